From an optimization exercise on the open Yosys and OpenROAD flow, aimed at small area; shortcuts taken in it are not production practice. Where RTL was checked, it was by simulation tests only, not by an equivalence proof against the original. Runs are listed by start time; runs that overlapped did not see each other's results, and the first one shown may already differ from the original design. The series may have gaps, and a smaller design here may also do less where the tests do not look. Function not checked in runs 2, 3 and 5: the RTL went through the layout flow alone. No activity file was given, so power comes from the tool's default toggle rates.

### design/flow/design.v
package qr_pkg;
   localparam int DATA_W    = 16;
   localparam int FRAME_LEN = 20;
   localparam int H_DIM     = 4;
   typedef struct packed {
      logic signed [DATA_W-1:0] re;
      logic signed [DATA_W-1:0] im;
   } cplx_t;
   typedef enum logic [1:0] {
      IDLE,
      SEND,
      GAP
   } state_t;
endpackage
module qr_sync_fifo #(
   parameter int WIDTH = 32,
   parameter int DEPTH = 64
) (
   input  logic                    clk,
   input  logic                    rst_n,
   input  logic                    flush,
   input  logic                    push,
   input  logic [WIDTH-1:0]        wdata,
   input  logic                    pop,
   output logic [WIDTH-1:0]        rdata,
   output logic [$clog2(DEPTH):0]  count,
   output logic                    full,
   output logic                    empty
);
   localparam int AW = $clog2(DEPTH);
   localparam logic [AW:0] FULL_CNT = DEPTH[AW:0];
   logic [WIDTH-1:0] mem [DEPTH];
   logic [AW-1:0]    wr_ptr;
   logic [AW-1:0]    rd_ptr;
   logic             do_push;
   logic             do_pop;
   assign full    = (count == FULL_CNT);
   assign empty   = (count == '0);
   assign do_push = push && !full && !flush;
   assign do_pop  = pop && !empty && !flush;
   always_ff @(posedge clk or negedge rst_n) begin
      if (!rst_n) begin
         wr_ptr <= '0;
         rd_ptr <= '0;
         count  <= '0;
      end else if (flush) begin
         wr_ptr <= '0;
         rd_ptr <= '0;
         count  <= '0;
      end else begin
         if (do_push) wr_ptr <= wr_ptr + 1'b1;
         if (do_pop)  rd_ptr <= rd_ptr + 1'b1;
         case ({do_push, do_pop})
            2'b10:   count <= count + 1'b1;
            2'b01:   count <= count - 1'b1;
            default: count <= count;
         endcase
      end
   end
   always_ff @(posedge clk) begin
      if (do_push) mem[wr_ptr] <= wdata;
   end
   always_ff @(posedge clk or negedge rst_n) begin
      if (!rst_n)      rdata <= '0;
      else if (do_pop) rdata <= mem[rd_ptr];
   end
endmodule
module qr_frame_tx #(
   parameter int DATA_W     = qr_pkg::DATA_W,
   parameter int FRAME_LEN  = qr_pkg::FRAME_LEN,
   parameter int DEPTH      = 64,
   parameter int GAP_CYCLES = 8
) (
   input  logic                i_clk,
   input  logic                i_rst_n,
   input  logic                i_clr,
   input  logic                s_valid,
   input  logic [2*DATA_W-1:0] s_data,
   output logic                s_ready,
   output logic                o_trig,
   output logic [2*DATA_W-1:0] o_data,
   output logic                o_busy,
   output logic [15:0]         o_frame_cnt
);
   localparam int CW = $clog2(DEPTH) + 1;
   localparam int IW = (FRAME_LEN > 2) ? $clog2(FRAME_LEN) : 1;
   localparam int GW = $clog2(GAP_CYCLES + 1);
   localparam logic [CW-1:0] FRAME_CNT = CW'(FRAME_LEN);
   localparam logic [IW-1:0] LAST_IDX  = IW'(FRAME_LEN - 2);
   localparam logic [GW-1:0] GAP_END   = GW'(GAP_CYCLES);
   qr_pkg::state_t  state;
   qr_pkg::state_t  state_nxt;
   logic [IW-1:0]   idx;
   logic [IW-1:0]   idx_nxt;
   logic [GW-1:0]   gap_cnt;
   logic [GW-1:0]   gap_nxt;
   logic            pop;
   logic            frame_done;
   logic            push;
   logic [CW-1:0]   count;
   logic            full;
   logic            empty;
   assign s_ready = i_rst_n && !full && !i_clr;
   assign push    = s_valid && s_ready;
   assign o_busy  = (state != qr_pkg::IDLE);
   qr_sync_fifo #(
      .WIDTH (2*DATA_W),
      .DEPTH (DEPTH)
   ) u_fifo (
      .clk   (i_clk),
      .rst_n (i_rst_n),
      .flush (i_clr),
      .push  (push),
      .wdata (s_data),
      .pop   (pop),
      .rdata (o_data),
      .count (count),
      .full  (full),
      .empty (empty)
   );
   always_comb begin
      state_nxt  = state;
      idx_nxt    = idx;
      gap_nxt    = gap_cnt;
      pop        = 1'b0;
      frame_done = 1'b0;
      case (state)
         qr_pkg::IDLE: begin
            if (count >= FRAME_CNT) begin
               pop       = 1'b1;
               idx_nxt   = '0;
               state_nxt = qr_pkg::SEND;
            end
         end
         qr_pkg::SEND: begin
            if (!empty) begin
               pop     = 1'b1;
               idx_nxt = idx + 1'b1;
               if (idx == LAST_IDX) begin
                  frame_done = 1'b1;
                  gap_nxt    = '0;
                  state_nxt  = qr_pkg::GAP;
               end
            end
         end
         qr_pkg::GAP: begin
            if (gap_cnt == GAP_END) state_nxt = qr_pkg::IDLE;
            else                    gap_nxt   = gap_cnt + 1'b1;
         end
         default: state_nxt = qr_pkg::IDLE;
      endcase
   end
   always_ff @(posedge i_clk or negedge i_rst_n) begin
      if (!i_rst_n) begin
         state       <= qr_pkg::IDLE;
         idx         <= '0;
         gap_cnt     <= '0;
         o_trig      <= 1'b0;
         o_frame_cnt <= '0;
      end else if (i_clr) begin
         state       <= qr_pkg::IDLE;
         idx         <= '0;
         gap_cnt     <= '0;
         o_trig      <= 1'b0;
         o_frame_cnt <= '0;
      end else begin
         state   <= state_nxt;
         idx     <= idx_nxt;
         gap_cnt <= gap_nxt;
         o_trig  <= pop;
         if (frame_done) o_frame_cnt <= o_frame_cnt + 16'd1;
      end
   end
endmodule
### design/flow/config.mk
export PLATFORM = sky130hd
export DESIGN_NAME = qr_frame_tx
export DESIGN_NICKNAME = qr_frame_tx
export VERILOG_FILES = /design/flow/design.v
export SDC_FILE = /design/flow/constraint.sdc
export NUM_CORES = 4
export LEC_CHECK = 0
export CAP_MARGIN = 20
export CORE_MARGIN = 2
export CORE_UTILIZATION = 40
export SLEW_MARGIN = 20
### design/flow/run.sh
#!/bin/bash
# synth_recipe.tcl (not shown) runs the flow's synth.tcl, then flattens the netlist and writes it again
# the make line also repeats each setting of config.mk as NAME=value (left out here)
make -C /OpenROAD-flow-scripts/flow DESIGN_CONFIG=/design/flow/config.mk WORK_HOME=/design/flow/orfs CLKGATE_MAP_FILE= SYNTH_SCRIPT=/design/flow/synth_recipe.tcl finish
### design/flow/constraint.sdc
create_clock -name core_clock -period 4.0 [get_ports {i_clk}]
set_input_delay 0.8000 -clock core_clock [delete_from_list [all_inputs] [get_ports {i_clk}]]
set_output_delay 0.8000 -clock core_clock [all_outputs]
set_load 0.01 [all_outputs]
==> results.txt, run 1 <==
Run status:
- The run finished with no timing, DRC or antenna violations.

Detailed routing:
- The number of iterations in the first detailed-routing pass is 7.
- Summing over every cut layer, the via total after detailed routing is 39,500.
- Dividing the detail-routed wire length by the instance count gives between 20 and 30 um.
- The post-detailed-route via-to-cell ratio is between 5 and 6.
- In the routed design, unresolved DRC markers number 0.
- The remaining antenna violation count is 0.
- The first routing iteration left around 4,400 violations.
- The total detailed-routing wirelength is roughly 200 mm.

Timing:
- Measured against its own limit, the worst slew margin works out to around a quarter.
- Setup violations remaining at the end of the flow were counted as 0.
- The summed negative setup slack over all endpoints is 0 ns.
- At the pin with the least slew margin, the transition time is roughly 1.1 ns.
- In the finished design, the share of the clock period the worst path needs comes to a little under 90%.
- The number of max-slew violations in the final report is 0.
- The shortest clock period the worst path allows after layout is 3.57 ns.
- The number of endpoints with negative hold slack in the final report is 0.
- Setup repair after global routing left no endpoint under its margin.
- Derived from the worst setup path, the maximum achievable clock frequency is 280 MHz.
- On the final layout, the worst clock skew is 0.0338 ns.

Power and ir drop:
- VDD sags by at most ~0.48 mV.
- In this run the power density over the cells is 590 nW/um2.
- The leakage power is 0.0291 uW.

Layout:
- The storage element area is 63,500 um2.
- Relative to the synthesized area, the layout overhead comes to 14.7%.
- Leaving out fill and tap cells, the most frequent cells in the layout are sky130_fd_sc_hd__edfxtp_1 (2,048), sky130_fd_sc_hd__mux4_2 (445), sky130_fd_sc_hd__mux2i_1 (260), sky130_fd_sc_hd__clkbuf_16 (210), sky130_fd_sc_hd__buf_4 (162).
- Excluding fillers, the count of instances in the completed layout stands at 7,000.
- The fill cell total of the finished layout is around 17,000.
- Summing all multi-input logic gate instances after layout gives 18,000 um2.
- The post-route netlist has 24.7% of its cells at a drive strength greater than 1.
- The post-layout net count is about 4,200.
- The most common library cell in the layout ignoring fill and taps is sky130_fd_sc_hd__edfxtp_1.
- Cells fill roughly 46% of the core in the end.

Floorplanning:
- The area of the die is 209,000 um2.
- The number of placement rows is 166.
- The floorplan step set the die width to 457 um.
- For this configuration, the core starts out at a cell density of roughly two fifths.
- The top-level port count is 87.
- The vertical die dimension is 457 um.
- The placeable core region is 204,000 um2.

Clock tree:
- CTS saw 2,127 sinks.
- The number of instances resized during post-cts repair is 0.
- The buffer count from post-CTS setup fixing is 0.
- The clock transition at the register clock pins on the worst setup and hold paths after CTS is 0.06 ns.
- TritonCTS built the clock tree.
- The number of buffers on the longest clock path is 3.
- The CTS root buffer is sky130_fd_sc_hd__clkbuf_16.
- The count of hold buffers inserted by post-cts repair is 1.
- The number of clock buffers inserted by TritonCTS is roughly 210.
- The later pin in the worst-skew pair is clocked with a latency of 0.85 ns.
- The number of levels the H-tree was split into is 4.

Synth:
- A synthesized cell averages about 21 um2.
- After synthesis the netlist holds a flip-flop and latch count of 2,127.
- The net count after synthesis is 3,905.
- Yosys mapped a number of flops with a built-in enable equal to ~2,000.
- The most frequently used flop master after synthesis is sky130_fd_sc_hd__edfxtp_1.
- After synthesis, flip-flops and latches occupy approximately 77% of the total area.
- Synthesis produced 3,856 cells.
- After synthesis the cells add up to 82,000 um2.
- The number of synthesis warnings is 2.
- The count of cell types in the netlist is between 60 and 70.
- Of all flip-flops after synthesis, the portion carrying an async set or reset was 3.71%.

Critical path:
- Walking the worst path, the cells encountered are dlygate4sd3_1 > buf_4 > nor2b_1 > and2_1 > clkdlybuf4s50_1.
- Broken down by cell family, the worst path's largest delay share belongs to buffers and inverters.
- The startpoint type of the worst setup path is an input pin.
- The required time of the critical path is 3.20 ns.
- The data arrival time of the critical path is 2.77 ns.
- STA classifies the critical path endpoint as an output port.
- The maximum single-stage delay on the critical path is slightly above 0.7 ns.
- The number of buffers and inverters on the critical path is 3.
- The master of the slowest instance on the critical path is sky130_fd_sc_hd__clkdlybuf4s50_1.
- The top fanout value on the critical path is 3.
- The classification of the worst setup path is input pin to output port.

Global routing:
- The initial antenna violation count is 11.
- The number of global-route vias before repair is roughly 40,000.
- The global-route congestion overflow total is 0.
- Global routing used 18.8% of the available tracks.
- The global-route wire length before repair is ~290 mm.
- The largest net degree at the start of global routing is 103.

Placement:
- The final weighted congestion in routability-driven placement is 0.850.
- The quantity of I/O buffers inserted on ports is between 80 and 90.
- In this run, placement finished with an instance count of 6,608.
- The detailed placement HPWL is 116 mm.

Run:
- The tool flagged a number of max-cap violations equal to 0.

Min path:
- The type of the most critical hold path is input pin to flop.
## Yosys cell counts, types with 2 or more instances
cell type	instances	share of area (%)
sky130_fd_sc_hd__and2_1	7	0.053
sky130_fd_sc_hd__a21oi_1	12	0.073
sky130_fd_sc_hd__mux2i_1	260	3.2
sky130_fd_sc_hd__buf_6	10	0.14
sky130_fd_sc_hd__o211ai_1	3	0.027
sky130_fd_sc_hd__buf_1	20	0.092
sky130_fd_sc_hd__nor3_1	11	0.067
sky130_fd_sc_hd__and4_1	3	0.032
sky130_fd_sc_hd__nand3b_1	3	0.027
sky130_fd_sc_hd__nand2b_1	2	0.015
sky130_fd_sc_hd__nor2_1	110	0.50
sky130_fd_sc_hd__or3_1	3	0.023
sky130_fd_sc_hd__a21o_1	2	0.018
sky130_fd_sc_hd__nand2_1	93	0.43
sky130_fd_sc_hd__a221o_1	31	0.38
sky130_fd_sc_hd__a22o_1	31	0.33
sky130_fd_sc_hd__nand3_1	142	0.87
sky130_fd_sc_hd__a31oi_1	2	0.015
sky130_fd_sc_hd__o21ai_0	76	0.46
sky130_fd_sc_hd__ha_1	12	0.18
sky130_fd_sc_hd__xor2_1	20	0.21
sky130_fd_sc_hd__and3_1	8	0.061
sky130_fd_sc_hd__mux4_2	445	12
sky130_fd_sc_hd__nor2b_1	7	0.053
sky130_fd_sc_hd__o21ai_1	32	0.20
sky130_fd_sc_hd__buf_4	35	0.32
sky130_fd_sc_hd__clkbuf_1	112	0.51
sky130_fd_sc_hd__xnor2_1	7	0.075
sky130_fd_sc_hd__dfrtp_1	79	2.4
sky130_fd_sc_hd__a211oi_1	3	0.027
sky130_fd_sc_hd__a22oi_1	127	1.2
sky130_fd_sc_hd__or4_1	2	0.018
sky130_fd_sc_hd__inv_1	12	0.055
sky130_fd_sc_hd__or2_2	4	0.031
sky130_fd_sc_hd__nor4_1	2	0.015
sky130_fd_sc_hd__buf_2	40	0.24
sky130_fd_sc_hd__mux2_2	4	0.055
sky130_fd_sc_hd__nand4_1	12	0.092
sky130_fd_sc_hd__edfxtp_1	2048	75
sky130_fd_sc_hd__mux2_1	2	0.027
## path summary, 6_finish.rpt
| kind | start | end | slack, ns | depth (start not counted) |
|---|---|---|---|---|
| worst max-delay path | i_rst_n | s_ready | 0.43 | 5 |
| worst min register to register | idx[1] | idx[1] | 0.54 | 2 |
| worst max register to register | u_fifo.count[5] | u_fifo.count[6] | 0.55 | 12 |
| min in group asynchronous | i_rst_n | o_frame_cnt[13] | 0.62 | 3 |
| worst min-delay path | i_clr | u_fifo.wr_ptr[4] | 0.36 | 2 |
| max in group asynchronous | i_rst_n | u_fifo.rd_ptr[0] | 2.05 | 4 |
## state kept, by name, summed over array words and instances, names as in the netlist
register and flops:
gap_cnt 4, u_fifo.wr_ptr 6, idx 5, state 2
o_trig 1, u_fifo.mem 2048, u_fifo.rdata 32, u_fifo.rd_ptr 6
o_frame_cnt 16, u_fifo.count 7
## layout make-up
cell class                 count  share of cell area, %
sequential                  2127                   67.5
multi-input combinational   1499                   19.1
clock buffer                 270                   5.91
tap                         2688                   3.58
timing repair buffer         282                   2.80
clock inverter               116                   1.05
inverter                      13                 0.0519
antenna                        5                 0.0133
## worst register-to-register path, delay by kind of cell, from the launching register on
family | cells | cell delay (ns)
DFF | 1 | 0.45
buffers and inverters | 1 | 0.16
adders and majority gates | 1 | 0.42
and+or+nand+nor | 6 | 1.61
AOI/OAI and AO/OA | 4 | 0.74
## through the flow
step                total power [uW]  area, um2  hold WS, ns  setup WS, ns
floorplan                      32900      82000        0.495         0.339
global placement               37100      87500        0.524         0.422
detailed placement             37100      87500        0.533         0.491
CTS                            55900      94000        0.279         0.360
global route                   57400      94100        0.343         0.299
finish                         55500      94100        0.358         0.434
## per-layer routing
metal	vias to the layer above	GRT usage (%)	share of wire, %
met5	-	0	0.0055
met4	2	6.70	3.3
met3	249	3.17	6.8
met2	1379	28.5	46
met1	21200	27.6	44
li1	16700	-	-
## logic make-up after synthesis
kind of cell	share of synthesized area, %
AO/OA/AOI/OAI	2.82
XOR/XNOR	0.308
adder cells (fa/ha/maj)	0.208
buffers and inverters	1.37
flip-flops	77.4
multiplexers	15.5
AND/OR/NAND/NOR	2.41
## power breakdown
group	switching, uW	internal [uW]
Clock	8260	10600
Sequential	416	24700
Combinational	6320	5170
Total	15000	40500
==> run 2, diff against run 1 <==
==> design/flow/design.v (replaced) <==
package qr_pkg;
   localparam int DATA_W    = 16;
   localparam int FRAME_LEN = 20;
   localparam int H_DIM     = 4;
   typedef struct packed {
      logic signed [DATA_W-1:0] re;
      logic signed [DATA_W-1:0] im;
   } cplx_t;
   typedef enum logic [1:0] {
      IDLE,
      SEND,
      GAP
   } state_t;
endpackage
module qr_sync_fifo #(
   parameter int WIDTH = 32,
   parameter int DEPTH = 64
) (
   input  logic                     clk,
   input  logic                     we,
   input  logic [$clog2(DEPTH)-1:0] waddr,
   input  logic [WIDTH-1:0]         wdata,
   output logic [WIDTH*DEPTH-1:0]   mem_q
);
   logic [WIDTH-1:0] mem [DEPTH];
   always_ff @(posedge clk) begin
      if (we) mem[waddr] <= wdata;
   end
   always_comb begin
      for (int i = 0; i < DEPTH; i++) mem_q[i*WIDTH +: WIDTH] = mem[i];
   end
endmodule
module qr_frame_tx #(
   parameter int DATA_W     = qr_pkg::DATA_W,
   parameter int FRAME_LEN  = qr_pkg::FRAME_LEN,
   parameter int DEPTH      = 64,
   parameter int GAP_CYCLES = 8
) (
   input  logic                i_clk,
   input  logic                i_rst_n,
   input  logic                i_clr,
   input  logic                s_valid,
   input  logic [2*DATA_W-1:0] s_data,
   output logic                s_ready,
   output logic                o_trig,
   output logic [2*DATA_W-1:0] o_data,
   output logic                o_busy,
   output logic [15:0]         o_frame_cnt
);
   localparam int W  = 2*DATA_W;
   localparam int AW = $clog2(DEPTH);
   localparam int CW = AW + 1;
   localparam int PW = $clog2(FRAME_LEN + GAP_CYCLES + 1);
   localparam logic [PW-1:0] LAST_POP = PW'(FRAME_LEN - 2);
   localparam logic [PW-1:0] LAST_TRG = PW'(FRAME_LEN - 1);
   localparam logic [PW-1:0] LAST_PH  = PW'(FRAME_LEN + GAP_CYCLES - 1);
   logic [CW-1:0] count;
   logic [AW-1:0] wr_ptr;
   logic [AW-1:0] rd_ptr;
   logic          busy;
   logic [PW-1:0] pcnt;
   logic          push;
   logic          pop;
   logic          frame_done;
   logic [W*DEPTH-1:0] mem_q;
   logic [W-1:0]  rd_word;
   assign s_ready    = i_rst_n && (count != CW'(DEPTH)) && !i_clr;
   assign push       = s_valid && s_ready;
   assign pop        = !i_clr && (busy ? (pcnt <= LAST_POP) : (count >= CW'(FRAME_LEN)));
   assign frame_done = !i_clr && busy && (pcnt == LAST_POP);
   assign o_busy     = busy;
   assign o_trig     = busy && (pcnt <= LAST_TRG);
   qr_sync_fifo #(
      .WIDTH (W),
      .DEPTH (DEPTH)
   ) u_fifo (
      .clk   (i_clk),
      .we    (push),
      .waddr (wr_ptr),
      .wdata (s_data),
      .mem_q (mem_q)
   );
   always_comb begin
      rd_word = pop ? '0 : o_data;
      for (int i = 0; i < DEPTH; i++)
         if (pop && rd_ptr == AW'(i)) rd_word = rd_word | mem_q[i*W +: W];
   end
   always_ff @(posedge i_clk or negedge i_rst_n) begin
      if (!i_rst_n) o_data <= '0;
      else          o_data <= rd_word;
   end
   always_ff @(posedge i_clk or negedge i_rst_n) begin
      if (!i_rst_n) begin
         count       <= '0;
         wr_ptr      <= '0;
         rd_ptr      <= '0;
         busy        <= 1'b0;
         pcnt        <= '0;
         o_frame_cnt <= '0;
      end else if (i_clr) begin
         count       <= '0;
         wr_ptr      <= '0;
         rd_ptr      <= '0;
         busy        <= 1'b0;
         pcnt        <= '0;
         o_frame_cnt <= '0;
      end else begin
         if (push) wr_ptr <= wr_ptr + 1'b1;
         if (pop)  rd_ptr <= rd_ptr + 1'b1;
         if (push && !pop)      count <= count + 1'b1;
         else if (pop && !push) count <= count - 1'b1;
         if (busy) begin
            pcnt <= pcnt + 1'b1;
            if (pcnt == LAST_PH) busy <= 1'b0;
         end else if (pop) begin
            busy <= 1'b1;
            pcnt <= '0;
         end
         if (frame_done) o_frame_cnt <= o_frame_cnt + 16'd1;
      end
   end
endmodule
--- a/design/flow/config.mk
+++ b/design/flow/config.mk
@@ -10,2 +10,4 @@
 export CORE_UTILIZATION = 40
+export CTS_BUF_LIST = sky130_fd_sc_hd__clkbuf_4 sky130_fd_sc_hd__clkbuf_8
+export CTS_CLUSTER_SIZE = 30
 export SLEW_MARGIN = 20
==> run 2 against run 1 <==
Net effect:
- now fails the layout checks on negative setup slack
- clock-buffer cell count rose by 227
- flip-flop and latch count down 6
- first-iteration DRC count rose to 3.0 times the previous value
- cell area rose by 2.7%
- clock power about the same
- worst setup slack worse by 0.69 ns
- clock skew grew 0.043 ns
- combinational power down 49%
- sequential share of layout area is 1.9 points lower
- via count up 49%
- final cell count up 19%
- critical endpoint is now o_data[0]
==> results.txt, run 2 <==
Layout:
- Leaving out fill and tap cells, the most frequent cells in the layout are sky130_fd_sc_hd__edfxtp_1 (2,048), sky130_fd_sc_hd__buf_4 (530), sky130_fd_sc_hd__a22oi_1 (488), sky130_fd_sc_hd__clkbuf_8 (374), sky130_fd_sc_hd__nand2_1 (183).
- The fill cell total of the finished layout was 16,600 (-2.1%).
- The most common library cell in the layout ignoring fill and taps is sky130_fd_sc_hd__edfxtp_1.
- u_fifo.mem holds more flip-flops than any other register.
- The final non-filler cell total was 8,339 (+19%).
- The final cell area excluding filler cells is 96,600 um2 (+2.7%).
- The post-layout net count came to 5,462 (+31%).
- The flip-flop count of the largest register, all copies and words added came to 2,048 (unchanged).
- The area overhead of the layout relative to synthesis is 21.2%.
- The end-of-flow core utilization is 48.9% (+2.8 points).
- In the final layout, the registers with the most flip-flops are u_fifo.mem x2048, o_data x32, o_frame_cnt x16.
- The ratio of cells with drive above 1 in the final layout was 25.0% (+0.29 points).
- The area occupied by multi-input gates is 15,900 um2 (-11%).
- The storage element area is 63,300 um2 (-0.24%).

Clock tree:
- The TritonCTS clock tree is built.
- The number of clock sinks is 2,121 (-0.28%).
- The number of levels the H-tree was split into is 5 (+1).
- Clock tree synthesis selected as its root buffer the cell sky130_fd_sc_hd__clkbuf_8.
- The clock transition at the register clock pins on the worst setup and hold paths after CTS is 0.06 ns (about the same).
- The number of buffers on the longest clock path is 4 (+1).
- The number of clock buffers inserted by TritonCTS is 351 (+69%).
- The worst-skew pair later-pin latency is 1.10 ns (+0.25 ns).

Timing:
- The worst hold slack across all endpoints is 0.159 ns (-0.199 ns).
- The number of endpoints with negative hold slack in the final report is 0 (unchanged).
- The worst slew margin relative to its limit is 17.4% (-9.3 points).
- The worst path setup slack after routing is -0.258 ns (-0.693 ns).
- The number of max-slew violations in the final report is 0 (unchanged).
- The post-route clock period utilization was 106% (+17 points).
- The number of failing setup endpoints in the final timing report is 6 (+6).
- The post-route clock skew came to 0.0770 ns (+0.0432 ns).
- The maximum clock frequency is 235 MHz (-16%).
- Setup repair after global routing left no endpoint under its margin.
- The slew at the pin closest to its max-slew limit is 1.22 ns (+0.124 ns).
- The shortest clock period the worst path allows after layout was 4.26 ns (+0.693 ns).

Floorplanning:
- The x dimension of the die is 450 um (-1.4%).
- The placeable core region was 198,000 um2 (-3.2%).
- The area of the die came to 203,000 um2 (-2.8%).
- The effective utilization at floorplan is 40.3% (+0.17 points).
- The top-level port count came to 87 (unchanged).
- The vertical die dimension is 450 um (-1.4%).
- The number of placement rows is 163 (-1.8%).

Synth:
- By area the synthesized netlist is led by sky130_fd_sc_hd__edfxtp_1 (77%), sky130_fd_sc_hd__a22oi_1 (4.6%), sky130_fd_sc_hd__dfrtp_1 (2.3%).
- The multiplexer fraction of the synthesized cell area is 0.956% (-15 points).
- The number of synthesis warnings came to 2 (unchanged).
- The share of async-settable or async-resettable flops after synthesis is 3.44% (-0.27 points).
- The largest family of logic cells by synthesized area is compound AO/OA/AOI/OAI gates.
- The count of state elements after synthesis is 2,121 (-0.28%).
- The commonest cells after synthesis are sky130_fd_sc_hd__edfxtp_1 (2,048), sky130_fd_sc_hd__a22oi_1 (488), sky130_fd_sc_hd__nand2_1 (185).
- The cell count after synthesis is 4,609 (+20%).
- The arithmetic-cell share of the synthesized area counting full adders, half adders and majority gates came to 0.229% (+0.022 points).
- The share of Yosys cell area claimed by the top area cell type is 77.1% (+2.2 points).
- The most frequently used flop master after synthesis is sky130_fd_sc_hd__edfxtp_1.
- The XOR/XNOR share of the synthesized area is 0.176% (-0.13 points).
- The fraction of the mapped netlist area in simple logic gates came to 5.63% (+3.2 points).
- Summed over all instances, the cell type with the most area after synthesis is sky130_fd_sc_hd__edfxtp_1.
- The part of the Yosys area used for sequential elements is 79.4% (+2.0 points).
- The post-synthesis compound-gate area fraction was 11.9% (+9.0 points).
- The net count after synthesis came to 4,659 (+19%).
- The cell area after technology mapping is 79,700 um2 (-2.8%).
- The number of synthesized flops with an enable pin is 2,048 (unchanged).
- In the post-synthesis netlist, the cell with the most instances is sky130_fd_sc_hd__edfxtp_1.
- The post-synthesis area per instance is 17.3 um2 (-19%).
- The count of cell types in the netlist is 86 (+39%).

Critical path:
- The required time of the critical path is 5.01 ns (+1.81 ns).
- The sort of element at the end of the critical path is a flop.
- The number of cells traversed by the worst register-to-register path is 10 (-2).
- The data arrival time of the critical path is 5.27 ns (+2.50 ns).
- The critical path goes through inv_1 > ha_2 > nand4b_1 > nor2b_4 > buf_4 > nand2_1 > a21oi_1 > a211oi_1 > nand4_1 > or4_1.
- STA classifies the critical path startpoint as a flop.
- The startpoint identified for the worst register-to-register timing path is rd_ptr[0].
- Grouping stages by cell kind, the critical path spends the most delay in simple AND/OR/NAND/NOR gates.
- The top fanout value on the critical path was 14 (+11).
- The master of the slowest instance on the critical path is sky130_fd_sc_hd__nand4b_1.
- The classification of the worst setup path is flop to flop.
- The maximum single-stage delay on the critical path is 0.72 ns (about the same).
- The number of buffers and inverters on the critical path was 2 (-1).
- The total stage count of the critical path came to 10 (+5).
- The flop-to-flop setup slack came to -0.26 ns (-0.81 ns).
- The endpoint of the most critical register-to-register path is o_data[0].

Run status:
- The run finished, with violations left.
- In this run the layout check failures are negative setup slack.

Global routing:
- The largest net degree at the start of global routing is 65 (-37%).
- The global-route total usage across every layer is 37.4% (+19 points).
- The global-route wire length before repair was 503 mm (+76%).
- The initial antenna violation count is 39 (+28).
- The number of global-route vias before repair is 53,300 (+34%).
- The global-route congestion overflow total is 0 (unchanged).

Detailed routing:
- The total detailed-routing wirelength was 389 mm (+96%).
- The post-detailed-route DRC marker count is 0 (unchanged).
- The total number of vias is 58,700 (+49%).
- The violation count after the first detailed-route iteration is 13,100 (+200%).
- The wire length per cell after detailed routing came to 46.6 um (+65%).
- The remaining antenna violation count came to 0 (unchanged).
- The post-detailed-route via-to-cell ratio came to 7.04 (+25%).
- The number of iterations in the first detailed-routing pass was 8 (+1).

Power and ir drop:
- The total power density per cell area is 515 nW/um2 (-13%).
- The worst-case vdd ir drop was 0.399 mV (-16%).
- The leakage power is 0.0310 uW (+6.3%).

Placement:
- The final weighted congestion in routability-driven placement is 1.04 (+22%).
- The post-place instance area is 89,700 um2 (+2.5%).
- The number of instances in the placed design is 7,687 (+16%).
- The worst slack at placement is -0.350 ns (-0.841 ns).
- The detailed placement HPWL is 248 mm (+110%).
- The quantity of I/O buffers inserted on ports came to 86 (unchanged).

Min path:
- The number of instances on the worst hold path is 1 (-1).
- The type of the most critical hold path is input pin to flop.
- The launch point of the worst hold path is s_data[12].
- The terminating pin of the worst hold path is u_fifo.mem[6][12].

Run:
- The max capacitance violation total is 0 (unchanged).
## run 2: changes by cell type after synthesis, moves of 70 or more
cell	delta
sky130_fd_sc_hd__mux2i_1	-203
sky130_fd_sc_hd__a21oi_1	+85
sky130_fd_sc_hd__nor2_1	+70
sky130_fd_sc_hd__mux4_2	-445
sky130_fd_sc_hd__a22oi_1	+361
sky130_fd_sc_hd__nand2_1	+92
sky130_fd_sc_hd__a221oi_1	+94
sky130_fd_sc_hd__nand4_1	+93
sky130_fd_sc_hd__a22o_1	+114
## run 2: worst max-delay path by stage
stage / slack [ns] / to / from
after floorplan: -0.51 / u_fifo.mem[56][0] / i_clr
after global placement: -0.24 / o_data[19] / i_clr
after detailed placement: -0.35 / o_data[19] / i_clr
after CTS: 0.004 / o_data[16] / rd_ptr[2]
after global routing: 0.06 / o_data[1] / rd_ptr[0]
final: -0.26 / o_data[0] / rd_ptr[0]
## run 2: report_power, final
group / leakage (uW) / switching (uW) / internal, uW / total [uW]
Combinational: 0.00808 / 4150 / 1730 / 5880
Sequential: 0.0194 / 477 / 24600 / 25000
Clock: 0.00354 / 8880 / 9910 / 18800
Total: 0.0310 / 13500 / 36200 / 49700
## run 2: cells by family (layout without fill, tap and decap cells)
group           count (synthesis)  after routing
other cells                     0             38
simple gates                  847            847
flops                        2121           2121
compound gates               1228           1228
xor+xnor                       16             16
mux                            74             74
buf+inv                       309           1361
fa+ha+maj                      14             14
## run 2: what timing repair did
item	4_1_cts	5_1_grt
pin swaps	0	4
hold buffers	2	0
setup buffers	0	4
resized for setup	3	9
gates cloned	0	0
hold endpoints to repair	42	0
endpoints found under the setup margin	2	5
## run 2: per-stage QoR
| step | total power [uW] | setup TNS [ns] |
|---|---|---|
| 2_1_floorplan | 27300 | -756.97 |
| 3_3_place_gp | 31000 | -0.469 |
| 3_5_place_dp | 30900 | -0.579 |
| 4_1_cts | 49100 | 0 |
| 5_1_grt | 50400 | 0 |
| 6_report | 49700 | -0.689 |
## run 2: cell type report
type	count	area share, %
diodes	38	0.0985
well taps	2640	3.42
inverters	14	0.0544
multi-input cells	2179	16.5
clock inverters	105	0.560
clock buffers	497	6.29
repair buffers	745	7.49
flip-flops and latches	2121	65.6
## run 2: metal layers
layer | vias to the layer above | share of wire, % | wire [um] | GRT usage (%)
met5 | - | 0.047 | 182 | 0
met4 | 28 | 9.9 | 38600 | 29.5
met3 | 1742 | 18 | 70100 | 17.0
met2 | 6966 | 40 | 155000 | 50.9
met1 | 29000 | 32 | 125000 | 45.9
li1 | 20900 | - | - | -
==> run 3, diff against run 2 <==
--- a/design/flow/config.mk
+++ b/design/flow/config.mk
@@ -9,5 +9,6 @@
 export CORE_MARGIN = 2
-export CORE_UTILIZATION = 40
-export CTS_BUF_LIST = sky130_fd_sc_hd__clkbuf_4 sky130_fd_sc_hd__clkbuf_8
-export CTS_CLUSTER_SIZE = 30
+export CORE_UTILIZATION = 55
+export CTS_BUF_LIST = sky130_fd_sc_hd__clkbuf_8
+export CTS_CLUSTER_SIZE = 20
+export PLACE_DENSITY = 0.7
 export SLEW_MARGIN = 20
==> run 3 against run 2 <==
Net effect:
- the layout still fails its checks (negative setup slack)
- power decreased by 3.3%
- non-clock buffer count decreased by 4
- worst hold slack got worse by 0.047 ns
- synthesized cell count unchanged
- final cell count decreased by 9.2%
- via count increased by 0.17%
- critical path depth unchanged
==> results.txt, run 3 <==
Floorplanning:
- The effective utilization at floorplan is 55.5% (+15 points).
- The x dimension of the die is 385 um (-15%).
- The vertical die dimension is 385 um (-15%).
- The number of placement rows is 139 (-15%).
- The placeable core region is 144,000 um2 (-27%).
- The area of the die is 148,000 um2 (-27%).
- The top-level port count came to 87 (unchanged).

Global routing:
- The global-route congestion overflow total is 0 (unchanged).
- The initial antenna violation count is 37 (-5.1%).
- The global-route total usage across every layer came to 50.3% (+13 points).
- The number of global-route vias before repair is 54,000 (+1.3%).
- The global-route wire length before repair is 485 mm (-3.4%).
- The largest net degree at the start of global routing is 65 (unchanged).

Timing:
- The summed negative setup slack over all endpoints is -0.807 ns (-0.119 ns).
- The post-route clock skew came to 0.0817 ns (+0.00468 ns).
- Setup repair after global routing left no endpoint under its margin.
- The shortest clock period the worst path allows after layout is 4.18 ns (-0.0766 ns).
- The worst slew margin relative to its limit is 11.1% (-6.3 points).
- The number of failing setup endpoints in the final timing report is 9 (+3).
- The maximum clock frequency is 239 MHz (+1.8%).
- The worst path setup slack after routing is -0.182 ns (+0.0766 ns).
- The number of max-slew violations in the final report is 0 (unchanged).
- The slew at the pin closest to its max-slew limit is 1.33 ns (+0.102 ns).
- The number of endpoints with negative hold slack in the final report is 0 (unchanged).
- The post-route clock period utilization is 105% (-1.9 points).

Synth:
- Ranked by instance count, the synthesized netlist is headed by sky130_fd_sc_hd__edfxtp_1 (2,048), sky130_fd_sc_hd__a22oi_1 (488), sky130_fd_sc_hd__nand2_1 (185).
- The fraction of the mapped netlist area in simple logic gates is 5.63% (unchanged).
- The multiplexer fraction of the synthesized cell area is 0.956% (unchanged).
- The net count after synthesis was 4,659 (unchanged).
- The cell accounting for the most synthesized area is sky130_fd_sc_hd__edfxtp_1.
- The number of synthesis warnings is 2 (unchanged).
- The count of cell types in the netlist is 86 (unchanged).
- The XOR/XNOR share of the synthesized area is 0.176% (unchanged).
- By instance count, the leading cell after synthesis is sky130_fd_sc_hd__edfxtp_1.
- The share of async-settable or async-resettable flops after synthesis is 3.44% (unchanged).
- The most frequently used flop master after synthesis is sky130_fd_sc_hd__edfxtp_1.
- The share of Yosys cell area claimed by the top area cell type is 77.1% (unchanged).
- The post-synthesis area per instance is 17.3 um2 (unchanged).
- The cell count after synthesis is 4,609 (unchanged).
- The largest family of logic cells by synthesized area is compound AO/OA/AOI/OAI gates.
- The part of the Yosys area used for sequential elements came to 79.4% (unchanged).
- The number of synthesized flops with an enable pin came to 2,048 (unchanged).
- The count of state elements after synthesis is 2,121 (unchanged).
- The arithmetic-cell share of the synthesized area counting full adders, half adders and majority gates is 0.229% (unchanged).
- The cell area after technology mapping is 79,700 um2 (unchanged).
- After synthesis, the cell types taking the most area are sky130_fd_sc_hd__edfxtp_1 (77%), sky130_fd_sc_hd__a22oi_1 (4.6%), sky130_fd_sc_hd__dfrtp_1 (2.3%).
- The post-synthesis compound-gate area fraction is 11.9% (unchanged).

Power and ir drop:
- The overall power was 48,100 uW (-3.3%).
- The total power density per cell area is 507 nW/um2 (-1.5%).
- The part of the power in registers is 52.0% (+1.6 points).
- The worst-case vdd ir drop came to 0.489 mV (+23%).
- The net switching fraction of the power is 27.2% (+0.080 points).
- The internal portion of total power is 35,000 uW (-3.4%).
- The part of the power in combinational logic came to 12.2% (+0.4 points).
- The proportion of power drawn by the clock network is 35.8% (-2.0 points).
- The net switching power is 13,100 uW (-3.0%).
- The leakage power is 0.0309 uW (-0.18%).

Layout:
- The largest registers in the layout are u_fifo.mem x2048, o_data x32, o_frame_cnt x16.
- The storage element area is 63,300 um2 (unchanged).
- The area overhead of the layout relative to synthesis is 18.9%.
- The final non-filler cell total is 7,573 (-9.2%).
- The fill cell total of the finished layout is 9,923 (-40%).
- Ranked by flip-flop count, first place goes to u_fifo.mem.
- The ratio of cells with drive above 1 in the final layout came to 22.3% (-2.7 points).
- The area occupied by multi-input gates came to 15,900 um2 (-0.34%).
- Leaving out fill and tap cells, the most frequent cell in the layout is sky130_fd_sc_hd__edfxtp_1.
- The library cells used most frequently in the layout, excluding fill and tap cells, are sky130_fd_sc_hd__edfxtp_1 (2,048), sky130_fd_sc_hd__buf_4 (546), sky130_fd_sc_hd__a22oi_1 (488), sky130_fd_sc_hd__clkbuf_8 (364), sky130_fd_sc_hd__nand2_1 (184).
- The post-layout net count is 5,449 (-0.24%).
- The flip-flop count of the largest register, all copies and words added came to 2,048 (unchanged).

Detailed routing:
- The number of iterations in the first detailed-routing pass is 10 (+2).
- The wire length per cell after detailed routing was 49.3 um (+5.7%).
- The remaining antenna violation count is 0 (unchanged).
- The length of routed met2 wiring is 146 mm (-6.2%).
- The post-detailed-route via-to-cell ratio is 7.76 (+10%).
- The detailed router used layers up to and including met5.
- The total detailed-routing wirelength is 373 mm (-4.0%).
- The total number of vias is 58,800 (+0.17%).
- The post-detailed-route DRC marker count is 0 (unchanged).
- The detailed route wirelength on metal3 is 72.2 mm (+2.9%).
- The detailed-routing wirelength on met1 is 113 mm (-9.1%).
- The violation count after the first detailed-route iteration is 13,100 (-0.19%).

Critical path:
- The cell occurring most often along the worst timing path is sky130_fd_sc_hd__buf_4.
- The maximum single-stage delay on the critical path is 0.80 ns (+0.08 ns).
- Traced cell by cell, the critical path runs through buf_12 > or4b_2 > nor2_2 > buf_4 > a22o_1 > a2111oi_0 > buf_4 > a31oi_1 > buf_4 > or4_1.
- By startpoint and endpoint, the worst setup path is classified as flop to flop.
- The start point of the critical path is rd_ptr[3].
- In this run the critical register-to-register path is launched from rd_ptr[3].
- The data arrival time of the critical path came to 5.16 ns (-0.11 ns).
- The number of buffers and inverters on the critical path is 4 (+2).
- The gate family responsible for the most delay along the worst path is simple AND/OR/NAND/NOR gates.
- The required time of the critical path is 4.98 ns (-0.03 ns).
- The worst setup path is launched from a flop.
- The flop-to-flop setup slack is -0.18 ns (+0.08 ns).
- The worst setup path is captured at a flop.
- The largest individual stage delay along the critical path comes from the cell sky130_fd_sc_hd__nor2_2.
- The worst register-to-register path ends at o_data[28].
- The number of cells traversed by the worst register-to-register path was 10 (unchanged).
- The top fanout value on the critical path is 25 (+11).

Clock tree:
- TritonCTS built the clock tree.
- The clock transition at the register clock pins on the worst setup and hold paths after CTS was 0.07 ns (about the same).
- The worst-skew pair later-pin latency is 1.08 ns (-0.02 ns).
- The number of clock buffers inserted by TritonCTS is 342 (-2.6%).
- The number of buffers on the longest clock path was 4 (unchanged).
- The tree is rooted in a sky130_fd_sc_hd__clkbuf_8.
- The number of clock sinks is 2,121 (unchanged).
- The number of levels the H-tree was split into is 5 (unchanged).

Placement:
- The final weighted congestion in routability-driven placement was 1.06 (+1.9%).
- The quantity of I/O buffers inserted on ports is 86 (unchanged).
- The number of instances in the placed design is 6,953 (-9.5%).
- The detailed placement HPWL is 238 mm (-4.2%).

Run:
- The max capacitance violation total is 0 (unchanged).

Min path:
- The worst hold path terminates at u_fifo.mem[46][29].
- The type of the most critical hold path is input pin to flop.
- The number of instances on the worst hold path is 1 (unchanged).
- The startpoint identified for the worst hold timing path is s_data[29].

Run status:
- The reasons given for failing layout checks are negative setup slack.
- The run finished, with violations left.
==> run 3: cell counts after synthesis <==
No cell type changed its count.
==> run 3: what timing repair did <==
item                                    in CTS  in global routing
gates resized for setup                      1                  6
endpoints found under the setup margin       1                  8
setup buffers                                0                  3
endpoints found under the hold margin       39                  0
hold buffers                                 1                  0
gates cloned                                 0                  0
==> run 3: cell families after synthesis <==
| kind of cell | after synthesis |
|---|---|
| AOI/OAI and AO/OA | 1228 |
| xor gates and xnor gates | 16 |
| adders and majority gates | 14 |
| buffers and inverters | 309 |
| DFF | 2121 |
| muxes | 74 |
| and+or+nand+nor | 847 |
==> run 3: worst max path at each step <==
stage                              to  slack (ns)  cells past startpoint
global route               o_data[20]        0.05                     12
finish                     o_data[28]       -0.18                     10
CTS                        o_data[19]        0.04                     10
global placement           o_data[28]       -0.33                     10
floorplan           u_fifo.mem[56][0]       -0.51                     10
detailed placement         o_data[28]       -0.45                     10
==> run 3: worst reg2reg max path, stage by stage (launching register included) <==
cell and delay (ns):
sky130_fd_sc_hd__dfrtp_4 0.68, sky130_fd_sc_hd__buf_12 0.27, sky130_fd_sc_hd__or4b_2 0.70, sky130_fd_sc_hd__nor2_2 0.80, sky130_fd_sc_hd__buf_4 0.37, sky130_fd_sc_hd__a22o_1 0.19
sky130_fd_sc_hd__a2111oi_0 0.06, sky130_fd_sc_hd__buf_4 0.15, sky130_fd_sc_hd__a31oi_1 0.47, sky130_fd_sc_hd__buf_4 0.28, sky130_fd_sc_hd__or4_1 0.12
==> run 3: area by class of cell <==
cell class / instances / area share (%)
flip-flops and latches: 2121 / 66.8
multi-input cells: 2179 / 16.8
repair buffers: 741 / 7.41
clock buffers: 364 / 5.29
well taps: 1903 / 2.51
clock inverters: 230 / 1.07
inverters: 14 / 0.0555
diodes: 21 / 0.0555
==> run 3: through the flow <==
step	utilization [%]	instance area, um2	setup slack [ns]	hold slack, ns
floorplan	-	79800	-0.510	0.443
global placement	61.7	88600	-0.332	0.449
detailed placement	61.7	88600	-0.453	0.464
CTS	65.9	94600	0.0441	0.102
global route	65.9	94700	0.0509	0.134
finish	66.0	94800	-0.182	0.112
==> run 3: power by group through the flow <==
stage | Combinational [uW] | Clock [uW] | Sequential [uW]
2_1_floorplan | 2070 | 0 | 25200
3_3_place_gp | 5400 | 0 | 25400
3_5_place_dp | 5440 | 0 | 25400
4_1_cts | 5460 | 17000 | 25000
5_1_grt | 5760 | 17900 | 25000
6_report | 5850 | 17200 | 25000
==> run 3: per-layer routing <==
| layer | up-vias | GRT usage (%) |
|---|---|---|
| met5 | - | 1.23 |
| met4 | 32 | 41.5 |
| met3 | 1921 | 25.2 |
| met2 | 7305 | 66.7 |
| met1 | 28600 | 61.3 |
| li1 | 20900 | - |
==> run 4, diff against run 3 <==
--- a/design/flow/design.v
+++ b/design/flow/design.v
@@ -14,19 +14,36 @@
 endpackage
-module qr_sync_fifo #(
-   parameter int WIDTH = 32,
-   parameter int DEPTH = 64
-) (
-   input  logic                     clk,
-   input  logic                     we,
-   input  logic [$clog2(DEPTH)-1:0] waddr,
-   input  logic [WIDTH-1:0]         wdata,
-   output logic [WIDTH*DEPTH-1:0]   mem_q
+module qr_ao222n (
+   input  logic [2:0] a,
+   input  logic [2:0] b,
+   output logic       y
 );
-   logic [WIDTH-1:0] mem [DEPTH];
-   always_ff @(posedge clk) begin
-      if (we) mem[waddr] <= wdata;
+   assign y = ~((a[0] & b[0]) | (a[1] & b[1]) | (a[2] & b[2]));
+endmodule
+module qr_nand2 (
+   input  logic [1:0] a,
+   output logic       y
+);
+   assign y = ~&a;
+endmodule
+module qr_rd_tail (
+   input  logic [21:0] n,
+   input  logic        take,
+   input  logic        hold,
+   output logic        y
+);
+   assign y = take ? ~&n : hold;
+endmodule
+module qr_rd_bit (
+   input  logic [63:0] sel,
+   input  logic [63:0] d,
+   input  logic        take,
+   input  logic        hold,
+   output logic        y
+);
+   logic [21:0] n;
+   for (genvar k = 0; k < 21; k++) begin : g_l1
+      qr_ao222n u (.a(sel[3*k +: 3]), .b(d[3*k +: 3]), .y(n[k]));
    end
-   always_comb begin
-      for (int i = 0; i < DEPTH; i++) mem_q[i*WIDTH +: WIDTH] = mem[i];
-   end
+   qr_nand2 u_l1_last (.a({sel[63], d[63]}), .y(n[21]));
+   qr_rd_tail u_tail (.n(n), .take(take), .hold(hold), .y(y));
 endmodule
@@ -56,2 +73,3 @@
    localparam logic [PW-1:0] LAST_PH  = PW'(FRAME_LEN + GAP_CYCLES - 1);
+   logic [W-1:0]  mem [DEPTH];
    logic [CW-1:0] count;
@@ -64,3 +82,3 @@
    logic          frame_done;
-   logic [W*DEPTH-1:0] mem_q;
+   logic [DEPTH-1:0] rsel;
    logic [W-1:0]  rd_word;
@@ -72,16 +90,14 @@
    assign o_trig     = busy && (pcnt <= LAST_TRG);
-   qr_sync_fifo #(
-      .WIDTH (W),
-      .DEPTH (DEPTH)
-   ) u_fifo (
-      .clk   (i_clk),
-      .we    (push),
-      .waddr (wr_ptr),
-      .wdata (s_data),
-      .mem_q (mem_q)
-   );
+   always_ff @(posedge i_clk) begin
+      if (push) mem[wr_ptr] <= s_data;
+   end
    always_comb begin
-      rd_word = pop ? '0 : o_data;
-      for (int i = 0; i < DEPTH; i++)
-         if (pop && rd_ptr == AW'(i)) rd_word = rd_word | mem_q[i*W +: W];
+      for (int i = 0; i < DEPTH; i++) rsel[i] = (rd_ptr == AW'(i));
+   end
+   for (genvar j = 0; j < W; j++) begin : g_rd
+      logic [DEPTH-1:0] d;
+      for (genvar i = 0; i < DEPTH; i++) begin : g_w
+         assign d[i] = mem[i][j];
+      end
+      qr_rd_bit u_rd (.sel(rsel), .d(d), .take(pop), .hold(o_data[j]), .y(rd_word[j]));
    end
--- a/design/flow/config.mk
+++ b/design/flow/config.mk
@@ -7,8 +7,10 @@
 export LEC_CHECK = 0
-export CAP_MARGIN = 20
+export CAP_MARGIN = 10
 export CORE_MARGIN = 2
-export CORE_UTILIZATION = 55
+export CORE_UTILIZATION = 50
 export CTS_BUF_LIST = sky130_fd_sc_hd__clkbuf_8
+export CTS_CLUSTER_DIAMETER = 60
 export CTS_CLUSTER_SIZE = 20
-export PLACE_DENSITY = 0.7
-export SLEW_MARGIN = 20
+export PLACE_DENSITY = 0.65
+export SLEW_MARGIN = 10
+export SYNTH_HIERARCHICAL = 1
==> run 4 against run 3 <==
Net effect:
- now clean on timing, DRC and antenna
- utilization shrank 9.8 points
- wire length shrank 43%
- clock power shrank 38%
- register-to-register slack gained 0.31 ns
- synthesized cell count shrank 24%
- critical path type unchanged
- critical endpoint is now o_data[16]
- largest cell class unchanged
- flip-flop and latch count is the same
==> results.txt, run 4 <==
Detailed routing:
- The post-detailed-route DRC marker count is 0 (unchanged).
- The violation count after the first detailed-route iteration is 8,269 (-37%).
- The post-detailed-route via-to-cell ratio is 7.03 (-9.4%).
- The total number of vias was 41,400 (-30%).
- The total detailed-routing wirelength is 212 mm (-43%).
- The number of iterations in the first detailed-routing pass came to 10 (unchanged).
- The wire length per cell after detailed routing is 35.9 um (-27%).
- The remaining antenna violation count is 0 (unchanged).

Critical path:
- The data arrival time of the critical path came to 4.68 ns (-0.48 ns).
- The number of buffers and inverters on the critical path is 1 (-3).
- The sort of element at the end of the critical path is a flop.
- The required time of the critical path is 4.80 ns (-0.18 ns).
- By startpoint and endpoint, the worst setup path is classified as flop to flop.
- The startpoint type of the worst setup path is a flop.
- The gate family responsible for the most delay along the worst path is simple AND/OR/NAND/NOR gates.
- The signal on the critical path passes through ha_1 > nand3_1 > nor2_4 > buf_4 > a222oi_1 > nand4_1 > or4_1 > o32a_1.
- The maximum single-stage delay on the critical path came to 0.80 ns (about the same).
- The top fanout value on the critical path is 22 (-12%).
- The slowest stage of the critical path belongs to the cell sky130_fd_sc_hd__or4_1.

Timing:
- The number of failing setup endpoints in the final timing report is 0 (-9).
- The slew at the pin closest to its max-slew limit is 1.26 ns (-0.0661 ns).
- The summed negative setup slack over all endpoints is 0 ns (+0.807 ns).
- The post-route clock skew is 0.0796 ns (-0.00209 ns).
- The worst slew margin relative to its limit is 16.0% (+4.9 points).
- Setup repair after global routing left no endpoint under its margin.
- The post-route clock period utilization is 96.9% (-7.6 points).
- The shortest clock period the worst path allows after layout was 3.88 ns (-0.306 ns).
- The number of endpoints with negative hold slack in the final report is 0 (unchanged).
- The number of max-slew violations in the final report is 0 (unchanged).
- The maximum clock frequency is 258 MHz (+7.9%).

Clock tree:
- The number of clock sinks is 2,121 (unchanged).
- The number of instances resized during post-cts repair is 0 (-1).
- The buffer count from post-CTS setup fixing is 0 (unchanged).
- TritonCTS built the clock tree.
- The number of clock buffers inserted by TritonCTS is 137 (-60%).
- The CTS root buffer is sky130_fd_sc_hd__clkbuf_8.
- The number of buffers on the longest clock path is 3 (-1).
- The clock transition at the register clock pins on the worst setup and hold paths after CTS is 0.12 ns (+0.05 ns).
- The worst-skew pair later-pin latency came to 0.93 ns (-0.15 ns).
- The number of levels the H-tree was split into is 4 (-1).

Power and ir drop:
- The part of the power in combinational logic is 8.6% (-3.6 points).
- The internal portion of total power was 29,600 uW (-15%).
- The net switching fraction of the power was 23.9% (-3.4 points).
- The worst-case vdd ir drop is 0.270 mV (-45%).
- The overall power is 38,900 uW (-19%).
- The leakage power was 0.0249 uW (-20%).
- The proportion of power drawn by the clock network is 27.4% (-8.4 points).
- The total power density per cell area came to 470 nW/um2 (-7.3%).
- The net switching power is 9290 uW (-29%).
- The part of the power in registers is 64.0% (+12 points).

Global routing:
- The global-route congestion overflow total is 0 (unchanged).
- The global-route total usage across every layer is 27.6% (-23 points).
- The number of global-route vias before repair is 38,800 (-28%).
- The largest net degree at the start of global routing is 65 (unchanged).
- The initial antenna violation count is 19 (-49%).
- The global-route wire length before repair is 294 mm (-39%).

Layout:
- The post-layout net count is 3,935 (-28%).
- The largest registers in the layout are mem x2048, o_data x32, o_frame_cnt x16.
- The most common library cell in the layout ignoring fill and taps is sky130_fd_sc_hd__edfxtp_1.
- Leaving out fill and tap cells, the most frequent cells in the layout are sky130_fd_sc_hd__edfxtp_1 (2,048), sky130_fd_sc_hd__a222oi_1 (672), sky130_fd_sc_hd__nand4_1 (168), sky130_fd_sc_hd__buf_4 (144), sky130_fd_sc_hd__clkbuf_8 (142).
- The final cell area excluding filler cells is 82,800 um2 (-13%).
- The final non-filler cell total is 5,891 (-22%).
- The fill cell total of the finished layout is 10,900 (+10%).
- The storage element area is 63,300 um2 (about the same).
- The flip-flop count of the largest register, all copies and words added was 2,048 (unchanged).
- The register with the most flip-flops in the final layout is mem.
- The ratio of cells with drive above 1 in the final layout came to 14.3% (-8.0 points).
- The area overhead of the layout relative to synthesis is 11.7%.
- The area occupied by multi-input gates is 11,500 um2 (-27%).

Run status:
- The run finished with no timing, DRC or antenna violations.

Floorplanning:
- The top-level port count came to 87 (unchanged).
- The effective utilization at floorplan is 50.3% (-5.2 points).
- The x dimension of the die is 389 um (+1.1%).
- The area of the die came to 151,000 um2 (+2.3%).
- The number of placement rows is 141 (+1.4%).
- The placeable core region is 147,000 um2 (+2.7%).
- The vertical die dimension came to 389 um (+1.1%).

Placement:
- The final weighted congestion in routability-driven placement is 0.893 (-16%).
- The detailed placement HPWL is 124 mm (-48%).
- The quantity of I/O buffers inserted on ports is 86 (unchanged).
- The post-place instance area is 80,200 um2 (-9.5%).
- The number of instances in the placed design is 5,674 (-18%).

Run:
- The max capacitance violation total was 0 (unchanged).

Synth:
- The most frequently used flop master after synthesis is sky130_fd_sc_hd__edfxtp_1.
- The number of synthesis warnings was 7 (+5).
- Summed over all instances, the cell type with the most area after synthesis is sky130_fd_sc_hd__edfxtp_1.
- The count of state elements after synthesis is 2,121 (unchanged).
- The part of the Yosys area used for sequential elements is 85.4% (+6.0 points).
- The cell area after technology mapping is 74,100 um2 (-7.0%).
- The library cell with the highest instance count after synthesis is sky130_fd_sc_hd__edfxtp_1.
- The number of synthesized flops with an enable pin is 2,048 (unchanged).
- The post-synthesis area per instance is 21.3 um2 (+23%).
- The share of async-settable or async-resettable flops after synthesis is 3.44% (unchanged).
- The net count after synthesis is 3,538 (-24%).
- The count of cell types in the netlist is 60 (-30%).
- The share of Yosys cell area claimed by the top area cell type is 83.0% (+5.8 points).
- Ranked by total cell area, the synthesized netlist is headed by sky130_fd_sc_hd__edfxtp_1 (83%), sky130_fd_sc_hd__a222oi_1 (9.1%), sky130_fd_sc_hd__dfrtp_1 (2.5%).
- The cell count after synthesis is 3,487 (-24%).
- Sorting the synthesized cells by how often they occur yields sky130_fd_sc_hd__edfxtp_1 (2,048), sky130_fd_sc_hd__a222oi_1 (672), sky130_fd_sc_hd__nand4_1 (168).

Min path:
- The path class of the tightest hold or removal check is input pin to flop.
run 4: cell types whose count changed in the layout (fill, tap and decap cells not counted), sizes merged, moves of 64 or more:
cell,change
nand4,+64
nand2,-118
a22oi,-488
a21oi,-83
a221oi,-95
buf,-458
clkbuf,-222
a222oi,+617
clkinv,-66
a22o,-145
inv,-110
run 4: what timing repair did:
item	in CTS	in global routing
hold buffers	1	0
endpoints found under the hold margin	16	0
endpoints found under the setup margin	0	0
run 4: per-module statistics from Yosys (local to each module, per instance), excerpt:
module       cells  copies in the design  flops+latches
qr_ao222n        1                   672              0
qr_rd_tail       8                    32              0
qr_nand2         1                    32              0
qr_frame_tx   2527                     1           2121
run 4: power by group through the flow:
stage | clock network [uW] | registers, uW | logic (uW)
3_3_place_gp | 0 | 25400 | 3230
2_1_floorplan | 0 | 25300 | 1260
3_5_place_dp | 0 | 25400 | 3290
4_1_cts | 10800 | 24900 | 3300
5_1_grt | 11500 | 24900 | 3460
6_report | 10700 | 24900 | 3350
run 4: kinds of logic (layout without fill, tap and decap cells):
| logic type | Yosys count | count (layout) | synth area share, % |
|---|---|---|---|
| fa+ha+maj | 15 | 15 | 0.263 |
| flops | 2121 | 2121 | 85.4 |
| other cells | 0 | 2 | 0 |
| mux | 5 | 5 | 0.0709 |
| compound gates | 769 | 769 | 10.1 |
| buf+inv | 33 | 505 | 0.191 |
| xor+xnor | 13 | 13 | 0.154 |
| simple gates | 531 | 531 | 3.81 |
run 4: path summary, 6_finish.rpt:
check / startpoint / end / slack, ns / cells after the start
worst max register to register: rd_ptr[0] / o_data[16] / 0.12 / 8
worst min-delay path: s_data[4] / mem[12][4] / 0.31 / 1
worst max-delay path: rd_ptr[0] / o_data[16] / 0.12 / 8
worst min register to register: o_frame_cnt[15] / o_frame_cnt[15] / 0.49 / 1
min in group asynchronous: i_rst_n / o_frame_cnt[4] / 0.44 / 2
max in group asynchronous: i_rst_n / o_data[16] / 2.21 / 3
run 4: per-layer routing:
| layer | GRT usage (%) | vias to the layer above | part of all wire [%] |
|---|---|---|---|
| met5 | 0 | - | 0.030 |
| met4 | 11.7 | 10 | 4.6 |
| met3 | 6.40 | 352 | 13 |
| li1 | - | 16800 | - |
| met2 | 42.8 | 2937 | 46 |
| met1 | 37.8 | 21300 | 37 |
run 4: cell type report:
class                           count  share of cell area [%]
Sequential cell                  2121                    76.5
Tap cell                         1930                    2.92
Multi-Input combinational cell   1333                    13.9
Antenna cell                        2                 0.00604
Clock inverter                     72                   0.830
Clock buffer                      142                    2.36
Inverter                            7                  0.0317
Timing Repair Buffer              284                    3.46
run 4: per-stage QoR:
step / utilization, % / setup WS (ns) / hold WS (ns)
6_report: 56.1 / 0.124 / 0.312
5_1_grt: 56.1 / 0.0943 / 0.273
4_1_cts: 56.1 / 0.257 / 0.247
3_5_place_dp: 54.3 / 0.278 / 0.473
3_3_place_gp: 54.3 / 0.321 / 0.467
2_1_floorplan: - / 0.252 / 0.504
==> run 5, diff against run 4 <==
--- a/design/flow/design.v
+++ b/design/flow/design.v
@@ -49,2 +49,13 @@
 endmodule
+module qr_dec64 (
+   input  logic [7:0]  lo_n,
+   input  logic [7:0]  hi_n,
+   output logic [63:0] y
+);
+   for (genvar m = 0; m < 8; m++) begin : g_hi
+      for (genvar k = 0; k < 8; k++) begin : g_lo
+         assign y[8*m + k] = ~(lo_n[k] | hi_n[m]);
+      end
+   end
+endmodule
 module qr_frame_tx #(
@@ -73,3 +84,2 @@
    localparam logic [PW-1:0] LAST_PH  = PW'(FRAME_LEN + GAP_CYCLES - 1);
-   logic [W-1:0]  mem [DEPTH];
    logic [CW-1:0] count;
@@ -82,3 +92,2 @@
    logic          frame_done;
-   logic [DEPTH-1:0] rsel;
    logic [W-1:0]  rd_word;
@@ -90,14 +99,30 @@
    assign o_trig     = busy && (pcnt <= LAST_TRG);
-   always_ff @(posedge i_clk) begin
-      if (push) mem[wr_ptr] <= s_data;
+   localparam int NSL = 16;
+   logic [7:0] wlo_n, whi_n, rlo_n, rhi_n;
+   always_comb begin
+      for (int k = 0; k < 8; k++) begin
+         wlo_n[k] = !(push && wr_ptr[2:0] == 3'(k));
+         whi_n[k] = !(wr_ptr[5:3] == 3'(k));
+         rlo_n[k] = !(rd_ptr[2:0] == 3'(k));
+         rhi_n[k] = !(rd_ptr[5:3] == 3'(k));
+      end
    end
-   always_comb begin
-      for (int i = 0; i < DEPTH; i++) rsel[i] = (rd_ptr == AW'(i));
-   end
-   for (genvar j = 0; j < W; j++) begin : g_rd
-      logic [DEPTH-1:0] d;
+   for (genvar g = 0; g < W/NSL; g++) begin : g_sl
+      logic [DEPTH-1:0] we;
+      logic [DEPTH-1:0] rs;
+      logic [NSL-1:0]   mem [DEPTH];
+      qr_dec64 u_wdec (.lo_n(wlo_n), .hi_n(whi_n), .y(we));
+      qr_dec64 u_rdec (.lo_n(rlo_n), .hi_n(rhi_n), .y(rs));
       for (genvar i = 0; i < DEPTH; i++) begin : g_w
-         assign d[i] = mem[i][j];
+         always_ff @(posedge i_clk) begin
+            if (we[i]) mem[i] <= s_data[g*NSL +: NSL];
+         end
       end
-      qr_rd_bit u_rd (.sel(rsel), .d(d), .take(pop), .hold(o_data[j]), .y(rd_word[j]));
+      for (genvar j = g*NSL; j < (g+1)*NSL; j++) begin : g_b
+         logic [DEPTH-1:0] d;
+         for (genvar i = 0; i < DEPTH; i++) begin : g_w
+            assign d[i] = mem[i][j - g*NSL];
+         end
+         qr_rd_bit u_rd (.sel(rs), .d(d), .take(pop), .hold(o_data[j]), .y(rd_word[j]));
+      end
    end
--- a/design/flow/config.mk
+++ b/design/flow/config.mk
@@ -11,4 +11,4 @@
 export CTS_BUF_LIST = sky130_fd_sc_hd__clkbuf_8
-export CTS_CLUSTER_DIAMETER = 60
-export CTS_CLUSTER_SIZE = 20
+export CTS_CLUSTER_DIAMETER = 50
+export CTS_CLUSTER_SIZE = 18
 export PLACE_DENSITY = 0.65
==> run 5 against run 4 <==
Net effect:
- largest power group unchanged
- wire length fell by 7.1%
- clock power rose by 17%
- sequential share of layout area fell by 0.97 points
- worst hold slack got worse by 0.21 ns
- flip-flop and latch count did not move
- sequential power barely moved
- combinational power rose by 15%
- via count rose by 0.84%
- synthesized cell count rose by 4.9%
- global-route usage fell by 2.3 points
==> results.txt, run 5 <==
Run status:
- The run finished with no timing, DRC or antenna violations.

Synth:
- The cell accounting for the most synthesized area is sky130_fd_sc_hd__edfxtp_1.
- The part of the Yosys area used for sequential elements is 84.3% (-1.1 points).
- The share of async-settable or async-resettable flops after synthesis came to 3.44% (unchanged).
- The number of synthesized flops with an enable pin is 2,048 (unchanged).
- The cell count after synthesis is 3,658 (+4.9%).
- The most frequently used flop master after synthesis is sky130_fd_sc_hd__edfxtp_1.
- The post-synthesis area per instance is 20.5 um2 (-3.4%).
- The net count after synthesis is 3,715 (+5.0%).
- The count of cell types in the netlist is 53 (-12%).
- After synthesis, the most frequently instantiated cells are sky130_fd_sc_hd__edfxtp_1 (2,048), sky130_fd_sc_hd__a222oi_1 (672), sky130_fd_sc_hd__nor2_1 (285).
- By area the synthesized netlist is led by sky130_fd_sc_hd__edfxtp_1 (82%), sky130_fd_sc_hd__a222oi_1 (9.0%), sky130_fd_sc_hd__dfrtp_1 (2.4%).
- The cell area after technology mapping is 75,100 um2 (+1.3%).
- By instance count, the leading cell after synthesis is sky130_fd_sc_hd__edfxtp_1.
- The number of synthesis warnings is 9 (+2).
- The share of Yosys cell area claimed by the top area cell type is 81.9% (-1.1 points).
- The count of state elements after synthesis came to 2,121 (unchanged).

Detailed routing:
- The post-detailed-route DRC marker count is 0 (unchanged).
- The post-detailed-route via-to-cell ratio was 6.62 (-5.9%).
- The remaining antenna violation count is 0 (unchanged).
- The total number of vias is 41,800 (+0.84%).
- The total detailed-routing wirelength is 197 mm (-7.1%).
- The violation count after the first detailed-route iteration is 8,118 (-1.8%).
- The wire length per cell after detailed routing is 31.1 um (-13%).
- The number of iterations in the first detailed-routing pass was 9 (-1).

Timing:
- The shortest clock period the worst path allows after layout is 3.82 ns (-0.0584 ns).
- The summed negative setup slack over all endpoints is 0 ns (unchanged).
- The worst hold slack across all endpoints came to 0.100 ns (-0.212 ns).
- The post-route clock skew is 0.0539 ns (-0.0257 ns).
- The slew at the pin closest to its max-slew limit is 1.31 ns (+0.0524 ns).
- Setup repair after global routing left no endpoint under its margin.
- The post-route clock period utilization is 95.4% (-1.5 points).
- The number of failing setup endpoints in the final timing report is 0 (unchanged).
- The number of max-slew violations in the final report is 0 (unchanged).
- The number of endpoints with negative hold slack in the final report is 0 (unchanged).
- The maximum clock frequency is 262 MHz (+1.5%).
- The worst slew margin relative to its limit was 12.2% (-3.8 points).

Layout:
- The most common library cell in the layout ignoring fill and taps is sky130_fd_sc_hd__edfxtp_1.
- The end-of-flow core utilization was 56.1% (about the same).
- The flip-flop count of the largest register, all copies and words added is 2,048 (unchanged).
- In the final layout, the registers with the most flip-flops are g_sl.mem x2048, o_data x32, o_frame_cnt x16.
- The top cell types in the final layout, fill and taps aside, are sky130_fd_sc_hd__edfxtp_1 (2,048), sky130_fd_sc_hd__a222oi_1 (672), sky130_fd_sc_hd__buf_4 (333), sky130_fd_sc_hd__nor2_1 (277), sky130_fd_sc_hd__clkbuf_8 (169).
- The final non-filler cell total was 6,313 (+7.2%).
- The ratio of cells with drive above 1 in the final layout came to 15.3% (+1.0 points).
- The post-layout net count was 4,223 (+7.3%).
- The area overhead of the layout relative to synthesis came to 11.6% (about the same).
- The register containing the most flip-flops in the final layout is g_sl.mem.

Clock tree:
- The count of hold buffers inserted by post-cts repair is 0 (-1).
- The number of instances resized during post-cts repair is 0 (unchanged).
- The number of levels the H-tree was split into is 4 (unchanged).
- TritonCTS built the clock tree.
- The clock transition at the register clock pins on the worst setup and hold paths after CTS is 0.11 ns (about the same).
- The number of clock sinks is 2,121 (unchanged).
- The number of clock buffers inserted by TritonCTS came to 162 (+18%).
- The number of buffers on the longest clock path is 3 (unchanged).
- The worst-skew pair later-pin latency is 0.96 ns (+0.03 ns).
- The CTS root buffer is sky130_fd_sc_hd__clkbuf_8.
- The buffer count from post-CTS setup fixing is 0 (unchanged).

Run:
- The max capacitance violation total is 0 (unchanged).

Floorplanning:
- The number of placement rows was 142 (+0.71%).
- The area of the die is 153,000 um2 (+1.3%).
- The top-level port count is 87 (unchanged).
- The effective utilization at floorplan is 50.3% (about the same).
- The vertical die dimension was 392 um (+0.66%).
- The placeable core region is 149,000 um2 (+1.3%).
- The x dimension of the die came to 392 um (+0.66%).

Min path:
- In this run the worst hold path is classified as input pin to async pin.

Global routing:
- The global-route wire length before repair was 278 mm (-5.5%).
- The global-route total usage across every layer is 25.3% (-2.3 points).
- The largest net degree at the start of global routing is 65 (unchanged).
- The global-route congestion overflow total is 0 (unchanged).
- The initial antenna violation count is 8 (-11).
- The number of global-route vias before repair came to 39,300 (+1.1%).

Placement:
- The quantity of I/O buffers inserted on ports is 86 (unchanged).
- The detailed placement HPWL is 121 mm (-2.4%).
- The final weighted congestion in routability-driven placement is 0.839 (-6.1%).
- The number of instances in the placed design is 6,017 (+6.0%).

Power and ir drop:
- The part of the power in registers is 60.3% (-3.7 points).
- The internal portion of total power is 31,100 uW (+5.0%).
- The part of the power in combinational logic is 9.3% (+0.7 points).
- The worst-case vdd ir drop is 0.330 mV (+22%).
- The leakage power is 0.0260 uW (+4.7%).
- The net switching power is 10,100 uW (+8.8%).
- The net switching fraction of the power was 24.5% (+0.65 points).
- The total power density per cell area is 491 nW/um2 (+4.6%).
- The proportion of power drawn by the clock network is 30.4% (+3.0 points).

Critical path:
- The top fanout value on the critical path is 16 (-27%).
- STA classifies the critical path startpoint as a flop.
- The classification of the worst setup path is flop to flop.
- Traced cell by cell, the critical path runs through inv_1 > ha_1 > nand2_1 > buf_4 > nor2_1 > a222oi_1 > nand4_1 > or4_1 > o32a_1.
- The required time of the critical path is 4.83 ns (+0.03 ns).
- The sort of element at the end of the critical path is a flop.
- The master of the slowest instance on the critical path is sky130_fd_sc_hd__a222oi_1.
- The data arrival time of the critical path came to 4.65 ns (-0.03 ns).
- The maximum single-stage delay on the critical path is 0.69 ns (-0.11 ns).
## run 5: cells by family after synthesis
logic type,Yosys count,synth area share [%]
buffers and inverters,92,0.983
DFF,2121,84.3
muxes,5,0.0733
AOI/OAI and AO/OA,752,9.78
xor gates and xnor gates,19,0.222
adders and majority gates,21,0.360
and+or+nand+nor,648,4.28
## run 5: layout make-up
type | instances | area, um2
Antenna cell | 4 | 10.0
Clock buffer | 169 | 2330
Clock inverter | 122 | 1260
Fill cell | 11100 | 65600
Inverter | 13 | 48.8
Multi-Input combinational cell | 1445 | 11100
Sequential cell | 2121 | 63300
Tap cell | 2016 | 2520
Timing Repair Buffer | 423 | 3290
## run 5: final timing paths
kind | from | end | slack (ns) | cells after the start
setup / recovery | rd_ptr[0] | o_data[15] | 0.18 | 9
hold / removal | i_rst_n | rd_ptr[3] | 0.10 | 2
setup reg to reg | rd_ptr[0] | o_data[15] | 0.18 | 9
hold reg to reg | o_data[13] | o_data[13] | 0.53 | 1
max in group asynchronous | i_rst_n | o_data[7] | 2.80 | 3
min in group core_clock | i_clr | o_frame_cnt[13] | 0.43 | 3
## run 5: critical path: cells and delay by family, from the launching register on
kind | cells | cell delay (ns)
compound gates | 2 | 1.08
fa+ha+maj | 1 | 0.23
buf+inv | 2 | 0.35
flops | 1 | 0.45
simple gates | 4 | 1.57
## run 5: through the flow
stage	power [uW]	worst slack (ns)	cell area, um2
CTS	41300	0.192	83800
floorplan	26800	0.455	75100
finish	41200	0.182	83900
global route	42400	0.102	83900
detailed placement	29100	0.192	80300
global placement	29100	0.101	80300
## run 5: per-layer routing
metal	vias up	share of wire [%]	global-route usage [%]
met1	21500	40	36.8
met2	2438	47	38.8
met5	-	0.019	0
met3	286	11	5.23
li1	17500	-	-
met4	6	2.7	7.37
## run 5: Yosys stat by module, one instance, submodules excluded, excerpt
module / copies in the design / flip-flops and latches / cell area [um2] / cells
qr_ao222n: 672 / 0 / 10.0 / 1
qr_nand2: 32 / 0 / 3.75 / 1
qr_dec64: 4 / 0 / 398 / 80
qr_rd_tail: 32 / 0 / 53.8 / 8
qr_frame_tx: 1 / 2121 / 65000 / 2378
## run 5: power groups by stage
stage	combinational (uW)	clock (uW)	sequential (uW)
5_1_grt	3990	13500	24900
3_3_place_gp	3700	0	25400
3_5_place_dp	3760	0	25400
4_1_cts	3760	12700	24900
6_report	3850	12500	24900
2_1_floorplan	1540	0	25300
==> run 6, diff against run 5 <==
--- a/design/flow/design.v
+++ b/design/flow/design.v
@@ -49,13 +49,2 @@
 endmodule
-module qr_dec64 (
-   input  logic [7:0]  lo_n,
-   input  logic [7:0]  hi_n,
-   output logic [63:0] y
-);
-   for (genvar m = 0; m < 8; m++) begin : g_hi
-      for (genvar k = 0; k < 8; k++) begin : g_lo
-         assign y[8*m + k] = ~(lo_n[k] | hi_n[m]);
-      end
-   end
-endmodule
 module qr_frame_tx #(
@@ -84,2 +73,3 @@
    localparam logic [PW-1:0] LAST_PH  = PW'(FRAME_LEN + GAP_CYCLES - 1);
+   logic [W-1:0]  mem [DEPTH];
    logic [CW-1:0] count;
@@ -92,2 +82,3 @@
    logic          frame_done;
+   logic [DEPTH-1:0] rsel;
    logic [W-1:0]  rd_word;
@@ -99,30 +90,14 @@
    assign o_trig     = busy && (pcnt <= LAST_TRG);
-   localparam int NSL = 16;
-   logic [7:0] wlo_n, whi_n, rlo_n, rhi_n;
+   always_ff @(posedge i_clk) begin
+      if (push) mem[wr_ptr] <= s_data;
+   end
    always_comb begin
-      for (int k = 0; k < 8; k++) begin
-         wlo_n[k] = !(push && wr_ptr[2:0] == 3'(k));
-         whi_n[k] = !(wr_ptr[5:3] == 3'(k));
-         rlo_n[k] = !(rd_ptr[2:0] == 3'(k));
-         rhi_n[k] = !(rd_ptr[5:3] == 3'(k));
+      for (int i = 0; i < DEPTH; i++) rsel[i] = (rd_ptr == AW'(i));
+   end
+   for (genvar j = 0; j < W; j++) begin : g_rd
+      logic [DEPTH-1:0] d;
+      for (genvar i = 0; i < DEPTH; i++) begin : g_w
+         assign d[i] = mem[i][j];
       end
-   end
-   for (genvar g = 0; g < W/NSL; g++) begin : g_sl
-      logic [DEPTH-1:0] we;
-      logic [DEPTH-1:0] rs;
-      logic [NSL-1:0]   mem [DEPTH];
-      qr_dec64 u_wdec (.lo_n(wlo_n), .hi_n(whi_n), .y(we));
-      qr_dec64 u_rdec (.lo_n(rlo_n), .hi_n(rhi_n), .y(rs));
-      for (genvar i = 0; i < DEPTH; i++) begin : g_w
-         always_ff @(posedge i_clk) begin
-            if (we[i]) mem[i] <= s_data[g*NSL +: NSL];
-         end
-      end
-      for (genvar j = g*NSL; j < (g+1)*NSL; j++) begin : g_b
-         logic [DEPTH-1:0] d;
-         for (genvar i = 0; i < DEPTH; i++) begin : g_w
-            assign d[i] = mem[i][j - g*NSL];
-         end
-         qr_rd_bit u_rd (.sel(rs), .d(d), .take(pop), .hold(o_data[j]), .y(rd_word[j]));
-      end
+      qr_rd_bit u_rd (.sel(rsel), .d(d), .take(pop), .hold(o_data[j]), .y(rd_word[j]));
    end
==> run 6 against run 5 <==
Net effect:
- largest power group unchanged
- wire length increased by 7.8%
- critical endpoint is now o_data[16]
- largest cell class unchanged
- still clean on timing, DRC and antenna
- register-to-register slack got worse by 0.06 ns
- flip-flop and latch count unchanged
- global-route usage increased by 2.4 points
==> results.txt, run 6 <==
Floorplanning:
- The x dimension of the die is 389 um (-0.65%).
- The area of the die came to 151,000 um2 (-1.3%).
- The top-level port count came to 87 (unchanged).
- The effective utilization at floorplan is 50.3% (about the same).
- The placeable core region is 147,000 um2 (-1.3%).
- The vertical die dimension was 389 um (-0.65%).
- The number of placement rows is 141 (-0.70%).

Detailed routing:
- The wire length per cell after detailed routing is 35.6 um (+14%).
- The total number of vias is 41,500 (-0.75%).
- The post-detailed-route via-to-cell ratio is 6.97 (+5.3%).
- The violation count after the first detailed-route iteration is 8,440 (+4.0%).
- The post-detailed-route DRC marker count is 0 (unchanged).
- The remaining antenna violation count came to 0 (unchanged).
- The total detailed-routing wirelength is 212 mm (+7.8%).
- The number of iterations in the first detailed-routing pass was 10 (+1).

Critical path:
- The data arrival time of the critical path is 4.74 ns (+0.09 ns).
- Traced cell by cell, the critical path runs through ha_1 > nand3_1 > nor2_4 > buf_4 > a222oi_1 > nand4_1 > or4_1 > o32a_1.
- The classification of the worst setup path is flop to flop.
- The master of the slowest instance on the critical path is sky130_fd_sc_hd__or4_1.
- The flop-to-flop setup slack was 0.12 ns (-0.06 ns).
- The sort of element at the end of the critical path is a flop.
- The maximum single-stage delay on the critical path is 0.83 ns (+0.14 ns).
- The startpoint type of the worst setup path is a flop.
- The number of buffers and inverters on the critical path came to 1 (-1).
- The worst register-to-register path begins at rd_ptr[0].
- The required time of the critical path is 4.86 ns (+0.03 ns).
- The gate family responsible for the most delay along the worst path is simple AND/OR/NAND/NOR gates.
- The top fanout value on the critical path is 22 (+6).
- The number of cells traversed by the worst register-to-register path is 8 (-1).
- The endpoint of the most critical register-to-register path is o_data[16].

Global routing:
- The global-route wire length before repair is 295 mm (+6.2%).
- The initial antenna violation count was 22 (+14).
- The global-route total usage across every layer was 27.7% (+2.4 points).
- The largest net degree at the start of global routing is 65 (unchanged).
- The number of global-route vias before repair is 39,000 (-0.68%).
- The global-route congestion overflow total is 0 (unchanged).

Synth:
- The post-synthesis area per instance is 21.3 um2 (+3.5%).
- The part of the Yosys area used for sequential elements is 85.4% (+1.1 points).
- The number of synthesized flops with an enable pin was 2,048 (unchanged).
- By count the netlist is led by sky130_fd_sc_hd__edfxtp_1 (2,048), sky130_fd_sc_hd__a222oi_1 (672), sky130_fd_sc_hd__nand4_1 (168).
- The cell accounting for the most synthesized area is sky130_fd_sc_hd__edfxtp_1.
- In the post-synthesis netlist, the biggest area contributors are sky130_fd_sc_hd__edfxtp_1 (83%), sky130_fd_sc_hd__a222oi_1 (9.1%), sky130_fd_sc_hd__dfrtp_1 (2.5%).
- The number of synthesis warnings is 7 (-2).
- The cell area after technology mapping was 74,100 um2 (-1.3%).
- The count of cell types in the netlist came to 60 (+13%).
- The count of state elements after synthesis is 2,121 (unchanged).
- The library cell with the highest instance count after synthesis is sky130_fd_sc_hd__edfxtp_1.
- The most frequently used flop master after synthesis is sky130_fd_sc_hd__edfxtp_1.
- The share of async-settable or async-resettable flops after synthesis was 3.44% (unchanged).
- The cell count after synthesis is 3,487 (-4.7%).
- The net count after synthesis is 3,538 (-4.8%).
- The share of Yosys cell area claimed by the top area cell type came to 83.0% (+1.1 points).

Min path:
- The worst hold path terminates at mem[21][4].
- The worst hold path belongs to the class input pin to flop.
- Along the worst hold path, the cell count comes to 1.
- The launch point of the worst hold path is s_data[4].

Layout:
- The post-layout net count is 3,955 (-6.3%).
- The fill cell total of the finished layout came to 10,900 (-1.9%).
- The register containing the most flip-flops in the final layout is mem.
- Leaving out fill and tap cells, the most frequent cells in the layout are sky130_fd_sc_hd__edfxtp_1 (2,048), sky130_fd_sc_hd__a222oi_1 (672), sky130_fd_sc_hd__nand4_1 (168), sky130_fd_sc_hd__clkbuf_8 (159), sky130_fd_sc_hd__buf_4 (144).
- The flip-flop count of the largest register, all copies and words added is 2,048 (unchanged).
- From synthesis to final layout, the design area changed by 12.6%.
- The final cell area excluding filler cells is 83,500 um2 (-0.44%).
- Leaving out fill and tap cells, the most frequent cell in the layout is sky130_fd_sc_hd__edfxtp_1.
- The ratio of cells with drive above 1 in the final layout is 15.4% (+0.10 points).
- The final non-filler cell total came to 5,951 (-5.7%).
- The largest registers in the layout are mem x2048, o_data x32, o_frame_cnt x16.

Placement:
- The final weighted congestion in routability-driven placement was 0.893 (+6.5%).
- The quantity of I/O buffers inserted on ports came to 86 (unchanged).
- The detailed placement HPWL is 124 mm (+2.5%).
- The number of instances in the placed design came to 5,674 (-5.7%).
- The post-place instance area was 80,200 um2 (-0.13%).

Clock tree:
- The number of levels the H-tree was split into is 4 (unchanged).
- The number of clock sinks is 2,121 (unchanged).
- The clock transition at the register clock pins on the worst setup and hold paths after CTS came to 0.11 ns (about the same).
- CTS placed an instance of sky130_fd_sc_hd__clkbuf_8 at the clock tree root.
- TritonCTS built the clock tree.
- The number of buffers on the longest clock path is 3 (unchanged).
- The number of clock buffers inserted by TritonCTS is 157 (-3.1%).
- The buffer count from post-CTS setup fixing is 0 (unchanged).
- The worst-skew pair later-pin latency is 0.98 ns (+0.02 ns).

Timing:
- The post-route clock period utilization came to 97.0% (+1.5 points).
- The post-route clock skew is 0.0747 ns (+0.0208 ns).
- The summed negative setup slack over all endpoints is 0 ns (unchanged).
- The shortest clock period the worst path allows after layout is 3.88 ns (+0.0612 ns).
- Setup repair after global routing left no endpoint under its margin.
- The maximum clock frequency is 258 MHz (-1.6%).
- The worst slew margin relative to its limit is 16.5% (+4.2 points).
- The number of max-slew violations in the final report is 0 (unchanged).
- The worst hold slack across all endpoints is 0.271 ns (+0.171 ns).
- The number of endpoints with negative hold slack in the final report came to 0 (unchanged).
- The number of failing setup endpoints in the final timing report is 0 (unchanged).
- The slew at the pin closest to its max-slew limit was 1.25 ns (-0.0587 ns).

Run status:
- The run finished with no timing, DRC or antenna violations.

Power and ir drop:
- The leakage power is 0.0252 uW (-3.2%).
- The worst-case vdd ir drop was 0.270 mV (-18%).
- The overall power was 40,300 uW (-2.3%).
- The total power density per cell area is 482 nW/um2 (-1.9%).

Run:
- The max capacitance violation total came to 0 (unchanged).
-- run 6: cell types whose count changed after synthesis, moves of 5 or more --
cell	previous run	this run
sky130_fd_sc_hd__clkbuf_1	12	19
sky130_fd_sc_hd__ha_1	20	14
sky130_fd_sc_hd__nand2_1	59	68
sky130_fd_sc_hd__inv_1	12	6
sky130_fd_sc_hd__o21ai_0	16	29
sky130_fd_sc_hd__buf_6	40	2
sky130_fd_sc_hd__buf_4	24	0
sky130_fd_sc_hd__a31oi_1	0	5
sky130_fd_sc_hd__nor2_1	285	151
-- run 6: cell type report --
| class | count | area (um2) | area share, % |
|---|---|---|---|
| clock inverter | 114 | 1140 | 1.37 |
| clock buffer | 159 | 2190 | 2.62 |
| multi-input combinational | 1333 | 11500 | 13.8 |
| tap | 1930 | 2410 | 2.89 |
| sequential | 2121 | 63300 | 75.8 |
| antenna | 3 | 7.51 | 0.00899 |
| inverter | 7 | 26.3 | 0.0315 |
| timing repair buffer | 284 | 2860 | 3.43 |
-- run 6: how the worst max path moves through the flow --
stage | to | cells after the start | from
6_report | o_data[16] | 8 | rd_ptr[0]
4_1_cts | o_data[11] | 8 | rd_ptr[0]
3_3_place_gp | o_data[16] | 8 | rd_ptr[0]
3_5_place_dp | o_data[16] | 8 | rd_ptr[0]
5_1_grt | o_data[16] | 8 | rd_ptr[0]
2_1_floorplan | mem[33][0] | 6 | i_clr
-- run 6: per-layer routing --
metal,global-route usage (%),vias to the layer above,wire (um),part of all wire [%]
li1,-,16900,-,-
met1,37.9,21300,77300,36
met2,42.8,2896,97900,46
met3,6.90,363,27600,13
met4,11.3,10,9060,4.3
met5,0,-,77,0.036
-- run 6: per-stage QoR --
stage               worst slack (ns)  utilization, %
finish                         0.121            56.6
global route                   0.122            56.6
CTS                            0.266            56.6
detailed placement             0.278            54.3
global placement               0.321            54.3
floorplan                      0.252               -
-- run 6: modules after synthesis (local to each module, per instance), a selection --
module	cells inside	flops+latches	copies in the design	cell area, um2
qr_rd_tail	8	0	32	53.8
qr_frame_tx	2527	2121	1	65600
qr_nand2	1	0	32	3.75
qr_ao222n	1	0	672	10.0
-- run 6: worst reg2reg max path, cell delays in order (launching register included) --
cell and delay (ns):
sky130_fd_sc_hd__dfrtp_1 0.45, sky130_fd_sc_hd__ha_1 0.29, sky130_fd_sc_hd__nand3_1 0.40, sky130_fd_sc_hd__nor2_4 0.26, sky130_fd_sc_hd__buf_4 0.30, sky130_fd_sc_hd__a222oi_1 0.58
sky130_fd_sc_hd__nand4_1 0.25, sky130_fd_sc_hd__or4_1 0.83, sky130_fd_sc_hd__o32a_1 0.43
-- run 6: what timing repair did --
item                      in CTS  in global routing
hold buffers                   1                  0
resized for setup              0                  0
hold endpoints to repair      16                  0
-- run 6: where the power goes --
group	leakage (uW)	switching [uW]	internal, uW
combinational	0.00414	2230	1130
sequential	0.0193	347	24500
clock	0.00172	7180	4850
-- run 6: logic make-up (layout without fill, tap and decap cells) --
kind of cell	after synthesis	in the layout	share of synthesized area, %
adders and majority gates	15	15	0.263
other	0	3	0
and+or+nand+nor	531	531	3.81
DFF	2121	2121	85.4
muxes	5	5	0.0709
AOI/OAI and AO/OA	769	769	10.1
xor gates and xnor gates	13	13	0.154
buffers and inverters	33	564	0.191
==> run 7, diff against run 6 <==
--- a/design/flow/config.mk
+++ b/design/flow/config.mk
@@ -9,7 +9,7 @@
 export CORE_MARGIN = 2
-export CORE_UTILIZATION = 50
+export CORE_UTILIZATION = 62
 export CTS_BUF_LIST = sky130_fd_sc_hd__clkbuf_8
-export CTS_CLUSTER_DIAMETER = 50
-export CTS_CLUSTER_SIZE = 18
-export PLACE_DENSITY = 0.65
+export CTS_CLUSTER_DIAMETER = 60
+export CTS_CLUSTER_SIZE = 20
+export PLACE_DENSITY = 0.72
 export SLEW_MARGIN = 10
==> run 7 against run 6 <==
Net effect:
- still clean on timing, DRC and antenna
- critical path depth unchanged
- via count increased by 3.2%
- wire length increased by 2.9%
- power decreased by 4.4%
- cell area decreased by 1.2%
- sequential share of layout area increased by 0.90 points
- critical path type unchanged
- largest power group unchanged
==> results.txt, run 7 <==
Global routing:
- The number of global-route vias before repair is 40,100 (+2.7%).
- The initial antenna violation count is 21 (-4.5%).
- The global-route congestion overflow total is 0 (unchanged).
- The global-route total usage across every layer is 35.9% (+8.2 points).
- The global-route wire length before repair came to 303 mm (+2.7%).
- The largest net degree at the start of global routing is 65 (unchanged).

Power and ir drop:
- The leakage power is 0.0250 uW (-0.62%).
- The part of the power in combinational logic was 8.6% (+0.3 points).
- The internal portion of total power came to 29,300 uW (-4.0%).
- The net switching power was 9210 uW (-5.6%).
- The part of the power in registers is 64.8% (+3.0 points).
- The proportion of power drawn by the clock network was 26.6% (-3.3 points).
- The worst-case vdd ir drop is 0.409 mV (+51%).
- The total power density per cell area is 467 nW/um2 (-3.2%).
- The net switching fraction of the power is 23.9% (-0.32 points).

Critical path:
- The largest individual stage delay along the critical path comes from the cell sky130_fd_sc_hd__or4_1.
- The flop-to-flop setup slack is 0.22 ns (+0.10 ns).
- The data arrival time of the critical path is 4.57 ns (-0.17 ns).
- The maximum single-stage delay on the critical path is 0.63 ns (-0.20 ns).
- The top fanout value on the critical path is 15 (-32%).
- The gate family responsible for the most delay along the worst path is simple AND/OR/NAND/NOR gates.
- The worst setup path is of the flop to flop kind.
- Traced cell by cell, the critical path runs through ha_1 > nand3_1 > nor2_2 > buf_4 > a222oi_1 > nand4_1 > or4_1 > o32a_1.
- STA classifies the critical path startpoint as a flop.
- The required time of the critical path came to 4.78 ns (-0.08 ns).
- The number of buffers and inverters on the critical path is 1 (unchanged).
- The worst setup path is captured at a flop.

Placement:
- The detailed placement HPWL was 131 mm (+5.2%).
- The final weighted congestion in routability-driven placement is 0.956 (+7.0%).
- The quantity of I/O buffers inserted on ports is 86 (unchanged).
- The worst slack at placement is 0.358 ns (+0.0801 ns).

Synth:
- The part of the Yosys area used for sequential elements is 85.4% (unchanged).
- Counting instances in the post-synthesis netlist gives the leading cell types as sky130_fd_sc_hd__edfxtp_1 (2,048), sky130_fd_sc_hd__a222oi_1 (672), sky130_fd_sc_hd__nand4_1 (168).
- The share of Yosys cell area claimed by the top area cell type was 83.0% (unchanged).
- The share of async-settable or async-resettable flops after synthesis came to 3.44% (unchanged).
- The cell area after technology mapping is 74,100 um2 (unchanged).
- The most frequently used flop master after synthesis is sky130_fd_sc_hd__edfxtp_1.
- The number of synthesis warnings came to 7 (unchanged).
- The number of synthesized flops with an enable pin is 2,048 (unchanged).
- The count of cell types in the netlist came to 60 (unchanged).
- The library cell with the highest instance count after synthesis is sky130_fd_sc_hd__edfxtp_1.
- The post-synthesis area per instance came to 21.3 um2 (unchanged).
- The net count after synthesis came to 3,538 (unchanged).
- The synthesized design spends more area on one cell type than any other, namely sky130_fd_sc_hd__edfxtp_1.
- The count of state elements after synthesis was 2,121 (unchanged).
- The cell count after synthesis was 3,487 (unchanged).
- Yosys attributes the largest share of cell area to sky130_fd_sc_hd__edfxtp_1 (83%), sky130_fd_sc_hd__a222oi_1 (9.1%), sky130_fd_sc_hd__dfrtp_1 (2.5%).

Timing:
- The maximum clock frequency is 264 MHz (+2.5%).
- The worst path setup slack after routing is 0.216 ns (+0.0950 ns).
- The summed negative setup slack over all endpoints is 0 ns (unchanged).
- The slew at the pin closest to its max-slew limit is 1.31 ns (+0.0595 ns).
- Setup repair after global routing left no endpoint under its margin.
- The worst hold slack across all endpoints is 0.332 ns (+0.0605 ns).
- The number of max-slew violations in the final report is 0 (unchanged).
- The worst slew margin relative to its limit is 12.3% (-4.2 points).
- The number of endpoints with negative hold slack in the final report is 0 (unchanged).
- The post-route clock skew was 0.0359 ns (-0.0388 ns).
- The number of failing setup endpoints in the final timing report is 0 (unchanged).
- The post-route clock period utilization came to 94.6% (-2.4 points).
- The shortest clock period the worst path allows after layout came to 3.78 ns (-0.0950 ns).

Detailed routing:
- The violation count after the first detailed-route iteration is 9,592 (+14%).
- The number of iterations in the first detailed-routing pass is 11 (+1).
- The total number of vias is 42,800 (+3.2%).
- The wire length per cell after detailed routing was 39.0 um (+9.4%).
- The post-detailed-route via-to-cell ratio is 7.64 (+9.7%).
- The remaining antenna violation count was 0 (unchanged).
- The post-detailed-route DRC marker count is 0 (unchanged).
- The total detailed-routing wirelength is 218 mm (+2.9%).

Floorplanning:
- The top-level port count was 87 (unchanged).
- The area of the die is 122,000 um2 (-19%).
- The x dimension of the die was 350 um (-10%).
- The placeable core region is 118,000 um2 (-20%).
- The vertical die dimension is 350 um (-10%).
- The number of placement rows was 126 (-11%).
- The effective utilization at floorplan is 62.6% (+12 points).

Clock tree:
- The number of levels the H-tree was split into is 4 (unchanged).
- The buffer count from post-CTS setup fixing is 0 (unchanged).
- The TritonCTS clock tree is built.
- The number of clock sinks is 2,121 (unchanged).
- The clock transition at the register clock pins on the worst setup and hold paths after CTS came to 0.12 ns (about the same).
- The number of clock buffers inserted by TritonCTS is 133 (-15%).
- The CTS root buffer is sky130_fd_sc_hd__clkbuf_8.
- The number of buffers on the longest clock path came to 3 (unchanged).
- The worst-skew pair later-pin latency was 0.90 ns (-0.08 ns).

Layout:
- The end-of-flow core utilization came to 69.7% (+13 points).
- The top cell types in the final layout, fill and taps aside, are sky130_fd_sc_hd__edfxtp_1 (2,048), sky130_fd_sc_hd__a222oi_1 (672), sky130_fd_sc_hd__buf_4 (173), sky130_fd_sc_hd__nand4_1 (168), sky130_fd_sc_hd__clkbuf_8 (140).
- The ratio of cells with drive above 1 in the final layout was 14.5% (-0.84 points).
- The post-layout net count is 3,963 (+0.20%).
- The most common library cell in the layout ignoring fill and taps is sky130_fd_sc_hd__edfxtp_1.
- Ranked by flip-flop count, first place goes to mem.
- Relative to the synthesized area, the layout overhead comes to 11.3%.
- The fill cell total of the finished layout is 7,157 (-34%).
- The largest registers in the layout are mem x2048, o_data x32, o_frame_cnt x16.
- The flip-flop count of the largest register, all copies and words added is 2,048 (unchanged).

Run status:
- The flow ran to the end and the layout has no timing, DRC or antenna violations.

Run:
- The max capacitance violation total is 0 (unchanged).

Min path:
- The type of the most critical hold path is input pin to flop.
-- run 7: cell types whose count changed in the layout (fill, tap and decap cells not counted), moves of 5 or more --
| cell | previous run | this run |
|---|---|---|
| sky130_fd_sc_hd__clkinvlp_4 | 17 | 6 |
| sky130_fd_sc_hd__nor2_4 | 111 | 106 |
| sky130_fd_sc_hd__clkinv_2 | 19 | 6 |
| sky130_fd_sc_hd__clkinv_4 | 9 | 3 |
| sky130_fd_sc_hd__buf_4 | 144 | 173 |
| sky130_fd_sc_hd__bufinv_16 | 14 | 4 |
| sky130_fd_sc_hd__nor2_2 | 16 | 21 |
| sky130_fd_sc_hd__clkbuf_8 | 159 | 140 |
| sky130_fd_sc_hd__inv_1 | 24 | 41 |
-- run 7: logic make-up (layout without fill, tap and decap cells) --
kind of cell	after synthesis	after routing	share of synthesized area (%)
adders and majority gates	15	15	0.263
and+or+nand+nor	531	531	3.81
other	0	5	0
xor gates and xnor gates	13	13	0.154
muxes	5	5	0.0709
buffers and inverters	33	542	0.191
AOI/OAI and AO/OA	769	769	10.1
DFF	2121	2121	85.4
-- run 7: final cells by class --
class	count	area [um2]	area share (%)
Tap cell	1600	2000	2.43
Clock buffer	140	1930	2.34
Multi-Input combinational cell	1333	11500	13.9
Timing Repair Buffer	316	3160	3.82
Inverter	7	26.3	0.0318
Clock inverter	79	562	0.681
Sequential cell	2121	63300	76.7
Antenna cell	5	12.5	0.0152
-- run 7: layer usage --
layer	vias to the layer above	part of all wire [%]	routed length (um)	track usage, %
li1	16900	-	-	-
met1	21500	34	73100	48.9
met2	3820	45	97900	53.8
met3	617	15	33700	9.97
met4	20	6.1	13200	18.7
met5	-	0.061	133	0
-- run 7: worst paths after layout --
path	startpoint	to	cells past startpoint
worst max-delay path	rd_ptr[0]	o_data[8]	8
worst min-delay path	s_data[20]	mem[22][20]	1
worst max register to register	rd_ptr[0]	o_data[8]	8
worst min register to register	o_frame_cnt[15]	o_frame_cnt[15]	1
max in group asynchronous	i_rst_n	o_data[3]	4
min in group asynchronous	i_rst_n	o_frame_cnt[2]	3
-- run 7: power groups by stage --
stage	logic (uW)	registers, uW	clock network, uW
CTS	3220	25000	10300
global placement	3140	25500	0
finish	3310	25000	10200
detailed placement	3220	25500	0
global route	3410	25000	11000
floorplan	1260	25300	0
-- run 7: per-stage QoR --
| step | total power, uW | cell area (um2) | std cells |
|---|---|---|---|
| 2_1_floorplan | 26500 | 74100 | 3487 |
| 3_3_place_gp | 28600 | 80000 | 5376 |
| 3_5_place_dp | 28700 | 80000 | 5376 |
| 4_1_cts | 38500 | 82500 | 5596 |
| 5_1_grt | 39400 | 82500 | 5598 |
| 6_report | 38500 | 82500 | 5601 |
-- run 7: timing repair --
item	4_1_cts	5_1_grt
endpoints found under the hold margin	21	0
hold buffers	1	0
resized for setup	0	0
-- run 7: modules after synthesis (local to each module, per instance), a selection --
module       area, um2  flops+latches  times used  cells inside
qr_frame_tx      65600           2121           1          2527
qr_rd_tail        53.8              0          32             8
qr_ao222n         10.0              0         672             1
qr_nand2          3.75              0          32             1
==> run 8, diff against run 7 <==
==> design/flow/flow/run.sh (new file) <==
#!/bin/bash
set -euo pipefail
cd "$(dirname "$0")/.."
export CTS_ARGS="-sink_clustering_enable -repair_clock_nets -sink_clustering_size 20 -sink_clustering_max_diameter 60 -buf_list sky130_fd_sc_hd__clkbuf_8 -dont_use_dummy_load"
export BUFFER_PORTS_ARGS="-buffer_cell sky130_fd_sc_hd__buf_1"
bash standard.sh synth > synth.log 2>&1
bash standard.sh finish > layout.log 2>&1
test -f out/final.def
==> design/flow/standard.sh (new file) <==
#!/bin/bash
# synth_recipe.tcl (not shown) runs the flow's synth.tcl, then flattens the netlist and writes it again
# the make line also repeats each setting of config.mk as NAME=value (left out here)
make -C /OpenROAD-flow-scripts/flow DESIGN_CONFIG=/design/flow/config.mk WORK_HOME=/design/flow/orfs CLKGATE_MAP_FILE= SYNTH_SCRIPT=/design/flow/synth_recipe.tcl "${@:-finish}"
--- a/design/flow/config.mk
+++ b/design/flow/config.mk
@@ -9,3 +9,3 @@
 export CORE_MARGIN = 2
-export CORE_UTILIZATION = 62
+export CORE_UTILIZATION = 50
 export CTS_BUF_LIST = sky130_fd_sc_hd__clkbuf_8
@@ -13,3 +13,3 @@
 export CTS_CLUSTER_SIZE = 20
-export PLACE_DENSITY = 0.72
+export PLACE_DENSITY = 0.65
 export SLEW_MARGIN = 10
removed: design/flow/run.sh
==> run 8 against run 7 <==
Net effect:
- fmax shrank 2.8%
- non-clock buffer count is 26 lower
- critical path type unchanged
- utilization shrank 15 points
- worst hold slack worse by 0.095 ns
- clock-buffer cell count fell by 2
- largest cell class unchanged
- still clean on timing, DRC and antenna
==> results.txt, run 8 <==
Clock tree:
- The worst-skew pair later-pin latency is 0.94 ns (+0.04 ns).
- The number of clock buffers inserted by TritonCTS was 138 (+3.8%).
- The number of buffers on the longest clock path is 3 (unchanged).
- The number of clock sinks is 2,121 (unchanged).
- The tree is rooted in a sky130_fd_sc_hd__clkbuf_8.
- The clock transition at the register clock pins on the worst setup and hold paths after CTS was 0.11 ns (about the same).
- The number of levels the H-tree was split into came to 4 (unchanged).
- The TritonCTS clock tree is built.

Synth:
- The number of synthesis warnings is 7 (unchanged).
- The post-synthesis compound-gate area fraction is 10.1% (unchanged).
- The share of async-settable or async-resettable flops after synthesis is 3.44% (unchanged).
- The net count after synthesis is 3,538 (unchanged).
- The synthesized design spends more area on one cell type than any other, namely sky130_fd_sc_hd__edfxtp_1.
- The number of synthesized flops with an enable pin is 2,048 (unchanged).
- The fraction of the mapped netlist area in simple logic gates is 3.81% (unchanged).
- The count of state elements after synthesis is 2,121 (unchanged).
- By area the synthesized netlist is led by sky130_fd_sc_hd__edfxtp_1 (83%), sky130_fd_sc_hd__a222oi_1 (9.1%), sky130_fd_sc_hd__dfrtp_1 (2.5%).
- The post-synthesis area per instance is 21.3 um2 (unchanged).
- The arithmetic-cell share of the synthesized area counting full adders, half adders and majority gates was 0.263% (unchanged).
- The cell area after technology mapping is 74,100 um2 (unchanged).
- By area, the combinational part of the netlist is dominated by compound AO/OA/AOI/OAI gates.
- The count of cell types in the netlist was 60 (unchanged).
- After synthesis, the most frequently instantiated cells are sky130_fd_sc_hd__edfxtp_1 (2,048), sky130_fd_sc_hd__a222oi_1 (672), sky130_fd_sc_hd__nand4_1 (168).
- The multiplexer fraction of the synthesized cell area is 0.0709% (unchanged).
- The XOR/XNOR share of the synthesized area is 0.154% (unchanged).
- The share of Yosys cell area claimed by the top area cell type is 83.0% (unchanged).
- The part of the Yosys area used for sequential elements is 85.4% (unchanged).
- The cell count after synthesis is 3,487 (unchanged).
- The library cell with the highest instance count after synthesis is sky130_fd_sc_hd__edfxtp_1.
- The most frequently used flop master after synthesis is sky130_fd_sc_hd__edfxtp_1.

Global routing:
- The largest net degree at the start of global routing was 65 (unchanged).
- The global-route congestion overflow total is 0 (unchanged).
- The global-route wire length before repair is 302 mm (-0.46%).
- The global-route total usage across every layer is 28.5% (-7.4 points).
- The initial antenna violation count came to 21 (unchanged).
- The number of global-route vias before repair is 38,500 (-3.9%).

Placement:
- The final weighted congestion in routability-driven placement is 0.904 (-5.3%).
- The quantity of I/O buffers inserted on ports was 86 (unchanged).
- The detailed placement HPWL came to 131 mm (+0.18%).
- The worst slack at placement is 0.265 ns (-0.0925 ns).

Power and ir drop:
- The overall power is 37,300 uW (-3.1%).
- The leakage power was 0.0243 uW (-3.1%).
- The worst-case vdd ir drop is 0.365 mV (-11%).
- The total power density per cell area is 459 nW/um2 (-1.7%).

Critical path:
- The worst setup path is of the flop to flop kind.
- The data arrival time of the critical path was 4.72 ns (+0.15 ns).
- The total stage count of the critical path is 7 (-1).
- The maximum single-stage delay on the critical path is 0.82 ns (+0.19 ns).
- The gate family responsible for the most delay along the worst path is simple AND/OR/NAND/NOR gates.
- The number of buffers and inverters on the critical path is 1 (unchanged).
- The startpoint type of the worst setup path is a flop.
- The number of cells traversed by the worst register-to-register path is 7 (-1).
- The signal on the critical path passes through or2_2 > nor2_4 > buf_4 > a222oi_1 > nand4_1 > or4_1 > o32a_1.
- The sort of element at the end of the critical path is a flop.
- The master of the slowest instance on the critical path is sky130_fd_sc_hd__or4_1.
- The required time of the critical path was 4.83 ns (+0.05 ns).
- The top fanout value on the critical path is 19 (+4).

Timing:
- The number of max-slew violations in the final report is 0 (unchanged).
- The shortest clock period the worst path allows after layout is 3.89 ns (+0.108 ns).
- Setup repair after global routing left no endpoint under its margin.
- The worst path setup slack after routing was 0.109 ns (-0.108 ns).
- The number of endpoints with negative hold slack in the final report is 0 (unchanged).
- The post-route clock period utilization is 97.3% (+2.7 points).
- The number of failing setup endpoints in the final timing report came to 0 (unchanged).
- The slew at the pin closest to its max-slew limit is 1.32 ns (+0.00575 ns).
- The post-route clock skew is 0.142 ns (+0.106 ns).
- The worst slew margin relative to its limit is 11.9% (-0.38 points).
- The summed negative setup slack over all endpoints is 0 ns (unchanged).
- The maximum clock frequency is 257 MHz (-2.8%).

Detailed routing:
- The violation count after the first detailed-route iteration is 8,995 (-6.2%).
- The wire length per cell after detailed routing is 37.3 um (-4.3%).
- The remaining antenna violation count was 0 (unchanged).
- The post-detailed-route via-to-cell ratio is 7.15 (-6.4%).
- The total detailed-routing wirelength is 217 mm (-0.35%).
- The total number of vias is 41,700 (-2.5%).
- The post-detailed-route DRC marker count is 0 (unchanged).
- The number of iterations in the first detailed-routing pass is 10 (-1).

Layout:
- The largest registers in the layout are mem x2048, o_data x32, o_frame_cnt x16.
- Leaving out fill and tap cells, the most frequent cell in the layout is sky130_fd_sc_hd__edfxtp_1.
- The fill cell total of the finished layout is 11,000 (+54%).
- The storage element area was 63,300 um2 (unchanged).
- The flip-flop count of the largest register, all copies and words added came to 2,048 (unchanged).
- The ratio of cells with drive above 1 in the final layout is 13.4% (-1.1 points).
- From synthesis to final layout, the design area changed by 9.77%.
- The area occupied by multi-input gates was 11,600 um2 (+0.72%).
- In the layout the commonest cells are sky130_fd_sc_hd__edfxtp_1 (2,048), sky130_fd_sc_hd__a222oi_1 (672), sky130_fd_sc_hd__buf_4 (188), sky130_fd_sc_hd__nand4_1 (168), sky130_fd_sc_hd__clkbuf_8 (138).
- The post-layout net count is 3,942 (-0.53%).
- The register containing the most flip-flops in the final layout is mem.

Min path:
- The number of instances on the worst hold path is 1 (unchanged).
- The type of the most critical hold path is input pin to flop.

Floorplanning:
- The effective utilization at floorplan is 50.3% (-12 points).
- The x dimension of the die is 389 um (+11%).
- The area of the die is 151,000 um2 (+24%).
- The vertical die dimension is 389 um (+11%).
- The placeable core region was 147,000 um2 (+25%).
- The number of placement rows is 141 (+12%).
- The top-level port count is 87 (unchanged).

Run status:
- The flow ran to the end and the layout has no timing, DRC or antenna violations.

Run:
- The max capacitance violation total is 0 (unchanged).
-- run 8: cell counts after synthesis --
Identical to the previous run, type by type.
-- run 8: where the power goes --
| part | switching, uW | total (uW) | internal, uW |
|---|---|---|---|
| sequential | 451 | 25000 | 24500 |
| clock | 6220 | 9340 | 3110 |
| combinational | 2090 | 2990 | 902 |
-- run 8: metal layers --
layer	wire length [um]	track usage, %
met1	80400	40.5
met2	96200	41.8
met3	29800	7.44
met4	10900	12.6
met5	92	0
-- run 8: modules after synthesis, one instance, submodules excluded, excerpt --
module,cells,flops+latches
qr_ao222n,1,0
qr_frame_tx,2527,2121
qr_nand2,1,0
qr_rd_tail,8,0
-- run 8: kinds of logic (layout without fill, tap and decap cells) --
| kind of cell | count (synthesis) | count (layout) |
|---|---|---|
| flops | 2121 | 2121 |
| compound gates | 769 | 769 |
| simple gates | 531 | 531 |
| buf+inv | 33 | 435 |
| fa+ha+maj | 15 | 15 |
| xor+xnor | 13 | 13 |
| mux | 5 | 5 |
| other cells | 0 | 11 |
-- run 8: area by class of cell --
type | instances | area share, %
inverters | 7 | 0.0323
diodes | 11 | 0.0338
multi-input cells | 1333 | 14.2
repair buffers | 290 | 2.57
clock buffers | 138 | 2.33
well taps | 1930 | 2.97
flip-flops and latches | 2121 | 77.8
-- run 8: metrics by stage --
step | cell area, um2 | utilization [%] | instances | hold slack (ns)
3_5_place_dp | 79400 | 53.9 | 5680 | 0.498
2_1_floorplan | 74100 | - | 3487 | 0.504
4_1_cts | 81300 | 55.2 | 5819 | 0.208
5_1_grt | 81400 | 55.2 | 5821 | 0.225
6_report | 81400 | 55.2 | 5830 | 0.237
3_3_place_gp | 79400 | 53.9 | 5680 | 0.466
-- run 8: worst register-to-register path, delay by kind of cell (launching register included) --
family,cells,cell delay (ns)
simple gates,4,2.12
compound gates,2,0.87
flops,1,0.46
buf+inv,1,0.34
-- run 8: what timing repair did --
item	4_1_cts	5_1_grt
hold endpoints to repair	25	0
setup buffers	0	0
gates resized for setup	0	0
hold buffers	1	0
-- run 8: worst paths after layout --
check | to | from | slack (ns)
setup / recovery | o_data[20] | rd_ptr[4] | 0.11
hold reg to reg | o_frame_cnt[14] | o_frame_cnt[14] | 0.51
min in group asynchronous | pcnt[4] | i_rst_n | 0.63
setup reg to reg | o_data[20] | rd_ptr[4] | 0.11
hold / removal | mem[47][24] | s_data[24] | 0.24
max in group asynchronous | o_data[17] | i_rst_n | 2.13
==> run 9, diff against run 8 <==
==> design/flow/flow/run.sh (replaced) <==
#!/bin/bash
set -euo pipefail
cd "$(dirname "$0")/.."
export CTS_ARGS="-sink_clustering_enable -repair_clock_nets -sink_clustering_size 10 -sink_clustering_max_diameter 40 -buf_list sky130_fd_sc_hd__clkbuf_4 -dont_use_dummy_load"
export BUFFER_PORTS_ARGS="-buffer_cell sky130_fd_sc_hd__buf_1"
bash standard.sh synth > synth.log 2>&1
bash standard.sh finish > layout.log 2>&1
test -f out/final.def
--- a/design/flow/config.mk
+++ b/design/flow/config.mk
@@ -10,5 +10,5 @@
 export CORE_UTILIZATION = 50
-export CTS_BUF_LIST = sky130_fd_sc_hd__clkbuf_8
-export CTS_CLUSTER_DIAMETER = 60
-export CTS_CLUSTER_SIZE = 20
+export CTS_BUF_LIST = sky130_fd_sc_hd__clkbuf_4
+export CTS_CLUSTER_DIAMETER = 40
+export CTS_CLUSTER_SIZE = 10
 export PLACE_DENSITY = 0.65
==> run 9 against run 8 <==
Net effect:
- fmax is 1.3% lower
- clock-buffer cell count is 148 higher
- cell area is 0.40% higher
- synthesized cell count stayed put
- still clean
- global-route usage is 0.29 points higher
- die area stayed put
- largest power group unchanged
- register-to-register slack worse by 0.05 ns
- worst hold slack worse by 0.14 ns
- sequential share of layout area is 0.31 points lower
- clock skew is 0.025 ns higher
- critical path type unchanged
==> results.txt, run 9 <==
Detailed routing:
- The post-detailed-route DRC marker count is 0 (unchanged).
- The violation count after the first detailed-route iteration came to 9,486 (+5.5%).
- The wire length per cell after detailed routing is 36.7 um (-1.6%).
- The total number of vias is 42,600 (+2.1%).
- The total detailed-routing wirelength is 220 mm (+1.0%).
- The post-detailed-route via-to-cell ratio is 7.11 (-0.64%).
- The number of iterations in the first detailed-routing pass is 10 (unchanged).
- The remaining antenna violation count came to 0 (unchanged).

Layout:
- Relative to the synthesized area, the layout overhead comes to 10.2%.
- The ratio of cells with drive above 1 in the final layout came to 16.5% (+3.1 points).
- The top cell types in the final layout, fill and taps aside, are sky130_fd_sc_hd__edfxtp_1 (2,048), sky130_fd_sc_hd__a222oi_1 (672), sky130_fd_sc_hd__clkbuf_4 (287), sky130_fd_sc_hd__buf_4 (188), sky130_fd_sc_hd__nand4_1 (168).
- In the final layout, the registers with the most flip-flops are mem x2048, o_data x32, o_frame_cnt x16.
- The post-layout net count is 4,097 (+3.9%).
- The flip-flop count of the largest register, all copies and words added is 2,048 (unchanged).
- The register containing the most flip-flops in the final layout is mem.
- The most common library cell in the layout ignoring fill and taps is sky130_fd_sc_hd__edfxtp_1.

Critical path:
- The data arrival time of the critical path is 5.17 ns (+0.45 ns).
- The top fanout value on the critical path is 19 (unchanged).
- The classification of the worst setup path is flop to flop.
- The number of cells traversed by the worst register-to-register path came to 7 (unchanged).
- The sort of element at the end of the critical path is a flop.
- The startpoint type of the worst setup path is a flop.
- The required time of the critical path is 5.23 ns (+0.40 ns).

Clock tree:
- The number of clock sinks is 2,121 (unchanged).
- The count of hold buffers inserted by post-cts repair is 8 (+7).
- The buffer count from post-CTS setup fixing came to 0 (unchanged).
- The clock transition at the register clock pins on the worst setup and hold paths after CTS is 0.11 ns (about the same).
- The number of buffers on the longest clock path is 4 (+1).
- The number of levels the H-tree was split into was 5 (+1).
- TritonCTS built the clock tree.
- The worst-skew pair later-pin latency came to 1.37 ns (+0.43 ns).
- The CTS root buffer is sky130_fd_sc_hd__clkbuf_4.
- The number of clock buffers inserted by TritonCTS was 286 (+110%).
- The number of instances resized during post-cts repair is 0 (unchanged).

Run:
- The max capacitance violation total came to 0 (unchanged).

Synth:
- Among all cell types in the netlist, the one instantiated most often is sky130_fd_sc_hd__edfxtp_1.
- The net count after synthesis came to 3,538 (unchanged).
- The part of the Yosys area used for sequential elements is 85.4% (unchanged).
- The post-synthesis area per instance is 21.3 um2 (unchanged).
- The most frequently used flop master after synthesis is sky130_fd_sc_hd__edfxtp_1.
- The number of synthesis warnings came to 7 (unchanged).
- The count of state elements after synthesis was 2,121 (unchanged).
- The cell area after technology mapping is 74,100 um2 (unchanged).
- The share of async-settable or async-resettable flops after synthesis was 3.44% (unchanged).
- The number of synthesized flops with an enable pin came to 2,048 (unchanged).
- Sorting the synthesized cells by how often they occur yields sky130_fd_sc_hd__edfxtp_1 (2,048), sky130_fd_sc_hd__a222oi_1 (672), sky130_fd_sc_hd__nand4_1 (168).
- The cell accounting for the most synthesized area is sky130_fd_sc_hd__edfxtp_1.
- The share of Yosys cell area claimed by the top area cell type came to 83.0% (unchanged).
- By area the synthesized netlist is led by sky130_fd_sc_hd__edfxtp_1 (83%), sky130_fd_sc_hd__a222oi_1 (9.1%), sky130_fd_sc_hd__dfrtp_1 (2.5%).
- The count of cell types in the netlist was 60 (unchanged).
- The cell count after synthesis was 3,487 (unchanged).

Power and ir drop:
- The overall power was 37,900 uW (+1.5%).
- The worst-case vdd ir drop came to 0.264 mV (-28%).
- The leakage power is 0.0246 uW (+1.5%).
- The total power density per cell area came to 463 nW/um2 (+1.0%).

Min path:
- The number of instances on the worst hold path is 3 (+2).
- The min-delay analysis places its worst path in the category input pin to flop.

Floorplanning:
- The area of the die is 151,000 um2 (unchanged).
- The placeable core region is 147,000 um2 (unchanged).
- The top-level port count is 87 (unchanged).
- The effective utilization at floorplan was 50.3% (unchanged).
- The number of placement rows is 141 (unchanged).
- The vertical die dimension is 389 um (unchanged).
- The x dimension of the die came to 389 um (unchanged).

Global routing:
- The global-route congestion overflow total is 0 (unchanged).
- The number of global-route vias before repair is 40,000 (+3.8%).
- The global-route total usage across every layer came to 28.7% (+0.29 points).
- The largest net degree at the start of global routing is 65 (unchanged).
- The initial antenna violation count is 16 (-24%).
- The global-route wire length before repair came to 305 mm (+1.3%).

Placement:
- The detailed placement HPWL is 131 mm (unchanged).
- The worst slack at placement came to 0.265 ns (unchanged).
- The final weighted congestion in routability-driven placement came to 0.904 (unchanged).
- The quantity of I/O buffers inserted on ports was 86 (unchanged).

Run status:
- The flow ran to the end and the layout has no timing, DRC or antenna violations.

Timing:
- The number of max-slew violations in the final report is 0 (unchanged).
- The worst path setup slack after routing is 0.0592 ns (-0.0495 ns).
- The summed negative setup slack over all endpoints is 0 ns (unchanged).
- Setup repair after global routing left no endpoint under its margin.
- The maximum clock frequency came to 254 MHz (-1.3%).
- The number of endpoints with negative hold slack in the final report is 0 (unchanged).
- The post-route clock skew is 0.168 ns (+0.0252 ns).
- The number of failing setup endpoints in the final timing report is 0 (unchanged).
- The worst slew margin relative to its limit was 12.2% (+0.30 points).
- The shortest clock period the worst path allows after layout came to 3.94 ns (+0.0495 ns).
- The post-route clock period utilization is 98.5% (+1.2 points).
- The slew at the pin closest to its max-slew limit is 1.31 ns (-0.00454 ns).
==> run 9: path summary, 6_finish.rpt <==
check	from	endpoint	slack, ns
hold reg to reg	o_frame_cnt[14]	o_frame_cnt[14]	0.51
hold / removal	i_clr	rd_ptr[0]	0.10
min in group asynchronous	i_rst_n	pcnt[4]	0.28
max in group asynchronous	i_rst_n	wr_ptr[5]	2.49
setup reg to reg	rd_ptr[4]	o_data[20]	0.06
setup / recovery	rd_ptr[4]	o_data[20]	0.06
==> run 9: report_power, final <==
group,internal [uW],total (uW),switching (uW)
combinational,906,3000,2090
clock,3310,9880,6580
sequential,24500,25000,443
==> run 9: critical path: stages, from the launching register on <==
cell                       delay (ns)
sky130_fd_sc_hd__dfrtp_1         0.45
sky130_fd_sc_hd__or2_2           0.61
sky130_fd_sc_hd__nor2_4          0.30
sky130_fd_sc_hd__buf_4           0.31
sky130_fd_sc_hd__a222oi_1        0.45
sky130_fd_sc_hd__nand4_1         0.42
sky130_fd_sc_hd__or4_1           0.83
sky130_fd_sc_hd__o32a_1          0.41
==> run 9: modules after synthesis, one instance, submodules excluded, excerpt <==
module | area (um2) | times used | flip-flops and latches
qr_ao222n | 10.0 | 672 | 0
qr_nand2 | 3.75 | 32 | 0
qr_frame_tx | 65600 | 1 | 2121
qr_rd_tail | 53.8 | 32 | 0
==> run 9: area by class of cell <==
type,instances,area (um2)
fillers,11100,65800
flip-flops and latches,2121,63300
multi-input cells,1333,11600
well taps,1930,2410
repair buffers,297,2160
clock buffers,286,2150
diodes,15,37.5
inverters,7,26.3
==> run 9: logic make-up after synthesis <==
family | count (synthesis) | synth area share (%)
AO/OA/AOI/OAI | 769 | 10.1
XOR/XNOR | 13 | 0.154
flip-flops | 2121 | 85.4
multiplexers | 5 | 0.0709
AND/OR/NAND/NOR | 531 | 3.81
adder cells (fa/ha/maj) | 15 | 0.263
buffers and inverters | 33 | 0.191
==> run 9: per-stage QoR <==
| stage | util [%] | hold slack (ns) | instances | cell area (um2) |
|---|---|---|---|---|
| 3_3_place_gp | 53.9 | 0.466 | 5680 | 79400 |
| 3_5_place_dp | 53.9 | 0.498 | 5680 | 79400 |
| 5_1_grt | 55.4 | 0.0200 | 5985 | 81700 |
| 6_report | 55.4 | 0.101 | 5989 | 81700 |
| 4_1_cts | 55.4 | 0.0115 | 5974 | 81700 |
| 2_1_floorplan | - | 0.504 | 3487 | 74100 |
==> run 9: per-layer routing <==
metal  vias to the layer above  global-route usage (%)  share of wire [%]
met3                       446                    7.71                 15
met2                      3467                    42.1                 44
met1                     21400                    40.9                 37
li1                      17200                       -                  -
met4                        10                    12.6                4.9
met5                         -                       0              0.032
==> run 10, diff against run 9 <==
==> design/flow/flow/run.sh (replaced) <==
#!/bin/bash
set -euo pipefail
cd "$(dirname "$0")/.."
export CTS_ARGS="-sink_clustering_enable -repair_clock_nets -sink_clustering_size 20 -sink_clustering_max_diameter 60 -buf_list sky130_fd_sc_hd__clkbuf_8 -dont_use_dummy_load"
export BUFFER_PORTS_ARGS="-buffer_cell sky130_fd_sc_hd__buf_1"
bash standard.sh synth > synth.log 2>&1
bash standard.sh finish > layout.log 2>&1
test -f out/final.def
--- a/design/flow/config.mk
+++ b/design/flow/config.mk
@@ -9,7 +9,7 @@
 export CORE_MARGIN = 2
-export CORE_UTILIZATION = 50
-export CTS_BUF_LIST = sky130_fd_sc_hd__clkbuf_4
-export CTS_CLUSTER_DIAMETER = 40
-export CTS_CLUSTER_SIZE = 10
-export PLACE_DENSITY = 0.65
+export CORE_UTILIZATION = 45
+export CTS_BUF_LIST = sky130_fd_sc_hd__clkbuf_8
+export CTS_CLUSTER_DIAMETER = 60
+export CTS_CLUSTER_SIZE = 20
+export PLACE_DENSITY = 0.7
 export SLEW_MARGIN = 10
==> run 10 against run 9 <==
Net effect:
- still clean on timing, DRC and antenna
- final cell count is 1.4% higher
- power down 1.9%
- clock skew down 0.035 ns
- synthesized cell count is the same
- synthesized area unchanged
- wire length down 3.2%
- clock power shrank 7.2%
- largest cell class unchanged
- largest power group unchanged
==> results.txt, run 10 <==
Global routing:
- The global-route congestion overflow total was 0 (unchanged).
- The number of global-route vias before repair is 39,200 (-1.9%).
- The largest net degree at the start of global routing is 65 (unchanged).
- The global-route wire length before repair was 296 mm (-3.2%).
- The initial antenna violation count came to 18 (+2).
- The global-route total usage across every layer is 24.8% (-3.9 points).

Synth:
- The XOR/XNOR share of the synthesized area is 0.154% (unchanged).
- The number of synthesis warnings was 7 (unchanged).
- The cell area after technology mapping is 74,100 um2 (unchanged).
- The post-synthesis compound-gate area fraction came to 10.1% (unchanged).
- The cell count after synthesis is 3,487 (unchanged).
- Ranked by instance count, the synthesized netlist is headed by sky130_fd_sc_hd__edfxtp_1 (2,048), sky130_fd_sc_hd__a222oi_1 (672), sky130_fd_sc_hd__nand4_1 (168).
- The count of state elements after synthesis is 2,121 (unchanged).
- Among all flip-flop cells after synthesis, the most frequent one is sky130_fd_sc_hd__edfxtp_1.
- The part of the Yosys area used for sequential elements is 85.4% (unchanged).
- The library cell with the highest instance count after synthesis is sky130_fd_sc_hd__edfxtp_1.
- The arithmetic-cell share of the synthesized area counting full adders, half adders and majority gates was 0.263% (unchanged).
- The fraction of the mapped netlist area in simple logic gates is 3.81% (unchanged).
- The count of cell types in the netlist is 60 (unchanged).
- The largest family of logic cells by synthesized area is compound AO/OA/AOI/OAI gates.
- The multiplexer fraction of the synthesized cell area is 0.0709% (unchanged).
- The net count after synthesis is 3,538 (unchanged).
- The number of synthesized flops with an enable pin is 2,048 (unchanged).
- The post-synthesis area per instance was 21.3 um2 (unchanged).
- The share of async-settable or async-resettable flops after synthesis came to 3.44% (unchanged).
- The share of Yosys cell area claimed by the top area cell type was 83.0% (unchanged).
- The cell accounting for the most synthesized area is sky130_fd_sc_hd__edfxtp_1.
- By area the synthesized netlist is led by sky130_fd_sc_hd__edfxtp_1 (83%), sky130_fd_sc_hd__a222oi_1 (9.1%), sky130_fd_sc_hd__dfrtp_1 (2.5%).

Floorplanning:
- The top-level port count is 87 (unchanged).
- The x dimension of the die was 410 um (+5.4%).
- The placeable core region was 163,000 um2 (+11%).
- The number of placement rows came to 148 (+5.0%).
- The effective utilization at floorplan was 45.4% (-4.8 points).
- The area of the die is 168,000 um2 (+11%).
- The vertical die dimension is 410 um (+5.4%).

Timing:
- The number of failing setup endpoints in the final timing report was 0 (unchanged).
- The number of endpoints with negative hold slack in the final report was 0 (unchanged).
- Setup repair after global routing left no endpoint under its margin.
- The worst slew margin relative to its limit is 14.7% (+2.5 points).
- The shortest clock period the worst path allows after layout is 3.65 ns (-0.295 ns).
- The summed negative setup slack over all endpoints is 0 ns (unchanged).
- The number of max-slew violations in the final report came to 0 (unchanged).
- The post-route clock period utilization came to 91.1% (-7.4 points).
- The post-route clock skew is 0.133 ns (-0.0347 ns).
- The maximum clock frequency is 274 MHz (+8.1%).
- The slew at the pin closest to its max-slew limit is 1.28 ns (-0.0347 ns).

Layout:
- The post-layout net count is 3,945 (-3.7%).
- In the final layout, the registers with the most flip-flops are mem x2048, o_data x32, o_frame_cnt x16.
- The register containing the most flip-flops in the final layout is mem.
- The ratio of cells with drive above 1 in the final layout came to 13.4% (-3.1 points).
- Leaving out fill and tap cells, the most frequent cell in the layout is sky130_fd_sc_hd__edfxtp_1.
- The end-of-flow core utilization was 50.1% (-5.3 points).
- The area occupied by multi-input gates is 11,500 um2 (-0.54%).
- The storage element area came to 63,300 um2 (unchanged).
- The flip-flop count of the largest register, all copies and words added is 2,048 (unchanged).
- The fill cell total of the finished layout is 12,800 (+15%).
- The area overhead of the layout relative to synthesis is 10.2% (about the same).
- Leaving out fill and tap cells, the most frequent cells in the layout are sky130_fd_sc_hd__edfxtp_1 (2,048), sky130_fd_sc_hd__a222oi_1 (672), sky130_fd_sc_hd__buf_4 (191), sky130_fd_sc_hd__nand4_1 (168), sky130_fd_sc_hd__clkbuf_8 (132).

Placement:
- The detailed placement HPWL is 128 mm (-2.7%).
- The final weighted congestion in routability-driven placement is 0.942 (+4.1%).
- The quantity of I/O buffers inserted on ports is 86 (unchanged).

Detailed routing:
- The number of iterations in the first detailed-routing pass is 11 (+1).
- The wire length per cell after detailed routing is 35.0 um (-4.5%).
- The highest metal layer with signal wires is met5.
- The violation count after the first detailed-route iteration is 10,000 (+5.7%).
- The post-detailed-route via-to-cell ratio is 6.88 (-3.2%).
- The total number of vias came to 41,800 (-1.9%).
- The detailed-routing wirelength on met1 is 74.2 mm (-7.6%).
- The remaining antenna violation count was 0 (unchanged).
- The detailed route wirelength on metal3 was 30.2 mm (-5.8%).
- The total detailed-routing wirelength is 213 mm (-3.2%).
- The post-detailed-route DRC marker count is 0 (unchanged).
- The length of routed met2 wiring came to 97.8 mm (+1.3%).

Min path:
- The type of the most critical hold path is input pin to flop.

Critical path:
- The classification of the worst setup path is flop to flop.
- The startpoint type of the worst setup path is a flop.
- The required time of the critical path is 4.86 ns (-0.37 ns).
- The top fanout value on the critical path is 19 (unchanged).
- The sort of element at the end of the critical path is a flop.
- The data arrival time of the critical path is 4.51 ns (-0.66 ns).

Power and ir drop:
- The proportion of power drawn by the clock network is 24.7% (-1.4 points).
- The internal portion of total power is 28,500 uW (-1.1%).
- The total power density per cell area is 455 nW/um2 (-1.9%).
- The net switching fraction of the power is 23.4% (-0.64 points).
- The net switching power is 8700 uW (-4.5%).
- The worst-case vdd ir drop is 0.391 mV (+48%).
- The leakage power came to 0.0243 uW (-1.4%).
- The part of the power in combinational logic is 8.1% (+0.2 points).
- The overall power is 37,100 uW (-1.9%).
- The part of the power in registers is 67.2% (+1.2 points).

Clock tree:
- The number of levels the H-tree was split into is 4 (-1).
- The number of clock buffers inserted by TritonCTS is 132 (-54%).
- The number of clock sinks is 2,121 (unchanged).
- The CTS root buffer is sky130_fd_sc_hd__clkbuf_8.
- TritonCTS built the clock tree.
- The number of buffers on the longest clock path came to 3 (-1).
- The clock transition at the register clock pins on the worst setup and hold paths after CTS is 0.11 ns (about the same).
- The worst-skew pair later-pin latency is 0.97 ns (-0.40 ns).

Run:
- The max capacitance violation total is 0 (unchanged).

Run status:
- The run finished with no timing, DRC or antenna violations.
run 10: cell types whose count changed in the layout (fill, tap and decap cells not counted):
| cell | delta |
|---|---|
| sky130_fd_sc_hd__nand2b_1 | +1 |
| sky130_fd_sc_hd__inv_2 | -1 |
| sky130_fd_sc_hd__buf_12 | +6 |
| sky130_fd_sc_hd__nor2_2 | +12 |
| sky130_fd_sc_hd__clkbuf_4 | -286 |
| sky130_fd_sc_hd__buf_4 | +3 |
| sky130_fd_sc_hd__diode_2 | -9 |
| sky130_fd_sc_hd__clkinv_1 | +1 |
| sky130_fd_sc_hd__nand2b_2 | -1 |
| sky130_fd_sc_hd__nor2_4 | -12 |
| sky130_fd_sc_hd__dlygate4sd3_1 | -7 |
| sky130_fd_sc_hd__clkbuf_8 | +132 |
run 10: area by class of cell:
type                    instances  share of cell area [%]
flip-flops and latches       2121                    77.5
multi-input cells            1333                    14.1
well taps                    2175                    3.33
repair buffers                299                    2.73
clock buffers                 132                    2.22
inverters                       7                  0.0322
diodes                          6                  0.0184
run 10: final timing paths:
| check | start | to | slack [ns] | depth (start not counted) |
|---|---|---|---|---|
| max | rd_ptr[0] | o_data[17] | 0.35 | 9 |
| min | s_valid | wr_ptr[1] | 0.33 | 5 |
| min reg2reg | o_frame_cnt[15] | o_frame_cnt[15] | 0.50 | 1 |
| max in group asynchronous | i_rst_n | o_data[23] | 2.03 | 4 |
| max reg2reg | rd_ptr[0] | o_data[17] | 0.35 | 9 |
| min in group asynchronous | i_rst_n | busy | 0.66 | 3 |
run 10: per-layer routing:
layer	vias to the layer above	GRT usage, %
met5	-	0
met4	12	11.1
met3	420	6.44
met2	3366	38.2
met1	21200	33.4
li1	16700	-
run 10: cell families (layout without fill, tap and decap cells):
family / after synthesis / after routing
flops: 2121 / 2121
compound gates: 769 / 769
simple gates: 531 / 531
buf+inv: 33 / 438
fa+ha+maj: 15 / 15
xor+xnor: 13 / 13
mux: 5 / 5
other cells: 0 / 6
run 10: per-stage QoR:
stage | hold slack (ns) | worst slack (ns) | area [um2] | instances
2_1_floorplan | 0.504 | 0.252 | 74100 | 3487
3_3_place_gp | 0.464 | 0.386 | 79800 | 5934
3_5_place_dp | 0.485 | 0.394 | 79800 | 5934
4_1_cts | 0.244 | 0.481 | 81700 | 6067
5_1_grt | 0.327 | 0.321 | 81700 | 6068
6_report | 0.333 | 0.354 | 81700 | 6073
run 10: repair_timing:
action / in CTS / in global routing
hold endpoints to repair: 22 / 0
hold buffers: 1 / 0
setup buffers: 0 / 0
resized for setup: 0 / 0
run 10: critical path: stages (launching register included):
cell and delay (ns):
sky130_fd_sc_hd__dfrtp_1 0.45, sky130_fd_sc_hd__inv_1 0.09, sky130_fd_sc_hd__ha_1 0.26, sky130_fd_sc_hd__nand3_1 0.39
sky130_fd_sc_hd__nor2_4 0.24, sky130_fd_sc_hd__buf_4 0.30, sky130_fd_sc_hd__a222oi_1 0.45, sky130_fd_sc_hd__nand4_1 0.15
sky130_fd_sc_hd__or4_1 0.80, sky130_fd_sc_hd__o32a_1 0.45
run 10: power groups by stage:
stage / clock network, uW / logic, uW / registers [uW]
final: 9170 / 3000 / 25000
after global routing: 9970 / 3110 / 25000
after CTS: 9250 / 2950 / 24900
after detailed placement: 0 / 2940 / 25400
after global placement: 0 / 2840 / 25400
after floorplan: 0 / 1260 / 25300
run 10: Yosys stat by module, one instance, submodules excluded, excerpt:
module       cells  cell area, um2
qr_rd_tail       8            53.8
qr_nand2         1            3.75
qr_ao222n        1            10.0
qr_frame_tx   2527           65600
==> run 11, diff against run 10 <==
--- a/design/flow/design.v
+++ b/design/flow/design.v
@@ -67,4 +67,3 @@
    localparam int W  = 2*DATA_W;
-   localparam int AW = $clog2(DEPTH);
-   localparam int CW = AW + 1;
+   localparam int CW = $clog2(DEPTH) + 1;
    localparam int PW = $clog2(FRAME_LEN + GAP_CYCLES + 1);
@@ -73,13 +72,11 @@
    localparam logic [PW-1:0] LAST_PH  = PW'(FRAME_LEN + GAP_CYCLES - 1);
-   logic [W-1:0]  mem [DEPTH];
-   logic [CW-1:0] count;
-   logic [AW-1:0] wr_ptr;
-   logic [AW-1:0] rd_ptr;
-   logic          busy;
-   logic [PW-1:0] pcnt;
-   logic          push;
-   logic          pop;
-   logic          frame_done;
+   logic [W-1:0]     mem [DEPTH];
+   logic [CW-1:0]    count;
+   logic             busy;
+   logic [PW-1:0]    pcnt;
+   logic             push;
+   logic             pop;
+   logic             frame_done;
    logic [DEPTH-1:0] rsel;
-   logic [W-1:0]  rd_word;
+   logic [W-1:0]     rd_word;
    assign s_ready    = i_rst_n && (count != CW'(DEPTH)) && !i_clr;
@@ -91,6 +88,9 @@
    always_ff @(posedge i_clk) begin
-      if (push) mem[wr_ptr] <= s_data;
+      if (push) begin
+         mem[0] <= s_data;
+         for (int i = 1; i < DEPTH; i++) mem[i] <= mem[i-1];
+      end
    end
    always_comb begin
-      for (int i = 0; i < DEPTH; i++) rsel[i] = (rd_ptr == AW'(i));
+      for (int i = 0; i < DEPTH; i++) rsel[i] = (count == CW'(i + 1));
    end
@@ -110,4 +110,2 @@
          count       <= '0;
-         wr_ptr      <= '0;
-         rd_ptr      <= '0;
          busy        <= 1'b0;
@@ -117,4 +115,2 @@
          count       <= '0;
-         wr_ptr      <= '0;
-         rd_ptr      <= '0;
          busy        <= 1'b0;
@@ -123,4 +119,2 @@
       end else begin
-         if (push) wr_ptr <= wr_ptr + 1'b1;
-         if (pop)  rd_ptr <= rd_ptr + 1'b1;
          if (push && !pop)      count <= count + 1'b1;
--- a/design/flow/config.mk
+++ b/design/flow/config.mk
@@ -9,3 +9,3 @@
 export CORE_MARGIN = 2
-export CORE_UTILIZATION = 45
+export CORE_UTILIZATION = 50
 export CTS_BUF_LIST = sky130_fd_sc_hd__clkbuf_8
@@ -13,3 +13,3 @@
 export CTS_CLUSTER_SIZE = 20
-export PLACE_DENSITY = 0.7
+export PLACE_DENSITY = 0.65
 export SLEW_MARGIN = 10
==> run 11 against run 10 <==
Net effect:
- fmax down 4.4%
- global-route usage up 2.4 points
- largest power group unchanged
- worst hold slack worse by 0.24 ns
- synthesized cell count down 4.8%
- combinational power up 29%
- critical endpoint is now s_ready
- highest routed layer unchanged
- utilization up 4.9 points
- register-to-register slack worse by 0.06 ns
==> results.txt, run 11 <==
Synth:
- Among all flip-flop cells after synthesis, the most frequent one is sky130_fd_sc_hd__edfxtp_1.
- The share of async-settable or async-resettable flops after synthesis is 2.89% (-0.55 points).
- The part of the Yosys area used for sequential elements was 86.3% (+0.90 points).
- The share of Yosys cell area claimed by the top area cell type is 84.2% (+1.3 points).
- Ranked by instance count, the synthesized netlist is headed by sky130_fd_sc_hd__edfxtp_1 (2,048), sky130_fd_sc_hd__a222oi_1 (672), sky130_fd_sc_hd__nand4_1 (172).
- The cell count after synthesis is 3,321 (-4.8%).
- The count of state elements after synthesis is 2,109 (-0.57%).
- sky130_fd_sc_hd__edfxtp_1 is the most common cell in the netlist.
- The post-synthesis area per instance is 22.0 um2 (+3.4%).
- The number of synthesis warnings is 8 (+1).
- The count of cell types in the netlist is 44 (-27%).
- The number of synthesized flops with an enable pin came to 2,048 (unchanged).
- The net count after synthesis is 3,364 (-4.9%).
- In the post-synthesis netlist, the biggest area contributors are sky130_fd_sc_hd__edfxtp_1 (84%), sky130_fd_sc_hd__a222oi_1 (9.2%), sky130_fd_sc_hd__dfrtp_1 (2.1%).
- The cell accounting for the most synthesized area is sky130_fd_sc_hd__edfxtp_1.
- The cell area after technology mapping is 73,000 um2 (-1.5%).

Global routing:
- The global-route wire length before repair came to 287 mm (-3.0%).
- The global routing met1 resource utilization is 39.9% (+6.5 points).
- The number of global-route vias before repair is 38,600 (-1.5%).
- The initial antenna violation count is 7 (-11).
- The global-route total usage across every layer came to 27.2% (+2.4 points).
- The global-route congestion overflow total was 0 (unchanged).
- The layer carrying the most global-route usage is met2.
- The largest net degree at the start of global routing came to 122 (+88%).
- The met2 usage is 40.2% (+2.0 points).
- The met3 track demand over resource is 7.22% (+0.78 points).

Layout:
- The storage element area is 63,000 um2 (-0.47%).
- The area growth from synthesis to layout is 9.50%.
- The area occupied by multi-input gates came to 10,400 um2 (-10%).
- The post-layout net count is 3,745 (-5.1%).
- Leaving out fill and tap cells, the most frequent cells in the layout are sky130_fd_sc_hd__edfxtp_1 (2,048), sky130_fd_sc_hd__a222oi_1 (672), sky130_fd_sc_hd__nand4_1 (172), sky130_fd_sc_hd__clkbuf_8 (138), sky130_fd_sc_hd__buf_4 (113).
- In the final layout, the registers with the most flip-flops are mem x2048, o_data x32, o_frame_cnt x16.
- The register with the most flip-flops in the final layout is mem.
- The fill cell total of the finished layout came to 10,900 (-15%).
- The flip-flop count of the largest register, all copies and words added is 2,048 (unchanged).
- Leaving out fill and tap cells, the most frequent cell in the layout is sky130_fd_sc_hd__edfxtp_1.
- The ratio of cells with drive above 1 in the final layout is 9.89% (-3.5 points).
- The end-of-flow core utilization came to 55.0% (+4.9 points).

Run status:
- The run finished with no timing, DRC or antenna violations.

Floorplanning:
- The placeable core region is 145,000 um2 (-11%).
- The effective utilization at floorplan was 50.2% (+4.8 points).
- The top-level port count came to 87 (unchanged).
- The number of placement rows is 140 (-5.4%).
- The vertical die dimension is 386 um (-5.8%).
- The area of the die is 149,000 um2 (-11%).
- The x dimension of the die was 386 um (-5.8%).

Detailed routing:
- The remaining antenna violation count is 0 (unchanged).
- The post-detailed-route via-to-cell ratio is 7.26 (+5.6%).
- The total detailed-routing wirelength came to 205 mm (-3.7%).
- The post-detailed-route DRC marker count is 0 (unchanged).
- The violation count after the first detailed-route iteration is 9,950 (-0.81%).
- The wire length per cell after detailed routing is 36.5 um (+4.1%).
- The total number of vias came to 40,800 (-2.3%).
- The number of iterations in the first detailed-routing pass came to 13 (+2).

Timing:
- The maximum clock frequency came to 262 MHz (-4.4%).
- The slew at the pin closest to its max-slew limit was 1.34 ns (+0.0636 ns).
- Setup repair after global routing left no endpoint under its margin.
- The post-route clock period utilization is 95.4% (+4.2 points).
- The post-route clock skew is 0.112 ns (-0.0213 ns).
- The number of endpoints with negative hold slack in the final report came to 0 (unchanged).
- The worst slew margin relative to its limit is 10.3% (-4.4 points).
- The number of max-slew violations in the final report is 0 (unchanged).
- The summed negative setup slack over all endpoints is 0 ns (unchanged).
- The number of failing setup endpoints in the final timing report is 0 (unchanged).
- The shortest clock period the worst path allows after layout came to 3.81 ns (+0.169 ns).

Min path:
- The type of the most critical hold path is input pin to flop.
- The worst hold path terminates at mem[0][25].
- The launch point of the worst hold path is s_data[25].
- The number of instances on the worst hold path came to 1 (-4).

Clock tree:
- The number of clock sinks was 2,109 (-0.57%).
- CTS placed an instance of sky130_fd_sc_hd__clkbuf_8 at the clock tree root.
- The number of buffers on the longest clock path is 3 (unchanged).
- The buffer count from post-CTS setup fixing came to 0 (unchanged).
- The clock transition at the register clock pins on the worst setup and hold paths after CTS came to 0.10 ns (about the same).
- The number of clock buffers inserted by TritonCTS is 138 (+4.5%).
- The number of levels the H-tree was split into is 4 (unchanged).
- The worst-skew pair later-pin latency is 0.95 ns (-0.02 ns).
- TritonCTS built the clock tree.

Critical path:
- STA classifies the critical path startpoint as a flop.
- The top fanout value on the critical path is 15 (-4).
- The signal on the critical path passes through inv_1 > ha_1 > and4bb_1 > and2_2 > buf_4 > nor3b_2 > buf_1.
- On the critical path, the stage with the largest delay is an instance of sky130_fd_sc_hd__dfrtp_1.
- The maximum single-stage delay on the critical path was 0.47 ns (-0.33 ns).
- The number of buffers and inverters on the critical path is 3 (+1).
- The required time of the critical path was 3.20 ns (-1.66 ns).
- The flop-to-flop setup slack is 0.29 ns (-0.06 ns).
- The gate family responsible for the most delay along the worst path is simple AND/OR/NAND/NOR gates.
- The total stage count of the critical path is 7 (-2).
- The worst setup path is of the flop to output port kind.
- The number of cells traversed by the worst register-to-register path is 9 (unchanged).
- The data arrival time of the critical path was 3.01 ns (-1.50 ns).
- In this run the critical register-to-register path is launched from count[1].
- The worst register-to-register path ends at o_data[14].
- The sort of element at the end of the critical path is an output port.

Power and ir drop:
- The worst-case vdd ir drop was 0.335 mV (-14%).
- The internal portion of total power was 29,800 uW (+4.6%).
- The leakage power is 0.0241 uW (-0.70%).
- The part of the power in combinational logic came to 9.8% (+1.7 points).
- The net switching power is 9750 uW (+12%).
- The total power density per cell area came to 494 nW/um2 (+8.7%).
- The proportion of power drawn by the clock network is 24.0% (-0.7 points).
- The net switching fraction of the power is 24.7% (+1.3 points).
- The part of the power in registers is 66.2% (-1.0 points).

Placement:
- The final weighted congestion in routability-driven placement is 0.870 (-7.6%).
- The detailed placement HPWL is 128 mm (+0.17%).
- The quantity of I/O buffers inserted on ports is 86 (unchanged).

Run:
- The max capacitance violation total is 0 (unchanged).
==> run 11: cell types whose count changed in the layout (fill, tap and decap cells not counted), moves of 13 or more <==
cell	previous run	this run
sky130_fd_sc_hd__o21ai_0	29	2
sky130_fd_sc_hd__nor2_2	17	0
sky130_fd_sc_hd__buf_12	21	44
sky130_fd_sc_hd__dfrtp_1	73	60
sky130_fd_sc_hd__clkbuf_2	33	0
sky130_fd_sc_hd__buf_4	191	113
sky130_fd_sc_hd__dlygate4sd3_1	1	18
sky130_fd_sc_hd__buf_1	52	85
sky130_fd_sc_hd__nor2_4	110	64
==> run 11: power by group through the flow <==
stage	Combinational (uW)	Clock (uW)	Sequential (uW)
finish	3860	9480	26200
CTS	3820	9660	26200
floorplan	1930	0	26600
global route	4040	10300	26300
detailed placement	3800	0	26700
global placement	3740	0	26600
==> run 11: modules after synthesis, one instance, submodules excluded, a selection <==
module       cells inside  times used  flops+latches
qr_nand2                1          32              0
qr_ao222n               1         672              0
qr_rd_tail              8          32              0
qr_frame_tx          2361           1           2109
==> run 11: cell families (layout without fill, tap and decap cells) <==
family	after synthesis	count (layout)	synth area share (%)
buf+inv	24	403	0.147
other cells	0	1	0
mux	14	14	0.197
xor+xnor	16	16	0.192
compound gates	720	720	9.80
flops	2109	2109	86.3
fa+ha+maj	7	7	0.120
simple gates	431	431	3.22
==> run 11: layout make-up <==
class / instances / area share (%)
timing repair buffer: 261 / 2.80
tap: 1917 / 3.00
antenna: 1 / 0.00313
multi-input combinational: 1188 / 13.0
inverter: 4 / 0.0203
sequential: 2109 / 78.8
clock buffer: 138 / 2.38
==> run 11: metal layers <==
metal / share of wire (%) / wire length, um / up-vias
met2: 45 / 91600 / 3304
li1: - / - / 16200
met4: 3.2 / 6510 / 10
met1: 37 / 75800 / 21000
met3: 15 / 30800 / 368
met5: 0.11 / 224 / -
==> run 11: how the worst max path moves through the flow <==
stage / startpoint / endpoint / slack, ns
floorplan: i_clr / count[4] / -3.13
finish: count[1] / s_ready / 0.19
global route: count[1] / s_ready / 0.05
detailed placement: count[1] / o_data[14] / 0.47
global placement: count[1] / o_data[14] / 0.47
CTS: count[1] / s_ready / 0.0009
==> run 11: stage by stage <==
stage               hold WS, ns  area, um2  instances  worst slack, ns  total power [uW]
global route             0.0619      79900       5618           0.0452             40700
floorplan                 0.425      73000       3321            -3.13             28500
detailed placement        0.432      77900       5461            0.470             30500
global placement          0.427      77900       5461            0.474             30400
finish                   0.0883      79900       5618            0.185             39500
CTS                     0.00241      79900       5617         0.000910             39700
==> run 11: what timing repair did <==
| item | in CTS | in global routing |
|---|---|---|
| hold buffers | 18 | 0 |
| endpoints found under the setup margin | 0 | 1 |
| endpoints found under the hold margin | 18 | 0 |
| gates resized for setup | 0 | 1 |
==> run 12, diff against run 11 <==
==> design/flow/flow/run.sh (replaced) <==
#!/bin/bash
set -euo pipefail
cd "$(dirname "$0")/.."
export CTS_ARGS="-sink_clustering_enable -repair_clock_nets -sink_clustering_size 18 -sink_clustering_max_diameter 60 -buf_list sky130_fd_sc_hd__clkbuf_8 -dont_use_dummy_load"
export BUFFER_PORTS_ARGS="-buffer_cell sky130_fd_sc_hd__buf_1"
bash standard.sh synth > synth.log 2>&1
bash standard.sh finish > layout.log 2>&1
test -f out/final.def
--- a/design/flow/config.mk
+++ b/design/flow/config.mk
@@ -12,3 +12,3 @@
 export CTS_CLUSTER_DIAMETER = 60
-export CTS_CLUSTER_SIZE = 20
+export CTS_CLUSTER_SIZE = 18
 export PLACE_DENSITY = 0.65
==> run 12 against run 11 <==
Net effect:
- fmax grew 0.67%
- clock skew shrank 0.0034 ns
- wire length is 0.23% higher
- critical endpoint unchanged
- largest power group unchanged
==> results.txt, run 12 <==
Timing:
- The number of endpoints with negative hold slack in the final report is 0 (unchanged).
- The worst path setup slack after routing is 0.211 ns (+0.0254 ns).
- The number of failing setup endpoints in the final timing report is 0 (unchanged).
- Setup repair after global routing left no endpoint under its margin.
- The post-route clock period utilization is 94.7% (-0.64 points).
- The post-route clock skew is 0.108 ns (-0.00340 ns).
- The summed negative setup slack over all endpoints is 0 ns (unchanged).
- The slew at the pin closest to its max-slew limit is 1.40 ns (+0.0525 ns).
- The worst slew margin relative to its limit came to 6.76% (-3.5 points).
- The number of max-slew violations in the final report came to 0 (unchanged).
- The maximum clock frequency is 264 MHz (+0.67%).
- The shortest clock period the worst path allows after layout was 3.79 ns (-0.0254 ns).
- The worst hold slack across all endpoints was 0.0768 ns (-0.0115 ns).

Global routing:
- The global routing met1 resource utilization is 39.8% (-0.12 points).
- The met2 usage was 40.1% (-0.12 points).
- The global-route total usage across every layer came to 27.3% (+0.058 points).
- The initial antenna violation count came to 4 (-3).
- The number of global-route vias before repair came to 38,600 (-0.052%).
- The global-route congestion overflow total is 0 (unchanged).
- The global-route wire length before repair is 287 mm (+0.13%).
- The largest net degree at the start of global routing is 122 (unchanged).
- The met3 track demand over resource came to 7.81% (+0.59 points).
- The layer flagged by global routing as most heavily used is met2.

Floorplanning:
- The vertical die dimension came to 386 um (unchanged).
- The placeable core region is 145,000 um2 (unchanged).
- The x dimension of the die is 386 um (unchanged).
- The top-level port count came to 87 (unchanged).
- The area of the die is 149,000 um2 (unchanged).
- The number of placement rows was 140 (unchanged).
- The effective utilization at floorplan was 50.2% (unchanged).

Detailed routing:
- The post-detailed-route via-to-cell ratio came to 7.24 (-0.38%).
- The violation count after the first detailed-route iteration was 9,356 (-6.0%).
- The total number of vias is 40,800 (-0.15%).
- The remaining antenna violation count is 0 (unchanged).
- The number of iterations in the first detailed-routing pass is 10 (-3).
- The wire length per cell after detailed routing came to 36.5 um (about the same).
- The post-detailed-route DRC marker count came to 0 (unchanged).
- The total detailed-routing wirelength is 205 mm (+0.23%).

Synth:
- The count of cell types in the netlist is 44 (unchanged).
- The most frequently used flop master after synthesis is sky130_fd_sc_hd__edfxtp_1.
- The part of the Yosys area used for sequential elements is 86.3% (unchanged).
- The fraction of the mapped netlist area in simple logic gates is 3.22% (unchanged).
- sky130_fd_sc_hd__edfxtp_1 takes more of the synthesized area than any other cell.
- The number of synthesis warnings was 8 (unchanged).
- The post-synthesis compound-gate area fraction came to 9.80% (unchanged).
- The share of async-settable or async-resettable flops after synthesis is 2.89% (unchanged).
- The library cell with the highest instance count after synthesis is sky130_fd_sc_hd__edfxtp_1.
- Yosys attributes the largest share of cell area to sky130_fd_sc_hd__edfxtp_1 (84%), sky130_fd_sc_hd__a222oi_1 (9.2%), sky130_fd_sc_hd__dfrtp_1 (2.1%).
- The net count after synthesis came to 3,364 (unchanged).
- The share of Yosys cell area claimed by the top area cell type is 84.2% (unchanged).
- Counting instances in the post-synthesis netlist gives the leading cell types as sky130_fd_sc_hd__edfxtp_1 (2,048), sky130_fd_sc_hd__a222oi_1 (672), sky130_fd_sc_hd__nand4_1 (172).
- The count of state elements after synthesis is 2,109 (unchanged).
- The cell count after synthesis is 3,321 (unchanged).
- After synthesis, the largest family of logic cells by area is compound AO/OA/AOI/OAI gates.
- The multiplexer fraction of the synthesized cell area is 0.197% (unchanged).
- The XOR/XNOR share of the synthesized area came to 0.192% (unchanged).
- The post-synthesis area per instance is 22.0 um2 (unchanged).
- The number of synthesized flops with an enable pin is 2,048 (unchanged).
- The cell area after technology mapping is 73,000 um2 (unchanged).
- The arithmetic-cell share of the synthesized area counting full adders, half adders and majority gates is 0.120% (unchanged).

Placement:
- The quantity of I/O buffers inserted on ports is 86 (unchanged).
- The final weighted congestion in routability-driven placement came to 0.870 (unchanged).
- The detailed placement HPWL is 128 mm (unchanged).
- The worst slack at placement is 0.470 ns (unchanged).
- The post-place instance area came to 77,900 um2 (unchanged).

Critical path:
- The flop-to-flop setup slack is 0.34 ns (+0.05 ns).
- The required time of the critical path is 3.20 ns (about the same).
- The critical path goes through inv_1 > ha_1 > and4bb_1 > and2_2 > buf_4 > nor3b_2 > buf_1.
- Broken down by cell family, the worst path's largest delay share belongs to simple AND/OR/NAND/NOR gates.
- The top fanout value on the critical path is 15 (unchanged).
- The worst setup path is launched from a flop.
- The maximum single-stage delay on the critical path is 0.47 ns (about the same).
- The critical path in this run is classified as flop to output port.
- The master of the slowest instance on the critical path is sky130_fd_sc_hd__dfrtp_1.
- The worst setup path is captured at an output port.
- The data arrival time of the critical path is 2.99 ns (-0.02 ns).
- The number of buffers and inverters on the critical path is 3 (unchanged).

Clock tree:
- The number of clock sinks was 2,109 (unchanged).
- The CTS root buffer is sky130_fd_sc_hd__clkbuf_8.
- The number of buffers on the longest clock path is 3 (unchanged).
- The number of clock buffers inserted by TritonCTS was 146 (+5.8%).
- The worst-skew pair later-pin latency was 0.97 ns (+0.02 ns).
- The clock transition at the register clock pins on the worst setup and hold paths after CTS is 0.10 ns (about the same).
- The buffer count from post-CTS setup fixing is 0 (unchanged).
- The number of levels the H-tree was split into is 4 (unchanged).
- TritonCTS built the clock tree.

Layout:
- The area occupied by multi-input gates came to 10,400 um2 (unchanged).
- The most common library cell in the layout ignoring fill and taps is sky130_fd_sc_hd__edfxtp_1.
- The library cells used most frequently in the layout, excluding fill and tap cells, are sky130_fd_sc_hd__edfxtp_1 (2,048), sky130_fd_sc_hd__a222oi_1 (672), sky130_fd_sc_hd__nand4_1 (172), sky130_fd_sc_hd__clkbuf_8 (146), sky130_fd_sc_hd__buf_4 (113).
- The ratio of cells with drive above 1 in the final layout is 10.1% (+0.18 points).
- The register containing the most flip-flops in the final layout is mem.
- The fill cell total of the finished layout was 10,900 (-0.11%).
- The storage element area was 63,000 um2 (unchanged).
- The final cell area excluding filler cells is 80,100 um2 (+0.19%).
- The area growth from synthesis to layout is 9.70%.
- The post-layout net count came to 3,757 (+0.32%).
- The flip-flop count of the largest register, all copies and words added is 2,048 (unchanged).
- The largest registers in the layout are mem x2048, o_data x32, o_frame_cnt x16.

Power and ir drop:
- The total power density per cell area is 496 nW/um2 (+0.35%).
- The worst-case vdd ir drop is 0.335 mV (about the same).
- The leakage power is 0.0242 uW (+0.31%).

Min path:
- The type of the most critical hold path is input pin to flop.

Run:
- The max capacitance violation total is 0 (unchanged).

Run status:
- The run finished with no timing, DRC or antenna violations.
run 12: cell counts after synthesis:
No cell type changed its count.
run 12: kinds of logic after synthesis:
group / after synthesis
simple gates: 431
xor+xnor: 16
flops: 2109
buf+inv: 24
compound gates: 720
fa+ha+maj: 7
mux: 14
run 12: path summary, 6_finish.rpt:
kind / from / end / cells after the start
min reg2reg: mem[29][7] / mem[30][7] / 0
max: count[1] / s_ready / 7
min: s_data[15] / mem[0][15] / 1
min in group asynchronous: i_rst_n / o_data[4] / 2
max reg2reg: count[1] / o_data[14] / 9
max in group asynchronous: i_rst_n / count[0] / 3
run 12: final cells by class:
cell class / instances / share of cell area, %
Antenna cell: 2 / 0.00625
Clock buffer: 146 / 2.51
Inverter: 4 / 0.0203
Multi-Input combinational cell: 1188 / 12.9
Sequential cell: 2109 / 78.7
Tap cell: 1917 / 2.99
Timing Repair Buffer: 265 / 2.84
run 12: power by group:
group          leakage (uW)  internal (uW)  switching [uW]
combinational       0.00355           1250            2620
clock               0.00105           3280            6400
sequential           0.0196          25400             775
run 12: worst reg2reg max path: cells and delay by family (launching register included):
family | cells | cell delay [ns]
compound gates | 2 | 0.97
fa+ha+maj | 1 | 0.24
buf+inv | 2 | 0.38
flops | 1 | 0.47
simple gates | 4 | 1.50
run 12: Yosys stat by module (local to each module, per instance), a selection:
module | area [um2] | flops+latches
qr_frame_tx | 64400 | 2109
qr_rd_tail | 53.8 | 0
qr_nand2 | 3.75 | 0
qr_ao222n | 10.0 | 0
run 12: routing by layer:
metal	up-vias	routed length (um)	part of all wire, %
li1	16200	-	-
met1	21000	75900	37
met2	3184	91500	45
met3	380	31100	15
met4	4	6920	3.4
met5	-	15	0.0073
run 12: metrics by stage:
| step | power (uW) | std cells | util, % |
|---|---|---|---|
| floorplan | 28500 | 3321 | - |
| global placement | 30400 | 5461 | 53.6 |
| detailed placement | 30500 | 5461 | 53.6 |
| CTS | 39900 | 5629 | 55.1 |
| global route | 40900 | 5630 | 55.1 |
| finish | 39700 | 5631 | 55.1 |
run 12: timing repair:
action / 4_1_cts / 5_1_grt
endpoints found under the setup margin: 0 / 1
hold buffers: 22 / 0
resized for setup: 0 / 1
endpoints found under the hold margin: 22 / 0

-- port drivers added, routing unchanged --
No port has a modelled driver above. Below, the same layouts with a new extraction and two added sets of constraints. Step 1, drivers: a clkbuf_16 drives i_clk and a buf_2 each remaining input, both assumed. Step 2 times the ports against the registers' clock, not the clock port: input delays grow and output delays shrink by t, the midpoint of the rising clock arrivals with the driver on. a / b / c = no drivers / after step 1 / after step 2; a / b = the first two.
run	t, ns	setup slack, ns	hold WS [ns]	worst setup path at the end	pins driven straight from the clock port
run 1	0.919	0.434 / 0.388 / 0.122	0.358 / 0.313 / 0.545	input to register	1
run 2	1.137	-0.258 / -0.258 / -0.369	0.159 / 0.114 / 0.479	input to register	1
run 3	1.128	-0.182 / -0.182 / -0.560	0.112 / 0.050 / 0.487	input to register	1
run 4	0.965	0.124 / 0.124 / -0.094	0.312 / 0.260 / 0.486	input to register	1
run 5	1.010	0.182 / 0.182 / 0.182	0.100 / 0.073 / 0.530	register to register	1
run 6	1.012	0.121 / 0.121 / -0.077	0.271 / 0.218 / 0.484	input to register	1
run 7	0.954	0.216 / 0.216 / 0.216	0.332 / 0.286 / 0.493	register to register	1
run 8	0.951	0.109 / 0.109 / -0.080	0.237 / 0.188 / 0.507	input to register	1
run 9	1.352	0.059 / 0.059 / -0.056	0.101 / 0.052 / 0.508	input to register	1
run 10	0.980	0.354 / 0.354 / 0.011	0.333 / 0.310 / 0.498	input to register	1
run 11	0.968	0.185 / 0.111 / 0.292	0.088 / 0.035 / 0.369	register to register	1
run 12	0.978	0.211 / 0.137 / 0.341	0.077 / 0.029 / 0.382	register to register	1
Met with ideal ports but missed after step 2: setup timing in run 4, run 6, run 8 and run 9. The setup slack of run 3, which loses most, moves by 0.000 ns with the drivers and by -0.378 ns with both steps.
